Context: an optimization exercise on an open-source flow, tuned for small area, a short achievable clock period and few clock cycles per item. The choices shown serve that exercise and are no tape-out recipe.
Only simulation tests tie the RTL to the original design; equivalence was not proved.
Runs are listed by start time; runs that overlapped did not see each other's results, and the first one shown may already differ from the original design.
Not every run is shown, and edits may drop behaviour that the tests do not exercise.

--- design.v ---
package vni_pkg;
  typedef enum logic [2:0] {
    ST_IDLE,
    ST_FILL,
    ST_PREP,
    ST_MUL,
    ST_DONE
  } state_e;
  localparam logic [1:0] MODE_STEP   = 2'd0;
  localparam logic [1:0] MODE_LINEAR = 2'd1;
  localparam logic [1:0] MODE_COSINE = 2'd2;
  localparam logic [1:0] MODE_CUBIC  = 2'd3;
  localparam logic [1:0] CFG_INTERP_MODE = 2'd0;
  localparam logic [1:0] CFG_CLIP_ENABLE = 2'd1;
  localparam logic [1:0] CFG_SEED        = 2'd2;
  localparam logic [1:0]  RST_INTERP_MODE = MODE_CUBIC;
  localparam logic        RST_CLIP_ENABLE = 1'b0;
  localparam logic [31:0] RST_SEED        = 32'd1;
  localparam longint unsigned PI_Q30 = 64'd3373259426;
  localparam int XS_A = 13;
  localparam int XS_B = 17;
  localparam int XS_C = 5;
  function automatic logic [31:0] xorshift32(input logic [31:0] x);
    logic [31:0] y;
    y = x ^ (x << XS_A);
    y = y ^ (y >> XS_B);
    y = y ^ (y << XS_C);
    xorshift32 = y;
  endfunction
endpackage
module value_noise_interpolator #(
  parameter int FRAC_BITS      = 16,
  parameter int COS_TABLE_BITS = 8
) (
  input  logic clk_i,
  input  logic rst_ni,
  input  logic                                 s_axis_tvalid,
  output logic                                 s_axis_tready,
  input  logic [((FRAC_BITS + 1 + 7) / 8) * 8 - 1:0] s_axis_tdata,
  input  logic                                 s_axis_tuser,
  output logic                                 m_axis_tvalid,
  input  logic                                 m_axis_tready,
  output logic [((FRAC_BITS + 3 + 7) / 8) * 8 - 1:0] m_axis_tdata,
  input  logic                                 cfg_we_i,
  input  logic [1:0]                           cfg_idx_i,
  input  logic [31:0]                          cfg_data_i
);
  localparam int F       = FRAC_BITS;
  localparam int C       = COS_TABLE_BITS;
  localparam int W       = F + 4;               
  localparam int PW      = W + F + 2;           
  localparam int OW      = F + 3;               
  localparam int OUT_DW  = ((F + 3 + 7) / 8) * 8;
  localparam int TAB_N   = 1 << C;
  localparam int TAB_LEN = TAB_N + 1;
  localparam int IDX_W   = C + 1;
  localparam int SH_R    = (F >= C) ? F - C : 0;
  localparam int SH_L    = (F >= C) ? 0 : C - F;
  localparam int EXT_W   = F + 1 + SH_L;
  localparam logic [F:0]          ONE_P  = {1'b1, {F{1'b0}}};
  localparam logic signed [W-1:0] ONE_W  = {3'b000, 1'b1, {F{1'b0}}};
  localparam logic signed [W-1:0] SAT_HI = {2'b00, {(F + 2){1'b1}}};
  localparam logic signed [W-1:0] SAT_LO = {2'b11, {(F + 2){1'b0}}};
  localparam logic [IDX_W-1:0]    IDX_MAX = IDX_W'(TAB_N);
  function automatic logic [TAB_LEN*(F+1)-1:0] build_cos_table();
    logic [TAB_LEN*(F+1)-1:0] tab;
    longint unsigned          theta;
    longint unsigned          term;
    longint                   sum;
    longint                   ent;
    tab = '0;
    for (int k = 0; k <= TAB_N / 2; k++) begin
      theta = (vni_pkg::PI_Q30 * 64'(k)) >> C;
      term  = 64'd1 << 30;
      sum   = 0;
      for (int m = 1; m <= 8; m++) begin
        term = (term * theta) >> 30;
        term = (term * theta) >> 30;
        term = term / 64'((2 * m - 1) * (2 * m));
        if ((m % 2) == 1) begin
          sum = sum + longint'(term);
        end else begin
          sum = sum - longint'(term);
        end
      end
      if (sum < 0) begin
        sum = 0;
      end
      ent = (sum + (longint'(1) << (30 - F))) >>> (31 - F);
      tab[k*(F+1) +: F+1] = (F + 1)'(ent);
    end
    for (int k = TAB_N / 2 + 1; k <= TAB_N; k++) begin
      tab[k*(F+1) +: F+1] = ONE_P - tab[(TAB_N - k)*(F+1) +: F+1];
    end
    build_cos_table = tab;
  endfunction
  localparam logic [TAB_LEN*(F+1)-1:0] COS_TAB = build_cos_table();
  vni_pkg::state_e state_q, state_d;
  logic [1:0]            mode_q;
  logic                  clip_q;
  logic [31:0]           seed_q;
  logic [31:0]           rng_q, rng_d;
  logic [3:0][F-1:0]     win_q;
  logic [3:0][F-1:0]     win_d;
  logic [F:0]            phase_q, phase_d;
  logic [F:0]            inc_q, inc_d;
  logic                  item_q, item_d;
  logic [1:0]            cnt_q, cnt_d;
  logic signed [W-1:0]   acc_q, acc_d;
  logic [F:0]            cos_q, cos_d;
  logic                  m_valid_q, m_valid_d;
  logic [OW-1:0]         out_q, out_d;
  logic [F-1:0]          sample;
  logic [F:0]            inc_in;
  logic                  need_shift;
  logic [F:0]            phase_sub;
  logic [3:0][F-1:0]     wn;
  logic signed [W-1:0]   n0, n1, n2, n3, p_new;
  logic signed [W-1:0]   v0, v1, v2, v3, q_cur, r_cur, addend;
  logic [EXT_W-1:0]      idx_ext;
  logic [IDX_W-1:0]      idx;
  logic [F:0]            mop;
  logic signed [PW-1:0]  prod;
  logic signed [W-1:0]   prod_sh;
  logic                  last_step;
  logic signed [W-1:0]   val_clip, val_sat;
  logic                  s_acc;
  assign s_axis_tready = (state_q == vni_pkg::ST_IDLE);
  assign s_acc         = s_axis_tvalid && s_axis_tready;
  assign m_axis_tvalid = m_valid_q;
  assign m_axis_tdata  = OUT_DW'(out_q);
  assign sample = rng_q[31 -: F];
  assign inc_in = (s_axis_tdata[F:0] > ONE_P) ? ONE_P : s_axis_tdata[F:0];
  assign need_shift = (phase_q >= ONE_P);
  assign phase_sub  = need_shift ? (phase_q - ONE_P) : phase_q;
  always_comb begin
    if (need_shift) begin
      wn[0] = win_q[1];
      wn[1] = win_q[2];
      wn[2] = win_q[3];
      wn[3] = sample;
    end else begin
      wn[0] = win_q[0];
      wn[1] = win_q[1];
      wn[2] = win_q[2];
      wn[3] = win_q[3];
    end
  end
  assign n0    = $signed(W'(wn[0]));
  assign n1    = $signed(W'(wn[1]));
  assign n2    = $signed(W'(wn[2]));
  assign n3    = $signed(W'(wn[3]));
  assign p_new = (n3 - n2) - (n0 - n1);
  assign v0    = $signed(W'(win_q[0]));
  assign v1    = $signed(W'(win_q[1]));
  assign v2    = $signed(W'(win_q[2]));
  assign v3    = $signed(W'(win_q[3]));
  assign q_cur = (v0 - v1) - ((v3 - v2) - (v0 - v1));
  assign r_cur = v2 - v0;
  assign idx_ext = (EXT_W'(phase_sub) << SH_L) >> SH_R;
  assign idx     = (idx_ext > EXT_W'(TAB_N)) ? IDX_MAX : idx_ext[IDX_W-1:0];
  assign mop     = (mode_q == vni_pkg::MODE_COSINE) ? cos_q : phase_q;
  assign prod    = PW'(acc_q) * $signed({1'b0, mop});
  assign prod_sh = W'(prod >>> F);
  always_comb begin
    if (mode_q == vni_pkg::MODE_CUBIC) begin
      unique case (cnt_q)
        2'd0:    addend = q_cur;
        2'd1:    addend = r_cur;
        default: addend = v1;
      endcase
    end else begin
      addend = v1;
    end
  end
  assign last_step = (mode_q != vni_pkg::MODE_CUBIC) || (cnt_q == 2'd2);
  always_comb begin
    val_clip = acc_q;
    if ((mode_q == vni_pkg::MODE_CUBIC) && clip_q) begin
      if (acc_q < 0) begin
        val_clip = '0;
      end else if (acc_q > ONE_W) begin
        val_clip = ONE_W;
      end
    end
    if (val_clip < SAT_LO) begin
      val_sat = SAT_LO;
    end else if (val_clip > SAT_HI) begin
      val_sat = SAT_HI;
    end else begin
      val_sat = val_clip;
    end
  end
  always_comb begin
    state_d   = state_q;
    rng_d     = rng_q;
    win_d     = win_q;
    phase_d   = phase_q;
    inc_d     = inc_q;
    item_d    = item_q;
    cnt_d     = cnt_q;
    acc_d     = acc_q;
    cos_d     = cos_q;
    m_valid_d = m_valid_q;
    out_d     = out_q;
    if (m_valid_q && m_axis_tready) begin
      m_valid_d = 1'b0;
    end
    unique case (state_q)
      vni_pkg::ST_IDLE: begin
        if (s_acc) begin
          inc_d  = inc_in;
          item_d = 1'b1;
          if (s_axis_tuser) begin
            rng_d   = seed_q;
            phase_d = '0;
            cnt_d   = '0;
            state_d = vni_pkg::ST_FILL;
          end else begin
            state_d = vni_pkg::ST_PREP;
          end
        end
      end
      vni_pkg::ST_FILL: begin
        win_d[0] = win_q[1];
        win_d[1] = win_q[2];
        win_d[2] = win_q[3];
        win_d[3] = sample;
        rng_d    = vni_pkg::xorshift32(rng_q);
        cnt_d    = cnt_q + 2'd1;
        if (cnt_q == 2'd3) begin
          cnt_d   = '0;
          state_d = item_q ? vni_pkg::ST_PREP : vni_pkg::ST_IDLE;
        end
      end
      vni_pkg::ST_PREP: begin
        win_d   = wn;
        phase_d = phase_sub;
        cos_d   = COS_TAB[idx*(F+1) +: F+1];
        cnt_d   = '0;
        if (need_shift) begin
          rng_d = vni_pkg::xorshift32(rng_q);
        end
        unique case (mode_q)
          vni_pkg::MODE_STEP: begin
            acc_d   = n1;
            state_d = vni_pkg::ST_DONE;
          end
          vni_pkg::MODE_CUBIC: begin
            acc_d   = p_new;
            state_d = vni_pkg::ST_MUL;
          end
          default: begin
            acc_d   = n2 - n1;
            state_d = vni_pkg::ST_MUL;
          end
        endcase
      end
      vni_pkg::ST_MUL: begin
        acc_d = prod_sh + addend;
        cnt_d = cnt_q + 2'd1;
        if (last_step) begin
          state_d = vni_pkg::ST_DONE;
        end
      end
      vni_pkg::ST_DONE: begin
        if (!m_valid_q || m_axis_tready) begin
          m_valid_d = 1'b1;
          out_d     = val_sat[OW-1:0];
          phase_d   = phase_q + inc_q;
          item_d    = 1'b0;
          state_d   = vni_pkg::ST_IDLE;
        end
      end
      default: begin
        state_d = vni_pkg::ST_IDLE;
      end
    endcase
  end
  always_ff @(posedge clk_i or negedge rst_ni) begin
    if (!rst_ni) begin
      state_q   <= vni_pkg::ST_FILL;
      rng_q     <= vni_pkg::RST_SEED;
      phase_q   <= '0;
      item_q    <= 1'b0;
      cnt_q     <= '0;
      m_valid_q <= 1'b0;
    end else begin
      state_q   <= state_d;
      rng_q     <= rng_d;
      phase_q   <= phase_d;
      item_q    <= item_d;
      cnt_q     <= cnt_d;
      m_valid_q <= m_valid_d;
    end
  end
  always_ff @(posedge clk_i or negedge rst_ni) begin
    if (!rst_ni) begin
      mode_q <= vni_pkg::RST_INTERP_MODE;
      clip_q <= vni_pkg::RST_CLIP_ENABLE;
      seed_q <= vni_pkg::RST_SEED;
    end else if (cfg_we_i) begin
      unique case (cfg_idx_i)
        vni_pkg::CFG_INTERP_MODE: mode_q <= cfg_data_i[1:0];
        vni_pkg::CFG_CLIP_ENABLE: clip_q <= cfg_data_i[0];
        vni_pkg::CFG_SEED:        seed_q <= cfg_data_i;
        default:                  ;
      endcase
    end
  end
  always_ff @(posedge clk_i) begin
    win_q <= win_d;
    inc_q <= inc_d;
    acc_q <= acc_d;
    cos_q <= cos_d;
    out_q <= out_d;
  end
endmodule
--- run.sh ---
#!/bin/bash
# synth_recipe.tcl (not shown) runs the flow's synth.tcl, then flattens the netlist and writes it again
# the make line also repeats each setting of config.mk as NAME=value (left out here)
make -C /OpenROAD-flow-scripts/flow DESIGN_CONFIG=/design/flow/config.mk WORK_HOME=/design/flow/orfs CLKGATE_MAP_FILE= SYNTH_SCRIPT=/design/flow/synth_recipe.tcl finish
--- config.mk ---
export PLATFORM = sky130hd
export DESIGN_NAME = value_noise_interpolator
export DESIGN_NICKNAME = value_noise_interpolator
export VERILOG_FILES = /design/flow/design.v
export SDC_FILE = /design/flow/constraint.sdc
export NUM_CORES = 4
export LEC_CHECK = 0
export CAP_MARGIN = 20
export CORE_MARGIN = 2
export CORE_UTILIZATION = 40
export SLEW_MARGIN = 20
--- constraint.sdc ---
create_clock -name core_clock -period 12.0 [get_ports {clk_i}]
set_input_delay 2.4000 -clock core_clock [delete_from_list [all_inputs] [get_ports {clk_i}]]
set_output_delay 2.4000 -clock core_clock [all_outputs]
set_load 0.01 [all_outputs]
==> run notes, run 1 <==
- The flow ran to the end and the layout has no timing, DRC or antenna violations.
- By instance count, the leading cell after synthesis is inv_1.
- Most used flip-flop cell after synthesis: edfxtp_1
- Setup repair after global routing left no endpoint under its margin.
- Setup TNS Final: 0 ps
* Final critical delay including setup and external delays: around 9800 ps
- In this run the number of H-tree levels came out at 1.
- In this run the remaining antenna-violating nets after routing total 0.
- Synth unique cells: 89
- I/O pin total: 90
- Flop and latch count out of synthesis: 228
- Synth top cells by count: 535 x inv_1, 458 x nand2_1, 337 x fa_1
- In this run, CTS created clock tree buffers numbering 30.
- Complex-gate fraction of the synthesized area: between 10% and 20%
- Insertion delay to the later sink of the worst-skew pair: around 640 ps
- Layout cell share with drive strength beyond 1: about 6.2%
* Xor and xnor area share after synthesis: ~5.4%
- Maximum clock frequency: roughly 0.1 GHz
* Initial standard-cell utilization of the core: about 40%
- The worst setup path is captured at a flip-flop.
* Share of the yosys chip area belonging to registers: between 10% and 20%
- The floorplan has roughly 110 rows.
* FF/Latch Area: ~6400 µm²
- Die width: 298 µm
- Total of cells resized after clock tree synthesis: 0
- Die extent in y: 298 µm
- Clock tree from TritonCTS: done
- After filler insertion, the fill cell instance count of the layout stands at 8500.
- Pins Over Slew Limit: 0
- The via count of the first global-routing pass was 29100.
* First-pass detailed-route iteration total: 6
- Layout-stage area growth over the synthesis result: 8.29%
* Max stage delay cell, worst path: mux2i_2
- First-pass GRT wire length: 168000 µm
* Routed via count divided by cell count: between 5 and 6
- Area of the multi-input gates: ~25000 µm²
* Placeable core area: 85300 µm²
- After detailed routing, the total wire length is roughly 110000 µm.
- Critical Setup Path Class: reg -> reg
- Area of the mapped netlist: 34500 µm²
- Measured against the total synthesized area, the mux share comes to 3.89%.
- Residual DRC count: 0
* Via count: 29100
* TritonCTS Sinks: ~230
- In this design, the critical path's most frequently occurring cell is fa_1.
* Fraction of synthesized cell area taken by the top area cell type: slightly below 20%
* Antenna diode count: 0
- The first routing iteration left roughly 2700 violations.
- Largest net degree at the start of global routing: 100
* Crit start category: flip-flop
- The hold violation total from the final report came to 0.
- Antenna violations before repair: 1
* Number of nets in the layout: 4703
* Biggest cell delay along the critical path: 770 ps
- Clock-pin slew was measured on the worst setup and hold paths at around 60 ps.
- For this run, the share of the core covered by cells in the final layout is a little over two fifths.
- Avg Synthesized Cell Area: 8.40 µm²
- Buffers inserted to repair hold after CTS numbered 0.
- Buffers inserted by post-CTS timing repair: 0
- In the global route stage, overall resource usage came out at 23.8%.
* Adder-cell area share of the yosys netlist: slightly below 30%
- The floorplan step defined a die boundary enclosing around 90000 µm².
- Setup violation total in the final timing report: 0
* YS warnings: 1
- Peak fanout along the critical path: 22
* Most area-consuming cells after synthesis: fa_1 20%, edfxtp_1 12%, ha_1 10%
- At the end of routability-driven placement, the weighted congestion stood at between 0.9 and 1.
- Post-synthesis cell type with the largest combined area: fa_1
- Main combinational cell family by area after synthesis: adder cells
- Tightest Pin Transition: between 1000 and 1500 ps
- For this run the aggregate overflow at the end of global routing stands at 0.
- Setup clock skew after layout: 39.5 ps
* Fraction of the mapped netlist area in simple logic gates: roughly 16%
* Number of enable-type register cells in the synthesized netlist: approximately 140
* Endpoint arrival time on the critical path: between 10000 and 15000 ps
* Maximum Capacitance Violations: 0
- Max-slew headroom at the worst pin: between 20 and 30%
- Final clock period utilization by the worst path: a little over 80%
- The clock passes through at most 3 buffers.
* Cells after Synth: roughly 4000
- The count of buffers added on input and output ports is 77.
* Average detailed-routed wire length per instance: between 20 and 25 µm
- After synthesis, the share of flip-flops with an asynchronous set or reset is 39.9%.
- Total half-perimeter wirelength after legalization and detailed placement: between 70000 and 80000 µm
- Data on the critical path is required at its endpoint by roughly 12000 ps.
* Kind of path behind the tightest hold check: reg -> reg
- In this run the clock root is driven by a clkbuf_16.
cells in the final DEF, fill, tap and decap left out, types with 12 or more instances in the layout:
master / count
inv_1: 535
nand2_1: 458
fa_1: 337
ha_1: 278
o21ai_0: 248
a21oi_1: 245
nor2_1: 212
xnor2_1: 138
edfxtp_1: 137
nor2b_1: 132
and2_1: 102
nand3_1: 95
mux2_2: 90
dfrtp_1: 81
xor2_1: 76
clkdlybuf4s50_1: 76
a21o_1: 66
nor3_1: 56
a211oi_1: 53
buf_4: 50
a31oi_1: 42
o21a_1: 33
nand2b_1: 32
clkbuf_16: 32
o211ai_1: 24
mux2i_1: 23
o21bai_1: 22
o22ai_1: 21
and3_1: 19
a21boi_0: 18
o21ai_1: 18
or2_2: 15
a221oi_1: 15
o31ai_1: 14
or3_1: 14
a211o_1: 14
nor4_1: 13
a311oi_1: 12
a22o_1: 12
final cells by class:
cell class              instances  area share [%]
multi-input cells            3095            67.5
inverters                     540            5.43
clock buffers                  39            2.32
clock inverters                17           0.503
repair buffers                129            3.25
flip-flops and latches        228            17.2
well taps                    1144            3.84
flip-flops by register name (all words and copies together) (netlist names):
register / flops
win_q: 64
rng_q: 32
seed_q: 32
acc_q: 20
out_q: 19
cos_q: 17
inc_q: 17
phase_q: 17
state_q: 3
cnt_q: 2
mode_q: 2
clip_q: 1
item_q: 1
m_valid_q: 1
critical path: cells and delay by family (launching register included):
family | cells | cell delay (ps)
fa+ha+maj | 9 | 3770
compound gates | 11 | 2690
buf+inv | 6 | 870
mux | 1 | 770
flops | 1 | 540
simple gates | 4 | 460
xor+xnor | 3 | 370
path summary, 6_finish.rpt:
kind	cells after the start	start	slack (ps)	to
worst min-delay path	1	item_q	480	item_q
min in group asynchronous	1	rst_ni	1710	seed_q[19]
worst max-delay path	34	mode_q[1]	2240	acc_q[19]
worst min register to register	1	item_q	480	item_q
max in group asynchronous	2	rst_ni	9020	phase_q[16]
worst max register to register	34	mode_q[1]	2240	acc_q[19]
layer usage:
layer / global-route usage, % / vias up / part of all wire [%]
li1: - / 13600 / -
met1: 33.5 / 14200 / 44
met2: 38.2 / 1133 / 45
met3: 3.86 / 168 / 8.3
met4: 5.52 / 0 / 2.4
met5: 0 / - / 0
cell families after synthesis:
logic type / Yosys count
simple gates: 1186
compound gates: 954
buf+inv: 786
fa+ha+maj: 615
flops: 228
xor+xnor: 214
mux: 120
other cells: 1
stage by stage:
stage	hold WS [ps]	setup slack [ps]	area (µm²)	instances
global route	508	1690	37300	5192
floorplan	450	3140	34500	4109
global placement	469	2260	36200	5133
detailed placement	479	2220	36200	5133
finish	483	2240	37300	5192
CTS	493	2170	37200	5189
Testbench counts, summed over its fixed seeds: cycles 24,424, items 4,800.
Power of run 1 is not shown: default switching activity piles up to over one toggle a cycle in this logic, so the estimate is an artifact.
==> run 2, diff against run 1 <==
==> design.v (replaced) <==
package vni_pkg;
  localparam logic [1:0] MODE_STEP   = 2'd0;
  localparam logic [1:0] MODE_LINEAR = 2'd1;
  localparam logic [1:0] MODE_COSINE = 2'd2;
  localparam logic [1:0] MODE_CUBIC  = 2'd3;
  localparam logic [1:0] CFG_INTERP_MODE = 2'd0;
  localparam logic [1:0] CFG_CLIP_ENABLE = 2'd1;
  localparam logic [1:0] CFG_SEED        = 2'd2;
  localparam logic [1:0]  RST_INTERP_MODE = MODE_CUBIC;
  localparam logic        RST_CLIP_ENABLE = 1'b0;
  localparam logic [31:0] RST_SEED        = 32'd1;
  localparam longint unsigned PI_Q30 = 64'd3373259426;
  localparam int XS_A = 13;
  localparam int XS_B = 17;
  localparam int XS_C = 5;
  function automatic logic [31:0] xorshift32(input logic [31:0] x);
    logic [31:0] y;
    y = x ^ (x << XS_A);
    y = y ^ (y >> XS_B);
    y = y ^ (y << XS_C);
    xorshift32 = y;
  endfunction
endpackage
module value_noise_interpolator #(
  parameter int FRAC_BITS      = 16,
  parameter int COS_TABLE_BITS = 8
) (
  input  logic clk_i,
  input  logic rst_ni,
  input  logic                                 s_axis_tvalid,
  output logic                                 s_axis_tready,
  input  logic [((FRAC_BITS + 1 + 7) / 8) * 8 - 1:0] s_axis_tdata,
  input  logic                                 s_axis_tuser,
  output logic                                 m_axis_tvalid,
  input  logic                                 m_axis_tready,
  output logic [((FRAC_BITS + 3 + 7) / 8) * 8 - 1:0] m_axis_tdata,
  input  logic                                 cfg_we_i,
  input  logic [1:0]                           cfg_idx_i,
  input  logic [31:0]                          cfg_data_i
);
  localparam int F       = FRAC_BITS;
  localparam int C       = COS_TABLE_BITS;
  localparam int OW      = F + 3;               
  localparam int OUT_DW  = ((F + 3 + 7) / 8) * 8;
  localparam int TAB_N   = 1 << C;
  localparam int TAB_LEN = TAB_N + 1;
  localparam logic [F:0] ONE_P = {1'b1, {F{1'b0}}};
  function automatic logic [TAB_LEN*(F+1)-1:0] build_cos_table();
    logic [TAB_LEN*(F+1)-1:0] tab;
    longint unsigned          theta;
    longint unsigned          term;
    longint                   sum;
    longint                   ent;
    tab = '0;
    for (int k = 0; k <= TAB_N / 2; k++) begin
      theta = (vni_pkg::PI_Q30 * 64'(k)) >> C;
      term  = 64'd1 << 30;
      sum   = 0;
      for (int m = 1; m <= 8; m++) begin
        term = (term * theta) >> 30;
        term = (term * theta) >> 30;
        term = term / 64'((2 * m - 1) * (2 * m));
        if ((m % 2) == 1) begin
          sum = sum + longint'(term);
        end else begin
          sum = sum - longint'(term);
        end
      end
      if (sum < 0) begin
        sum = 0;
      end
      ent = (sum + (longint'(1) << (30 - F))) >>> (31 - F);
      tab[k*(F+1) +: F+1] = (F + 1)'(ent);
    end
    for (int k = TAB_N / 2 + 1; k <= TAB_N; k++) begin
      tab[k*(F+1) +: F+1] = ONE_P - tab[(TAB_N - k)*(F+1) +: F+1];
    end
    build_cos_table = tab;
  endfunction
  localparam logic [TAB_LEN*(F+1)-1:0] COS_TAB = build_cos_table();
  logic [1:0]  mode_q;
  logic        clip_q;
  logic [31:0] seed_q;
  always_ff @(posedge clk_i or negedge rst_ni) begin
    if (!rst_ni) begin
      mode_q <= vni_pkg::RST_INTERP_MODE;
      clip_q <= vni_pkg::RST_CLIP_ENABLE;
      seed_q <= vni_pkg::RST_SEED;
    end else if (cfg_we_i) begin
      unique case (cfg_idx_i)
        vni_pkg::CFG_INTERP_MODE: mode_q <= cfg_data_i[1:0];
        vni_pkg::CFG_CLIP_ENABLE: clip_q <= cfg_data_i[0];
        vni_pkg::CFG_SEED:        seed_q <= cfg_data_i;
        default:                  ;
      endcase
    end
  end
  logic is_cubic, is_cos, is_step;
  assign is_cubic = (mode_q == vni_pkg::MODE_CUBIC);
  assign is_cos   = (mode_q == vni_pkg::MODE_COSINE);
  assign is_step  = (mode_q == vni_pkg::MODE_STEP);
  logic fill_q;                  
  logic v1_q, v2_q, v3_q, vo_q;  
  logic en, acc, do_fill;
  assign en            = !vo_q || m_axis_tready;
  assign s_axis_tready = en;
  assign acc           = s_axis_tvalid && en;
  assign do_fill       = fill_q || (acc && s_axis_tuser);
  assign m_axis_tvalid = vo_q;
  always_ff @(posedge clk_i or negedge rst_ni) begin
    if (!rst_ni) begin
      fill_q <= 1'b1;
      v1_q   <= 1'b0;
      v2_q   <= 1'b0;
      v3_q   <= 1'b0;
      vo_q   <= 1'b0;
    end else begin
      fill_q <= 1'b0;
      if (en) begin
        v1_q <= acc;
        v2_q <= v1_q;
        v3_q <= v2_q;
        vo_q <= v3_q;
      end
    end
  end
  logic [F-1:0]  w0_q, w1_q, w2_q;
  logic [31:0]   g3_q;
  logic [F-1:0]  t_q;
  logic [F:0]    inc_q;
  logic [F:0]    t_sum;
  logic          shift;
  logic [F:0]    inc_in;
  logic [31:0]   fs1, fs2, gsrc;
  assign t_sum  = {1'b0, t_q} + inc_q;
  assign shift  = t_sum[F];
  assign inc_in = (s_axis_tdata[F:0] > ONE_P) ? ONE_P : s_axis_tdata[F:0];
  assign fs1    = vni_pkg::xorshift32(seed_q);
  assign fs2    = vni_pkg::xorshift32(fs1);
  assign gsrc   = do_fill ? fs2 : g3_q;
  always_ff @(posedge clk_i) begin
    if (do_fill) begin
      w0_q <= seed_q[31 -: F];
      w1_q <= fs1[31 -: F];
      w2_q <= gsrc[31 -: F];
      g3_q <= vni_pkg::xorshift32(gsrc);
      t_q  <= '0;
    end else if (acc) begin
      if (shift) begin
        w0_q <= w1_q;
        w1_q <= w2_q;
        w2_q <= gsrc[31 -: F];
        g3_q <= vni_pkg::xorshift32(gsrc);
      end
      t_q <= t_sum[F-1:0];
    end
    if (acc) begin
      inc_q <= inc_in;
    end else if (fill_q) begin
      inc_q <= '0;
    end
  end
  logic signed [18:0] s1_p;        
  logic signed [19:0] s1_q;
  logic signed [18:0] s1_a;
  logic signed [17:0] s1_r;
  logic signed [36:0] s1_prod;
  always_comb begin
    logic signed [18:0] x0, x1, x2, x3;
    x0   = 19'(w0_q);
    x1   = 19'(w1_q);
    x2   = 19'(w2_q);
    x3   = 19'(g3_q[31 -: F]);
    s1_p = (x3 - x2) - (x0 - x1);
    s1_q = 20'(x0 - x1) - 20'(s1_p);
    if (is_cubic) begin
      s1_r = 18'(x2 - x0);
    end else if (is_step) begin
      s1_r = '0;
    end else begin
      s1_r = 18'(x2 - x1);
    end
  end
  assign s1_prod = 37'(s1_p) * $signed({1'b0, t_q}) + (37'(s1_q) <<< F);
  assign s1_a    = is_cubic ? 19'(s1_prod >>> F) : '0;
  logic signed [18:0] a2_q;
  logic signed [17:0] r2_q;
  logic [F-1:0]       w1_2_q, t2_q;
  always_ff @(posedge clk_i) begin
    if (en) begin
      a2_q   <= s1_a;
      r2_q   <= s1_r;
      w1_2_q <= w1_q;
      t2_q   <= t_q;
    end
  end
  logic signed [37:0] s2_prod;
  logic signed [18:0] s2_b;
  logic [F:0]         s2_cos;
  logic [F-1:0]       s2_m;
  assign s2_prod = 38'(a2_q) * $signed({1'b0, t2_q}) + (38'(r2_q) <<< F);
  assign s2_b    = 19'(s2_prod >>> F);
  assign s2_cos  = COS_TAB[t2_q[F-1 -: C]*(F+1) +: F+1];
  assign s2_m    = is_cos ? s2_cos[F-1:0] : t2_q;
  logic signed [18:0] b3_q;
  logic [F-1:0]       w1_3_q, m3_q;
  always_ff @(posedge clk_i) begin
    if (en) begin
      b3_q   <= s2_b;
      w1_3_q <= w1_2_q;
      m3_q   <= s2_m;
    end
  end
  logic signed [37:0] s3_prod;
  logic signed [20:0] s3_v;
  logic signed [20:0] val_clip;
  logic [OW-1:0]      val_sat;
  assign s3_prod = 38'(b3_q) * $signed({1'b0, m3_q}) + $signed({6'd0, w1_3_q, 16'd0});
  assign s3_v    = 21'(s3_prod >>> F);
  always_comb begin
    val_clip = s3_v;
    if (is_cubic && clip_q) begin
      if (s3_v < 0) begin
        val_clip = '0;
      end else if (s3_v > 21'sd65536) begin
        val_clip = 21'sd65536;
      end
    end
    if (val_clip < -21'sd262144) begin
      val_sat = 19'h40000;
    end else if (val_clip > 21'sd262143) begin
      val_sat = 19'h3ffff;
    end else begin
      val_sat = val_clip[OW-1:0];
    end
  end
  logic [OW-1:0] out_q;
  always_ff @(posedge clk_i) begin
    if (en) begin
      out_q <= val_sat;
    end
  end
  assign m_axis_tdata = OUT_DW'(out_q);
endmodule
==> run notes, run 2 <==
- The flow ran to the end and the layout has no timing, DRC or antenna violations.
- The worst hold path cell count was 0 (-1).
- Final weighted congestion of routability-driven global placement: 0.943 (-4.7%)
- The post-cts hold buffer count is 0 (unchanged).
- Floorplan row count: 138 (+29%)
- Pins Over Slew Limit: 0 (unchanged)
* Final clock period utilization by the worst path: 92.0% (+11 points)
- The worst setup path is of the reg -> reg kind.
* Crit start category: flip-flop
* Synth top cells by count: 1354 x inv_1, 989 x fa_1, 662 x nand2_1
* Mux contribution to synthesized area: 1.32% (-2.6 points)
* Cells after Synth: 6278 (+53%)
* Clk buf depth: 3 (unchanged)
- Synth unique cells: 85 (-4.5%)
* Post-synthesis async set-or-reset flop share: 13.7% (-26 points)
- In this run the worst hold path is classified as reg -> reg.
- Most frequent standard cell in the layout excluding fill and tap cells: inv_1
- Number of enable-type register cells in the synthesized netlist: 235 (+72%)
* Data required time of the critical path: 12330 ps (-30 ps)
- Placeable core area: 142000 µm² (+66%)
* Worst flop-to-flop path endpoint: a2_q[17]
- Reg2reg start: w0_q[0]
* Worst Hold Launch: w1_2_q[11]
* Root buffer cell: clkbuf_16
- Layout-stage area growth over the synthesis result: 6.96%
- The net count reported at finish came to 7674 (+63%).
- CP Launch Point: w0_q[0]
* Routed Wire Length: 154000 µm (+46%)
- Most area-consuming cells after synthesis: fa_1 35%, edfxtp_1 12%, ha_1 9.5%
* Setup clock skew after layout: 42.9 ps (+3.37 ps)
* TritonCTS Sinks: 291 (+28%)
- The most common cell in the synthesized netlist is inv_1.
- Die width: 382 µm (+28%)
- The path with the worst hold slack has its endpoint at w1_3_q[11].
- Worst-case reg-to-reg path depth: 44 (+29%)
* Antenna violations before repair: 5 (+4)
- In the final layout, the registers with the most flip-flops are g3_q x32, seed_q x32.
* Main combinational cell family by area after synthesis: adder cells
* Initial standard-cell utilization of the core: 40.3% (-0.10 points)
- The slew of the pin with the lowest slew margin came to 1290 ps (+176 ps).
* First DRT Iteration DRCs: 3130 (+18%)
- The number of buffers inserted during clock tree synthesis was 37 (+23%).
* Routed via count divided by cell count: 5.17 (-7.8%)
* Final critical delay including setup and external delays: 11030 ps (+1270 ps)
- Xor and xnor area share after synthesis: 5.64% (+0.20 points)
- Leading cell types in the layout, fill and taps excluded: 1354 x inv_1, 989 x fa_1, 662 x nand2_1
- Max-slew headroom at the worst pin: 11.6% (-14 points)
- Average detailed-routed wire length per instance: 19.0 µm (-6.6%)
- The number of routed nets with antenna violations was 0 (unchanged).
- Fraction of the mapped netlist area in simple logic gates: 13.9% (-2.3 points)
* Avg Synthesized Cell Area: 9.09 µm² (+8.3%)
- Die extent in y: 382 µm (+28%)
- Total routing resource utilization after global routing: 21.6% (-2.2 points)
- Buffers inserted by post-CTS timing repair: 0 (unchanged)
- TritonCTS built the clock tree.
- For this run, the leading register cell type out of synthesis is edfxtp_1.
- The total DRC errors in the routed layout is 0 (unchanged).
- The worst-case register-to-register setup slack came to 970 ps (-1270 ps).
- The number of port buffers is 77 (unchanged).
- Die area: 146000 µm² (+65%)
* Adder-cell area share of the yosys netlist: 44.2% (+15 points)
* Area of the mapped netlist: 57100 µm² (+66%)
- Maximum clock frequency: 0.0906 GHz (-12%)
- Insertion delay to the later sink of the worst-skew pair: 630 ps (about the same)
* Nature of the critical path endpoint: flip-flop
* First-pass GRT wire length: 249000 µm (+49%)
- The CTS clock-pin slew for the worst setup and hold paths is 70 ps (about the same).
- I/O pin total: 90 (unchanged)
- The top cell type's share of synthesized area was 34.7% (+15 points).
* FILL cells: 14000 (+65%)
* Max stage delay cell, worst path: fa_1
- The via count of the first global-routing pass came to 44700 (+54%).
- The maximum fanout encountered on the critical timing path came to 7 (-68%).
- Overflow left after global routing: 0 (unchanged)
- The synthesized design spends more area on one cell type than any other, namely fa_1.
- Layout cell share with drive strength beyond 1: 3.49% (-2.7 points)
- The area fraction in compound gates after synthesis came to 9.32% (-8.2 points).
* Biggest cell delay along the critical path: 570 ps (-200 ps)
- The number of cells upsized or downsized after cts came to 0 (unchanged).
* YS warnings: 1 (unchanged)
* Via count: 41900 (+44%)
- The number of iterations in the first detailed-routing pass came to 6 (unchanged).
- The final antenna diode count is 0 (unchanged).
- The pin count of the biggest net entering global routing came to 84 (-16%).
- The maximum level of the CTS H-tree came to 2 (+1).
* CP dominant cell by count: inv_1
- Endpoint arrival time on the critical path: 11370 ps (+1250 ps)
- The count of endpoints failing setup in the final report was 0 (unchanged).
- The half-perimeter wire length of the detailed placement result is 124000 µm (+59%).
* Final number of hold-violating endpoints: 0 (unchanged)
- The proportion of synthesized chip area in sequential cells was 14.7% (-3.9 points).
* Flop and latch count out of synthesis: 291 (+28%)
* RSZ-0062 raised after global routing: false
- The reported max-cap violation count was 0 (unchanged).
- The accumulated negative setup slack came to 0 ps (unchanged).
[run 2: changes by cell type in the layout (fill, tap and decap cells not counted), sizes merged, moves of 89 or more]
cell / previous run / this run
inv: 542 / 1358
fa: 337 / 989
nand2: 458 / 662
nor2b: 134 / 45
xnor2: 138 / 228
edfxtp: 137 / 235
ha: 278 / 434
and2: 102 / 494
[run 2: how the worst max path moves through the flow]
stage / end / slack (ps) / depth (start not counted)
6_report: a2_q[17] / 970 / 44
5_1_grt: a2_q[18] / 70 / 44
4_1_cts: a2_q[18] / 950 / 44
3_5_place_dp: a2_q[18] / 990 / 44
3_3_place_gp: a2_q[18] / 1050 / 44
2_1_floorplan: g3_q[0] / 780 / 10
[run 2: kinds of logic (layout without fill, tap and decap cells)]
group / count (synthesis) / count (layout)
flip-flops: 291 / 291
AO/OA/AOI/OAI: 857 / 857
XOR/XNOR: 363 / 363
AND/OR/NAND/NOR: 1639 / 1639
multiplexers: 58 / 58
adder cells (fa/ha/maj): 1423 / 1423
buffers and inverters: 1646 / 1578
other: 1 / 6
[run 2: layout make-up]
class                   count  area, µm²  area share, %
inverters                1359       5100           8.36
multi-input cells        4346      42600           69.7
repair buffers            152       1340           2.20
clock inverters            20        250          0.410
well taps                1890       2360           3.87
clock buffers              47       1030           1.70
flip-flops and latches    291       8380           13.7
[run 2: metal layers]
layer	up-vias	part of all wire (%)	global-route usage, %
met5	-	0.018	0
met4	4	2.9	6.24
met3	271	4.7	2.23
met2	1044	50	38.0
met1	21300	42	28.0
li1	19300	-	-
[run 2: through the flow]
stage               utilization (%)  hold WS [ps]  worst slack [ps]  instance area (µm²)  std cells
finish                         43.1           406               966                61000       8105
floorplan                         -           400               782                57100       6283
CTS                            43.1           409               954                61000       8105
detailed placement             42.2           405               993                59700       8038
global route                   43.1           427              68.1                61000       8105
global placement               42.2           402              1050                59700       8038
[run 2: critical path: cells and delay by family (launching register included)]
family                   cells  cell delay, ps
buffers and inverters        8             500
AO/OA/AOI/OAI               15            3650
XOR/XNOR                     2             440
flip-flops                   1             410
adder cells (fa/ha/maj)     10            4300
AND/OR/NAND/NOR              8            1280
multiplexers                 1             210
Testbench counts for the RTL of run 2, summed over its fixed seeds: cycles 4,992, items 4,800.
Power of run 2 is left out for the same reason.
--- run 3: outline of the changes from run 2 ---
design.v: 244 -> 2042 lines; modules unchanged: 0
  value_noise_interpolator: edited, 221 -> 224 lines
  vni_csa_s1: new, 588 lines, not shown
  vni_csa_s2: new, 603 lines, not shown
  vni_csa_s3: new, 604 lines, shown in part
==> module value_noise_interpolator, changes in run 3 <==
@@ -138,10 +138,9 @@
     end
   end
   logic signed [18:0] s1_p;        
-  logic signed [19:0] s1_q;
   logic signed [18:0] s1_a;
-  logic signed [17:0] s1_r;
-  logic signed [36:0] s1_prod;
+  logic signed [16:0] s1_r;
+  logic signed [16:0] s1_d;
   always_comb begin
     logic signed [18:0] x0, x1, x2, x3;
     x0   = 19'(w0_q);
@@ -149,19 +148,21 @@
     x2   = 19'(w2_q);
     x3   = 19'(g3_q[31 -: F]);
     s1_p = (x3 - x2) - (x0 - x1);
-    s1_q = 20'(x0 - x1) - 20'(s1_p);
+    s1_d = 17'(x0 - x1);
     if (is_cubic) begin
-      s1_r = 18'(x2 - x0);
+      s1_r = 17'(x2 - x0);
     end else if (is_step) begin
       s1_r = '0;
     end else begin
-      s1_r = 18'(x2 - x1);
-    end
-  end
-  assign s1_prod = 37'(s1_p) * $signed({1'b0, t_q}) + (37'(s1_q) <<< F);
-  assign s1_a    = is_cubic ? 19'(s1_prod >>> F) : '0;
+      s1_r = 17'(x2 - x1);
+    end
+  end
+  logic [34:0] s1_s, s1_c, s1_sum;
+  vni_csa_s1 u_csa1 (.x_i(s1_p[17:0]), .t_i(t_q), .d_i(s1_d), .s_o(s1_s), .c_o(s1_c));
+  assign s1_sum = s1_s + s1_c;
+  assign s1_a   = is_cubic ? $signed(s1_sum[34:16]) : '0;
   logic signed [18:0] a2_q;
-  logic signed [17:0] r2_q;
+  logic signed [16:0] r2_q;
   logic [F-1:0]       w1_2_q, t2_q;
   always_ff @(posedge clk_i) begin
     if (en) begin
@@ -171,12 +172,13 @@
       t2_q   <= t_q;
     end
   end
-  logic signed [37:0] s2_prod;
   logic signed [18:0] s2_b;
   logic [F:0]         s2_cos;
   logic [F-1:0]       s2_m;
-  assign s2_prod = 38'(a2_q) * $signed({1'b0, t2_q}) + (38'(r2_q) <<< F);
-  assign s2_b    = 19'(s2_prod >>> F);
+  logic [34:0] s2_s, s2_c, s2_sum;
+  vni_csa_s2 u_csa2 (.x_i(a2_q), .t_i(t2_q), .d_i(r2_q[16:0]), .s_o(s2_s), .c_o(s2_c));
+  assign s2_sum = s2_s + s2_c;
+  assign s2_b   = $signed(s2_sum[34:16]);
   assign s2_cos  = COS_TAB[t2_q[F-1 -: C]*(F+1) +: F+1];
   assign s2_m    = is_cos ? s2_cos[F-1:0] : t2_q;
   logic signed [18:0] b3_q;
@@ -188,12 +190,13 @@
       m3_q   <= s2_m;
     end
   end
-  logic signed [37:0] s3_prod;
   logic signed [20:0] s3_v;
   logic signed [20:0] val_clip;
   logic [OW-1:0]      val_sat;
-  assign s3_prod = 38'(b3_q) * $signed({1'b0, m3_q}) + $signed({6'd0, w1_3_q, 16'd0});
-  assign s3_v    = 21'(s3_prod >>> F);
+  logic [35:0] s3_s, s3_c, s3_sum;
+  vni_csa_s3 u_csa3 (.x_i(b3_q), .t_i(m3_q), .d_i(w1_3_q), .s_o(s3_s), .c_o(s3_c));
+  assign s3_sum = s3_s + s3_c;
+  assign s3_v   = 21'($signed(s3_sum[35:16]));
   always_comb begin
     val_clip = s3_v;
     if (is_cubic && clip_q) begin
==> module vni_csa_s3 as of run 3, first 7 of 604 lines <==
module vni_csa_s3 (
  input  logic [18:0] x_i,
  input  logic [15:0] t_i,
  input  logic [15:0] d_i,
  output logic [35:0] s_o,
  output logic [35:0] c_o
);
==> run notes, run 3 <==
- Status: complete, no violations
* Clk buf depth: 3 (unchanged)
* Share of the yosys chip area belonging to registers: 16.3% (+1.6 points)
- The vertical die dimension was 363 µm (-5.0%).
- The total number of placement rows is 131 (-5.1%).
- The highest attainable clock frequency was 0.0919 GHz (+1.4%).
* Peak fanout along the critical path: 18 (+11)
- The number of warnings reported in the yosys synthesis log came to 1 (unchanged).
* Largest net degree at the start of global routing: 205 (+140%)
- The number of clock sinks seen by CTS came to 291 (unchanged).
- From synthesis to final layout, the design area changed by 5.80%.
- Met3 demand-to-capacity share in global routing: 3.10% (+0.87 points)
- Min Hold Slack: 415 ps (+8.79 ps)
- The reported max-cap violation count is 0 (unchanged).
- Setup repair after global routing left no endpoint under its margin.
* Setup violation total in the final timing report: 0 (unchanged)
- Clock buffers created by TritonCTS: 37 (unchanged)
- Yosys attributes the largest share of cell area to fa_1 15%, edfxtp_1 14%, ha_1 7.2%.
- The hold violation total from the final report came to 0 (unchanged).
- The accumulated negative setup slack came to 0 ps (unchanged).
* Buffers inserted by post-CTS timing repair: 0 (unchanged)
* Total half-perimeter wirelength after legalization and detailed placement: 125000 µm (+0.91%)
- Most used standard cell by instance count after synthesis: inv_1
- The total DRC errors in the routed layout came to 0 (unchanged).
- The largest individual stage delay along the critical path comes from the cell nor2_2.
- Flop and latch count out of synthesis: 291 (unchanged)
* Most used flip-flop cell after synthesis: edfxtp_1
- Fraction of met1 tracks used by global routing: 36.6% (+8.6 points)
- The insertion delay to the later sink of the worst-skew pair was 600 ps (-30 ps).
* Die area: 131000 µm² (-9.8%)
* Root buffer cell: clkbuf_16
- In this run the worst hold path is classified as reg -> reg.
- The top-level port count is 90 (unchanged).
- The CTS clock-pin slew for the worst setup and hold paths was 60 ps (about the same).
- Die width: 363 µm (-5.0%)
- The library cells used most frequently in the layout, excluding fill and tap cells, are 741 x inv_1, 713 x nand2_1, 624 x a21oi_1.
- Data required time of the critical path: 12440 ps (+110 ps)
- The worst setup path is of the reg -> reg kind.
- Buffers on Ports: 77 (unchanged)
* Clock tree from TritonCTS: done
- Endpoint arrival time on the critical path: 11330 ps (-40 ps)
* Cells after Synth: 6815 (+8.6%)
- H-tree depth: 2 (unchanged)
- The largest registers in the layout are g3_q x32, seed_q x32.
- Fraction of synthesized cell area taken by the top area cell type: 15.4% (-19 points)
* CP Launch Point: w1_q[1]
- The worst setup path is captured at a flip-flop.
- Leaving out fill and tap cells, the most frequent cell in the layout is inv_1.
- Antenna violations before repair: 2 (-3)
* Post-synthesis async set-or-reset flop share: 13.7% (unchanged)
- The synthesized area divided by synthesized cell count was 7.54 µm² (-17%).
- Routed via count divided by cell count: 5.97 (+15%)
* First-pass detailed-route iteration total: 8 (+2)
- Tightest Pin Transition: 1180 ps (-113 ps)
* First DRT Iteration DRCs: 4967 (+59%)
- Biggest cell delay along the critical path: 670 ps (+100 ps)
- Total routing resource utilization after global routing: 26.0% (+4.4 points)
* Final critical delay including setup and external delays: 10880 ps (-151 ps)
* Most congested layer reported by global routing: met2
- The post-cts hold buffer count was 0 (unchanged).
- The number of routed nets with antenna violations came to 0 (unchanged).
- The remaining max-slew budget at the tightest pin came to 21.1% (+9.5 points).
- Initial standard-cell utilization of the core: 40.3% (about the same)
- The count of vias placed by the detailed router was 48600 (+16%).
* Via count of the first global-routing pass: 45500 (+1.7%)
- Placeable core area: 128000 µm² (-9.9%)
- Routed Wire Length: 174000 µm (+13%)
- Number of nets in the layout: 7192 (-6.3%)
- Worst Hold Launch: w1_2_q[15]
* Final clock period utilization by the worst path: 90.7% (-1.3 points)
* Average detailed-routed wire length per instance: 21.4 µm (+13%)
* Pins Over Slew Limit: 0 (unchanged)
- The startpoint identified for the worst register-to-register timing path is w1_q[1].
- Crit start category: flip-flop
* Number of enable-type register cells in the synthesized netlist: 235 (unchanged)
- fa_1 takes more of the synthesized area than any other cell.
* First-pass GRT wire length: 272000 µm (+9.3%)
- The overflow left after global routing came to 0 (unchanged).
- The area of the mapped netlist was 51400 µm² (-9.9%).
- Setup clock skew after layout: 44.3 ps (+1.35 ps)
* Synth unique cells: 101 (+19%)
- Synth top cells by count: 742 x inv_1, 713 x nand2_1, 625 x a21oi_1
- By instance count, the cell type seen most on the critical path is o21ai_0.
- Met2 usage in global routing: 41.5% (+3.5 points)
* Layout cell share with drive strength beyond 1: 5.54% (+2.0 points)
* Total of cells resized after clock tree synthesis: 0 (unchanged)
- Final weighted congestion of routability-driven global placement: 0.971 (+3.0%)
## run 3: changes by cell type after synthesis, moves of 54 or more
cell,previous run,this run
o21ai_0,233,470
inv_1,1354,742
buf_1,27,115
ha_1,434,294
clkbuf_1,251,525
nand3_1,50,104
fa_1,989,396
and2_1,493,61
a22oi_1,4,130
a21oi_1,263,625
o22ai_1,14,220
maj3_1,0,83
a221oi_1,6,137
nor2_1,218,608
## run 3: layout make-up
type | count | area (µm²)
fill | 13000 | 73100
multi-input combinational | 5126 | 37900
sequential | 291 | 8400
inverter | 743 | 2790
tap | 1662 | 2080
timing repair buffer | 239 | 2020
clock buffer | 44 | 993
clock inverter | 23 | 239
antenna | 1 | 2.50
## run 3: kinds of logic after synthesis
| kind of cell | count (synthesis) | share of synthesized area (%) |
|---|---|---|
| and+or+nand+nor | 1765 | 14.7 |
| other | 1 | 0.00729 |
| AOI/OAI and AO/OA | 2092 | 25.6 |
| buffers and inverters | 1403 | 10.3 |
| muxes | 86 | 1.90 |
| DFF | 291 | 16.3 |
| adders and majority gates | 773 | 24.2 |
| xor gates and xnor gates | 404 | 6.97 |
## run 3: worst paths after layout
check / end / slack [ps] / depth (start not counted)
worst max-delay path: a2_q[18] / 1120 / 37
worst max register to register: a2_q[18] / 1120 / 37
max in group asynchronous: v1_q / 9730 / 1
min in group asynchronous: clip_q / 1810 / 1
worst min-delay path: w1_3_q[15] / 420 / 0
worst min register to register: w1_3_q[15] / 420 / 0
## run 3: per-stage QoR
| step | setup WS, ps | utilization (%) | cell area [µm²] | cells |
|---|---|---|---|---|
| 5_1_grt | 214 | 42.7 | 54400 | 8129 |
| 2_1_floorplan | 1590 | - | 51400 | 6820 |
| 3_5_place_dp | 1260 | 41.7 | 53200 | 8061 |
| 4_1_cts | 1210 | 42.7 | 54400 | 8128 |
| 6_report | 1120 | 42.7 | 54400 | 8129 |
| 3_3_place_gp | 1440 | 41.7 | 53200 | 8061 |
## run 3: worst max-delay path: cells and delay by family (launching register included)
kind | cells | cell delay (ps)
buf+inv | 4 | 340
simple gates | 6 | 1460
flops | 1 | 370
compound gates | 17 | 4180
xor+xnor | 2 | 750
fa+ha+maj | 8 | 3640
## run 3: metal layers
layer / vias to the layer above / share of wire [%]
li1: 22800 / -
met1: 23500 / 44
met2: 1995 / 45
met3: 302 / 7.6
met4: 2 / 3.3
met5: - / 0.0046
Testbench counts for the RTL of run 3, summed over its fixed seeds: cycles 4,992, items 4,800.
Power of run 3 is left out for the same reason.
## Run 4: large edit since run 3, in outline
design.v: 2042 -> 3065 lines; modules unchanged: 0
  value_noise_interpolator: edited, 224 -> 303 lines
  vni_tree1: new, 882 lines, not shown
  vni_tree2: new, 930 lines, shown in part
  vni_tree3: new, 927 lines, not shown
  removed: vni_csa_s1, vni_csa_s2, vni_csa_s3
==> module value_noise_interpolator as of run 4 <==
module value_noise_interpolator #(
  parameter int FRAC_BITS      = 16,
  parameter int COS_TABLE_BITS = 8
) (
  input  logic clk_i,
  input  logic rst_ni,
  input  logic                                 s_axis_tvalid,
  output logic                                 s_axis_tready,
  input  logic [((FRAC_BITS + 1 + 7) / 8) * 8 - 1:0] s_axis_tdata,
  input  logic                                 s_axis_tuser,
  output logic                                 m_axis_tvalid,
  input  logic                                 m_axis_tready,
  output logic [((FRAC_BITS + 3 + 7) / 8) * 8 - 1:0] m_axis_tdata,
  input  logic                                 cfg_we_i,
  input  logic [1:0]                           cfg_idx_i,
  input  logic [31:0]                          cfg_data_i
);
  localparam int F       = FRAC_BITS;
  localparam int C       = COS_TABLE_BITS;
  localparam int OW      = F + 3;               
  localparam int OUT_DW  = ((F + 3 + 7) / 8) * 8;
  localparam int TAB_N   = 1 << C;
  localparam int TAB_LEN = TAB_N + 1;
  localparam int K       = 8;                   
  localparam logic [F:0] ONE_P = {1'b1, {F{1'b0}}};
  function automatic logic [TAB_LEN*(F+1)-1:0] build_cos_table();
    logic [TAB_LEN*(F+1)-1:0] tab;
    longint unsigned          theta;
    longint unsigned          term;
    longint                   sum;
    longint                   ent;
    tab = '0;
    for (int k = 0; k <= TAB_N / 2; k++) begin
      theta = (vni_pkg::PI_Q30 * 64'(k)) >> C;
      term  = 64'd1 << 30;
      sum   = 0;
      for (int m = 1; m <= 8; m++) begin
        term = (term * theta) >> 30;
        term = (term * theta) >> 30;
        term = term / 64'((2 * m - 1) * (2 * m));
        if ((m % 2) == 1) begin
          sum = sum + longint'(term);
        end else begin
          sum = sum - longint'(term);
        end
      end
      if (sum < 0) begin
        sum = 0;
      end
      ent = (sum + (longint'(1) << (30 - F))) >>> (31 - F);
      tab[k*(F+1) +: F+1] = (F + 1)'(ent);
    end
    for (int k = TAB_N / 2 + 1; k <= TAB_N; k++) begin
      tab[k*(F+1) +: F+1] = ONE_P - tab[(TAB_N - k)*(F+1) +: F+1];
    end
    build_cos_table = tab;
  endfunction
  localparam logic [TAB_LEN*(F+1)-1:0] COS_TAB = build_cos_table();
  logic [1:0]  mode_q;
  logic        clip_q;
  logic [31:0] seed_q;
  always_ff @(posedge clk_i or negedge rst_ni) begin
    if (!rst_ni) begin
      mode_q <= vni_pkg::RST_INTERP_MODE;
      clip_q <= vni_pkg::RST_CLIP_ENABLE;
      seed_q <= vni_pkg::RST_SEED;
    end else if (cfg_we_i) begin
      unique case (cfg_idx_i)
        vni_pkg::CFG_INTERP_MODE: mode_q <= cfg_data_i[1:0];
        vni_pkg::CFG_CLIP_ENABLE: clip_q <= cfg_data_i[0];
        vni_pkg::CFG_SEED:        seed_q <= cfg_data_i;
        default:                  ;
      endcase
    end
  end
  logic is_cubic, is_cos, is_step;
  assign is_cubic = (mode_q == vni_pkg::MODE_CUBIC);
  assign is_cos   = (mode_q == vni_pkg::MODE_COSINE);
  assign is_step  = (mode_q == vni_pkg::MODE_STEP);
  logic       en_q;              
  logic       fill_q;            
  logic       v0_q, v1_q, vr1_q, vra_q, vr2_q, vrb_q, vr3_q;
  logic [1:0] ocnt_q;            
  logic       push, pop;
  logic [1:0] ocnt_d;
  logic       acc, upd1, do_fill;
  assign s_axis_tready = en_q;
  assign acc           = s_axis_tvalid && en_q;
  assign upd1          = en_q && v0_q;
  assign do_fill       = fill_q || (upd1 && rst0_q);
  assign push          = en_q && vr3_q;
  assign pop           = (ocnt_q != 2'd0) && m_axis_tready;
  assign ocnt_d        = ocnt_q + {1'b0, push} - {1'b0, pop};
  assign m_axis_tvalid = (ocnt_q != 2'd0);
  always_ff @(posedge clk_i or negedge rst_ni) begin
    if (!rst_ni) begin
      en_q   <= 1'b1;
      fill_q <= 1'b1;
      ocnt_q <= 2'd0;
      v0_q   <= 1'b0;
      v1_q   <= 1'b0;
      vr1_q  <= 1'b0;
      vra_q  <= 1'b0;
      vr2_q  <= 1'b0;
      vrb_q  <= 1'b0;
      vr3_q  <= 1'b0;
    end else begin
      fill_q <= 1'b0;
      ocnt_q <= ocnt_d;
      en_q   <= (ocnt_d != 2'd2);
      if (en_q) begin
        v0_q  <= s_axis_tvalid;
        v1_q  <= v0_q;
        vr1_q <= v1_q;
        vra_q <= vr1_q;
        vr2_q <= vra_q;
        vrb_q <= vr2_q;
        vr3_q <= vrb_q;
      end
    end
  end
  logic [F:0] inc0_q;
  logic       rst0_q;
  always_ff @(posedge clk_i) begin
    if (acc) begin
      inc0_q <= (s_axis_tdata[F:0] > ONE_P) ? ONE_P : s_axis_tdata[F:0];
      rst0_q <= s_axis_tuser;
    end
  end
  logic [F-1:0]       w0_q, w1_q, w2_q;
  logic [31:0]        g3_q;
  logic [F-1:0]       t1_q;
  logic [F:0]         tn_q;
  logic signed [17:0] p1_q;
  logic signed [18:0] q1_q;
  logic signed [16:0] r1_q;
  logic [31:0]  fs1, fs2, gsrc, gnext;
  logic [F-1:0] nw0, nw1, nw2, nw3, nt;
  logic         shift;
  assign fs1   = vni_pkg::xorshift32(seed_q);
  assign fs2   = vni_pkg::xorshift32(fs1);
  assign shift = tn_q[F];
  assign gsrc  = do_fill ? fs2 : g3_q;
  assign gnext = vni_pkg::xorshift32(gsrc);
  always_comb begin
    if (do_fill) begin
      nw0 = seed_q[31 -: F];
      nw1 = fs1[31 -: F];
      nw2 = gsrc[31 -: F];
      nw3 = gnext[31 -: F];
      nt  = '0;
    end else if (shift) begin
      nw0 = w1_q;
      nw1 = w2_q;
      nw2 = gsrc[31 -: F];
      nw3 = gnext[31 -: F];
      nt  = tn_q[F-1:0];
    end else begin
      nw0 = w0_q;
      nw1 = w1_q;
      nw2 = w2_q;
      nw3 = g3_q[31 -: F];
      nt  = tn_q[F-1:0];
    end
  end
  logic signed [18:0] nd, ne, np, nq, nr;
  always_comb begin
    nd = 19'(nw0) - 19'(nw1);
    ne = 19'(nw3) - 19'(nw2);
    np = ne - nd;
    nq = (nd <<< 1) - ne;
    if (is_cubic) begin
      nr = 19'(nw2) - 19'(nw0);
    end else if (is_step) begin
      nr = '0;
    end else begin
      nr = 19'(nw2) - 19'(nw1);
    end
  end
  always_ff @(posedge clk_i) begin
    if (do_fill || upd1) begin
      w0_q <= nw0;
      w1_q <= nw1;
      w2_q <= nw2;
      if (do_fill || shift) begin
        g3_q <= gnext;
      end
      t1_q <= nt;
      tn_q <= fill_q && !upd1 ? '0 : ({1'b0, nt} + inc0_q);
      p1_q <= is_cubic ? np[17:0] : '0;
      q1_q <= is_cubic ? nq : '0;
      r1_q <= nr[16:0];
    end
  end
  logic [34:0] t1s, t1c;
  logic [K:0]  lo1;
  vni_tree1 u_tree1 (.x_i(p1_q), .t_i(t1_q), .d_i(q1_q), .s_o(t1s), .c_o(t1c));
  assign lo1 = {1'b0, t1s[K-1:0]} + {1'b0, t1c[K-1:0]};
  logic [34:K]        r1s_q, r1c_q;
  logic               r1k_q;
  logic [F-1:0]       ta_q, w1a_q;
  logic signed [16:0] ra_q;
  always_ff @(posedge clk_i) begin
    if (en_q) begin
      r1s_q <= t1s[34:K];
      r1c_q <= t1c[34:K];
      r1k_q <= lo1[K];
      ta_q  <= t1_q;
      w1a_q <= w1_q;
      ra_q  <= r1_q;
    end
  end
  logic [34:K] sum1;
  assign sum1 = r1s_q + r1c_q + {{(34 - K){1'b0}}, r1k_q};
  logic signed [18:0] a_q;
  logic [F-1:0]       tb_q, w1b_q;
  logic signed [16:0] rb_q;
  always_ff @(posedge clk_i) begin
    if (en_q) begin
      a_q   <= sum1[34:16];
      tb_q  <= ta_q;
      w1b_q <= w1a_q;
      rb_q  <= ra_q;
    end
  end
  logic [34:0] t2s, t2c;
  logic [K:0]  lo2;
  logic [F:0]  cos_w;
  vni_tree2 u_tree2 (.x_i(a_q), .t_i(tb_q), .d_i(rb_q), .s_o(t2s), .c_o(t2c));
  assign lo2   = {1'b0, t2s[K-1:0]} + {1'b0, t2c[K-1:0]};
  assign cos_w = COS_TAB[tb_q[F-1 -: C]*(F+1) +: F+1];
  logic [34:K]  r2s_q, r2c_q;
  logic         r2k_q;
  logic [F-1:0] mc_q, w1c_q;
  always_ff @(posedge clk_i) begin
    if (en_q) begin
      r2s_q <= t2s[34:K];
      r2c_q <= t2c[34:K];
      r2k_q <= lo2[K];
      mc_q  <= is_cos ? cos_w[F-1:0] : tb_q;
      w1c_q <= w1b_q;
    end
  end
  logic [34:K] sum2;
  assign sum2 = r2s_q + r2c_q + {{(34 - K){1'b0}}, r2k_q};
  logic signed [18:0] b_q;
  logic [F-1:0]       md_q, w1d_q;
  always_ff @(posedge clk_i) begin
    if (en_q) begin
      b_q   <= sum2[34:16];
      md_q  <= mc_q;
      w1d_q <= w1c_q;
    end
  end
  logic [35:0] t3s, t3c;
  logic [K:0]  lo3;
  vni_tree3 u_tree3 (.x_i(b_q), .t_i(md_q), .d_i(w1d_q), .s_o(t3s), .c_o(t3c));
  assign lo3 = {1'b0, t3s[K-1:0]} + {1'b0, t3c[K-1:0]};
  logic [35:K] r3s_q, r3c_q;
  logic        r3k_q;
  always_ff @(posedge clk_i) begin
    if (en_q) begin
      r3s_q <= t3s[35:K];
      r3c_q <= t3c[35:K];
      r3k_q <= lo3[K];
    end
  end
  logic [35:K]        sum3;
  logic signed [19:0] v;
  logic signed [19:0] val_clip;
  logic [OW-1:0]      res;
  assign sum3 = r3s_q + r3c_q + {{(35 - K){1'b0}}, r3k_q};
  assign v    = $signed(sum3[35:16]);
  always_comb begin
    val_clip = v;
    if (is_cubic && clip_q) begin
      if (v < 0) begin
        val_clip = '0;
      end else if (v > 20'sd65536) begin
        val_clip = 20'sd65536;
      end
    end
    if (val_clip < -20'sd262144) begin
      res = 19'h40000;
    end else if (val_clip > 20'sd262143) begin
      res = 19'h3ffff;
    end else begin
      res = val_clip[OW-1:0];
    end
  end
  logic [OW-1:0] out_q, skid_q;
  always_ff @(posedge clk_i) begin
    if (pop && ocnt_q == 2'd2) begin
      out_q <= skid_q;
    end else if (push && (ocnt_q == 2'd0 || (ocnt_q == 2'd1 && pop))) begin
      out_q <= res;
    end
    if (push && ((ocnt_q == 2'd1 && !pop) || (ocnt_q == 2'd2 && pop))) begin
      skid_q <= res;
    end
  end
  assign m_axis_tdata = OUT_DW'(out_q);
endmodule
==> module vni_tree2 as of run 4, first 7 of 930 lines <==
module vni_tree2 (
  input  logic [18:0] x_i,
  input  logic [15:0] t_i,
  input  logic [16:0] d_i,
  output logic [34:0] s_o,
  output logic [34:0] c_o
);
==> run notes, run 4 <==
- The count of vias placed by the detailed router came to 41500 (-15%).
- The detailed-route vias per instance is 5.24 (-12%).
- The core occupancy in the finished layout is 43.9% (+1.2 points).
* Endpoint arrival time on the critical path: 8230 ps (-3100 ps)
* Clock input transition at the sequential cells of the worst setup and hold paths: 60 ps (about the same)
- The highest attainable clock frequency is 0.128 GHz (+40%).
- Flop and latch count out of synthesis: 633 (+120%)
* Tightest Pin Transition: 1070 ps (-106 ps)
* Initial standard-cell utilization of the core: 40.3% (about the same)
- The insertion delay to the later sink of the worst-skew pair came to 710 ps (+110 ps).
* Clk buf depth: 3 (unchanged)
* Final number of hold-violating endpoints: 0 (unchanged)
- Clock buffers created by TritonCTS: 78 (+110%)
- The number of design-rule violations left by the first detailed-router iteration is 3080 (-38%).
* Number of enable-type register cells in the synthesized netlist: 587 (+150%)
* Area after detailed placement: 63200 µm² (+19%)
- Fraction of synthesized cell area taken by the top area cell type: 29.1% (+14 points)
* Die extent in y: 393 µm (+8.4%)
* Worst-case reg-to-reg path depth: 25 (-32%)
- Ranked by total cell area, the synthesized netlist is headed by edfxtp_1 29%, fa_1 25%, and2_1 6.7%.
- Clock tree synthesis selected as its root buffer the cell clkbuf_16.
- The half-perimeter wire length of the detailed placement result is 119000 µm (-4.8%).
- The total setup buffers inserted after CTS is 0 (unchanged).
- Share of the yosys chip area belonging to registers: 31.0% (+15 points)
* Final clock period utilization by the worst path: 65.0% (-26 points)
- The total number of placement rows was 142 (+8.4%).
- Compared with the post-synthesis result, the final layout area differs by 8.84%.
* Total of cells resized after clock tree synthesis: 0 (unchanged)
- I/O pin total: 90 (unchanged)
- The cell that appears most often on the critical path is xnor2_1.
- Buffers on Ports: 77 (unchanged)
* Area of the mapped netlist: 60600 µm² (+18%)
* Nature of the critical path endpoint: flip-flop
* Setup WS post-layout: 4200 ps (+3080 ps)
- The total buffers and inverters traversed by the critical path is 4 (unchanged).
- Most used standard cell by instance count after synthesis: inv_1
- Dpl ws: 4360 ps (+3100 ps)
- Setup violation total in the final timing report: 0 (unchanged)
* First-pass detailed-route iteration total: 5 (-3)
- The largest incremental delay on the critical path came to 810 ps (+140 ps).
* Data required time of the critical path: 12430 ps (about the same)
- Post-synthesis cell type with the largest combined area: edfxtp_1
- The final critical-path required period is 7800 ps (-3080 ps).
- YS warnings: 1 (unchanged)
- Finished Cell Area: 65900 µm² (+21%)
- The synthesized area divided by synthesized cell count was 10.2 µm² (+36%).
* ANT nets after route: 0 (unchanged)
- The critical path is of the reg -> reg type.
- Number of buffers inserted by hold repair at cts: 0 (unchanged)
- The global routing stage identified its most utilized layer as met2.
* H-tree depth: 3 (+1)
* First-pass GRT wire length: 254000 µm (-6.8%)
- Broken down by cell family, the worst path's largest delay share belongs to compound AO/OA/AOI/OAI gates.
- The top cell types in the final layout, fill and taps aside, are 893 x inv_1, 751 x fa_1, 652 x and2_1.
- Pins Over Slew Limit: 0 (unchanged)
* Synth unique cells: 89 (-12%)
- The reported max-cap violation count came to 0 (unchanged).
- The accumulated negative setup slack was 0 ps (unchanged).
- Setup clock skew after layout: 47.2 ps (+3.00 ps)
- By count the netlist is led by 893 x inv_1, 751 x fa_1, 653 x and2_1.
* Crit start category: flip-flop
- Most used flip-flop cell after synthesis: edfxtp_1
- The worst hold path cell count is 0 (unchanged).
* Average detailed-routed wire length per instance: 20.5 µm (-4.2%)
- The number of clock sinks seen by CTS was 633 (+120%).
- Routed Wire Length: 163000 µm (-6.6%)
- Residual DRC count: 0 (unchanged)
* Status: complete, no violations
- Largest net degree at the start of global routing: 162 (-21%)
- Setup repair after global routing left no endpoint under its margin.
- Met3 demand-to-capacity share in global routing: 3.42% (+0.32 points)
- Overflow left after global routing: 0 (unchanged)
- Die area: 155000 µm² (+18%)
- Clock tree from TritonCTS: done
- Number of nets in the layout: 6949 (-3.4%)
- The fraction of synthesis flops using an asynchronous set or reset pin is 7.27% (-6.5 points).
- Fraction of met1 tracks used by global routing: 28.7% (-7.9 points)
- The number of antenna violations at the first check in global routing came to 1 (-1).
- The maximum fanout encountered on the critical timing path came to 86 (+68).
- The width of the chip was 393 µm (+8.4%).
- The worst hold path belongs to the class reg -> reg.
* Total routing resource utilization after global routing: 21.4% (-4.5 points)
- Leaving out fill and tap cells, the most frequent cell in the layout is inv_1.
* Max stage delay cell, worst path: buf_4
- The via count of the first global-routing pass was 42800 (-5.8%).
- The weighted congestion at the end of routability-driven global placement was 0.938 (-3.5%).
- The largest registers in the layout are g3_q x32, seed_q x32.
- Max-slew headroom at the worst pin: 28.4% (+7.4 points)
- Antenna diode count: 0 (-1)
- The cell count along the critical path was 25 (-32%).
* Layout cell share with drive strength beyond 1: 5.14% (-0.39 points)
* Placeable core area: 150000 µm² (+18%)
- Cells after Synth: 5918 (-13%)
- Met2 usage in global routing: 35.4% (-6.1 points)
-- run 4: cell count changes after synthesis, sizes merged, moves of 275 or more --
cell,change
fa,+355
a21oi,-404
nor2,-343
edfxtp,+352
clkbuf,-294
and2,+592
o21ai,-275
-- run 4: worst paths after layout --
check | start | end | slack (ps)
max | en_q | q1_q[17] | 4200
min | w1a_q[0] | w1b_q[0] | 390
max reg2reg | en_q | q1_q[17] | 4200
min reg2reg | w1a_q[0] | w1b_q[0] | 390
max in group asynchronous | rst_ni | vra_q | 9870
min in group asynchronous | rst_ni | v0_q | 1680
-- run 4: logic make-up after synthesis --
group,after synthesis,synth area share (%)
DFF,633,31.0
adders and majority gates,1039,30.8
muxes,110,1.97
and+or+nand+nor,1790,15.0
xor gates and xnor gates,328,4.98
buffers and inverters,1173,7.31
other,1,0.00619
AOI/OAI and AO/OA,844,8.94
-- run 4: cell type report --
| type | instances | area, µm² |
|---|---|---|
| Fill cell | 14300 | 84200 |
| Tap cell | 2016 | 2520 |
| Timing Repair Buffer | 124 | 1160 |
| Sequential cell | 633 | 18800 |
| Clock buffer | 96 | 2080 |
| Inverter | 894 | 3360 |
| Multi-Input combinational cell | 4117 | 37400 |
| Clock inverter | 46 | 587 |
-- run 4: metal layers --
layer	part of all wire, %	vias up
met5	0	-
met4	3.2	0
met1	43	20900
met3	6.2	270
met2	47	1214
li1	-	19100
-- run 4: through the flow --
stage | cells | hold slack (ps)
finish | 7926 | 393
global route | 7926 | 403
CTS | 7925 | 395
detailed placement | 7783 | 405
global placement | 7783 | 400
floorplan | 5923 | 400
Testbench counts for the RTL of run 4, summed over its fixed seeds: cycles 5,184, items 4,800.
Power of run 4 is left out for the same reason.
==> run 5, diff against run 4 <==
--- a/design.v
+++ b/design.v
@@ -101,27 +101,32 @@
   assign is_cos   = (mode_q == vni_pkg::MODE_COSINE);
   assign is_step  = (mode_q == vni_pkg::MODE_STEP);
   logic       en_q;              
+  logic       rdy_q;             
+  logic       ovld_q;            
   logic       fill_q;            
-  logic       v0_q, v1_q, vr1_q, vra_q, vr2_q, vrb_q, vr3_q;
+  logic       v0_q, v1_q, vp_q, vr1_q, vra_q, vr2_q, vrb_q, vr3_q;
   logic [1:0] ocnt_q;            
   logic       push, pop;
   logic [1:0] ocnt_d;
   logic       acc, upd1, do_fill;
-  assign s_axis_tready = en_q;
-  assign acc           = s_axis_tvalid && en_q;
+  assign s_axis_tready = rdy_q;
+  assign acc           = s_axis_tvalid && rdy_q;
   assign upd1          = en_q && v0_q;
   assign do_fill       = fill_q || (upd1 && rst0_q);
   assign push          = en_q && vr3_q;
-  assign pop           = (ocnt_q != 2'd0) && m_axis_tready;
+  assign pop           = ovld_q && m_axis_tready;
   assign ocnt_d        = ocnt_q + {1'b0, push} - {1'b0, pop};
-  assign m_axis_tvalid = (ocnt_q != 2'd0);
+  assign m_axis_tvalid = ovld_q;
   always_ff @(posedge clk_i or negedge rst_ni) begin
     if (!rst_ni) begin
       en_q   <= 1'b1;
+      rdy_q  <= 1'b0;
+      ovld_q <= 1'b0;
       fill_q <= 1'b1;
       ocnt_q <= 2'd0;
       v0_q   <= 1'b0;
       v1_q   <= 1'b0;
+      vp_q   <= 1'b0;
       vr1_q  <= 1'b0;
       vra_q  <= 1'b0;
       vr2_q  <= 1'b0;
@@ -131,10 +136,13 @@
       fill_q <= 1'b0;
       ocnt_q <= ocnt_d;
       en_q   <= (ocnt_d != 2'd2);
+      rdy_q  <= (ocnt_d != 2'd2);
+      ovld_q <= (ocnt_d != 2'd0);
       if (en_q) begin
-        v0_q  <= s_axis_tvalid;
+        v0_q  <= acc;
         v1_q  <= v0_q;
-        vr1_q <= v1_q;
+        vp_q  <= v1_q;
+        vr1_q <= vp_q;
         vra_q <= vr1_q;
         vr2_q <= vra_q;
         vrb_q <= vr2_q;
@@ -154,9 +162,6 @@
   logic [31:0]        g3_q;
   logic [F-1:0]       t1_q;
   logic [F:0]         tn_q;
-  logic signed [17:0] p1_q;
-  logic signed [18:0] q1_q;
-  logic signed [16:0] r1_q;
   logic [31:0]  fs1, fs2, gsrc, gnext;
   logic [F-1:0] nw0, nw1, nw2, nw3, nt;
   logic         shift;
@@ -186,20 +191,6 @@
       nt  = tn_q[F-1:0];
     end
   end
-  logic signed [18:0] nd, ne, np, nq, nr;
-  always_comb begin
-    nd = 19'(nw0) - 19'(nw1);
-    ne = 19'(nw3) - 19'(nw2);
-    np = ne - nd;
-    nq = (nd <<< 1) - ne;
-    if (is_cubic) begin
-      nr = 19'(nw2) - 19'(nw0);
-    end else if (is_step) begin
-      nr = '0;
-    end else begin
-      nr = 19'(nw2) - 19'(nw1);
-    end
-  end
   always_ff @(posedge clk_i) begin
     if (do_fill || upd1) begin
       w0_q <= nw0;
@@ -210,14 +201,32 @@
       end
       t1_q <= nt;
       tn_q <= fill_q && !upd1 ? '0 : ({1'b0, nt} + inc0_q);
-      p1_q <= is_cubic ? np[17:0] : '0;
-      q1_q <= is_cubic ? nq : '0;
-      r1_q <= nr[16:0];
+    end
+  end
+  logic signed [18:0] cd, ce, cp, cq, cr;
+  always_comb begin
+    cd = 19'(w0_q) - 19'(w1_q);
+    ce = 19'(g3_q[31 -: F]) - 19'(w2_q);
+    cp = ce - cd;
+    cq = (cd <<< 1) - ce;
+    cr = 19'(w2_q) - 19'(is_cubic ? w0_q : w1_q);
+  end
+  logic signed [17:0] p1_q;
+  logic signed [18:0] q1_q;
+  logic signed [16:0] r1_q;
+  logic [F-1:0]       tp_q, w1p_q;
+  always_ff @(posedge clk_i) begin
+    if (en_q) begin
+      p1_q  <= is_cubic ? cp[17:0] : '0;
+      q1_q  <= is_cubic ? cq : '0;
+      r1_q  <= is_step ? '0 : cr[16:0];
+      tp_q  <= t1_q;
+      w1p_q <= w1_q;
     end
   end
   logic [34:0] t1s, t1c;
   logic [K:0]  lo1;
-  vni_tree1 u_tree1 (.x_i(p1_q), .t_i(t1_q), .d_i(q1_q), .s_o(t1s), .c_o(t1c));
+  vni_tree1 u_tree1 (.x_i(p1_q), .t_i(tp_q), .d_i(q1_q), .s_o(t1s), .c_o(t1c));
   assign lo1 = {1'b0, t1s[K-1:0]} + {1'b0, t1c[K-1:0]};
   logic [34:K]        r1s_q, r1c_q;
   logic               r1k_q;
@@ -228,8 +237,8 @@
       r1s_q <= t1s[34:K];
       r1c_q <= t1c[34:K];
       r1k_q <= lo1[K];
-      ta_q  <= t1_q;
-      w1a_q <= w1_q;
+      ta_q  <= tp_q;
+      w1a_q <= w1p_q;
       ra_q  <= r1_q;
     end
   end
==> run notes, run 5 <==
- The pin count of the biggest net entering global routing is 169 (+4.3%).
- The fraction of synthesis flops using an asynchronous set or reset pin came to 7.34% (+0.068 points).
* Status: complete, no violations
* Buffers inserted by post-CTS timing repair: 0 (unchanged)
- The maximum level of the CTS H-tree came to 3 (unchanged).
* Setup TNS Final: 0 ps (unchanged)
- The met3 usage came to 2.71% (-0.71 points).
- STA classifies the critical path endpoint as a flip-flop.
- The starting density of the core was 40.2% (-0.15 points).
- In this run the worst setup path begins at w2_q[1].
* First-pass detailed-route iteration total: 6 (+1)
* Endpoint arrival time on the critical path: 5720 ps (-2510 ps)
- Maximum Capacitance Violations: 0 (unchanged)
- Buffers on Ports: 77 (unchanged)
* Most frequent standard cell in the layout excluding fill and tap cells: inv_1
* Total half-perimeter wirelength after legalization and detailed placement: 108000 µm (-9.7%)
* Cells after Synth: 5745 (-2.9%)
* Most area-consuming cells after synthesis: edfxtp_1 31%, fa_1 25%, and2_1 6.7%
- The post-cts hold buffer count is 0 (unchanged).
- The maximum fanout encountered on the critical timing path came to 5 (-94%).
* Pins Over Slew Limit: 0 (unchanged)
* Fin cells: 7752 (-2.2%)
- Among all flip-flop cells after synthesis, the most frequent one is edfxtp_1.
- Compared with the post-synthesis result, the final layout area differs by 8.49%.
- Worst-case reg-to-reg path depth: 16 (-36%)
- Max-slew headroom at the worst pin: 27.0% (-1.5 points)
- Final weighted congestion of routability-driven global placement: 0.893 (-4.7%)
- The top-level port count was 90 (unchanged).
- The via count of the first global-routing pass was 42600 (-0.54%).
- The number of routed nets with antenna violations came to 0 (unchanged).
* Number of nets in the layout: 6753 (-2.8%)
- Kind of path behind the tightest hold check: reg -> reg
- Reg2reg start: w2_q[1]
* Total of cells resized after clock tree synthesis: 0 (unchanged)
- The critical path in this run is classified as reg -> reg.
- The count of endpoints failing setup in the final report was 0 (unchanged).
- Final number of hold-violating endpoints: 0 (unchanged)
- Average detailed-routed wire length per instance: 19.7 µm (-4.0%)
- Final clock period utilization by the worst path: 43.2% (-22 points)
- First DRT Iteration DRCs: 3761 (+22%)
* Most congested layer reported by global routing: met2
- The total DRC errors in the routed layout was 0 (unchanged).
* Data required time of the critical path: 12530 ps (+100 ps)
* Die extent in y: 391 µm (-0.42%)
- The total number of placement rows was 142 (unchanged).
- The total routing resource utilization after global routing came to 20.4% (-1.0 points).
- The CTS clock-pin slew for the worst setup and hold paths is 60 ps (about the same).
- The number of warnings reported in the yosys synthesis log was 1 (unchanged).
- TritonCTS Sinks: 668 (+5.5%)
- Via count: 40600 (-2.2%)
- The met2 demand-to-capacity share in global routing was 33.7% (-1.7 points).
- First-pass GRT wire length: 243000 µm (-4.3%)
- Insertion delay to the later sink of the worst-skew pair: 700 ps (about the same)
* RSZ-0062 raised after global routing: false
- The worst register-to-register path ends at q1_q[18].
- The slew of the pin with the lowest slew margin came to 1100 ps (+21.9 ps).
- The total detailed-routing wirelength was 153000 µm (-6.1%).
* Maximum clock frequency: 0.193 GHz (+51%)
* Clock buffers created by TritonCTS: 78 (unchanged)
* Antenna violations before repair: 2 (+1)
* Share of the yosys chip area belonging to registers: 33.0% (+2.0 points)
- The synthesized area divided by synthesized cell count was 10.5 µm² (+2.1%).
- The clock tree buffer depth came to 3 (unchanged).
- Placeable core area: 149000 µm² (-0.47%)
- Leading cell types in the layout, fill and taps excluded: 892 x inv_1, 750 x fa_1, 646 x and2_1
* Number of enable-type register cells in the synthesized netlist: 619 (+5.5%)
* Flop and latch count out of synthesis: 668 (+5.5%)
* Post-synthesis cell type with the largest combined area: edfxtp_1
* Routed via count divided by cell count: 5.24 (about the same)
- Clock tree from TritonCTS: done
- Layout cell share with drive strength beyond 1: 4.64% (-0.50 points)
- The post-synthesis cell type count was 92 (+3.4%).
* Area of the mapped netlist: 60100 µm² (-0.84%)
- inv_1 is the most common cell in the netlist.
- Overflow left after global routing: 0 (unchanged)
- Fraction of synthesized cell area taken by the top area cell type: 31.0% (+1.8 points)
* Final critical delay including setup and external delays: 5180 ps (-2620 ps)
- The worst-case register-to-register setup slack is 6820 ps (+2620 ps).
- The full die area came to 153000 µm² (-0.83%).
- Registers with the most flip-flops: g3_q x32, seed_q x32
- The critical path ends at q1_q[18].
- The width of the chip is 391 µm (-0.42%).
* Cell count after placement: 7606 (-2.3%)
* Fraction of met1 tracks used by global routing: 28.0% (-0.74 points)
- The clock skew came to 45.9 ps (-1.36 ps).
- Clock tree synthesis selected as its root buffer the cell clkbuf_16.
- STA classifies the critical path startpoint as a flip-flop.
- The commonest cells after synthesis are 892 x inv_1, 750 x fa_1, 646 x and2_1.
==> run 5: how the worst min path moves through the flow <==
stage | from | endpoint | cells after the start
2_1_floorplan | mc_q[0] | md_q[0] | 0
3_3_place_gp | mc_q[5] | md_q[5] | 0
3_5_place_dp | mc_q[6] | md_q[6] | 0
4_1_cts | mc_q[15] | md_q[15] | 0
5_1_grt | mc_q[15] | md_q[15] | 0
6_report | mc_q[15] | md_q[15] | 0
==> run 5: cell families after synthesis <==
family / count (synthesis) / synth area share, %
simple gates: 1748 / 14.8
buf+inv: 1168 / 7.36
fa+ha+maj: 1019 / 30.6
compound gates: 773 / 8.32
flops: 668 / 33.0
xor+xnor: 295 / 4.42
mux: 73 / 1.44
other cells: 1 / 0.00624
==> run 5: stage by stage <==
stage	util (%)	hold WS (ps)	setup slack, ps	area, µm²
after floorplan	-	400	2240	60100
after global placement	41.9	401	6910	62700
after detailed placement	41.9	405	6950	62700
after CTS	43.6	403	6860	65100
after global routing	43.6	410	6400	65100
final	43.6	402	6820	65200
==> run 5: critical path: stages (launching register included) <==
cell	delay [ps]
edfxtp_1	430
inv_1	200
ha_1	250
nor2b_1	120
o21ai_0	200
a21boi_0	160
o21a_1	210
o311ai_0	480
a31oi_1	260
a41oi_1	330
mux2_2	380
a2111oi_0	650
ha_1	420
nand3_1	110
o2111ai_1	180
a2111oi_0	480
o21ba_2	180
==> run 5: cell type report <==
class | count | area (µm²)
diodes | 3 | 7.51
clock buffers | 105 | 2120
clock inverters | 38 | 350
fillers | 14200 | 84300
inverters | 892 | 3350
multi-input cells | 3914 | 35900
flip-flops and latches | 668 | 19800
well taps | 2016 | 2520
repair buffers | 116 | 1110
==> run 5: per-layer routing <==
metal  wire length [µm]  vias up  part of all wire [%]
met5                  0        -                     0
met4               4630        0                   3.0
met3               8360      298                   5.5
met2              72700     1278                    48
met1              67300    20600                    44
li1                   -    18500                     -
Testbench counts for the RTL of run 5, summed over its fixed seeds: cycles 5,232, items 4,800.
Power of run 5 is left out for the same reason.
==> run 6, diff against run 5 <==
--- a/design.v
+++ b/design.v
@@ -104,15 +104,15 @@
   logic       rdy_q;             
   logic       ovld_q;            
   logic       fill_q;            
-  logic       v0_q, v1_q, vp_q, vr1_q, vra_q, vr2_q, vrb_q, vr3_q;
+  logic       v1_q, vp_q, vr1_q, vra_q, vr2_q, vrb_q, vr3_q;
   logic [1:0] ocnt_q;            
   logic       push, pop;
   logic [1:0] ocnt_d;
   logic       acc, upd1, do_fill;
   assign s_axis_tready = rdy_q;
   assign acc           = s_axis_tvalid && rdy_q;
-  assign upd1          = en_q && v0_q;
-  assign do_fill       = fill_q || (upd1 && rst0_q);
+  assign upd1          = acc;
+  assign do_fill       = fill_q || (acc && s_axis_tuser);
   assign push          = en_q && vr3_q;
   assign pop           = ovld_q && m_axis_tready;
   assign ocnt_d        = ocnt_q + {1'b0, push} - {1'b0, pop};
@@ -124,7 +124,6 @@
       ovld_q <= 1'b0;
       fill_q <= 1'b1;
       ocnt_q <= 2'd0;
-      v0_q   <= 1'b0;
       v1_q   <= 1'b0;
       vp_q   <= 1'b0;
       vr1_q  <= 1'b0;
@@ -139,8 +138,7 @@
       rdy_q  <= (ocnt_d != 2'd2);
       ovld_q <= (ocnt_d != 2'd0);
       if (en_q) begin
-        v0_q  <= acc;
-        v1_q  <= v0_q;
+        v1_q  <= acc;
         vp_q  <= v1_q;
         vr1_q <= vp_q;
         vra_q <= vr1_q;
@@ -150,14 +148,8 @@
       end
     end
   end
-  logic [F:0] inc0_q;
-  logic       rst0_q;
-  always_ff @(posedge clk_i) begin
-    if (acc) begin
-      inc0_q <= (s_axis_tdata[F:0] > ONE_P) ? ONE_P : s_axis_tdata[F:0];
-      rst0_q <= s_axis_tuser;
-    end
-  end
+  logic [F:0] inc_in;
+  assign inc_in = (s_axis_tdata[F:0] > ONE_P) ? ONE_P : s_axis_tdata[F:0];
   logic [F-1:0]       w0_q, w1_q, w2_q;
   logic [31:0]        g3_q;
   logic [F-1:0]       t1_q;
@@ -200,7 +192,7 @@
         g3_q <= gnext;
       end
       t1_q <= nt;
-      tn_q <= fill_q && !upd1 ? '0 : ({1'b0, nt} + inc0_q);
+      tn_q <= fill_q && !upd1 ? '0 : ({1'b0, nt} + inc_in);
     end
   end
   logic signed [18:0] cd, ce, cp, cq, cr;
==> run notes, run 6 <==
* Status: complete, no violations
- Flop and latch count out of synthesis: 649 (-2.8%)
- The number of routed nets with antenna violations came to 0 (unchanged).
- Number of enable-type register cells in the synthesized netlist: 601 (-2.9%)
- Leading cell types in the layout, fill and taps excluded: 876 x inv_1, 750 x fa_1, 642 x and2_1
- Layout-stage area growth over the synthesis result: 8.14%
- Antenna violations before repair: 4 (+2)
- The top-level port count was 90 (unchanged).
- Final critical delay including setup and external delays: 7070 ps (+1890 ps)
- The number of iterations in the first detailed-routing pass came to 8 (+2).
- The post-cts hold buffer count came to 0 (unchanged).
- Summed over all instances, the cell type with the most area after synthesis is edfxtp_1.
* Worst flop-to-flop path endpoint: tn_q[16]
- Residual DRC count: 0 (unchanged)
* TritonCTS Sinks: 649 (-2.8%)
* Final number of hold-violating endpoints: 0 (unchanged)
* Via count: 39800 (-1.9%)
- The final antenna diode count was 0 (-3).
- The number of warnings reported in the yosys synthesis log came to 1 (unchanged).
* CP dominant cell by count: o21ai_0
- End point of the most critical hold path: w1d_q[10]
- The worst hold path cell count was 0 (unchanged).
- H-tree depth: 3 (unchanged)
* Worst-case reg-to-reg path depth: 17 (+1)
* Overflow left after global routing: 0 (unchanged)
- Die extent in y: 389 µm (-0.51%)
- Crit start category: input port
* Area of the mapped netlist: 59400 µm² (-1.0%)
- The worst setup path is captured at a flip-flop.
- Total half-perimeter wirelength after legalization and detailed placement: 111000 µm (+2.8%)
- Setup repair after global routing left no endpoint under its margin.
* Worst Hold Launch: w1c_q[10]
- The top cell type's share of synthesized area was 30.4% (-0.59 points).
- The CTS clock-pin slew for the worst setup and hold paths was 60 ps (about the same).
- The wire length of the first global-routing pass came to 241000 µm (-0.71%).
* Post-synthesis async set-or-reset flop share: 7.40% (+0.061 points)
- The required time at the endpoint of the critical path was 12420 ps (-110 ps).
* Most used flip-flop cell after synthesis: edfxtp_1
- Root buffer cell: clkbuf_16
- Avg Synthesized Cell Area: 10.5 µm² (+0.28%)
- Setup TNS Final: 0 ps (unchanged)
- The number of fill cells in the layout came to 14000 (-1.6%).
- Clock tree from TritonCTS: done
- First DRT Iteration DRCs: 3046 (-19%)
- Routed Wire Length: 152000 µm (-0.59%)
- Final clock period utilization by the worst path: 59.0% (+16 points)
* Max stage delay cell, worst path: buf_4
- Synth top cells by count: 876 x inv_1, 750 x fa_1, 642 x and2_1
- Tightest Pin Transition: 1140 ps (+43.6 ps)
- The total number of placement rows was 141 (-0.70%).
- Cells after Synth: 5670 (-1.3%)
- Number of nets in the layout: 6687 (-0.98%)
- Worst-path cell chain: clkdlybuf4s50_1, nand2_1, nand2b_1, o21ai_4, buf_4, and2_1, ha_1, inv_1, fa_1, nor2b_1, o21ai_0, a21boi_0, o21ai_0, a21boi_0, o2111ai_1, a311oi_1, o21ai_0, a311o_1
* Die width: 389 µm (-0.51%)
* Most frequent standard cell in the layout excluding fill and tap cells: inv_1
- Insertion delay to the later sink of the worst-skew pair: 680 ps (-20 ps)
- The detailed-route vias per instance came to 5.25 (+0.21%).
- Max-slew headroom at the worst pin: 23.8% (-3.2 points)
* Synth unique cells: 90 (-2.2%)
- The number of buffers inserted during clock tree synthesis was 74 (-5.1%).
- Maximum Capacitance Violations: 0 (unchanged)
- Endpoint arrival time on the critical path: 7500 ps (+1780 ps)
* Most used standard cell by instance count after synthesis: inv_1
- Placeable core area: 148000 µm² (-1.2%)
- The total setup buffers inserted after CTS was 0 (unchanged).
- The worst setup path is of the in -> reg kind.
- Buffers on Ports: 77 (unchanged)
* Kind of path behind the tightest hold check: reg -> reg
- Register-to-register setup slack: 6920 ps (+100 ps)
- The count of endpoints failing setup in the final report came to 0 (unchanged).
* Initial standard-cell utilization of the core: 40.2% (+0.058 points)
- Reg2reg start: rdy_q
- Final weighted congestion of routability-driven global placement: 0.932 (+4.3%)
* Biggest cell delay along the critical path: 630 ps (-20 ps)
- The number of cells upsized or downsized after cts was 0 (unchanged).
* Clk buf depth: 3 (unchanged)
* Most area-consuming cells after synthesis: edfxtp_1 30%, fa_1 25%, and2_1 6.8%
- Total routing resource utilization after global routing: 20.4% (about the same)
- Layout cell share with drive strength beyond 1: 5.05% (+0.41 points)
* Peak fanout along the critical path: 77 (+72)
- Maximum clock frequency: 0.141 GHz (-27%)
- The pin count of the biggest net entering global routing was 169 (unchanged).
- Setup clock skew after layout: 39.3 ps (-6.56 ps)
* Share of the yosys chip area belonging to registers: 32.4% (-0.61 points)
* Die area: 152000 µm² (-1.0%)
- The number of max-slew violations in the final report was 0 (unchanged).
* Registers with the most flip-flops: g3_q x32, seed_q x32
- Via count of the first global-routing pass: 41900 (-1.5%)
- The mean routed wirelength per cell came to 20.0 µm (+1.5%).
[run 6: cell count changes after synthesis, sizes merged, moves of 12 or more]
cell,change
edfxtp,-18
clkbuf,-13
xor2,+17
o21a,+15
nor3,+12
nand2,-26
xnor2,-20
mux2,+14
or3,-13
nand3,-19
inv,-16
[run 6: how the worst max path moves through the flow]
stage               slack [ps]         to  cells past startpoint          start
floorplan                 4430  skid_q[0]                      3           en_q
global placement          4290   tn_q[16]                     18  s_axis_tvalid
detailed placement        4310   tn_q[16]                     18  s_axis_tvalid
CTS                       5030   tn_q[16]                     18  s_axis_tvalid
global route              4500   tn_q[16]                     18  s_axis_tvalid
finish                    4930   tn_q[16]                     18  s_axis_tvalid
[run 6: worst max-delay path, delay by kind of cell]
family | cells | cell delay [ps]
AOI/OAI and AO/OA | 9 | 2060
adders and majority gates | 2 | 580
buffers and inverters | 3 | 1270
and+or+nand+nor | 4 | 1150
[run 6: through the flow]
step	setup WS (ps)	utilization (%)	instance area (µm²)	hold WS [ps]	std cells
2_1_floorplan	4430	-	59400	400	5675
3_3_place_gp	4290	41.9	61900	401	7458
3_5_place_dp	4310	41.9	61900	405	7458
4_1_cts	5030	43.5	64300	414	7592
5_1_grt	4500	43.5	64300	419	7592
6_report	4930	43.5	64300	406	7592
[run 6: routing by layer]
metal / global-route usage [%] / share of wire (%) / vias to the layer above
met5: 0 / 0.024 / -
met4: 6.61 / 3.2 / 6
met3: 3.36 / 6.4 / 283
met2: 34.0 / 48 / 1294
met1: 27.2 / 43 / 20000
li1: - / - / 18300
[run 6: area by class of cell]
type	instances	area (µm²)	area share [%]
Clock buffer	86	1920	2.98
Clock inverter	48	399	0.621
Inverter	880	3300	5.14
Multi-Input combinational cell	3880	35900	55.8
Sequential cell	649	19300	30.0
Tap cell	1930	2410	3.76
Timing Repair Buffer	119	1110	1.72
[run 6: kinds of logic (layout without fill, tap and decap cells)]
kind of cell	Yosys count	after routing	synth area share, %
simple gates	1711	1711	14.7
buf+inv	1146	1133	7.33
fa+ha+maj	1019	1019	30.9
compound gates	760	760	8.36
flops	649	649	32.4
xor+xnor	293	293	4.51
mux	91	91	1.79
other cells	1	6	0.00631
Testbench counts for the RTL of run 6, summed over its fixed seeds: cycles 5,184, items 4,800.
Power of run 6 is left out for the same reason.
==> run 7, diff against run 6 <==
--- a/design.v
+++ b/design.v
@@ -104,15 +104,15 @@
   logic       rdy_q;             
   logic       ovld_q;            
   logic       fill_q;            
-  logic       v1_q, vp_q, vr1_q, vra_q, vr2_q, vrb_q, vr3_q;
+  logic       v0_q, v1_q, vp_q, vr1_q, vra_q, vr2_q, vrb_q, vr3_q;
   logic [1:0] ocnt_q;            
   logic       push, pop;
   logic [1:0] ocnt_d;
   logic       acc, upd1, do_fill;
   assign s_axis_tready = rdy_q;
   assign acc           = s_axis_tvalid && rdy_q;
-  assign upd1          = acc;
-  assign do_fill       = fill_q || (acc && s_axis_tuser);
+  assign upd1          = en_q && v0_q;
+  assign do_fill       = fill_q || (upd1 && rst0_q);
   assign push          = en_q && vr3_q;
   assign pop           = ovld_q && m_axis_tready;
   assign ocnt_d        = ocnt_q + {1'b0, push} - {1'b0, pop};
@@ -124,6 +124,7 @@
       ovld_q <= 1'b0;
       fill_q <= 1'b1;
       ocnt_q <= 2'd0;
+      v0_q   <= 1'b0;
       v1_q   <= 1'b0;
       vp_q   <= 1'b0;
       vr1_q  <= 1'b0;
@@ -138,7 +139,8 @@
       rdy_q  <= (ocnt_d != 2'd2);
       ovld_q <= (ocnt_d != 2'd0);
       if (en_q) begin
-        v1_q  <= acc;
+        v0_q  <= acc;
+        v1_q  <= v0_q;
         vp_q  <= v1_q;
         vr1_q <= vp_q;
         vra_q <= vr1_q;
@@ -148,8 +150,14 @@
       end
     end
   end
-  logic [F:0] inc_in;
-  assign inc_in = (s_axis_tdata[F:0] > ONE_P) ? ONE_P : s_axis_tdata[F:0];
+  logic [F:0] inc0_q;
+  logic       rst0_q;
+  always_ff @(posedge clk_i) begin
+    if (acc) begin
+      inc0_q <= (s_axis_tdata[F:0] > ONE_P) ? ONE_P : s_axis_tdata[F:0];
+      rst0_q <= s_axis_tuser;
+    end
+  end
   logic [F-1:0]       w0_q, w1_q, w2_q;
   logic [31:0]        g3_q;
   logic [F-1:0]       t1_q;
@@ -192,25 +200,23 @@
         g3_q <= gnext;
       end
       t1_q <= nt;
-      tn_q <= fill_q && !upd1 ? '0 : ({1'b0, nt} + inc_in);
+      tn_q <= fill_q && !upd1 ? '0 : ({1'b0, nt} + inc0_q);
     end
   end
-  logic signed [18:0] cd, ce, cp, cq, cr;
+  logic signed [18:0] cd, cp, cr;
   always_comb begin
     cd = 19'(w0_q) - 19'(w1_q);
-    ce = 19'(g3_q[31 -: F]) - 19'(w2_q);
-    cp = ce - cd;
-    cq = (cd <<< 1) - ce;
+    cp = 19'(g3_q[31 -: F]) - 19'(w2_q) - 19'(w0_q) + 19'(w1_q);
     cr = 19'(w2_q) - 19'(is_cubic ? w0_q : w1_q);
   end
   logic signed [17:0] p1_q;
-  logic signed [18:0] q1_q;
+  logic signed [16:0] d1_q;
   logic signed [16:0] r1_q;
   logic [F-1:0]       tp_q, w1p_q;
   always_ff @(posedge clk_i) begin
     if (en_q) begin
       p1_q  <= is_cubic ? cp[17:0] : '0;
-      q1_q  <= is_cubic ? cq : '0;
+      d1_q  <= is_cubic ? cd[16:0] : '0;
       r1_q  <= is_step ? '0 : cr[16:0];
       tp_q  <= t1_q;
       w1p_q <= w1_q;
@@ -218,7 +224,7 @@
   end
   logic [34:0] t1s, t1c;
   logic [K:0]  lo1;
-  vni_tree1 u_tree1 (.x_i(p1_q), .t_i(tp_q), .d_i(q1_q), .s_o(t1s), .c_o(t1c));
+  vni_tree1 u_tree1 (.x_i(p1_q), .t_i(tp_q), .d_i(d1_q), .s_o(t1s), .c_o(t1c));
   assign lo1 = {1'b0, t1s[K-1:0]} + {1'b0, t1c[K-1:0]};
   logic [34:K]        r1s_q, r1c_q;
   logic               r1k_q;
@@ -235,24 +241,25 @@
     end
   end
   logic [34:K] sum1;
-  assign sum1 = r1s_q + r1c_q + {{(34 - K){1'b0}}, r1k_q};
+  logic [F:0]  cos_w;
+  assign sum1  = r1s_q + r1c_q + {{(34 - K){1'b0}}, r1k_q};
+  assign cos_w = COS_TAB[ta_q[F-1 -: C]*(F+1) +: F+1];
   logic signed [18:0] a_q;
-  logic [F-1:0]       tb_q, w1b_q;
+  logic [F-1:0]       tb_q, mb_q, w1b_q;
   logic signed [16:0] rb_q;
   always_ff @(posedge clk_i) begin
     if (en_q) begin
       a_q   <= sum1[34:16];
       tb_q  <= ta_q;
+      mb_q  <= is_cos ? cos_w[F-1:0] : ta_q;
       w1b_q <= w1a_q;
       rb_q  <= ra_q;
     end
   end
   logic [34:0] t2s, t2c;
   logic [K:0]  lo2;
-  logic [F:0]  cos_w;
   vni_tree2 u_tree2 (.x_i(a_q), .t_i(tb_q), .d_i(rb_q), .s_o(t2s), .c_o(t2c));
-  assign lo2   = {1'b0, t2s[K-1:0]} + {1'b0, t2c[K-1:0]};
-  assign cos_w = COS_TAB[tb_q[F-1 -: C]*(F+1) +: F+1];
+  assign lo2 = {1'b0, t2s[K-1:0]} + {1'b0, t2c[K-1:0]};
   logic [34:K]  r2s_q, r2c_q;
   logic         r2k_q;
   logic [F-1:0] mc_q, w1c_q;
@@ -261,7 +268,7 @@
       r2s_q <= t2s[34:K];
       r2c_q <= t2c[34:K];
       r2k_q <= lo2[K];
-      mc_q  <= is_cos ? cos_w[F-1:0] : tb_q;
+      mc_q  <= mb_q;
       w1c_q <= w1b_q;
     end
   end
@@ -328,11 +335,11 @@
 module vni_tree1 (
   input  logic [17:0] x_i,
   input  logic [15:0] t_i,
-  input  logic [18:0] d_i,
+  input  logic [16:0] d_i,
   output logic [34:0] s_o,
   output logic [34:0] c_o
 );
-  logic n0, n1, n2, n3, n4, n5, n6, n7, n8, n9, n10, n11, n12, n13, n14, n15, n16, n17, n18, n19, n20, n21, n22, n23, n24, n25, n26, n27, n28, n29, n30, n31, n32, n33, n34, n35, n36, n37, n38, n39, n40, n41, n42, n43, n44, n45, n46, n47, n48, n49, n50, n51, n52, n53, n54, n55, n56, n57, n58, n59, n60, n61, n62, n63, n64, n65, n66, n67, n68, n69, n70, n71, n72, n73, n74, n75, n76, n77, n78, n79, n80, n81, n82, n83, n84, n85, n86, n87, n88, n89, n90, n91, n92, n93, n94, n95, n96, n97, n98, n99, n100, n101, n102, n103, n104, n105, n106, n107, n108, n109, n110, n111, n112, n113, n114, n115, n116, n117, n118, n119, n120, n121, n122, n123, n124, n125, n126, n127, n128, n129, n130, n131, n132, n133, n134, n135, n136, n137, n138, n139, n140, n141, n142, n143, n144, n145, n146, n147, n148, n149, n150, n151, n152, n153, n154, n155, n156, n157, n158, n159, n160, n161, n162, n163, n164, n165, n166, n167, n168, n169, n170, n171, n172, n173, n174, n175, n176, n177, n178, n179, n180, n181, n182, n183, n184, n185, n186, n187, n188, n189, n190, n191, n192, n193, n194, n195, n196, n197, n198, n199, n200, n201, n202, n203, n204, n205, n206, n207, n208, n209, n210, n211, n212, n213, n214, n215, n216, n217, n218, n219, n220, n221, n222, n223, n224, n225, n226, n227, n228, n229, n230, n231, n232, n233, n234, n235, n236, n237, n238, n239, n240, n241, n242, n243, n244, n245, n246, n247, n248, n249, n250, n251, n252, n253, n254, n255, n256, n257, n258, n259, n260, n261, n262, n263, n264, n265, n266, n267, n268, n269, n270, n271, n272, n273, n274, n275, n276, n277, n278, n279, n280, n281, n282, n283, n284, n285, n286, n287, n288, n289, n290, n291, n292, n293, n294, n295, n296, n297, n298, n299, n300, n301, n302, n303, n304, n305, n306, n307, n308, n309, n310, n311, n312, n313, n314, n315, n316, n317, n318, n319, n320, n321, n322, n323, n324, n325, n326, n327, n328, n329, n330, n331, n332, n333, n334, n335, n336, n337, n338, n339, n340, n341, n342, n343, n344, n345, n346, n347, n348, n349, n350, n351, n352, n353, n354, n355, n356, n357, n358, n359, n360, n361, n362, n363, n364, n365, n366, n367, n368, n369, n370, n371, n372, n373, n374, n375, n376, n377, n378, n379, n380, n381, n382, n383, n384, n385, n386, n387, n388, n389, n390, n391, n392, n393, n394, n395, n396, n397, n398, n399, n400, n401, n402, n403, n404, n405, n406, n407, n408, n409, n410, n411, n412, n413, n414, n415, n416, n417, n418, n419, n420, n421, n422, n423, n424, n425, n426, n427, n428, n429, n430, n431, n432, n433, n434, n435, n436, n437, n438, n439, n440, n441, n442, n443, n444, n445, n446, n447, n448, n449, n450, n451, n452, n453, n454, n455, n456, n457, n458, n459, n460, n461, n462, n463, n464, n465, n466, n467, n468, n469, n470, n471, n472, n473, n474, n475, n476, n477, n478, n479, n480, n481, n482, n483, n484, n485, n486, n487, n488, n489, n490, n491, n492, n493, n494, n495, n496, n497, n498, n499, n500, n501, n502, n503, n504, n505, n506, n507, n508, n509, n510, n511, n512, n513, n514, n515, n516, n517, n518, n519, n520, n521, n522, n523, n524, n525, n526, n527, n528, n529, n530, n531, n532, n533, n534, n535, n536, n537, n538, n539, n540, n541, n542, n543, n544, n545, n546, n547, n548, n549, n550, n551, n552, n553, n554, n555, n556, n557, n558, n559, n560, n561, n562, n563, n564, n565, n566, n567, n568, n569, n570, n571, n572, n573, n574, n575, n576, n577, n578, n579, n580, n581, n582, n583, n584, n585, n586, n587, n588, n589, n590, n591, n592, n593, n594, n595, n596, n597, n598, n599, n600, n601, n602, n603, n604, n605, n606, n607, n608, n609, n610, n611, n612, n613, n614, n615, n616, n617, n618, n619, n620, n621, n622, n623, n624, n625, n626, n627, n628, n629, n630, n631, n632, n633, n634, n635, n636, n637, n638, n639, n640, n641, n642, n643, n644, n645, n646, n647, n648, n649, n650, n651, n652, n653, n654, n655, n656, n657, n658, n659, n660, n661, n662, n663, n664, n665, n666, n667, n668, n669, n670, n671, n672, n673, n674, n675, n676, n677, n678, n679, n680, n681, n682, n683, n684, n685, n686, n687, n688, n689, n690, n691, n692, n693, n694, n695, n696, n697, n698, n699, n700, n701, n702, n703, n704, n705, n706, n707, n708, n709, n710, n711, n712, n713, n714, n715, n716, n717, n718, n719, n720, n721, n722, n723, n724, n725, n726, n727, n728, n729, n730, n731, n732, n733, n734, n735, n736, n737, n738, n739, n740, n741, n742, n743, n744, n745, n746, n747, n748, n749, n750, n751, n752, n753, n754, n755, n756, n757, n758, n759, n760, n761, n762, n763, n764, n765, n766, n767, n768, n769, n770, n771, n772, n773, n774, n775, n776, n777, n778, n779, n780, n781, n782, n783, n784, n785, n786, n787, n788, n789, n790, n791, n792, n793, n794, n795, n796, n797, n798, n799, n800, n801, n802;
+  logic n0, n1, n2, n3, n4, n5, n6, n7, n8, n9, n10, n11, n12, n13, n14, n15, n16, n17, n18, n19, n20, n21, n22, n23, n24, n25, n26, n27, n28, n29, n30, n31, n32, n33, n34, n35, n36, n37, n38, n39, n40, n41, n42, n43, n44, n45, n46, n47, n48, n49, n50, n51, n52, n53, n54, n55, n56, n57, n58, n59, n60, n61, n62, n63, n64, n65, n66, n67, n68, n69, n70, n71, n72, n73, n74, n75, n76, n77, n78, n79, n80, n81, n82, n83, n84, n85, n86, n87, n88, n89, n90, n91, n92, n93, n94, n95, n96, n97, n98, n99, n100, n101, n102, n103, n104, n105, n106, n107, n108, n109, n110, n111, n112, n113, n114, n115, n116, n117, n118, n119, n120, n121, n122, n123, n124, n125, n126, n127, n128, n129, n130, n131, n132, n133, n134, n135, n136, n137, n138, n139, n140, n141, n142, n143, n144, n145, n146, n147, n148, n149, n150, n151, n152, n153, n154, n155, n156, n157, n158, n159, n160, n161, n162, n163, n164, n165, n166, n167, n168, n169, n170, n171, n172, n173, n174, n175, n176, n177, n178, n179, n180, n181, n182, n183, n184, n185, n186, n187, n188, n189, n190, n191, n192, n193, n194, n195, n196, n197, n198, n199, n200, n201, n202, n203, n204, n205, n206, n207, n208, n209, n210, n211, n212, n213, n214, n215, n216, n217, n218, n219, n220, n221, n222, n223, n224, n225, n226, n227, n228, n229, n230, n231, n232, n233, n234, n235, n236, n237, n238, n239, n240, n241, n242, n243, n244, n245, n246, n247, n248, n249, n250, n251, n252, n253, n254, n255, n256, n257, n258, n259, n260, n261, n262, n263, n264, n265, n266, n267, n268, n269, n270, n271, n272, n273, n274, n275, n276, n277, n278, n279, n280, n281, n282, n283, n284, n285, n286, n287, n288, n289, n290, n291, n292, n293, n294, n295, n296, n297, n298, n299, n300, n301, n302, n303, n304, n305, n306, n307, n308, n309, n310, n311, n312, n313, n314, n315, n316, n317, n318, n319, n320, n321, n322, n323, n324, n325, n326, n327, n328, n329, n330, n331, n332, n333, n334, n335, n336, n337, n338, n339, n340, n341, n342, n343, n344, n345, n346, n347, n348, n349, n350, n351, n352, n353, n354, n355, n356, n357, n358, n359, n360, n361, n362, n363, n364, n365, n366, n367, n368, n369, n370, n371, n372, n373, n374, n375, n376, n377, n378, n379, n380, n381, n382, n383, n384, n385, n386, n387, n388, n389, n390, n391, n392, n393, n394, n395, n396, n397, n398, n399, n400, n401, n402, n403, n404, n405, n406, n407, n408, n409, n410, n411, n412, n413, n414, n415, n416, n417, n418, n419, n420, n421, n422, n423, n424, n425, n426, n427, n428, n429, n430, n431, n432, n433, n434, n435, n436, n437, n438, n439, n440, n441, n442, n443, n444, n445, n446, n447, n448, n449, n450, n451, n452, n453, n454, n455, n456, n457, n458, n459, n460, n461, n462, n463, n464, n465, n466, n467, n468, n469, n470, n471, n472, n473, n474, n475, n476, n477, n478, n479, n480, n481, n482, n483, n484, n485, n486, n487, n488, n489, n490, n491, n492, n493, n494, n495, n496, n497, n498, n499, n500, n501, n502, n503, n504, n505, n506, n507, n508, n509, n510, n511, n512, n513, n514, n515, n516, n517, n518, n519, n520, n521, n522, n523, n524, n525, n526, n527, n528, n529, n530, n531, n532, n533, n534, n535, n536, n537, n538, n539, n540, n541, n542, n543, n544, n545, n546, n547, n548, n549, n550, n551, n552, n553, n554, n555, n556, n557, n558, n559, n560, n561, n562, n563, n564, n565, n566, n567, n568, n569, n570, n571, n572, n573, n574, n575, n576, n577, n578, n579, n580, n581, n582, n583, n584, n585, n586, n587, n588, n589, n590, n591, n592, n593, n594, n595, n596, n597, n598, n599, n600, n601, n602, n603, n604, n605, n606, n607, n608, n609, n610, n611, n612, n613, n614, n615, n616, n617, n618, n619, n620, n621, n622, n623, n624, n625, n626, n627, n628, n629, n630, n631, n632, n633, n634, n635, n636, n637, n638, n639, n640, n641, n642, n643, n644, n645, n646, n647, n648, n649, n650, n651, n652, n653, n654, n655, n656, n657, n658, n659, n660, n661, n662, n663, n664, n665, n666, n667, n668, n669, n670, n671, n672, n673, n674, n675, n676, n677, n678, n679, n680, n681, n682, n683, n684, n685, n686, n687, n688, n689, n690, n691, n692, n693, n694, n695, n696, n697, n698, n699, n700, n701, n702, n703, n704, n705, n706, n707, n708, n709, n710, n711, n712, n713, n714, n715, n716, n717, n718, n719, n720, n721, n722, n723, n724, n725, n726, n727, n728, n729, n730, n731, n732, n733, n734, n735, n736, n737, n738, n739, n740, n741, n742, n743, n744, n745, n746, n747, n748, n749, n750, n751, n752, n753, n754, n755, n756, n757, n758, n759, n760, n761, n762, n763, n764, n765, n766, n767, n768, n769, n770, n771, n772, n773, n774, n775, n776, n777, n778, n779, n780, n781, n782, n783, n784, n785, n786, n787, n788, n789, n790, n791, n792, n793, n794, n795, n796, n797, n798, n799, n800, n801, n802, n803, n804, n805, n806, n807, n808, n809, n810, n811, n812, n813, n814, n815, n816, n817, n818, n819, n820, n821, n822, n823, n824, n825, n826, n827, n828, n829, n830, n831, n832, n833, n834, n835, n836, n837, n838, n839, n840, n841, n842, n843, n844, n845, n846, n847, n848, n849, n850, n851, n852, n853, n854, n855, n856, n857;
   assign n0 = x_i[0] & t_i[0];
   assign n1 = x_i[1] & t_i[0];
   assign n2 = x_i[2] & t_i[0];
@@ -621,591 +628,646 @@
   assign n285 = x_i[15] & t_i[15];
   assign n286 = x_i[16] & t_i[15];
   assign n287 = ~(x_i[17] & t_i[15]);
-  assign n288 = ~d_i[18];
-  assign n289 = n13 ^ n30;
-  assign n290 = n13 & n30;
-  assign n291 = n14 ^ n31 ^ n48;
-  assign n292 = (n14 & n31) | (n14 & n48) | (n31 & n48);
-  assign n293 = n65 ^ n82;
-  assign n294 = n65 & n82;
-  assign n295 = n15 ^ n32 ^ n49;
-  assign n296 = (n15 & n32) | (n15 & n49) | (n32 & n49);
-  assign n297 = n66 ^ n83 ^ n100;
-  assign n298 = (n66 & n83) | (n66 & n100) | (n83 & n100);
-  assign n299 = n117 ^ n134;
-  assign n300 = n117 & n134;
-  assign n301 = n16 ^ n33 ^ n50;
-  assign n302 = (n16 & n33) | (n16 & n50) | (n33 & n50);
-  assign n303 = n67 ^ n84 ^ n101;
-  assign n304 = (n67 & n84) | (n67 & n101) | (n84 & n101);
-  assign n305 = n118 ^ n135 ^ n152;
-  assign n306 = (n118 & n135) | (n118 & n152) | (n135 & n152);
-  assign n307 = n169 ^ n186;
-  assign n308 = n169 & n186;
-  assign n309 = n17 ^ n34 ^ n51;
-  assign n310 = (n17 & n34) | (n17 & n51) | (n34 & n51);
-  assign n311 = n68 ^ n85 ^ n102;
-  assign n312 = (n68 & n85) | (n68 & n102) | (n85 & n102);
-  assign n313 = n119 ^ n136 ^ n153;
-  assign n314 = (n119 & n136) | (n119 & n153) | (n136 & n153);
-  assign n315 = n170 ^ n187 ^ n204;
-  assign n316 = (n170 & n187) | (n170 & n204) | (n187 & n204);
-  assign n317 = n221 ^ n238;
-  assign n318 = n221 & n238;
-  assign n319 = n35 ^ n52 ^ n69;
-  assign n320 = (n35 & n52) | (n35 & n69) | (n52 & n69);
-  assign n321 = n86 ^ n103 ^ n120;
-  assign n322 = (n86 & n103) | (n86 & n120) | (n103 & n120);
-  assign n323 = n137 ^ n154 ^ n171;
-  assign n324 = (n137 & n154) | (n137 & n171) | (n154 & n171);
-  assign n325 = n188 ^ n205 ^ n222;
-  assign n326 = (n188 & n205) | (n188 & n222) | (n205 & n222);
-  assign n327 = n53 ^ n70 ^ n87;
-  assign n328 = (n53 & n70) | (n53 & n87) | (n70 & n87);
-  assign n329 = n104 ^ n121 ^ n138;
-  assign n330 = (n104 & n121) | (n104 & n138) | (n121 & n138);
-  assign n331 = n155 ^ n172 ^ n189;
-  assign n332 = (n155 & n172) | (n155 & n189) | (n172 & n189);
-  assign n333 = n71 ^ n88 ^ n105;
-  assign n334 = (n71 & n88) | (n71 & n105) | (n88 & n105);
-  assign n335 = n122 ^ n139 ^ n156;
-  assign n336 = (n122 & n139) | (n122 & n156) | (n139 & n156);
-  assign n337 = n89 ^ n106 ^ n123;
-  assign n338 = (n89 & n106) | (n89 & n123) | (n106 & n123);
-  assign n339 = n9 ^ n26;
-  assign n340 = n9 & n26;
-  assign n341 = n10 ^ n27 ^ n44;
-  assign n342 = (n10 & n27) | (n10 & n44) | (n27 & n44);
-  assign n343 = n61 ^ n78;
-  assign n344 = n61 & n78;
-  assign n345 = n11 ^ n28 ^ n45;
-  assign n346 = (n11 & n28) | (n11 & n45) | (n28 & n45);
-  assign n347 = n62 ^ n79 ^ n96;
-  assign n348 = (n62 & n79) | (n62 & n96) | (n79 & n96);
-  assign n349 = n113 ^ n130;
-  assign n350 = n113 & n130;
-  assign n351 = n12 ^ n29 ^ n46;
-  assign n352 = (n12 & n29) | (n12 & n46) | (n29 & n46);
-  assign n353 = n63 ^ n80 ^ n97;
-  assign n354 = (n63 & n80) | (n63 & n97) | (n80 & n97);
-  assign n355 = n114 ^ n131 ^ n148;
-  assign n356 = (n114 & n131) | (n114 & n148) | (n131 & n148);
-  assign n357 = n165 ^ n182;
-  assign n358 = n165 & n182;
-  assign n359 = n47 ^ n64 ^ n81;
-  assign n360 = (n47 & n64) | (n47 & n81) | (n64 & n81);
-  assign n361 = n98 ^ n115 ^ n132;
-  assign n362 = (n98 & n115) | (n98 & n132) | (n115 & n132);
-  assign n363 = n149 ^ n166 ^ n183;
-  assign n364 = (n149 & n166) | (n149 & n183) | (n166 & n183);
-  assign n365 = n200 ^ n217 ^ n234;
-  assign n366 = (n200 & n217) | (n200 & n234) | (n217 & n234);
-  assign n367 = n99 ^ n116 ^ n133;
-  assign n368 = (n99 & n116) | (n99 & n133) | (n116 & n133);
-  assign n369 = n150 ^ n167 ^ n184;
-  assign n370 = (n150 & n167) | (n150 & n184) | (n167 & n184);
-  assign n371 = n201 ^ n218 ^ n235;
-  assign n372 = (n201 & n218) | (n201 & n235) | (n218 & n235);
-  assign n373 = n252 ^ n290 ^ n291;
-  assign n374 = (n252 & n290) | (n252 & n291) | (n290 & n291);
-  assign n375 = n151 ^ n168 ^ n185;
-  assign n376 = (n151 & n168) | (n151 & n185) | (n168 & n185);
-  assign n377 = n202 ^ n219 ^ n236;
-  assign n378 = (n202 & n219) | (n202 & n236) | (n219 & n236);
-  assign n379 = n253 ^ n270 ^ n292;
-  assign n380 = (n253 & n270) | (n253 & n292) | (n270 & n292);
-  assign n381 = n294 ^ n295 ^ n297;
-  assign n382 = (n294 & n295) | (n294 & n297) | (n295 & n297);
-  assign n383 = n203 ^ n220 ^ n237;
-  assign n384 = (n203 & n220) | (n203 & n237) | (n220 & n237);
-  assign n385 = n254 ^ n271 ^ d_i[0];
-  assign n386 = (n254 & n271) | (n254 & d_i[0]) | (n271 & d_i[0]);
-  assign n387 = n296 ^ n298 ^ n300;
-  assign n388 = (n296 & n298) | (n296 & n300) | (n298 & n300);
-  assign n389 = n301 ^ n303 ^ n305;
-  assign n390 = (n301 & n303) | (n301 & n305) | (n303 & n305);
-  assign n391 = n255 ^ n272 ^ d_i[1];
-  assign n392 = (n255 & n272) | (n255 & d_i[1]) | (n272 & d_i[1]);
-  assign n393 = 1'b1 ^ n302 ^ n304;
-  assign n394 = (1'b1 & n302) | (1'b1 & n304) | (n302 & n304);
-  assign n395 = n306 ^ n308 ^ n309;
-  assign n396 = (n306 & n308) | (n306 & n309) | (n308 & n309);
-  assign n397 = n311 ^ n313 ^ n315;
-  assign n398 = (n311 & n313) | (n311 & n315) | (n313 & n315);
-  assign n399 = n239 ^ n256 ^ n273;
-  assign n400 = (n239 & n256) | (n239 & n273) | (n256 & n273);
-  assign n401 = d_i[2] ^ n310 ^ n312;
-  assign n402 = (d_i[2] & n310) | (d_i[2] & n312) | (n310 & n312);
-  assign n403 = n314 ^ n316 ^ n318;
-  assign n404 = (n314 & n316) | (n314 & n318) | (n316 & n318);
-  assign n405 = n319 ^ n321 ^ n323;
-  assign n406 = (n319 & n321) | (n319 & n323) | (n321 & n323);
-  assign n407 = n206 ^ n223 ^ n240;
-  assign n408 = (n206 & n223) | (n206 & n240) | (n223 & n240);
-  assign n409 = n257 ^ n274 ^ d_i[3];
-  assign n410 = (n257 & n274) | (n257 & d_i[3]) | (n274 & d_i[3]);
-  assign n411 = n320 ^ n322 ^ n324;
-  assign n412 = (n320 & n322) | (n320 & n324) | (n322 & n324);
-  assign n413 = n326 ^ n327 ^ n329;
-  assign n414 = (n326 & n327) | (n326 & n329) | (n327 & n329);
-  assign n415 = n173 ^ n190 ^ n207;
-  assign n416 = (n173 & n190) | (n173 & n207) | (n190 & n207);
-  assign n417 = n224 ^ n241 ^ n258;
-  assign n418 = (n224 & n241) | (n224 & n258) | (n241 & n258);
-  assign n419 = n275 ^ d_i[4] ^ n328;
-  assign n420 = (n275 & d_i[4]) | (n275 & n328) | (d_i[4] & n328);
-  assign n421 = n330 ^ n332 ^ n333;
-  assign n422 = (n330 & n332) | (n330 & n333) | (n332 & n333);
-  assign n423 = n140 ^ n157 ^ n174;
-  assign n424 = (n140 & n157) | (n140 & n174) | (n157 & n174);
-  assign n425 = n191 ^ n208 ^ n225;
-  assign n426 = (n191 & n208) | (n191 & n225) | (n208 & n225);
-  assign n427 = n242 ^ n259 ^ n276;
-  assign n428 = (n242 & n259) | (n242 & n276) | (n259 & n276);
-  assign n429 = d_i[5] ^ n334 ^ n336;
-  assign n430 = (d_i[5] & n334) | (d_i[5] & n336) | (n334 & n336);
-  assign n431 = n107 ^ n124 ^ n141;
-  assign n432 = (n107 & n124) | (n107 & n141) | (n124 & n141);
-  assign n433 = n158 ^ n175 ^ n192;
-  assign n434 = (n158 & n175) | (n158 & n192) | (n175 & n192);
-  assign n435 = n209 ^ n226 ^ n243;
-  assign n436 = (n209 & n226) | (n209 & n243) | (n226 & n243);
-  assign n437 = n260 ^ n277 ^ d_i[6];
-  assign n438 = (n260 & n277) | (n260 & d_i[6]) | (n277 & d_i[6]);
-  assign n439 = n125 ^ n142 ^ n159;
-  assign n440 = (n125 & n142) | (n125 & n159) | (n142 & n159);
-  assign n441 = n176 ^ n193 ^ n210;
-  assign n442 = (n176 & n193) | (n176 & n210) | (n193 & n210);
-  assign n443 = n227 ^ n244 ^ n261;
-  assign n444 = (n227 & n244) | (n227 & n261) | (n244 & n261);
-  assign n445 = n143 ^ n160 ^ n177;
-  assign n446 = (n143 & n160) | (n143 & n177) | (n160 & n177);
-  assign n447 = n194 ^ n211 ^ n228;
-  assign n448 = (n194 & n211) | (n194 & n228) | (n211 & n228);
-  assign n449 = n161 ^ n178 ^ n195;
-  assign n450 = (n161 & n178) | (n161 & n195) | (n178 & n195);
-  assign n451 = n6 ^ n23;
-  assign n452 = n6 & n23;
-  assign n453 = n7 ^ n24 ^ n41;
-  assign n454 = (n7 & n24) | (n7 & n41) | (n24 & n41);
-  assign n455 = n58 ^ n75;
-  assign n456 = n58 & n75;
-  assign n457 = n8 ^ n25 ^ n42;
-  assign n458 = (n8 & n25) | (n8 & n42) | (n25 & n42);
-  assign n459 = n59 ^ n76 ^ n93;
-  assign n460 = (n59 & n76) | (n59 & n93) | (n76 & n93);
-  assign n461 = n110 ^ n127;
-  assign n462 = n110 & n127;
-  assign n463 = n43 ^ n60 ^ n77;
-  assign n464 = (n43 & n60) | (n43 & n77) | (n60 & n77);
-  assign n465 = n94 ^ n111 ^ n128;
-  assign n466 = (n94 & n111) | (n94 & n128) | (n111 & n128);
-  assign n467 = n145 ^ n162 ^ n339;
-  assign n468 = (n145 & n162) | (n145 & n339) | (n162 & n339);
-  assign n469 = n95 ^ n112 ^ n129;
-  assign n470 = (n95 & n112) | (n95 & n129) | (n112 & n129);
-  assign n471 = n146 ^ n163 ^ n180;
-  assign n472 = (n146 & n163) | (n146 & n180) | (n163 & n180);
-  assign n473 = n340 ^ n341 ^ n343;
-  assign n474 = (n340 & n341) | (n340 & n343) | (n341 & n343);
-  assign n475 = n147 ^ n164 ^ n181;
-  assign n476 = (n147 & n164) | (n147 & n181) | (n164 & n181);
-  assign n477 = n198 ^ n342 ^ n344;
-  assign n478 = (n198 & n342) | (n198 & n344) | (n342 & n344);
-  assign n479 = n345 ^ n347 ^ n349;
-  assign n480 = (n345 & n347) | (n345 & n349) | (n347 & n349);
-  assign n481 = n199 ^ n216 ^ n346;
-  assign n482 = (n199 & n216) | (n199 & n346) | (n216 & n346);
-  assign n483 = n348 ^ n350 ^ n351;
-  assign n484 = (n348 & n350) | (n348 & n351) | (n350 & n351);
-  assign n485 = n353 ^ n355 ^ n357;
-  assign n486 = (n353 & n355) | (n353 & n357) | (n355 & n357);
-  assign n487 = n289 ^ n352 ^ n354;
-  assign n488 = (n289 & n352) | (n289 & n354) | (n352 & n354);
-  assign n489 = n356 ^ n358 ^ n359;
-  assign n490 = (n356 & n358) | (n356 & n359) | (n358 & n359);
-  assign n491 = n361 ^ n363 ^ n365;
-  assign n492 = (n361 & n363) | (n361 & n365) | (n363 & n365);
-  assign n493 = n293 ^ n360 ^ n362;
-  assign n494 = (n293 & n360) | (n293 & n362) | (n360 & n362);
-  assign n495 = n364 ^ n366 ^ n367;
-  assign n496 = (n364 & n366) | (n364 & n367) | (n366 & n367);
-  assign n497 = n369 ^ n371 ^ n373;
-  assign n498 = (n369 & n371) | (n369 & n373) | (n371 & n373);
-  assign n499 = n299 ^ n368 ^ n370;
-  assign n500 = (n299 & n368) | (n299 & n370) | (n368 & n370);
-  assign n501 = n372 ^ n374 ^ n375;
-  assign n502 = (n372 & n374) | (n372 & n375) | (n374 & n375);
-  assign n503 = n377 ^ n379 ^ n381;
-  assign n504 = (n377 & n379) | (n377 & n381) | (n379 & n381);
-  assign n505 = n307 ^ n376 ^ n378;
-  assign n506 = (n307 & n376) | (n307 & n378) | (n376 & n378);
-  assign n507 = n380 ^ n382 ^ n383;
-  assign n508 = (n380 & n382) | (n380 & n383) | (n382 & n383);
-  assign n509 = n385 ^ n387 ^ n389;
-  assign n510 = (n385 & n387) | (n385 & n389) | (n387 & n389);
-  assign n511 = n317 ^ n384 ^ n386;
-  assign n512 = (n317 & n384) | (n317 & n386) | (n384 & n386);
-  assign n513 = n388 ^ n390 ^ n391;
-  assign n514 = (n388 & n390) | (n388 & n391) | (n390 & n391);
-  assign n515 = n393 ^ n395 ^ n397;
-  assign n516 = (n393 & n395) | (n393 & n397) | (n395 & n397);
-  assign n517 = n325 ^ n392 ^ n394;
-  assign n518 = (n325 & n392) | (n325 & n394) | (n392 & n394);
-  assign n519 = n396 ^ n398 ^ n399;
-  assign n520 = (n396 & n398) | (n396 & n399) | (n398 & n399);
-  assign n521 = n401 ^ n403 ^ n405;
-  assign n522 = (n401 & n403) | (n401 & n405) | (n403 & n405);
-  assign n523 = n331 ^ n400 ^ n402;
-  assign n524 = (n331 & n400) | (n331 & n402) | (n400 & n402);
-  assign n525 = n404 ^ n406 ^ n407;
-  assign n526 = (n404 & n406) | (n404 & n407) | (n406 & n407);
-  assign n527 = n409 ^ n411 ^ n413;
-  assign n528 = (n409 & n411) | (n409 & n413) | (n411 & n413);
-  assign n529 = n335 ^ n408 ^ n410;
-  assign n530 = (n335 & n408) | (n335 & n410) | (n408 & n410);
-  assign n531 = n412 ^ n414 ^ n415;
-  assign n532 = (n412 & n414) | (n412 & n415) | (n414 & n415);
-  assign n533 = n417 ^ n419 ^ n421;
-  assign n534 = (n417 & n419) | (n417 & n421) | (n419 & n421);
-  assign n535 = n337 ^ n416 ^ n418;
-  assign n536 = (n337 & n416) | (n337 & n418) | (n416 & n418);
-  assign n537 = n420 ^ n422 ^ n423;
-  assign n538 = (n420 & n422) | (n420 & n423) | (n422 & n423);
-  assign n539 = n425 ^ n427 ^ n429;
-  assign n540 = (n425 & n427) | (n425 & n429) | (n427 & n429);
-  assign n541 = n338 ^ n424 ^ n426;
-  assign n542 = (n338 & n424) | (n338 & n426) | (n424 & n426);
-  assign n543 = n428 ^ n430 ^ n431;
-  assign n544 = (n428 & n430) | (n428 & n431) | (n430 & n431);
-  assign n545 = n433 ^ n435 ^ n437;
-  assign n546 = (n433 & n435) | (n433 & n437) | (n435 & n437);
-  assign n547 = n278 ^ d_i[7] ^ n432;
-  assign n548 = (n278 & d_i[7]) | (n278 & n432) | (d_i[7] & n432);
-  assign n549 = n434 ^ n436 ^ n438;
-  assign n550 = (n434 & n436) | (n434 & n438) | (n436 & n438);
-  assign n551 = n439 ^ n441 ^ n443;
-  assign n552 = (n439 & n441) | (n439 & n443) | (n441 & n443);
-  assign n553 = n245 ^ n262 ^ n279;
-  assign n554 = (n245 & n262) | (n245 & n279) | (n262 & n279);
-  assign n555 = d_i[8] ^ n440 ^ n442;
-  assign n556 = (d_i[8] & n440) | (d_i[8] & n442) | (n440 & n442);
-  assign n557 = n444 ^ n445 ^ n447;
-  assign n558 = (n444 & n445) | (n444 & n447) | (n445 & n447);
-  assign n559 = n212 ^ n229 ^ n246;
-  assign n560 = (n212 & n229) | (n212 & n246) | (n229 & n246);
-  assign n561 = n263 ^ n280 ^ d_i[9];
-  assign n562 = (n263 & n280) | (n263 & d_i[9]) | (n280 & d_i[9]);
-  assign n563 = n446 ^ n448 ^ n449;
-  assign n564 = (n446 & n448) | (n446 & n449) | (n448 & n449);
-  assign n565 = n179 ^ n196 ^ n213;
-  assign n566 = (n179 & n196) | (n179 & n213) | (n196 & n213);
-  assign n567 = n230 ^ n247 ^ n264;
-  assign n568 = (n230 & n247) | (n230 & n264) | (n247 & n264);
-  assign n569 = n281 ^ d_i[10] ^ n450;
-  assign n570 = (n281 & d_i[10]) | (n281 & n450) | (d_i[10] & n450);
-  assign n571 = n197 ^ n214 ^ n231;
-  assign n572 = (n197 & n214) | (n197 & n231) | (n214 & n231);
-  assign n573 = n248 ^ n265 ^ n282;
-  assign n574 = (n248 & n265) | (n248 & n282) | (n265 & n282);
-  assign n575 = n215 ^ n232 ^ n249;
-  assign n576 = (n215 & n232) | (n215 & n249) | (n232 & n249);
-  assign n577 = n4 ^ n21;
-  assign n578 = n4 & n21;
-  assign n579 = n5 ^ n22 ^ n39;
-  assign n580 = (n5 & n22) | (n5 & n39) | (n22 & n39);
-  assign n581 = n56 ^ n73;
-  assign n582 = n56 & n73;
-  assign n583 = n40 ^ n57 ^ n74;
-  assign n584 = (n40 & n57) | (n40 & n74) | (n57 & n74);
-  assign n585 = n91 ^ n108 ^ n451;
-  assign n586 = (n91 & n108) | (n91 & n451) | (n108 & n451);
-  assign n587 = n92 ^ n109 ^ n126;
-  assign n588 = (n92 & n109) | (n92 & n126) | (n109 & n126);
-  assign n589 = n452 ^ n453 ^ n455;
-  assign n590 = (n452 & n453) | (n452 & n455) | (n453 & n455);
-  assign n591 = n144 ^ n454 ^ n456;
-  assign n592 = (n144 & n454) | (n144 & n456) | (n454 & n456);
-  assign n593 = n457 ^ n459 ^ n461;
-  assign n594 = (n457 & n459) | (n457 & n461) | (n459 & n461);
-  assign n595 = n458 ^ n460 ^ n462;
-  assign n596 = (n458 & n460) | (n458 & n462) | (n460 & n462);
-  assign n597 = n463 ^ n465 ^ n467;
-  assign n598 = (n463 & n465) | (n463 & n467) | (n465 & n467);
-  assign n599 = n464 ^ n466 ^ n468;
-  assign n600 = (n464 & n466) | (n464 & n468) | (n466 & n468);
-  assign n601 = n469 ^ n471 ^ n473;
-  assign n602 = (n469 & n471) | (n469 & n473) | (n471 & n473);
-  assign n603 = n470 ^ n472 ^ n474;
-  assign n604 = (n470 & n472) | (n470 & n474) | (n472 & n474);
-  assign n605 = n475 ^ n477 ^ n479;
-  assign n606 = (n475 & n477) | (n475 & n479) | (n477 & n479);
-  assign n607 = n476 ^ n478 ^ n480;
-  assign n608 = (n476 & n478) | (n476 & n480) | (n478 & n480);
-  assign n609 = n481 ^ n483 ^ n485;
-  assign n610 = (n481 & n483) | (n481 & n485) | (n483 & n485);
-  assign n611 = n482 ^ n484 ^ n486;
-  assign n612 = (n482 & n484) | (n482 & n486) | (n484 & n486);
-  assign n613 = n487 ^ n489 ^ n491;
-  assign n614 = (n487 & n489) | (n487 & n491) | (n489 & n491);
-  assign n615 = n488 ^ n490 ^ n492;
-  assign n616 = (n488 & n490) | (n488 & n492) | (n490 & n492);
-  assign n617 = n493 ^ n495 ^ n497;
-  assign n618 = (n493 & n495) | (n493 & n497) | (n495 & n497);
-  assign n619 = n494 ^ n496 ^ n498;
-  assign n620 = (n494 & n496) | (n494 & n498) | (n496 & n498);
-  assign n621 = n499 ^ n501 ^ n503;
-  assign n622 = (n499 & n501) | (n499 & n503) | (n501 & n503);
-  assign n623 = n500 ^ n502 ^ n504;
-  assign n624 = (n500 & n502) | (n500 & n504) | (n502 & n504);
-  assign n625 = n505 ^ n507 ^ n509;
-  assign n626 = (n505 & n507) | (n505 & n509) | (n507 & n509);
-  assign n627 = n506 ^ n508 ^ n510;
-  assign n628 = (n506 & n508) | (n506 & n510) | (n508 & n510);
-  assign n629 = n511 ^ n513 ^ n515;
-  assign n630 = (n511 & n513) | (n511 & n515) | (n513 & n515);
-  assign n631 = n512 ^ n514 ^ n516;
-  assign n632 = (n512 & n514) | (n512 & n516) | (n514 & n516);
-  assign n633 = n517 ^ n519 ^ n521;
-  assign n634 = (n517 & n519) | (n517 & n521) | (n519 & n521);
-  assign n635 = n518 ^ n520 ^ n522;
-  assign n636 = (n518 & n520) | (n518 & n522) | (n520 & n522);
-  assign n637 = n523 ^ n525 ^ n527;
-  assign n638 = (n523 & n525) | (n523 & n527) | (n525 & n527);
-  assign n639 = n524 ^ n526 ^ n528;
-  assign n640 = (n524 & n526) | (n524 & n528) | (n526 & n528);
-  assign n641 = n529 ^ n531 ^ n533;
-  assign n642 = (n529 & n531) | (n529 & n533) | (n531 & n533);
-  assign n643 = n530 ^ n532 ^ n534;
-  assign n644 = (n530 & n532) | (n530 & n534) | (n532 & n534);
-  assign n645 = n535 ^ n537 ^ n539;
-  assign n646 = (n535 & n537) | (n535 & n539) | (n537 & n539);
-  assign n647 = n536 ^ n538 ^ n540;
-  assign n648 = (n536 & n538) | (n536 & n540) | (n538 & n540);
-  assign n649 = n541 ^ n543 ^ n545;
-  assign n650 = (n541 & n543) | (n541 & n545) | (n543 & n545);
-  assign n651 = n542 ^ n544 ^ n546;
-  assign n652 = (n542 & n544) | (n542 & n546) | (n544 & n546);
-  assign n653 = n547 ^ n549 ^ n551;
-  assign n654 = (n547 & n549) | (n547 & n551) | (n549 & n551);
-  assign n655 = n548 ^ n550 ^ n552;
-  assign n656 = (n548 & n550) | (n548 & n552) | (n550 & n552);
-  assign n657 = n553 ^ n555 ^ n557;
-  assign n658 = (n553 & n555) | (n553 & n557) | (n555 & n557);
-  assign n659 = n554 ^ n556 ^ n558;
-  assign n660 = (n554 & n556) | (n554 & n558) | (n556 & n558);
-  assign n661 = n559 ^ n561 ^ n563;
-  assign n662 = (n559 & n561) | (n559 & n563) | (n561 & n563);
-  assign n663 = n560 ^ n562 ^ n564;
-  assign n664 = (n560 & n562) | (n560 & n564) | (n562 & n564);
-  assign n665 = n565 ^ n567 ^ n569;
-  assign n666 = (n565 & n567) | (n565 & n569) | (n567 & n569);
-  assign n667 = d_i[11] ^ n566 ^ n568;
-  assign n668 = (d_i[11] & n566) | (d_i[11] & n568) | (n566 & n568);
-  assign n669 = n570 ^ n571 ^ n573;
-  assign n670 = (n570 & n571) | (n570 & n573) | (n571 & n573);
-  assign n671 = n266 ^ n283 ^ d_i[12];
-  assign n672 = (n266 & n283) | (n266 & d_i[12]) | (n283 & d_i[12]);
-  assign n673 = n572 ^ n574 ^ n575;
-  assign n674 = (n572 & n574) | (n572 & n575) | (n574 & n575);
-  assign n675 = n233 ^ n250 ^ n267;
-  assign n676 = (n233 & n250) | (n233 & n267) | (n250 & n267);
-  assign n677 = n284 ^ d_i[13] ^ n576;
-  assign n678 = (n284 & d_i[13]) | (n284 & n576) | (d_i[13] & n576);
-  assign n679 = n251 ^ n268 ^ n285;
-  assign n680 = (n251 & n268) | (n251 & n285) | (n268 & n285);
-  assign n681 = n3 ^ n20;
-  assign n682 = n3 & n20;
-  assign n683 = n38 ^ n55 ^ n72;
-  assign n684 = (n38 & n55) | (n38 & n72) | (n55 & n72);
-  assign n685 = n90 ^ n578 ^ n579;
-  assign n686 = (n90 & n578) | (n90 & n579) | (n578 & n579);
-  assign n687 = n580 ^ n582 ^ n583;
-  assign n688 = (n580 & n582) | (n580 & n583) | (n582 & n583);
-  assign n689 = n584 ^ n586 ^ n587;
-  assign n690 = (n584 & n586) | (n584 & n587) | (n586 & n587);
-  assign n691 = n588 ^ n590 ^ n591;
-  assign n692 = (n588 & n590) | (n588 & n591) | (n590 & n591);
-  assign n693 = n592 ^ n594 ^ n595;
-  assign n694 = (n592 & n594) | (n592 & n595) | (n594 & n595);
-  assign n695 = n596 ^ n598 ^ n599;
-  assign n696 = (n596 & n598) | (n596 & n599) | (n598 & n599);
-  assign n697 = n600 ^ n602 ^ n603;
-  assign n698 = (n600 & n602) | (n600 & n603) | (n602 & n603);
-  assign n699 = n604 ^ n606 ^ n607;
-  assign n700 = (n604 & n606) | (n604 & n607) | (n606 & n607);
-  assign n701 = n608 ^ n610 ^ n611;
-  assign n702 = (n608 & n610) | (n608 & n611) | (n610 & n611);
-  assign n703 = n612 ^ n614 ^ n615;
-  assign n704 = (n612 & n614) | (n612 & n615) | (n614 & n615);
-  assign n705 = n616 ^ n618 ^ n619;
-  assign n706 = (n616 & n618) | (n616 & n619) | (n618 & n619);
-  assign n707 = n620 ^ n622 ^ n623;
-  assign n708 = (n620 & n622) | (n620 & n623) | (n622 & n623);
-  assign n709 = n624 ^ n626 ^ n627;
-  assign n710 = (n624 & n626) | (n624 & n627) | (n626 & n627);
-  assign n711 = n628 ^ n630 ^ n631;
-  assign n712 = (n628 & n630) | (n628 & n631) | (n630 & n631);
-  assign n713 = n632 ^ n634 ^ n635;
-  assign n714 = (n632 & n634) | (n632 & n635) | (n634 & n635);
-  assign n715 = n636 ^ n638 ^ n639;
-  assign n716 = (n636 & n638) | (n636 & n639) | (n638 & n639);
-  assign n717 = n640 ^ n642 ^ n643;
-  assign n718 = (n640 & n642) | (n640 & n643) | (n642 & n643);
-  assign n719 = n644 ^ n646 ^ n647;
-  assign n720 = (n644 & n646) | (n644 & n647) | (n646 & n647);
-  assign n721 = n648 ^ n650 ^ n651;
-  assign n722 = (n648 & n650) | (n648 & n651) | (n650 & n651);
-  assign n723 = n652 ^ n654 ^ n655;
-  assign n724 = (n652 & n654) | (n652 & n655) | (n654 & n655);
-  assign n725 = n656 ^ n658 ^ n659;
-  assign n726 = (n656 & n658) | (n656 & n659) | (n658 & n659);
-  assign n727 = n660 ^ n662 ^ n663;
-  assign n728 = (n660 & n662) | (n660 & n663) | (n662 & n663);
-  assign n729 = n664 ^ n666 ^ n667;
-  assign n730 = (n664 & n666) | (n664 & n667) | (n666 & n667);
-  assign n731 = n668 ^ n670 ^ n671;
-  assign n732 = (n668 & n670) | (n668 & n671) | (n670 & n671);
-  assign n733 = n672 ^ n674 ^ n675;
-  assign n734 = (n672 & n674) | (n672 & n675) | (n674 & n675);
-  assign n735 = d_i[14] ^ n676 ^ n678;
-  assign n736 = (d_i[14] & n676) | (d_i[14] & n678) | (n676 & n678);
-  assign n737 = n269 ^ n286 ^ d_i[15];
-  assign n738 = (n269 & n286) | (n269 & d_i[15]) | (n286 & d_i[15]);
-  assign n739 = n2 ^ n19;
-  assign n740 = n2 & n19;
-  assign n741 = n37 ^ n54 ^ n681;
-  assign n742 = (n37 & n54) | (n37 & n681) | (n54 & n681);
-  assign n743 = n577 ^ n682 ^ n683;
-  assign n744 = (n577 & n682) | (n577 & n683) | (n682 & n683);
-  assign n745 = n581 ^ n684 ^ n685;
-  assign n746 = (n581 & n684) | (n581 & n685) | (n684 & n685);
-  assign n747 = n585 ^ n686 ^ n687;
-  assign n748 = (n585 & n686) | (n585 & n687) | (n686 & n687);
-  assign n749 = n589 ^ n688 ^ n689;
-  assign n750 = (n589 & n688) | (n589 & n689) | (n688 & n689);
-  assign n751 = n593 ^ n690 ^ n691;
-  assign n752 = (n593 & n690) | (n593 & n691) | (n690 & n691);
-  assign n753 = n597 ^ n692 ^ n693;
-  assign n754 = (n597 & n692) | (n597 & n693) | (n692 & n693);
-  assign n755 = n601 ^ n694 ^ n695;
-  assign n756 = (n601 & n694) | (n601 & n695) | (n694 & n695);
-  assign n757 = n605 ^ n696 ^ n697;
-  assign n758 = (n605 & n696) | (n605 & n697) | (n696 & n697);
-  assign n759 = n609 ^ n698 ^ n699;
-  assign n760 = (n609 & n698) | (n609 & n699) | (n698 & n699);
-  assign n761 = n613 ^ n700 ^ n701;
-  assign n762 = (n613 & n700) | (n613 & n701) | (n700 & n701);
-  assign n763 = n617 ^ n702 ^ n703;
-  assign n764 = (n617 & n702) | (n617 & n703) | (n702 & n703);
-  assign n765 = n621 ^ n704 ^ n705;
-  assign n766 = (n621 & n704) | (n621 & n705) | (n704 & n705);
-  assign n767 = n625 ^ n706 ^ n707;
-  assign n768 = (n625 & n706) | (n625 & n707) | (n706 & n707);
-  assign n769 = n629 ^ n708 ^ n709;
-  assign n770 = (n629 & n708) | (n629 & n709) | (n708 & n709);
-  assign n771 = n633 ^ n710 ^ n711;
-  assign n772 = (n633 & n710) | (n633 & n711) | (n710 & n711);
-  assign n773 = n637 ^ n712 ^ n713;
-  assign n774 = (n637 & n712) | (n637 & n713) | (n712 & n713);
-  assign n775 = n641 ^ n714 ^ n715;
-  assign n776 = (n641 & n714) | (n641 & n715) | (n714 & n715);
-  assign n777 = n645 ^ n716 ^ n717;
-  assign n778 = (n645 & n716) | (n645 & n717) | (n716 & n717);
-  assign n779 = n649 ^ n718 ^ n719;
-  assign n780 = (n649 & n718) | (n649 & n719) | (n718 & n719);
-  assign n781 = n653 ^ n720 ^ n721;
-  assign n782 = (n653 & n720) | (n653 & n721) | (n720 & n721);
-  assign n783 = n657 ^ n722 ^ n723;
-  assign n784 = (n657 & n722) | (n657 & n723) | (n722 & n723);
-  assign n785 = n661 ^ n724 ^ n725;
-  assign n786 = (n661 & n724) | (n661 & n725) | (n724 & n725);
-  assign n787 = n665 ^ n726 ^ n727;
-  assign n788 = (n665 & n726) | (n665 & n727) | (n726 & n727);
-  assign n789 = n669 ^ n728 ^ n729;
-  assign n790 = (n669 & n728) | (n669 & n729) | (n728 & n729);
-  assign n791 = n673 ^ n730 ^ n731;
-  assign n792 = (n673 & n730) | (n673 & n731) | (n730 & n731);
-  assign n793 = n677 ^ n732 ^ n733;
-  assign n794 = (n677 & n732) | (n677 & n733) | (n732 & n733);
-  assign n795 = n679 ^ n734 ^ n735;
-  assign n796 = (n679 & n734) | (n679 & n735) | (n734 & n735);
-  assign n797 = n680 ^ n736 ^ n737;
-  assign n798 = (n680 & n736) | (n680 & n737) | (n736 & n737);
-  assign n799 = n287 ^ d_i[16] ^ n738;
-  assign n800 = (n287 & d_i[16]) | (n287 & n738) | (d_i[16] & n738);
-  assign n801 = d_i[17] ^ 1'b1;
-  assign n802 = d_i[17] & 1'b1;
+  assign n288 = ~x_i[0];
+  assign n289 = ~x_i[1];
+  assign n290 = ~x_i[2];
+  assign n291 = ~x_i[3];
+  assign n292 = ~x_i[4];
+  assign n293 = ~x_i[5];
+  assign n294 = ~x_i[6];
+  assign n295 = ~x_i[7];
+  assign n296 = ~x_i[8];
+  assign n297 = ~x_i[9];
+  assign n298 = ~x_i[10];
+  assign n299 = ~x_i[11];
+  assign n300 = ~x_i[12];
+  assign n301 = ~x_i[13];
+  assign n302 = ~x_i[14];
+  assign n303 = ~x_i[15];
+  assign n304 = ~x_i[16];
+  assign n305 = ~d_i[16];
+  assign n306 = n13 ^ n30;
+  assign n307 = n13 & n30;
+  assign n308 = n14 ^ n31 ^ n48;
+  assign n309 = (n14 & n31) | (n14 & n48) | (n31 & n48);
+  assign n310 = n65 ^ n82;
+  assign n311 = n65 & n82;
+  assign n312 = n15 ^ n32 ^ n49;
+  assign n313 = (n15 & n32) | (n15 & n49) | (n32 & n49);
+  assign n314 = n66 ^ n83 ^ n100;
+  assign n315 = (n66 & n83) | (n66 & n100) | (n83 & n100);
+  assign n316 = n117 ^ n134;
+  assign n317 = n117 & n134;
+  assign n318 = n16 ^ n33 ^ n50;
+  assign n319 = (n16 & n33) | (n16 & n50) | (n33 & n50);
+  assign n320 = n67 ^ n84 ^ n101;
+  assign n321 = (n67 & n84) | (n67 & n101) | (n84 & n101);
+  assign n322 = n118 ^ n135 ^ n152;
+  assign n323 = (n118 & n135) | (n118 & n152) | (n135 & n152);
+  assign n324 = n169 ^ n186 ^ n203;
+  assign n325 = (n169 & n186) | (n169 & n203) | (n186 & n203);
+  assign n326 = n220 ^ n237;
+  assign n327 = n220 & n237;
+  assign n328 = n17 ^ n34 ^ n51;
+  assign n329 = (n17 & n34) | (n17 & n51) | (n34 & n51);
+  assign n330 = n68 ^ n85 ^ n102;
+  assign n331 = (n68 & n85) | (n68 & n102) | (n85 & n102);
+  assign n332 = n119 ^ n136 ^ n153;
+  assign n333 = (n119 & n136) | (n119 & n153) | (n136 & n153);
+  assign n334 = n170 ^ n187 ^ n204;
+  assign n335 = (n170 & n187) | (n170 & n204) | (n187 & n204);
+  assign n336 = n221 ^ n238 ^ n255;
+  assign n337 = (n221 & n238) | (n221 & n255) | (n238 & n255);
+  assign n338 = n272 ^ n289;
+  assign n339 = n272 & n289;
+  assign n340 = n35 ^ n52 ^ n69;
+  assign n341 = (n35 & n52) | (n35 & n69) | (n52 & n69);
+  assign n342 = n86 ^ n103 ^ n120;
+  assign n343 = (n86 & n103) | (n86 & n120) | (n103 & n120);
+  assign n344 = n137 ^ n154 ^ n171;
+  assign n345 = (n137 & n154) | (n137 & n171) | (n154 & n171);
+  assign n346 = n188 ^ n205 ^ n222;
+  assign n347 = (n188 & n205) | (n188 & n222) | (n205 & n222);
+  assign n348 = n239 ^ n256 ^ n273;
+  assign n349 = (n239 & n256) | (n239 & n273) | (n256 & n273);
+  assign n350 = n53 ^ n70 ^ n87;
+  assign n351 = (n53 & n70) | (n53 & n87) | (n70 & n87);
+  assign n352 = n104 ^ n121 ^ n138;
+  assign n353 = (n104 & n121) | (n104 & n138) | (n121 & n138);
+  assign n354 = n155 ^ n172 ^ n189;
+  assign n355 = (n155 & n172) | (n155 & n189) | (n172 & n189);
+  assign n356 = n206 ^ n223 ^ n240;
+  assign n357 = (n206 & n223) | (n206 & n240) | (n223 & n240);
+  assign n358 = n71 ^ n88 ^ n105;
+  assign n359 = (n71 & n88) | (n71 & n105) | (n88 & n105);
+  assign n360 = n122 ^ n139 ^ n156;
+  assign n361 = (n122 & n139) | (n122 & n156) | (n139 & n156);
+  assign n362 = n173 ^ n190 ^ n207;
+  assign n363 = (n173 & n190) | (n173 & n207) | (n190 & n207);
+  assign n364 = n89 ^ n106 ^ n123;
+  assign n365 = (n89 & n106) | (n89 & n123) | (n106 & n123);
+  assign n366 = n140 ^ n157 ^ n174;
+  assign n367 = (n140 & n157) | (n140 & n174) | (n157 & n174);
+  assign n368 = n107 ^ n124 ^ n141;
+  assign n369 = (n107 & n124) | (n107 & n141) | (n124 & n141);
+  assign n370 = n9 ^ n26;
+  assign n371 = n9 & n26;
+  assign n372 = n10 ^ n27 ^ n44;
+  assign n373 = (n10 & n27) | (n10 & n44) | (n27 & n44);
+  assign n374 = n61 ^ n78;
+  assign n375 = n61 & n78;
+  assign n376 = n11 ^ n28 ^ n45;
+  assign n377 = (n11 & n28) | (n11 & n45) | (n28 & n45);
+  assign n378 = n62 ^ n79 ^ n96;
+  assign n379 = (n62 & n79) | (n62 & n96) | (n79 & n96);
+  assign n380 = n113 ^ n130;
+  assign n381 = n113 & n130;
+  assign n382 = n12 ^ n29 ^ n46;
+  assign n383 = (n12 & n29) | (n12 & n46) | (n29 & n46);
+  assign n384 = n63 ^ n80 ^ n97;
+  assign n385 = (n63 & n80) | (n63 & n97) | (n80 & n97);
+  assign n386 = n114 ^ n131 ^ n148;
+  assign n387 = (n114 & n131) | (n114 & n148) | (n131 & n148);
+  assign n388 = n165 ^ n182;
+  assign n389 = n165 & n182;
+  assign n390 = n47 ^ n64 ^ n81;
+  assign n391 = (n47 & n64) | (n47 & n81) | (n64 & n81);
+  assign n392 = n98 ^ n115 ^ n132;
+  assign n393 = (n98 & n115) | (n98 & n132) | (n115 & n132);
+  assign n394 = n149 ^ n166 ^ n183;
+  assign n395 = (n149 & n166) | (n149 & n183) | (n166 & n183);
+  assign n396 = n200 ^ n217 ^ n234;
+  assign n397 = (n200 & n217) | (n200 & n234) | (n217 & n234);
+  assign n398 = n99 ^ n116 ^ n133;
+  assign n399 = (n99 & n116) | (n99 & n133) | (n116 & n133);
+  assign n400 = n150 ^ n167 ^ n184;
+  assign n401 = (n150 & n167) | (n150 & n184) | (n167 & n184);
+  assign n402 = n201 ^ n218 ^ n235;
+  assign n403 = (n201 & n218) | (n201 & n235) | (n218 & n235);
+  assign n404 = n252 ^ n307 ^ n308;
+  assign n405 = (n252 & n307) | (n252 & n308) | (n307 & n308);
+  assign n406 = n151 ^ n168 ^ n185;
+  assign n407 = (n151 & n168) | (n151 & n185) | (n168 & n185);
+  assign n408 = n202 ^ n219 ^ n236;
+  assign n409 = (n202 & n219) | (n202 & n236) | (n219 & n236);
+  assign n410 = n253 ^ n270 ^ n309;
+  assign n411 = (n253 & n270) | (n253 & n309) | (n270 & n309);
+  assign n412 = n311 ^ n312 ^ n314;
+  assign n413 = (n311 & n312) | (n311 & n314) | (n312 & n314);
+  assign n414 = n254 ^ n271 ^ n288;
+  assign n415 = (n254 & n271) | (n254 & n288) | (n271 & n288);
+  assign n416 = d_i[0] ^ 1'b1 ^ n313;
+  assign n417 = (d_i[0] & 1'b1) | (d_i[0] & n313) | (1'b1 & n313);
+  assign n418 = n315 ^ n317 ^ n318;
+  assign n419 = (n315 & n317) | (n315 & n318) | (n317 & n318);
+  assign n420 = n320 ^ n322 ^ n324;
+  assign n421 = (n320 & n322) | (n320 & n324) | (n322 & n324);
+  assign n422 = d_i[1] ^ 1'b1 ^ n319;
+  assign n423 = (d_i[1] & 1'b1) | (d_i[1] & n319) | (1'b1 & n319);
+  assign n424 = n321 ^ n323 ^ n325;
+  assign n425 = (n321 & n323) | (n321 & n325) | (n323 & n325);
+  assign n426 = n327 ^ n328 ^ n330;
+  assign n427 = (n327 & n328) | (n327 & n330) | (n328 & n330);
+  assign n428 = n332 ^ n334 ^ n336;
+  assign n429 = (n332 & n334) | (n332 & n336) | (n334 & n336);
+  assign n430 = n290 ^ d_i[2] ^ n329;
+  assign n431 = (n290 & d_i[2]) | (n290 & n329) | (d_i[2] & n329);
+  assign n432 = n331 ^ n333 ^ n335;
+  assign n433 = (n331 & n333) | (n331 & n335) | (n333 & n335);
+  assign n434 = n337 ^ n339 ^ n340;
+  assign n435 = (n337 & n339) | (n337 & n340) | (n339 & n340);
+  assign n436 = n342 ^ n344 ^ n346;
+  assign n437 = (n342 & n344) | (n342 & n346) | (n344 & n346);
+  assign n438 = n257 ^ n274 ^ n291;
+  assign n439 = (n257 & n274) | (n257 & n291) | (n274 & n291);
+  assign n440 = d_i[3] ^ n341 ^ n343;
+  assign n441 = (d_i[3] & n341) | (d_i[3] & n343) | (n341 & n343);
+  assign n442 = n345 ^ n347 ^ n349;
+  assign n443 = (n345 & n347) | (n345 & n349) | (n347 & n349);
+  assign n444 = n350 ^ n352 ^ n354;
+  assign n445 = (n350 & n352) | (n350 & n354) | (n352 & n354);
+  assign n446 = n224 ^ n241 ^ n258;
+  assign n447 = (n224 & n241) | (n224 & n258) | (n241 & n258);
+  assign n448 = n275 ^ n292 ^ d_i[4];
+  assign n449 = (n275 & n292) | (n275 & d_i[4]) | (n292 & d_i[4]);
+  assign n450 = n351 ^ n353 ^ n355;
+  assign n451 = (n351 & n353) | (n351 & n355) | (n353 & n355);
+  assign n452 = n357 ^ n358 ^ n360;
+  assign n453 = (n357 & n358) | (n357 & n360) | (n358 & n360);
+  assign n454 = n191 ^ n208 ^ n225;
+  assign n455 = (n191 & n208) | (n191 & n225) | (n208 & n225);
+  assign n456 = n242 ^ n259 ^ n276;
+  assign n457 = (n242 & n259) | (n242 & n276) | (n259 & n276);
+  assign n458 = n293 ^ d_i[5] ^ n359;
+  assign n459 = (n293 & d_i[5]) | (n293 & n359) | (d_i[5] & n359);
+  assign n460 = n361 ^ n363 ^ n364;
+  assign n461 = (n361 & n363) | (n361 & n364) | (n363 & n364);
+  assign n462 = n158 ^ n175 ^ n192;
+  assign n463 = (n158 & n175) | (n158 & n192) | (n175 & n192);
+  assign n464 = n209 ^ n226 ^ n243;
+  assign n465 = (n209 & n226) | (n209 & n243) | (n226 & n243);
+  assign n466 = n260 ^ n277 ^ n294;
+  assign n467 = (n260 & n277) | (n260 & n294) | (n277 & n294);
+  assign n468 = d_i[6] ^ n365 ^ n367;
+  assign n469 = (d_i[6] & n365) | (d_i[6] & n367) | (n365 & n367);
+  assign n470 = n125 ^ n142 ^ n159;
+  assign n471 = (n125 & n142) | (n125 & n159) | (n142 & n159);
+  assign n472 = n176 ^ n193 ^ n210;
+  assign n473 = (n176 & n193) | (n176 & n210) | (n193 & n210);
+  assign n474 = n227 ^ n244 ^ n261;
+  assign n475 = (n227 & n244) | (n227 & n261) | (n244 & n261);
+  assign n476 = n278 ^ n295 ^ d_i[7];
+  assign n477 = (n278 & n295) | (n278 & d_i[7]) | (n295 & d_i[7]);
+  assign n478 = n143 ^ n160 ^ n177;
+  assign n479 = (n143 & n160) | (n143 & n177) | (n160 & n177);
+  assign n480 = n194 ^ n211 ^ n228;
+  assign n481 = (n194 & n211) | (n194 & n228) | (n211 & n228);
+  assign n482 = n245 ^ n262 ^ n279;
+  assign n483 = (n245 & n262) | (n245 & n279) | (n262 & n279);
+  assign n484 = n161 ^ n178 ^ n195;
+  assign n485 = (n161 & n178) | (n161 & n195) | (n178 & n195);
+  assign n486 = n212 ^ n229 ^ n246;
+  assign n487 = (n212 & n229) | (n212 & n246) | (n229 & n246);
+  assign n488 = n179 ^ n196 ^ n213;
+  assign n489 = (n179 & n196) | (n179 & n213) | (n196 & n213);
+  assign n490 = n6 ^ n23;
+  assign n491 = n6 & n23;
+  assign n492 = n7 ^ n24 ^ n41;
+  assign n493 = (n7 & n24) | (n7 & n41) | (n24 & n41);
+  assign n494 = n58 ^ n75;
+  assign n495 = n58 & n75;
+  assign n496 = n8 ^ n25 ^ n42;
+  assign n497 = (n8 & n25) | (n8 & n42) | (n25 & n42);
+  assign n498 = n59 ^ n76 ^ n93;
+  assign n499 = (n59 & n76) | (n59 & n93) | (n76 & n93);
+  assign n500 = n110 ^ n127;
+  assign n501 = n110 & n127;
+  assign n502 = n43 ^ n60 ^ n77;
+  assign n503 = (n43 & n60) | (n43 & n77) | (n60 & n77);
+  assign n504 = n94 ^ n111 ^ n128;
+  assign n505 = (n94 & n111) | (n94 & n128) | (n111 & n128);
+  assign n506 = n145 ^ n162 ^ n370;
+  assign n507 = (n145 & n162) | (n145 & n370) | (n162 & n370);
+  assign n508 = n95 ^ n112 ^ n129;
+  assign n509 = (n95 & n112) | (n95 & n129) | (n112 & n129);
+  assign n510 = n146 ^ n163 ^ n180;
+  assign n511 = (n146 & n163) | (n146 & n180) | (n163 & n180);
+  assign n512 = n371 ^ n372 ^ n374;
+  assign n513 = (n371 & n372) | (n371 & n374) | (n372 & n374);
+  assign n514 = n147 ^ n164 ^ n181;
+  assign n515 = (n147 & n164) | (n147 & n181) | (n164 & n181);
+  assign n516 = n198 ^ n373 ^ n375;
+  assign n517 = (n198 & n373) | (n198 & n375) | (n373 & n375);
+  assign n518 = n376 ^ n378 ^ n380;
+  assign n519 = (n376 & n378) | (n376 & n380) | (n378 & n380);
+  assign n520 = n199 ^ n216 ^ n377;
+  assign n521 = (n199 & n216) | (n199 & n377) | (n216 & n377);
+  assign n522 = n379 ^ n381 ^ n382;
+  assign n523 = (n379 & n381) | (n379 & n382) | (n381 & n382);
+  assign n524 = n384 ^ n386 ^ n388;
+  assign n525 = (n384 & n386) | (n384 & n388) | (n386 & n388);
+  assign n526 = n306 ^ n383 ^ n385;
+  assign n527 = (n306 & n383) | (n306 & n385) | (n383 & n385);
+  assign n528 = n387 ^ n389 ^ n390;
+  assign n529 = (n387 & n389) | (n387 & n390) | (n389 & n390);
+  assign n530 = n392 ^ n394 ^ n396;
+  assign n531 = (n392 & n394) | (n392 & n396) | (n394 & n396);
+  assign n532 = n310 ^ n391 ^ n393;
+  assign n533 = (n310 & n391) | (n310 & n393) | (n391 & n393);
+  assign n534 = n395 ^ n397 ^ n398;
+  assign n535 = (n395 & n397) | (n395 & n398) | (n397 & n398);
+  assign n536 = n400 ^ n402 ^ n404;
+  assign n537 = (n400 & n402) | (n400 & n404) | (n402 & n404);
+  assign n538 = n316 ^ n399 ^ n401;
+  assign n539 = (n316 & n399) | (n316 & n401) | (n399 & n401);
+  assign n540 = n403 ^ n405 ^ n406;
+  assign n541 = (n403 & n405) | (n403 & n406) | (n405 & n406);
+  assign n542 = n408 ^ n410 ^ n412;
+  assign n543 = (n408 & n410) | (n408 & n412) | (n410 & n412);
+  assign n544 = n326 ^ n407 ^ n409;
+  assign n545 = (n326 & n407) | (n326 & n409) | (n407 & n409);
+  assign n546 = n411 ^ n413 ^ n414;
+  assign n547 = (n411 & n413) | (n411 & n414) | (n413 & n414);
+  assign n548 = n416 ^ n418 ^ n420;
+  assign n549 = (n416 & n418) | (n416 & n420) | (n418 & n420);
+  assign n550 = n338 ^ n415 ^ n417;
+  assign n551 = (n338 & n415) | (n338 & n417) | (n415 & n417);
+  assign n552 = n419 ^ n421 ^ n422;
+  assign n553 = (n419 & n421) | (n419 & n422) | (n421 & n422);
+  assign n554 = n424 ^ n426 ^ n428;
+  assign n555 = (n424 & n426) | (n424 & n428) | (n426 & n428);
+  assign n556 = n348 ^ n423 ^ n425;
+  assign n557 = (n348 & n423) | (n348 & n425) | (n423 & n425);
+  assign n558 = n427 ^ n429 ^ n430;
+  assign n559 = (n427 & n429) | (n427 & n430) | (n429 & n430);
+  assign n560 = n432 ^ n434 ^ n436;
+  assign n561 = (n432 & n434) | (n432 & n436) | (n434 & n436);
+  assign n562 = n356 ^ n431 ^ n433;
+  assign n563 = (n356 & n431) | (n356 & n433) | (n431 & n433);
+  assign n564 = n435 ^ n437 ^ n438;
+  assign n565 = (n435 & n437) | (n435 & n438) | (n437 & n438);
+  assign n566 = n440 ^ n442 ^ n444;
+  assign n567 = (n440 & n442) | (n440 & n444) | (n442 & n444);
+  assign n568 = n362 ^ n439 ^ n441;
+  assign n569 = (n362 & n439) | (n362 & n441) | (n439 & n441);
+  assign n570 = n443 ^ n445 ^ n446;
+  assign n571 = (n443 & n445) | (n443 & n446) | (n445 & n446);
+  assign n572 = n448 ^ n450 ^ n452;
+  assign n573 = (n448 & n450) | (n448 & n452) | (n450 & n452);
+  assign n574 = n366 ^ n447 ^ n449;
+  assign n575 = (n366 & n447) | (n366 & n449) | (n447 & n449);
+  assign n576 = n451 ^ n453 ^ n454;
+  assign n577 = (n451 & n453) | (n451 & n454) | (n453 & n454);
+  assign n578 = n456 ^ n458 ^ n460;
+  assign n579 = (n456 & n458) | (n456 & n460) | (n458 & n460);
+  assign n580 = n368 ^ n455 ^ n457;
+  assign n581 = (n368 & n455) | (n368 & n457) | (n455 & n457);
+  assign n582 = n459 ^ n461 ^ n462;
+  assign n583 = (n459 & n461) | (n459 & n462) | (n461 & n462);
+  assign n584 = n464 ^ n466 ^ n468;
+  assign n585 = (n464 & n466) | (n464 & n468) | (n466 & n468);
+  assign n586 = n369 ^ n463 ^ n465;
+  assign n587 = (n369 & n463) | (n369 & n465) | (n463 & n465);
+  assign n588 = n467 ^ n469 ^ n470;
+  assign n589 = (n467 & n469) | (n467 & n470) | (n469 & n470);
+  assign n590 = n472 ^ n474 ^ n476;
+  assign n591 = (n472 & n474) | (n472 & n476) | (n474 & n476);
+  assign n592 = n296 ^ d_i[8] ^ n471;
+  assign n593 = (n296 & d_i[8]) | (n296 & n471) | (d_i[8] & n471);
+  assign n594 = n473 ^ n475 ^ n477;
+  assign n595 = (n473 & n475) | (n473 & n477) | (n475 & n477);
+  assign n596 = n478 ^ n480 ^ n482;
+  assign n597 = (n478 & n480) | (n478 & n482) | (n480 & n482);
+  assign n598 = n263 ^ n280 ^ n297;
+  assign n599 = (n263 & n280) | (n263 & n297) | (n280 & n297);
+  assign n600 = d_i[9] ^ n479 ^ n481;
+  assign n601 = (d_i[9] & n479) | (d_i[9] & n481) | (n479 & n481);
+  assign n602 = n483 ^ n484 ^ n486;
+  assign n603 = (n483 & n484) | (n483 & n486) | (n484 & n486);
+  assign n604 = n230 ^ n247 ^ n264;
+  assign n605 = (n230 & n247) | (n230 & n264) | (n247 & n264);
+  assign n606 = n281 ^ n298 ^ d_i[10];
+  assign n607 = (n281 & n298) | (n281 & d_i[10]) | (n298 & d_i[10]);
+  assign n608 = n485 ^ n487 ^ n488;
+  assign n609 = (n485 & n487) | (n485 & n488) | (n487 & n488);
+  assign n610 = n197 ^ n214 ^ n231;
+  assign n611 = (n197 & n214) | (n197 & n231) | (n214 & n231);
+  assign n612 = n248 ^ n265 ^ n282;
+  assign n613 = (n248 & n265) | (n248 & n282) | (n265 & n282);
+  assign n614 = n299 ^ d_i[11] ^ n489;
+  assign n615 = (n299 & d_i[11]) | (n299 & n489) | (d_i[11] & n489);
+  assign n616 = n215 ^ n232 ^ n249;
+  assign n617 = (n215 & n232) | (n215 & n249) | (n232 & n249);
+  assign n618 = n266 ^ n283 ^ n300;
+  assign n619 = (n266 & n283) | (n266 & n300) | (n283 & n300);
+  assign n620 = n233 ^ n250 ^ n267;
+  assign n621 = (n233 & n250) | (n233 & n267) | (n250 & n267);
+  assign n622 = n4 ^ n21;
+  assign n623 = n4 & n21;
+  assign n624 = n5 ^ n22 ^ n39;
+  assign n625 = (n5 & n22) | (n5 & n39) | (n22 & n39);
+  assign n626 = n56 ^ n73;
+  assign n627 = n56 & n73;
+  assign n628 = n40 ^ n57 ^ n74;
+  assign n629 = (n40 & n57) | (n40 & n74) | (n57 & n74);
+  assign n630 = n91 ^ n108 ^ n490;
+  assign n631 = (n91 & n108) | (n91 & n490) | (n108 & n490);
+  assign n632 = n92 ^ n109 ^ n126;
+  assign n633 = (n92 & n109) | (n92 & n126) | (n109 & n126);
+  assign n634 = n491 ^ n492 ^ n494;
+  assign n635 = (n491 & n492) | (n491 & n494) | (n492 & n494);
+  assign n636 = n144 ^ n493 ^ n495;
+  assign n637 = (n144 & n493) | (n144 & n495) | (n493 & n495);
+  assign n638 = n496 ^ n498 ^ n500;
+  assign n639 = (n496 & n498) | (n496 & n500) | (n498 & n500);
+  assign n640 = n497 ^ n499 ^ n501;
+  assign n641 = (n497 & n499) | (n497 & n501) | (n499 & n501);
+  assign n642 = n502 ^ n504 ^ n506;
+  assign n643 = (n502 & n504) | (n502 & n506) | (n504 & n506);
+  assign n644 = n503 ^ n505 ^ n507;
+  assign n645 = (n503 & n505) | (n503 & n507) | (n505 & n507);
+  assign n646 = n508 ^ n510 ^ n512;
+  assign n647 = (n508 & n510) | (n508 & n512) | (n510 & n512);
+  assign n648 = n509 ^ n511 ^ n513;
+  assign n649 = (n509 & n511) | (n509 & n513) | (n511 & n513);
+  assign n650 = n514 ^ n516 ^ n518;
+  assign n651 = (n514 & n516) | (n514 & n518) | (n516 & n518);
+  assign n652 = n515 ^ n517 ^ n519;
+  assign n653 = (n515 & n517) | (n515 & n519) | (n517 & n519);
+  assign n654 = n520 ^ n522 ^ n524;
+  assign n655 = (n520 & n522) | (n520 & n524) | (n522 & n524);
+  assign n656 = n521 ^ n523 ^ n525;
+  assign n657 = (n521 & n523) | (n521 & n525) | (n523 & n525);
+  assign n658 = n526 ^ n528 ^ n530;
+  assign n659 = (n526 & n528) | (n526 & n530) | (n528 & n530);
+  assign n660 = n527 ^ n529 ^ n531;
+  assign n661 = (n527 & n529) | (n527 & n531) | (n529 & n531);
+  assign n662 = n532 ^ n534 ^ n536;
+  assign n663 = (n532 & n534) | (n532 & n536) | (n534 & n536);
+  assign n664 = n533 ^ n535 ^ n537;
+  assign n665 = (n533 & n535) | (n533 & n537) | (n535 & n537);
+  assign n666 = n538 ^ n540 ^ n542;
+  assign n667 = (n538 & n540) | (n538 & n542) | (n540 & n542);
+  assign n668 = n539 ^ n541 ^ n543;
+  assign n669 = (n539 & n541) | (n539 & n543) | (n541 & n543);
+  assign n670 = n544 ^ n546 ^ n548;
+  assign n671 = (n544 & n546) | (n544 & n548) | (n546 & n548);
+  assign n672 = n545 ^ n547 ^ n549;
+  assign n673 = (n545 & n547) | (n545 & n549) | (n547 & n549);
+  assign n674 = n550 ^ n552 ^ n554;
+  assign n675 = (n550 & n552) | (n550 & n554) | (n552 & n554);
+  assign n676 = n551 ^ n553 ^ n555;
+  assign n677 = (n551 & n553) | (n551 & n555) | (n553 & n555);
+  assign n678 = n556 ^ n558 ^ n560;
+  assign n679 = (n556 & n558) | (n556 & n560) | (n558 & n560);
+  assign n680 = n557 ^ n559 ^ n561;
+  assign n681 = (n557 & n559) | (n557 & n561) | (n559 & n561);
+  assign n682 = n562 ^ n564 ^ n566;
+  assign n683 = (n562 & n564) | (n562 & n566) | (n564 & n566);
+  assign n684 = n563 ^ n565 ^ n567;
+  assign n685 = (n563 & n565) | (n563 & n567) | (n565 & n567);
+  assign n686 = n568 ^ n570 ^ n572;
+  assign n687 = (n568 & n570) | (n568 & n572) | (n570 & n572);
+  assign n688 = n569 ^ n571 ^ n573;
+  assign n689 = (n569 & n571) | (n569 & n573) | (n571 & n573);
+  assign n690 = n574 ^ n576 ^ n578;
+  assign n691 = (n574 & n576) | (n574 & n578) | (n576 & n578);
+  assign n692 = n575 ^ n577 ^ n579;
+  assign n693 = (n575 & n577) | (n575 & n579) | (n577 & n579);
+  assign n694 = n580 ^ n582 ^ n584;
+  assign n695 = (n580 & n582) | (n580 & n584) | (n582 & n584);
+  assign n696 = n581 ^ n583 ^ n585;
+  assign n697 = (n581 & n583) | (n581 & n585) | (n583 & n585);
+  assign n698 = n586 ^ n588 ^ n590;
+  assign n699 = (n586 & n588) | (n586 & n590) | (n588 & n590);
+  assign n700 = n587 ^ n589 ^ n591;
+  assign n701 = (n587 & n589) | (n587 & n591) | (n589 & n591);
+  assign n702 = n592 ^ n594 ^ n596;
+  assign n703 = (n592 & n594) | (n592 & n596) | (n594 & n596);
+  assign n704 = n593 ^ n595 ^ n597;
+  assign n705 = (n593 & n595) | (n593 & n597) | (n595 & n597);
+  assign n706 = n598 ^ n600 ^ n602;
+  assign n707 = (n598 & n600) | (n598 & n602) | (n600 & n602);
+  assign n708 = n599 ^ n601 ^ n603;
+  assign n709 = (n599 & n601) | (n599 & n603) | (n601 & n603);
+  assign n710 = n604 ^ n606 ^ n608;
+  assign n711 = (n604 & n606) | (n604 & n608) | (n606 & n608);
+  assign n712 = n605 ^ n607 ^ n609;
+  assign n713 = (n605 & n607) | (n605 & n609) | (n607 & n609);
+  assign n714 = n610 ^ n612 ^ n614;
+  assign n715 = (n610 & n612) | (n610 & n614) | (n612 & n614);
+  assign n716 = d_i[12] ^ n611 ^ n613;
+  assign n717 = (d_i[12] & n611) | (d_i[12] & n613) | (n611 & n613);
+  assign n718 = n615 ^ n616 ^ n618;
+  assign n719 = (n615 & n616) | (n615 & n618) | (n616 & n618);
+  assign n720 = n284 ^ n301 ^ d_i[13];
+  assign n721 = (n284 & n301) | (n284 & d_i[13]) | (n301 & d_i[13]);
+  assign n722 = n617 ^ n619 ^ n620;
+  assign n723 = (n617 & n619) | (n617 & n620) | (n619 & n620);
+  assign n724 = n251 ^ n268 ^ n285;
+  assign n725 = (n251 & n268) | (n251 & n285) | (n268 & n285);
+  assign n726 = n302 ^ d_i[14] ^ n621;
+  assign n727 = (n302 & d_i[14]) | (n302 & n621) | (d_i[14] & n621);
+  assign n728 = n269 ^ n286 ^ n303;
+  assign n729 = (n269 & n286) | (n269 & n303) | (n286 & n303);
+  assign n730 = n287 ^ n304;
+  assign n731 = n287 & n304;
+  assign n732 = n3 ^ n20;
+  assign n733 = n3 & n20;
+  assign n734 = n38 ^ n55 ^ n72;
+  assign n735 = (n38 & n55) | (n38 & n72) | (n55 & n72);
+  assign n736 = n90 ^ n623 ^ n624;
+  assign n737 = (n90 & n623) | (n90 & n624) | (n623 & n624);
+  assign n738 = n625 ^ n627 ^ n628;
+  assign n739 = (n625 & n627) | (n625 & n628) | (n627 & n628);
+  assign n740 = n629 ^ n631 ^ n632;
+  assign n741 = (n629 & n631) | (n629 & n632) | (n631 & n632);
+  assign n742 = n633 ^ n635 ^ n636;
+  assign n743 = (n633 & n635) | (n633 & n636) | (n635 & n636);
+  assign n744 = n637 ^ n639 ^ n640;
+  assign n745 = (n637 & n639) | (n637 & n640) | (n639 & n640);
+  assign n746 = n641 ^ n643 ^ n644;
+  assign n747 = (n641 & n643) | (n641 & n644) | (n643 & n644);
+  assign n748 = n645 ^ n647 ^ n648;
+  assign n749 = (n645 & n647) | (n645 & n648) | (n647 & n648);
+  assign n750 = n649 ^ n651 ^ n652;
+  assign n751 = (n649 & n651) | (n649 & n652) | (n651 & n652);
+  assign n752 = n653 ^ n655 ^ n656;
+  assign n753 = (n653 & n655) | (n653 & n656) | (n655 & n656);
+  assign n754 = n657 ^ n659 ^ n660;
+  assign n755 = (n657 & n659) | (n657 & n660) | (n659 & n660);
+  assign n756 = n661 ^ n663 ^ n664;
+  assign n757 = (n661 & n663) | (n661 & n664) | (n663 & n664);
+  assign n758 = n665 ^ n667 ^ n668;
+  assign n759 = (n665 & n667) | (n665 & n668) | (n667 & n668);
+  assign n760 = n669 ^ n671 ^ n672;
+  assign n761 = (n669 & n671) | (n669 & n672) | (n671 & n672);
+  assign n762 = n673 ^ n675 ^ n676;
+  assign n763 = (n673 & n675) | (n673 & n676) | (n675 & n676);
+  assign n764 = n677 ^ n679 ^ n680;
+  assign n765 = (n677 & n679) | (n677 & n680) | (n679 & n680);
+  assign n766 = n681 ^ n683 ^ n684;
+  assign n767 = (n681 & n683) | (n681 & n684) | (n683 & n684);
+  assign n768 = n685 ^ n687 ^ n688;
+  assign n769 = (n685 & n687) | (n685 & n688) | (n687 & n688);
+  assign n770 = n689 ^ n691 ^ n692;
+  assign n771 = (n689 & n691) | (n689 & n692) | (n691 & n692);
+  assign n772 = n693 ^ n695 ^ n696;
+  assign n773 = (n693 & n695) | (n693 & n696) | (n695 & n696);
+  assign n774 = n697 ^ n699 ^ n700;
+  assign n775 = (n697 & n699) | (n697 & n700) | (n699 & n700);
+  assign n776 = n701 ^ n703 ^ n704;
+  assign n777 = (n701 & n703) | (n701 & n704) | (n703 & n704);
+  assign n778 = n705 ^ n707 ^ n708;
+  assign n779 = (n705 & n707) | (n705 & n708) | (n707 & n708);
+  assign n780 = n709 ^ n711 ^ n712;
+  assign n781 = (n709 & n711) | (n709 & n712) | (n711 & n712);
+  assign n782 = n713 ^ n715 ^ n716;
+  assign n783 = (n713 & n715) | (n713 & n716) | (n715 & n716);
+  assign n784 = n717 ^ n719 ^ n720;
+  assign n785 = (n717 & n719) | (n717 & n720) | (n719 & n720);
+  assign n786 = n721 ^ n723 ^ n724;
+  assign n787 = (n721 & n723) | (n721 & n724) | (n723 & n724);
+  assign n788 = d_i[15] ^ n725 ^ n727;
+  assign n789 = (d_i[15] & n725) | (d_i[15] & n727) | (n725 & n727);
+  assign n790 = n305 ^ 1'b1 ^ n729;
+  assign n791 = (n305 & 1'b1) | (n305 & n729) | (1'b1 & n729);
+  assign n792 = x_i[17] ^ 1'b1;
+  assign n793 = x_i[17] & 1'b1;
+  assign n794 = n2 ^ n19;
+  assign n795 = n2 & n19;
+  assign n796 = n37 ^ n54 ^ n732;
+  assign n797 = (n37 & n54) | (n37 & n732) | (n54 & n732);
+  assign n798 = n622 ^ n733 ^ n734;
+  assign n799 = (n622 & n733) | (n622 & n734) | (n733 & n734);
+  assign n800 = n626 ^ n735 ^ n736;
+  assign n801 = (n626 & n735) | (n626 & n736) | (n735 & n736);
+  assign n802 = n630 ^ n737 ^ n738;
+  assign n803 = (n630 & n737) | (n630 & n738) | (n737 & n738);
+  assign n804 = n634 ^ n739 ^ n740;
+  assign n805 = (n634 & n739) | (n634 & n740) | (n739 & n740);
+  assign n806 = n638 ^ n741 ^ n742;
+  assign n807 = (n638 & n741) | (n638 & n742) | (n741 & n742);
+  assign n808 = n642 ^ n743 ^ n744;
+  assign n809 = (n642 & n743) | (n642 & n744) | (n743 & n744);
+  assign n810 = n646 ^ n745 ^ n746;
+  assign n811 = (n646 & n745) | (n646 & n746) | (n745 & n746);
+  assign n812 = n650 ^ n747 ^ n748;
+  assign n813 = (n650 & n747) | (n650 & n748) | (n747 & n748);
+  assign n814 = n654 ^ n749 ^ n750;
+  assign n815 = (n654 & n749) | (n654 & n750) | (n749 & n750);
+  assign n816 = n658 ^ n751 ^ n752;
+  assign n817 = (n658 & n751) | (n658 & n752) | (n751 & n752);
+  assign n818 = n662 ^ n753 ^ n754;
+  assign n819 = (n662 & n753) | (n662 & n754) | (n753 & n754);
+  assign n820 = n666 ^ n755 ^ n756;
+  assign n821 = (n666 & n755) | (n666 & n756) | (n755 & n756);
+  assign n822 = n670 ^ n757 ^ n758;
+  assign n823 = (n670 & n757) | (n670 & n758) | (n757 & n758);
+  assign n824 = n674 ^ n759 ^ n760;
+  assign n825 = (n674 & n759) | (n674 & n760) | (n759 & n760);
+  assign n826 = n678 ^ n761 ^ n762;
+  assign n827 = (n678 & n761) | (n678 & n762) | (n761 & n762);
+  assign n828 = n682 ^ n763 ^ n764;
+  assign n829 = (n682 & n763) | (n682 & n764) | (n763 & n764);
+  assign n830 = n686 ^ n765 ^ n766;
+  assign n831 = (n686 & n765) | (n686 & n766) | (n765 & n766);
+  assign n832 = n690 ^ n767 ^ n768;
+  assign n833 = (n690 & n767) | (n690 & n768) | (n767 & n768);
+  assign n834 = n694 ^ n769 ^ n770;
+  assign n835 = (n694 & n769) | (n694 & n770) | (n769 & n770);
+  assign n836 = n698 ^ n771 ^ n772;
+  assign n837 = (n698 & n771) | (n698 & n772) | (n771 & n772);
+  assign n838 = n702 ^ n773 ^ n774;
+  assign n839 = (n702 & n773) | (n702 & n774) | (n773 & n774);
+  assign n840 = n706 ^ n775 ^ n776;
+  assign n841 = (n706 & n775) | (n706 & n776) | (n775 & n776);
+  assign n842 = n710 ^ n777 ^ n778;
+  assign n843 = (n710 & n777) | (n710 & n778) | (n777 & n778);
+  assign n844 = n714 ^ n779 ^ n780;
+  assign n845 = (n714 & n779) | (n714 & n780) | (n779 & n780);
+  assign n846 = n718 ^ n781 ^ n782;
+  assign n847 = (n718 & n781) | (n718 & n782) | (n781 & n782);
+  assign n848 = n722 ^ n783 ^ n784;
+  assign n849 = (n722 & n783) | (n722 & n784) | (n783 & n784);
+  assign n850 = n726 ^ n785 ^ n786;
+  assign n851 = (n726 & n785) | (n726 & n786) | (n785 & n786);
+  assign n852 = n728 ^ n787 ^ n788;
+  assign n853 = (n728 & n787) | (n728 & n788) | (n787 & n788);
+  assign n854 = n730 ^ n789 ^ n790;
+  assign n855 = (n730 & n789) | (n730 & n790) | (n789 & n790);
+  assign n856 = n731 ^ n791 ^ n792;
+  assign n857 = (n731 & n791) | (n731 & n792) | (n791 & n792);
   assign s_o[0] = n0;
   assign c_o[0] = 1'b0;
   assign s_o[1] = n1;
   assign c_o[1] = n18;
   assign s_o[2] = n36;
-  assign c_o[2] = n739;
-  assign s_o[3] = n740;
-  assign c_o[3] = n741;
-  assign s_o[4] = n742;
-  assign c_o[4] = n743;
-  assign s_o[5] = n744;
-  assign c_o[5] = n745;
-  assign s_o[6] = n746;
-  assign c_o[6] = n747;
-  assign s_o[7] = n748;
-  assign c_o[7] = n749;
-  assign s_o[8] = n750;
-  assign c_o[8] = n751;
-  assign s_o[9] = n752;
-  assign c_o[9] = n753;
-  assign s_o[10] = n754;
-  assign c_o[10] = n755;
-  assign s_o[11] = n756;
-  assign c_o[11] = n757;
-  assign s_o[12] = n758;
-  assign c_o[12] = n759;
-  assign s_o[13] = n760;
-  assign c_o[13] = n761;
-  assign s_o[14] = n762;
-  assign c_o[14] = n763;
-  assign s_o[15] = n764;
-  assign c_o[15] = n765;
-  assign s_o[16] = n766;
-  assign c_o[16] = n767;
-  assign s_o[17] = n768;
-  assign c_o[17] = n769;
-  assign s_o[18] = n770;
-  assign c_o[18] = n771;
-  assign s_o[19] = n772;
-  assign c_o[19] = n773;
-  assign s_o[20] = n774;
-  assign c_o[20] = n775;
-  assign s_o[21] = n776;
-  assign c_o[21] = n777;
-  assign s_o[22] = n778;
-  assign c_o[22] = n779;
-  assign s_o[23] = n780;
-  assign c_o[23] = n781;
-  assign s_o[24] = n782;
-  assign c_o[24] = n783;
-  assign s_o[25] = n784;
-  assign c_o[25] = n785;
-  assign s_o[26] = n786;
-  assign c_o[26] = n787;
-  assign s_o[27] = n788;
-  assign c_o[27] = n789;
-  assign s_o[28] = n790;
-  assign c_o[28] = n791;
-  assign s_o[29] = n792;
-  assign c_o[29] = n793;
-  assign s_o[30] = n794;
-  assign c_o[30] = n795;
-  assign s_o[31] = n796;
-  assign c_o[31] = n797;
-  assign s_o[32] = n798;
-  assign c_o[32] = n799;
-  assign s_o[33] = n800;
-  assign c_o[33] = n801;
-  assign s_o[34] = n288;
-  assign c_o[34] = n802;
+  assign c_o[2] = n794;
+  assign s_o[3] = n795;
+  assign c_o[3] = n796;
+  assign s_o[4] = n797;
+  assign c_o[4] = n798;
+  assign s_o[5] = n799;
+  assign c_o[5] = n800;
+  assign s_o[6] = n801;
+  assign c_o[6] = n802;
+  assign s_o[7] = n803;
+  assign c_o[7] = n804;
+  assign s_o[8] = n805;
+  assign c_o[8] = n806;
+  assign s_o[9] = n807;
+  assign c_o[9] = n808;
+  assign s_o[10] = n809;
+  assign c_o[10] = n810;
+  assign s_o[11] = n811;
+  assign c_o[11] = n812;
+  assign s_o[12] = n813;
+  assign c_o[12] = n814;
+  assign s_o[13] = n815;
+  assign c_o[13] = n816;
+  assign s_o[14] = n817;
+  assign c_o[14] = n818;
+  assign s_o[15] = n819;
+  assign c_o[15] = n820;
+  assign s_o[16] = n821;
+  assign c_o[16] = n822;
+  assign s_o[17] = n823;
+  assign c_o[17] = n824;
+  assign s_o[18] = n825;
+  assign c_o[18] = n826;
+  assign s_o[19] = n827;
+  assign c_o[19] = n828;
+  assign s_o[20] = n829;
+  assign c_o[20] = n830;
+  assign s_o[21] = n831;
+  assign c_o[21] = n832;
+  assign s_o[22] = n833;
+  assign c_o[22] = n834;
+  assign s_o[23] = n835;
+  assign c_o[23] = n836;
+  assign s_o[24] = n837;
+  assign c_o[24] = n838;
+  assign s_o[25] = n839;
+  assign c_o[25] = n840;
+  assign s_o[26] = n841;
+  assign c_o[26] = n842;
+  assign s_o[27] = n843;
+  assign c_o[27] = n844;
+  assign s_o[28] = n845;
+  assign c_o[28] = n846;
+  assign s_o[29] = n847;
+  assign c_o[29] = n848;
+  assign s_o[30] = n849;
+  assign c_o[30] = n850;
+  assign s_o[31] = n851;
+  assign c_o[31] = n852;
+  assign s_o[32] = n853;
+  assign c_o[32] = n854;
+  assign s_o[33] = n855;
+  assign c_o[33] = n856;
+  assign s_o[34] = n793;
+  assign c_o[34] = n857;
 endmodule
 module vni_tree2 (
   input  logic [18:0] x_i,
==> run notes, run 7 <==
- The run finished with no timing, DRC or antenna violations.
- Among all stages on the critical path, the largest delay is contributed by fa_1.
- The required time at the endpoint of the critical path came to 12520 ps (+100 ps).
* Final clock period utilization by the worst path: 41.1% (-18 points)
* Avg Synthesized Cell Area: 10.6 µm² (+1.4%)
- The area growth from synthesis to layout is 8.74%.
* Post-synthesis cell type with the largest combined area: edfxtp_1
- The gate count after technology mapping came to 5672 (+0.035%).
- The half-perimeter wire length of the detailed placement result was 111000 µm (+0.43%).
* Maximum Capacitance Violations: 0 (unchanged)
- The accumulated negative setup slack was 0 ps (unchanged).
- RSZ-0062 raised after global routing: false
- Leaving out fill and tap cells, the most frequent cell in the layout is inv_1.
- Crit start category: flip-flop
- Insertion delay to the later sink of the worst-skew pair: 700 ps (+20 ps)
- Setup clock skew after layout: 55.5 ps (+16.2 ps)
- Traced cell by cell, the critical path runs through inv_1, ha_1, inv_1, fa_1, a21o_1, a21oi_1, o21ai_0, a21oi_1, o21bai_1, a211o_1, a21oi_1, xnor2_1, fa_1, ha_1, nor3_1, o211ai_1, a31oi_1, o31ai_1, a21o_1, a211oi_1.
- Nature of the critical path endpoint: flip-flop
- For this run, the leading register cell type out of synthesis is edfxtp_1.
- The arrival time reported for the critical path endpoint was 5440 ps (-2060 ps).
- Clock tree from TritonCTS: done
* First-pass GRT wire length: 241000 µm (-0.14%)
- Final number of hold-violating endpoints: 0 (unchanged)
- The number of buffers inserted during clock tree synthesis is 81 (+9.5%).
* Sum of met2 wire segment lengths after detailed routing: 72900 µm (+0.67%)
* Fraction of synthesized cell area taken by the top area cell type: 31.5% (+1.1 points)
- Registers with the most flip-flops: g3_q x32, seed_q x32
- Total of cells resized after clock tree synthesis: 0 (unchanged)
- The number of max-slew violations in the final report came to 0 (unchanged).
- The post-synthesis cell type count was 83 (-7.8%).
* Topmost layer with routed signal wires: met5
* Number of nets in the layout: 6736 (+0.73%)
- Die area: 154000 µm² (+1.4%)
- The slew of the pin with the lowest slew margin was 1030 ps (-106 ps).
* Leading cell types in the layout, fill and taps excluded: 894 x inv_1, 779 x fa_1, 640 x and2_1
- The count of vias placed by the detailed router came to 39800 (-0.045%).
- Clock input transition at the sequential cells of the worst setup and hold paths: 60 ps (about the same)
* Peak fanout along the critical path: 5 (-94%)
* Met3 layer wire length in the routed design: 8910 µm (-8.4%)
* Overflow left after global routing: 0 (unchanged)
- The number of routed nets with antenna violations is 0 (unchanged).
* Metal-1 WL: 66200 µm (+1.9%)
- After synthesis, the cell types taking the most area are edfxtp_1 31%, fa_1 26%, and2_1 6.6%.
- Layout cell share with drive strength beyond 1: 4.70% (-0.36 points)
- Flop and latch count out of synthesis: 681 (+4.9%)
- The vertical die dimension is 392 µm (+0.69%).
* Via count of the first global-routing pass: 41800 (-0.40%)
- Final weighted congestion of routability-driven global placement: 0.929 (-0.31%)
- The starting density of the core is 40.2% (about the same).
* Routed Wire Length: 152000 µm (+0.25%)
* YS warnings: 1 (unchanged)
- The total DRC errors in the routed layout was 0 (unchanged).
* H-tree depth: 3 (unchanged)
- The cell that appears most often on the critical path is a21oi_1.
* Most used standard cell by instance count after synthesis: inv_1
- The pin count of the biggest net entering global routing was 170 (+0.59%).
- Antenna violations before repair: 5 (+1)
* Area of the mapped netlist: 60300 µm² (+1.4%)
* Average detailed-routed wire length per instance: 19.8 µm (-1.2%)
* Placeable core area: 150000 µm² (+1.4%)
* Kind of path behind the tightest hold check: reg -> reg
- The final critical-path required period is 4930 ps (-2150 ps).
* First-pass detailed-route iteration total: 8 (unchanged)
- Total routing resource utilization after global routing: 20.3% (-0.13 points)
- Die width: 392 µm (+0.69%)
- The fraction of synthesis flops using an asynchronous set or reset pin came to 7.20% (-0.20 points).
- The tree is rooted in a clkbuf_16.
- Maximum clock frequency: 0.203 GHz (+44%)
- Number of enable-type register cells in the synthesized netlist: 632 (+5.2%)
- Max-slew headroom at the worst pin: 31.2% (+7.4 points)
- The total setup buffers inserted after CTS is 0 (unchanged).
- The count of endpoints failing setup in the final report is 0 (unchanged).
- Number of buffers inserted by hold repair at cts: 0 (unchanged)
- Synth top cells by count: 895 x inv_1, 779 x fa_1, 640 x and2_1
* Buffers on Ports: 77 (unchanged)
- Critical Setup Path Class: reg -> reg
* Min Hold Slack: 412 ps (+6.28 ps)
- I/O pin total: 90 (unchanged)
- Floorplan row count: 142 (+0.71%)
- The number of clock sinks seen by CTS came to 681 (+4.9%).
- The largest incremental delay on the critical path was 500 ps (-130 ps).
- First DRT Iteration DRCs: 3103 (+1.9%)
- The proportion of synthesized chip area in sequential cells came to 33.5% (+1.1 points).
- The detailed-route vias per instance was 5.17 (-1.5%).
- Clk buf depth: 3 (unchanged)
## run 7: area by class of cell
type | count | area [µm²]
tap | 2016 | 2520
timing repair buffer | 120 | 1110
antenna | 2 | 5.00
fill | 14000 | 84200
clock buffer | 109 | 2200
multi-input combinational | 3841 | 35700
sequential | 681 | 20200
inverter | 896 | 3360
clock inverter | 39 | 385
## run 7: layer usage
metal | vias up | GRT usage, %
met2 | 1242 | 33.8
met3 | 273 | 3.03
met5 | - | 0
met1 | 20100 | 27.3
li1 | 18300 | -
met4 | 4 | 6.13
## run 7: cell families (layout without fill, tap and decap cells)
group / count (synthesis) / count (layout) / share of synthesized area (%)
simple gates: 1672 / 1672 / 14.1
fa+ha+maj: 1051 / 1051 / 31.5
buf+inv: 1155 / 1164 / 7.28
compound gates: 766 / 766 / 8.06
other cells: 1 / 8 / 0.00622
mux: 73 / 73 / 1.43
xor+xnor: 273 / 273 / 4.01
flops: 681 / 681 / 33.5
## run 7: critical path, delay by kind of cell, from the launching register on
family | cells | cell delay [ps]
AO/OA/AOI/OAI | 12 | 2550
XOR/XNOR | 1 | 200
adder cells (fa/ha/maj) | 4 | 1310
buffers and inverters | 2 | 120
flip-flops | 1 | 380
AND/OR/NAND/NOR | 1 | 160
## run 7: final timing paths
kind / endpoint / slack (ps) / startpoint / depth (start not counted)
worst max-delay path: p1_q[17] / 7070 / g3_q[16] / 20
min in group asynchronous: rdy_q / 1840 / rst_ni / 2
worst min-delay path: md_q[8] / 410 / mc_q[8] / 0
worst min register to register: md_q[8] / 410 / mc_q[8] / 0
worst max register to register: p1_q[17] / 7070 / g3_q[16] / 20
max in group asynchronous: ocnt_q[0] / 9540 / rst_ni / 2
## run 7: through the flow
| step | utilization, % | setup WS (ps) | instance area, µm² | std cells |
|---|---|---|---|---|
| finish | 43.8 | 7070 | 65500 | 7704 |
| global route | 43.7 | 6820 | 65500 | 7702 |
| CTS | 43.7 | 7080 | 65500 | 7702 |
| detailed placement | 42.0 | 7140 | 62900 | 7554 |
| global placement | 42.0 | 7160 | 62900 | 7554 |
| floorplan | - | 2380 | 60300 | 5677 |
Testbench counts for the RTL of run 7, summed over its fixed seeds: cycles 5,232, items 4,800.
Power of run 7 is left out for the same reason.
==> run 8, diff against run 7 <==
--- a/design.v
+++ b/design.v
@@ -165,6 +165,8 @@
   logic [31:0]  fs1, fs2, gsrc, gnext;
   logic [F-1:0] nw0, nw1, nw2, nw3, nt;
   logic         shift;
+  logic [F:0]   tsum;
+  assign tsum  = {1'b0, tn_q[F-1:0]} + inc0_q;
   assign fs1   = vni_pkg::xorshift32(seed_q);
   assign fs2   = vni_pkg::xorshift32(fs1);
   assign shift = tn_q[F];
@@ -200,7 +202,7 @@
         g3_q <= gnext;
       end
       t1_q <= nt;
-      tn_q <= fill_q && !upd1 ? '0 : ({1'b0, nt} + inc0_q);
+      tn_q <= do_fill ? (upd1 ? inc0_q : '0) : tsum;
     end
   end
   logic signed [18:0] cd, cp, cr;
--- a/config.mk
+++ b/config.mk
@@ -7,5 +7,6 @@
 export LEC_CHECK = 0
 export CAP_MARGIN = 20
 export CORE_MARGIN = 2
-export CORE_UTILIZATION = 40
+export CORE_UTILIZATION = 65
+export PLACE_DENSITY = 0.75
 export SLEW_MARGIN = 20
==> run notes, run 8 <==
- The clock tree buffer depth came to 3 (unchanged).
- The final critical-path required period is 5010 ps (+82.3 ps).
- The worst hold path belongs to the class reg -> reg.
- Nature of the critical path endpoint: flip-flop
* Total of cells resized after clock tree synthesis: 0 (unchanged)
* Endpoint arrival time on the critical path: 5450 ps (about the same)
- Setup TNS Final: 0 ps (unchanged)
- Root buffer cell: clkbuf_16
* Tightest Pin Transition: 1090 ps (+55.2 ps)
- From synthesis to final layout, the design area changed by 6.72%.
- The synthesized area divided by synthesized cell count is 10.6 µm² (-0.34%).
- In the final layout, the registers with the most flip-flops are g3_q x32, seed_q x32.
- The via count of the first global-routing pass was 42800 (+2.6%).
- Overflow left after global routing: 0 (unchanged)
- H-tree depth: 3 (unchanged)
* Setup violation total in the final timing report: 0 (unchanged)
- The number of design-rule violations left by the first detailed-router iteration was 3692 (+19%).
- Max-slew headroom at the worst pin: 26.6% (-4.6 points)
* Buffers inserted by post-CTS timing repair: 0 (unchanged)
- Leading cell types in the layout, fill and taps excluded: 900 x inv_1, 779 x fa_1, 645 x and2_1
* First-pass detailed-route iteration total: 5 (-3)
- The net count reported at finish was 6803 (+0.99%).
- The number of antenna violations at the first check in global routing came to 2 (-3).
* Share of the yosys chip area belonging to registers: 33.2% (-0.32 points)
- I/O pin total: 90 (unchanged)
- RSZ-0062 raised after global routing: false
- Total half-perimeter wirelength after legalization and detailed placement: 113000 µm (+1.6%)
- Most frequent standard cell in the layout excluding fill and tap cells: inv_1
- Insertion delay to the later sink of the worst-skew pair: 670 ps (-30 ps)
- Most used standard cell by instance count after synthesis: inv_1
* Clock buffers created by TritonCTS: 74 (-8.6%)
- The weighted congestion at the end of routability-driven global placement is 0.999 (+7.6%).
- The number of routed nets with antenna violations is 0 (unchanged).
* Synth unique cells: 98 (+18%)
- Post-synthesis cell type with the largest combined area: edfxtp_1
- The fraction of synthesis flops using an asynchronous set or reset pin came to 7.20% (unchanged).
- Buffers on Ports: 77 (unchanged)
- Setup clock skew after layout: 36.3 ps (-19.3 ps)
- Average detailed-routed wire length per instance: 21.8 µm (+10%)
- The number of warnings reported in the yosys synthesis log was 1 (unchanged).
- The gate count after technology mapping came to 5747 (+1.3%).
* Final clock period utilization by the worst path: 41.7% (+0.69 points)
- Sorting the synthesized cells by how often they occur yields 900 x inv_1, 779 x fa_1, 644 x and2_1.
- Maximum clock frequency: 0.200 GHz (-1.6%)
- The flip-flop and latch count after synthesis was 681 (unchanged).
- The number of clock sinks seen by CTS came to 681 (unchanged).
- Die extent in y: 310 µm (-21%)
* Number of enable-type register cells in the synthesized netlist: 632 (unchanged)
* Clock input transition at the sequential cells of the worst setup and hold paths: 60 ps (about the same)
- Die width: 310 µm (-21%)
* First-pass GRT wire length: 241000 µm (+0.14%)
* Most area-consuming cells after synthesis: edfxtp_1 31%, fa_1 26%, and2_1 6.6%
- The total detailed-routing wirelength was 153000 µm (+0.15%).
- Fraction of synthesized cell area taken by the top area cell type: 31.2% (-0.30 points)
- Die area: 96100 µm² (-38%)
- Pins Over Slew Limit: 0 (unchanged)
- The area of the mapped netlist came to 60900 µm² (+0.98%).
- In the synthesized netlist the dominant register cell turns out to be edfxtp_1.
- The fraction of final layout cells with drive strength greater than 1 was 4.96% (+0.26 points).
- Critical Setup Path Class: reg -> reg
- The maximum fanout encountered on the critical timing path is 4 (-1).
* Total routing resource utilization after global routing: 32.9% (+13 points)
* Placeable core area: 93000 µm² (-38%)
- Final number of hold-violating endpoints: 0 (unchanged)
- Number of buffers inserted by hold repair at cts: 0 (unchanged)
* Routed via count divided by cell count: 5.89 (+14%)
- Floorplan row count: 112 (-21%)
- TritonCTS built the clock tree.
- Crit start category: flip-flop
* FILL cells: 6915 (-51%)
- The required time at the endpoint of the critical path was 12440 ps (-80 ps).
- The reported max-cap violation count came to 0 (unchanged).
- The pin count of the biggest net entering global routing is 168 (-1.2%).
- The starting density of the core was 65.4% (+25 points).
- Status: complete, no violations
- The count of vias placed by the detailed router came to 41200 (+3.5%).
* Residual DRC count: 0 (unchanged)
-- run 8: kinds of logic after synthesis --
family | count (synthesis) | synth area share [%]
other cells | 1 | 0.00616
fa+ha+maj | 1051 | 31.2
flops | 681 | 33.2
xor+xnor | 279 | 4.19
simple gates | 1724 | 14.5
buf+inv | 1163 | 7.25
mux | 77 | 1.55
compound gates | 771 | 8.09
-- run 8: final timing paths --
| check | startpoint | endpoint | slack, ps | depth (start not counted) |
|---|---|---|---|---|
| max | w2_q[1] | p1_q[17] | 6990 | 19 |
| min | w1c_q[2] | w1d_q[2] | 400 | 0 |
| max reg2reg | w2_q[1] | p1_q[17] | 6990 | 19 |
| min reg2reg | w1c_q[2] | w1d_q[2] | 400 | 0 |
| max in group asynchronous | rst_ni | vr3_q | 9580 | 2 |
| min in group asynchronous | rst_ni | v0_q | 1920 | 2 |
-- run 8: stage by stage --
| stage | cell area (µm²) | utilization, % | cells | setup WS (ps) | hold WS [ps] |
|---|---|---|---|---|---|
| global placement | 62600 | 67.2 | 6866 | 6750 | 400 |
| CTS | 64900 | 69.8 | 7000 | 7090 | 399 |
| global route | 64900 | 69.8 | 7000 | 6610 | 405 |
| detailed placement | 62600 | 67.2 | 6866 | 6690 | 405 |
| floorplan | 60900 | - | 5752 | 2400 | 400 |
| finish | 64900 | 69.8 | 7001 | 6990 | 395 |
-- run 8: metal layers --
metal | vias to the layer above | share of wire, % | track usage (%)
li1 | 18500 | - | -
met1 | 20700 | 41 | 44.8
met2 | 1733 | 47 | 52.8
met3 | 328 | 8.7 | 6.68
met4 | 2 | 3.9 | 12.5
met5 | - | 0.012 | 0
-- run 8: critical path, stage by stage (launching register included) --
cell and delay, ps:
edfxtp_1 430, inv_1 180, ha_1 250, nor2b_1 120, o21ai_0 190, a21boi_0 150, o21ai_0 290, a211oi_1 170
o31ai_1 520, o21bai_1 110, a21oi_1 190, xnor2_1 180, fa_1 470, ha_1 360, a21o_1 250, a21o_1 210
a21oi_1 120, inv_1 80, o211a_1 200, a2111oi_0 330
-- run 8: area by class of cell --
type                    instances  area, µm²  area share (%)
repair buffers                121       1110            1.71
multi-input cells            3908      36300            55.9
well taps                    1254       1570            2.42
clock inverters                36        280           0.432
clock buffers                  98       2090            3.22
inverters                     902       3390            5.21
flip-flops and latches        681      20200            31.1
diodes                          1       2.50         0.00385
Testbench counts for the RTL of run 8, summed over its fixed seeds: cycles 5,232, items 4,800.
Power of run 8 is left out for the same reason.
==> run 9, diff against run 8 <==
--- a/design.v
+++ b/design.v
@@ -205,11 +205,14 @@
       tn_q <= do_fill ? (upd1 ? inc0_q : '0) : tsum;
     end
   end
-  logic signed [18:0] cd, cp, cr;
+  logic signed [18:0] cd, ce, cp, cr, rc, rl;
   always_comb begin
-    cd = 19'(w0_q) - 19'(w1_q);
-    cp = 19'(g3_q[31 -: F]) - 19'(w2_q) - 19'(w0_q) + 19'(w1_q);
-    cr = 19'(w2_q) - 19'(is_cubic ? w0_q : w1_q);
+    cd = is_cubic ? (19'(w0_q) - 19'(w1_q)) : '0;
+    ce = is_cubic ? (19'(g3_q[31 -: F]) - 19'(w2_q)) : '0;
+    cp = ce - cd;
+    rc = 19'(w2_q) - 19'(w0_q);
+    rl = 19'(w2_q) - 19'(w1_q);
+    cr = (rc & {19{is_cubic}}) | (rl & {19{!is_cubic}});    
   end
   logic signed [17:0] p1_q;
   logic signed [16:0] d1_q;
@@ -217,8 +220,8 @@
   logic [F-1:0]       tp_q, w1p_q;
   always_ff @(posedge clk_i) begin
     if (en_q) begin
-      p1_q  <= is_cubic ? cp[17:0] : '0;
-      d1_q  <= is_cubic ? cd[16:0] : '0;
+      p1_q  <= cp[17:0];
+      d1_q  <= cd[16:0];
       r1_q  <= is_step ? '0 : cr[16:0];
       tp_q  <= t1_q;
       w1p_q <= w1_q;
@@ -231,6 +234,7 @@
   logic [34:K]        r1s_q, r1c_q;
   logic               r1k_q;
   logic [F-1:0]       ta_q, w1a_q;
+  logic [C-1:0]       ikn_q, ik_q;    
   logic signed [16:0] ra_q;
   always_ff @(posedge clk_i) begin
     if (en_q) begin
@@ -238,6 +242,8 @@
       r1c_q <= t1c[34:K];
       r1k_q <= lo1[K];
       ta_q  <= tp_q;
+      ikn_q <= ~tp_q[F-1 -: C];
+      ik_q  <= tp_q[F-1 -: C];
       w1a_q <= w1p_q;
       ra_q  <= r1_q;
     end
@@ -245,7 +251,12 @@
   logic [34:K] sum1;
   logic [F:0]  cos_w;
   assign sum1  = r1s_q + r1c_q + {{(34 - K){1'b0}}, r1k_q};
-  assign cos_w = COS_TAB[ta_q[F-1 -: C]*(F+1) +: F+1];
+  logic [C-1:0] cidx;
+  logic [F:0]   cos_a, cos_b;
+  assign cidx  = ~ikn_q;
+  assign cos_a = COS_TAB[cidx*(F+1) +: F+1];
+  assign cos_b = COS_TAB[ik_q*(F+1) +: F+1];
+  assign cos_w = {cos_b[F:F/2], cos_a[F/2-1:0]};
   logic signed [18:0] a_q;
   logic [F-1:0]       tb_q, mb_q, w1b_q;
   logic signed [16:0] rb_q;
--- a/config.mk
+++ b/config.mk
@@ -7,6 +7,5 @@
 export LEC_CHECK = 0
 export CAP_MARGIN = 20
 export CORE_MARGIN = 2
-export CORE_UTILIZATION = 65
-export PLACE_DENSITY = 0.75
+export CORE_UTILIZATION = 40
 export SLEW_MARGIN = 20
==> run notes, run 9 <==
- Synth unique cells: 90 (-8.2%)
- The top-level port count is 90 (unchanged).
- The total routing resource utilization after global routing came to 19.7% (-13 points).
* Post-synthesis async set-or-reset flop share: 7.10% (-0.094 points)
- The number of antenna violations at the first check in global routing was 2 (unchanged).
* Most used flip-flop cell after synthesis: edfxtp_1
* Setup clock skew after layout: 53.0 ps (+16.8 ps)
* Total of cells resized after clock tree synthesis: 0 (unchanged)
* Placeable core area: 152000 µm² (+64%)
* Most frequent standard cell in the layout excluding fill and tap cells: inv_1
* Flop and latch count out of synthesis: 690 (+1.3%)
- The area of the mapped netlist is 61500 µm² (+1.0%).
- The global-route met1 utilization is 26.1% (-19 points).
* Clock input transition at the sequential cells of the worst setup and hold paths: 70 ps (about the same)
- Buffers inserted by post-CTS timing repair: 0 (unchanged)
- The remaining max-slew budget at the tightest pin came to 29.4% (+2.8 points).
* Setup TNS Final: 0 ps (unchanged)
* Tightest Pin Transition: 1060 ps (-28.3 ps)
* Synth top cells by count: 925 x inv_1, 765 x fa_1, 641 x edfxtp_1
- By area the synthesized netlist is led by edfxtp_1 31%, fa_1 25%, and2_1 6.2%.
- The half-perimeter wire length of the detailed placement result is 114000 µm (+1.3%).
- First-pass detailed-route iteration total: 5 (unchanged)
- The wire length of the first global-routing pass is 243000 µm (+0.93%).
- The maximum fanout encountered on the critical timing path was 7 (+3).
- Final critical delay including setup and external delays: 4880 ps (-128 ps)
- Leading cell types in the layout, fill and taps excluded: 925 x inv_1, 765 x fa_1, 641 x edfxtp_1
* Maximum clock frequency: 0.205 GHz (+2.6%)
* Min Hold Slack: 406 ps (+11.2 ps)
* Final number of hold-violating endpoints: 0 (unchanged)
- Routed Wire Length: 153000 µm (+0.26%)
- The proportion of synthesized chip area in sequential cells came to 33.3% (+0.099 points).
* Fraction of synthesized cell area taken by the top area cell type: 31.3% (+0.12 points)
- RSZ-0062 raised after global routing: false
* Die extent in y: 396 µm (+28%)
- Clk buf depth: 3 (unchanged)
- Layout-stage area growth over the synthesis result: 9.22%
- Residual DRC count: 0 (unchanged)
- The gate count after technology mapping came to 5889 (+2.5%).
- Registers with the most flip-flops: g3_q x32, seed_q x32
* Final clock period utilization by the worst path: 40.7% (-1.1 points)
- The post-cts hold buffer count came to 0 (unchanged).
- Kind of path behind the tightest hold check: reg -> reg
- Antenna diode count: 0 (-1)
- First DRT Iteration DRCs: 2902 (-21%)
- The overflow left after global routing is 0 (unchanged).
- Final weighted congestion of routability-driven global placement: 0.898 (-10%)
- The count of vias placed by the detailed router came to 41300 (+0.31%).
* Most congested layer reported by global routing: met2
- Most used standard cell by instance count after synthesis: inv_1
- Die area: 157000 µm² (+63%)
- The insertion delay to the later sink of the worst-skew pair is 710 ps (+40 ps).
- Status: complete, no violations
- The pin count of the biggest net entering global routing is 186 (+11%).
* Number of nets in the layout: 6949 (+2.1%)
- Critical Setup Path Class: reg -> reg
- The number of clock sinks seen by CTS came to 690 (+1.3%).
- The count of endpoints failing setup in the final report is 0 (unchanged).
- Die width: 396 µm (+28%)
- The number of fill cells in the layout came to 14300 (+110%).
- Pins Over Slew Limit: 0 (unchanged)
- Number of enable-type register cells in the synthesized netlist: 641 (+1.4%)
- Data required time of the critical path: 12460 ps (+20 ps)
- Average detailed-routed wire length per instance: 19.3 µm (-12%)
- Layout cell share with drive strength beyond 1: 5.09% (+0.13 points)
- Clock buffers created by TritonCTS: 84 (+14%)
* Clock tree from TritonCTS: done
- Routed via count divided by cell count: 5.20 (-12%)
- The number of warnings reported in the yosys synthesis log came to 1 (unchanged).
- Nature of the critical path endpoint: flip-flop
- The number of port buffers came to 77 (unchanged).
- The number of routed nets with antenna violations is 0 (unchanged).
- Maximum Capacitance Violations: 0 (unchanged)
* Crit start category: flip-flop
* Avg Synthesized Cell Area: 10.4 µm² (-1.4%)
- Met2 usage in global routing: 33.2% (-20 points)
- Initial standard-cell utilization of the core: 40.4% (-25 points)
- The met3 usage was 2.90% (-3.8 points).
- CTS placed an instance of clkbuf_16 at the clock tree root.
* Post-synthesis cell type with the largest combined area: edfxtp_1
- Via count of the first global-routing pass: 42900 (+0.075%)
- H-tree depth: 3 (unchanged)
- The arrival time reported for the critical path endpoint is 5340 ps (-110 ps).
- The core occupancy in the finished layout was 44.1% (-26 points).
- The total number of placement rows came to 143 (+28%).
## run 9: cell count changes after synthesis, sizes merged, moves of 12 or more
cell / delta
buf: -12
o211ai: +13
fa: -14
nand2b: -17
nand2: +12
o31ai: +14
inv: +26
xor2: +24
clkbuf: +13
and2: -33
nor2: +68
o21ai: +31
## run 9: cell families after synthesis
family	Yosys count	synth area share, %
simple gates	1739	14.2
other cells	1	0.00610
xor+xnor	299	4.26
mux	69	1.42
flops	690	33.3
compound gates	856	8.97
fa+ha+maj	1040	30.5
buf+inv	1195	7.36
## run 9: layer usage
metal  routed length (µm)  up-vias
li1                     -    19100
met1                65900    20800
met2                73500     1231
met3                 8910      290
met4                 4760        0
met5                    0        -
## run 9: worst paths after layout
check                          from  cells past startpoint  slack, ps        end
setup reg to reg            w1_q[0]                     18       7120   p1_q[16]
min in group asynchronous    rst_ni                      2       1860  seed_q[8]
hold reg to reg            w1c_q[9]                      0        410   w1d_q[9]
max in group asynchronous    rst_ni                      2       9610  ocnt_q[1]
setup / recovery            w1_q[0]                     18       7120   p1_q[16]
hold / removal             w1c_q[9]                      0        410   w1d_q[9]
## run 9: final cells by class
type | count | area [µm²] | share of cell area (%)
Sequential cell | 690 | 20500 | 30.5
Tap cell | 2030 | 2540 | 3.78
Multi-Input combinational cell | 4009 | 36500 | 54.4
Timing Repair Buffer | 127 | 1150 | 1.72
Clock buffer | 93 | 2170 | 3.23
Clock inverter | 64 | 761 | 1.13
Inverter | 933 | 3500 | 5.22
## run 9: worst max-delay path, stage by stage (launching register included)
cell and delay, ps:
edfxtp_1 490, ha_1 220, inv_1 60, fa_1 400, a21o_1 170, a21oi_1 220, o21bai_1 90, a21o_1 200
a21oi_1 230, o21ai_0 170, o41ai_1 490, o21ai_0 250, xor2_1 340, nand2_1 140, ha_1 410, and3_1 220
a211o_1 290, a21oi_1 170, xnor2_1 90
## run 9: per-stage QoR
stage | area [µm²] | setup slack [ps] | cells
after floorplan | 61500 | 2460 | 5894
after global placement | 64200 | 7270 | 7789
after detailed placement | 64200 | 7230 | 7789
after CTS | 67100 | 7190 | 7946
after global routing | 67200 | 6770 | 7946
final | 67200 | 7120 | 7946
Testbench counts for the RTL of run 9, summed over its fixed seeds: cycles 5,232, items 4,800.
Power of run 9 is left out for the same reason.
==> run 10, diff against run 9 <==
--- a/design.v
+++ b/design.v
@@ -205,10 +205,24 @@
       tn_q <= do_fill ? (upd1 ? inc0_q : '0) : tsum;
     end
   end
+  logic [31:0]        gsh;
+  logic               upd_sh;
+  logic signed [16:0] e1_q, dd1_q;
+  logic signed [16:0] es, eh, ds, dh;
+  assign gsh    = vni_pkg::xorshift32(g3_q);
+  assign upd_sh = upd1 && shift;
+  assign es     = 17'(gsh[31 -: F]) - 17'(g3_q[31 -: F]);
+  assign eh     = 17'(g3_q[31 -: F]) - 17'(w2_q);
+  assign ds     = 17'(w1_q) - 17'(w2_q);
+  assign dh     = 17'(w0_q) - 17'(w1_q);
+  always_ff @(posedge clk_i) begin
+    e1_q  <= (es & {17{upd_sh}}) | (eh & {17{!upd_sh}});
+    dd1_q <= (ds & {17{upd_sh}}) | (dh & {17{!upd_sh}});
+  end
   logic signed [18:0] cd, ce, cp, cr, rc, rl;
   always_comb begin
-    cd = is_cubic ? (19'(w0_q) - 19'(w1_q)) : '0;
-    ce = is_cubic ? (19'(g3_q[31 -: F]) - 19'(w2_q)) : '0;
+    cd = 19'(dd1_q);
+    ce = 19'(e1_q);
     cp = ce - cd;
     rc = 19'(w2_q) - 19'(w0_q);
     rl = 19'(w2_q) - 19'(w1_q);
@@ -220,8 +234,8 @@
   logic [F-1:0]       tp_q, w1p_q;
   always_ff @(posedge clk_i) begin
     if (en_q) begin
-      p1_q  <= cp[17:0];
-      d1_q  <= cd[16:0];
+      p1_q  <= cp[17:0] & {18{is_cubic}};
+      d1_q  <= cd[16:0] & {17{is_cubic}};
       r1_q  <= is_step ? '0 : cr[16:0];
       tp_q  <= t1_q;
       w1p_q <= w1_q;
==> run notes, run 10 <==
- The run finished with no timing, DRC or antenna violations.
* Pins Over Slew Limit: 0 (unchanged)
- The root buffer cell chosen for the clock tree is clkbuf_16.
- Routed Wire Length: 161000 µm (+5.2%)
* Fraction of synthesized cell area taken by the top area cell type: 30.0% (-1.3 points)
- The maximum fanout encountered on the critical timing path is 18 (+11).
- I/O pin total: 90 (unchanged)
- Share of the yosys chip area belonging to registers: 33.0% (-0.35 points)
* Most area-consuming cells after synthesis: edfxtp_1 30%, fa_1 24%, ha_1 6.1%
- The largest registers in the layout are g3_q x32, seed_q x32.
* Buffers on Ports: 77 (unchanged)
* Fraction of the mapped netlist area in simple logic gates: 14.2% (about the same)
* Mux contribution to synthesized area: 1.56% (+0.14 points)
* Leading cell types in the layout, fill and taps excluded: 969 x inv_1, 767 x fa_1, 641 x edfxtp_1
- The final worst slack was 7450 ps (+335 ps).
* Via count of the first global-routing pass: 45100 (+5.2%)
- Biggest cell delay along the critical path: 890 ps (+400 ps)
- Main combinational cell family by area after synthesis: adder cells
- The synthesized area divided by synthesized cell count came to 10.4 µm² (-0.83%).
* Antenna violations before repair: 0 (-2)
- CP dominant cell by count: o21ai_0
* Final critical delay including setup and external delays: 4550 ps (-335 ps)
- The post-synthesis cell type count came to 93 (+3.3%).
- The hold violation total from the final report is 0 (unchanged).
- The arithmetic-cell share of the synthesized area counting full adders, half adders and majority gates came to 30.0% (-0.51 points).
* Area of the multi-input gates: 38400 µm² (+5.0%)
- The filler-free cell count of the finished design is 8291 (+4.3%).
* Placeable core area: 160000 µm² (+5.1%)
- The area growth from synthesis to layout is 8.44%.
- Initial standard-cell utilization of the core: 40.1% (-0.26 points)
* Data required time of the critical path: 12480 ps (+20 ps)
- Layout cell share with drive strength beyond 1: 4.67% (-0.41 points)
* Post-synthesis cell type with the largest combined area: edfxtp_1
* Die extent in y: 405 µm (+2.2%)
- The arrival time reported for the critical path endpoint came to 5030 ps (-310 ps).
- Via count: 43500 (+5.2%)
- The gate count after technology mapping was 6201 (+5.3%).
- The pin count of the biggest net entering global routing was 176 (-5.4%).
- The number of fill cells in the layout was 15100 (+5.8%).
* Overflow left after global routing: 0 (unchanged)
- The area of the mapped netlist was 64200 µm² (+4.4%).
- Leaving out fill and tap cells, the most frequent cell in the layout is inv_1.
- The maximum level of the CTS H-tree was 3 (unchanged).
- On the critical path the largest part of the delay comes from flip-flops.
* Clock tree from TritonCTS: done
* TritonCTS Sinks: 724 (+4.9%)
* Floorplan row count: 147 (+2.8%)
* Average detailed-routed wire length per instance: 19.4 µm (+0.87%)
* Setup violation total in the final timing report: 0 (unchanged)
- Final clock period utilization by the worst path: 37.9% (-2.8 points)
* Total of cells resized after clock tree synthesis: 0 (unchanged)
* Nature of the critical path endpoint: flip-flop
* Clock input transition at the sequential cells of the worst setup and hold paths: 70 ps (about the same)
* Critical path buffers and inverters: 1 (unchanged)
- Post-synthesis async set-or-reset flop share: 6.77% (-0.33 points)
- The number of buffers inserted during clock tree synthesis came to 82 (-2.4%).
* Clk buf depth: 3 (unchanged)
* Buffers inserted by post-CTS timing repair: 0 (unchanged)
- The full die area was 164000 µm² (+4.4%).
- By instance count, the leading cell after synthesis is inv_1.
* Max stage delay cell, worst path: edfxtp_1
- The fraction of synthesized cell area in xor and xnor cells was 5.09% (+0.83 points).
- Maximum Capacitance Violations: 0 (unchanged)
- RSZ-0062 raised after global routing: false
- The clock skew came to 33.9 ps (-19.1 ps).
* Dpl ws: 7350 ps (+125 ps)
- Complex-gate fraction of the synthesized area: 8.85% (-0.13 points)
- The flip-flop and latch count after synthesis came to 724 (+4.9%).
- Most used flip-flop cell after synthesis: edfxtp_1
- Crit start category: flip-flop
- Setup TNS Final: 0 ps (unchanged)
- The total DRC errors in the routed layout was 0 (unchanged).
- Worst-path cell chain: inv_1, ha_1, and2_1, nor3_1, a211o_1, o21ai_0, o21ai_0, mux4_2, o21ai_0
* Final weighted congestion of routability-driven global placement: 0.917 (+2.1%)
- The storage element area was 21200 µm² (+3.3%).
- Tightest Pin Transition: 1040 ps (-23.4 ps)
- Insertion delay to the later sink of the worst-skew pair: 700 ps (about the same)
- The post-cts hold buffer count is 0 (unchanged).
- First-pass detailed-route iteration total: 5 (unchanged)
- ANT nets after route: 0 (unchanged)
* Number of enable-type register cells in the synthesized netlist: 641 (unchanged)
- The wire length of the first global-routing pass was 255000 µm (+5.0%).
* Number of nets in the layout: 7279 (+4.7%)
- The critical path is of the reg -> reg type.
* Die width: 405 µm (+2.2%)
- Max-slew headroom at the worst pin: 30.9% (+1.6 points)
- The detailed-route vias per instance came to 5.25 (+0.83%).
* First DRT Iteration DRCs: 3043 (+4.9%)
- By count the netlist is led by 969 x inv_1, 767 x fa_1, 641 x edfxtp_1.
* Kind of path behind the tightest hold check: reg -> reg
- The number of warnings reported in the yosys synthesis log is 1 (unchanged).
- The highest attainable clock frequency was 0.220 GHz (+7.4%).
* Total routing resource utilization after global routing: 20.0% (+0.26 points)
* Total half-perimeter wirelength after legalization and detailed placement: 120000 µm (+4.7%)
- The count of placed standard cells including taps came to 8138 (+4.5%).
-- run 10: changes by cell type in the layout (fill, tap and decap cells not counted), moves of 23 or more --
cell,delta
nor2_1,+29
dfxtp_1,+34
inv_1,+44
ha_1,+37
or3_1,+23
o21ai_0,+36
xnor2_1,+28
-- run 10: final timing paths --
kind | from | to | slack (ps) | cells past startpoint
max in group asynchronous | rst_ni | ocnt_q[1] | 9530 | 2
min in group asynchronous | rst_ni | v0_q | 1880 | 2
setup reg to reg | ikn_q[0] | mb_q[2] | 7450 | 9
hold / removal | w1a_q[2] | w1b_q[2] | 410 | 0
hold reg to reg | w1a_q[2] | w1b_q[2] | 410 | 0
setup / recovery | ikn_q[0] | mb_q[2] | 7450 | 9
-- run 10: final cells by class --
type	count	area share, %
antenna	1	0.00359
clock buffer	105	3.17
clock inverter	47	0.665
inverter	973	5.25
multi-input combinational	4232	55.1
sequential	724	30.4
tap	2086	3.75
timing repair buffer	123	1.63
-- run 10: logic make-up after synthesis --
logic type	after synthesis
AND/OR/NAND/NOR	1808
buffers and inverters	1250
adder cells (fa/ha/maj)	1079
AO/OA/AOI/OAI	900
flip-flops	724
XOR/XNOR	357
multiplexers	82
other	1
-- run 10: per-stage QoR --
stage | hold WS, ps | util (%) | cell area, µm²
after floorplan | 400 | - | 64200
after global placement | 401 | 41.8 | 66900
after detailed placement | 405 | 41.8 | 66900
after CTS | 405 | 43.5 | 69600
after global routing | 406 | 43.5 | 69600
final | 411 | 43.5 | 69600
-- run 10: per-layer routing --
metal	global-route usage [%]	wire (µm)	up-vias
met5	0	0	-
met3	2.61	8600	299
met2	33.7	77400	1299
met4	6.72	5090	0
met1	26.5	70000	21900
li1	-	-	20000
Testbench counts for the RTL of run 10, summed over its fixed seeds: cycles 5,232, items 4,800.
Power of run 10 is left out for the same reason.
==> run 11, diff against run 10 <==
==> design.v: back to that of run 7 <==
--- a/config.mk
+++ b/config.mk
@@ -8,4 +8,5 @@
 export CAP_MARGIN = 20
 export CORE_MARGIN = 2
 export CORE_UTILIZATION = 40
+export CTS_BUF_LIST = sky130_fd_sc_hd__clkbuf_8
 export SLEW_MARGIN = 20
==> run notes, run 11 <==
- The number of warnings reported in the yosys synthesis log came to 1 (unchanged).
* Clock input transition at the sequential cells of the worst setup and hold paths: 80 ps (about the same)
- After synthesis, the most frequently instantiated cells are 895 x inv_1, 779 x fa_1, 640 x and2_1.
* Overflow left after global routing: 0 (unchanged)
* Clock tree from TritonCTS: done
* First-pass detailed-route iteration total: 5 (unchanged)
- Register-to-register setup slack: 7070 ps (-380 ps)
* Synth unique cells: 83 (-11%)
- The top cell type's share of synthesized area is 31.5% (+1.5 points).
- Utilization after layout: 43.6% (+0.088 points)
- Final weighted congestion of routability-driven global placement: 0.929 (+1.3%)
- Tightest Pin Transition: 1040 ps (+1.41 ps)
- Max stage delay cell, worst path: fa_1
* Total of cells resized after clock tree synthesis: 0 (unchanged)
- ANT nets after route: 0 (unchanged)
- The number of fill cells in the layout is 14100 (-6.7%).
- Share of the yosys chip area belonging to registers: 33.5% (+0.58 points)
- The starting density of the core is 40.2% (+0.11 points).
- Layout-stage area growth over the synthesis result: 8.36% (about the same)
* Crit start category: flip-flop
* TritonCTS Sinks: 681 (-5.9%)
- The net count reported at finish was 6772 (-7.0%).
- The filler-free cell count of the finished design was 7778 (-6.2%).
* Flop and latch count out of synthesis: 681 (-5.9%)
* Number of buffers inserted by hold repair at cts: 0 (unchanged)
- The top-level port count came to 90 (unchanged).
- Die width: 392 µm (-3.1%)
- By startpoint and endpoint, the worst setup path is classified as reg -> reg.
- The number of design-rule violations left by the first detailed-router iteration is 2966 (-2.5%).
* Routed Wire Length: 153000 µm (-5.0%)
- The portion of the clock cycle consumed by the worst path in the final layout is 41.1% (+3.2 points).
* Max-slew headroom at the worst pin: 30.8% (-0.094 points)
- Cell count after placement: 7554 (-7.2%)
* Maximum Capacitance Violations: 0 (unchanged)
* Routed via count divided by cell count: 5.15 (-1.8%)
- Via count: 40100 (-7.9%)
- The gate count after technology mapping was 5672 (-8.5%).
- The total DRC errors in the routed layout is 0 (unchanged).
* Post-synthesis cell type with the largest combined area: edfxtp_1
- STA classifies the critical path endpoint as a flip-flop.
- Counting stages on the worst path, the most repeated cell is a21oi_1.
- Final number of hold-violating endpoints: 0 (unchanged)
- Via count of the first global-routing pass: 42100 (-6.6%)
* Setup clock skew after layout: 56.4 ps (+22.4 ps)
* H-tree depth: 3 (unchanged)
* First-pass GRT wire length: 242000 µm (-5.2%)
- Leading cell types in the layout, fill and taps excluded: 933 x inv_1, 779 x fa_1, 640 x and2_1
- Clk buf depth: 3 (unchanged)
* Most used flip-flop cell after synthesis: edfxtp_1
- Buffers on Ports: 77 (unchanged)
- The critical path goes through inv_1, ha_1, inv_1, fa_1, a21o_1, a21oi_1, o21ai_0, a21oi_1, o21bai_1, a211o_1, a21oi_1, xnor2_1, fa_1, ha_1, nor3_1, o211ai_1, a31oi_1, o31ai_1, a21o_1, a211oi_1.
- Maximum clock frequency: 0.203 GHz (-7.7%)
- Insertion delay to the later sink of the worst-skew pair: 850 ps (+150 ps)
- Setup violation total in the final timing report: 0 (unchanged)
- The fraction of synthesis flops using an asynchronous set or reset pin was 7.20% (+0.43 points).
- The arrival time reported for the critical path endpoint was 5540 ps (+510 ps).
- Clock buffers created by TritonCTS: 117 (+43%)
* Data required time of the critical path: 12620 ps (+140 ps)
- inv_1 is the most common cell in the netlist.
- Most frequent standard cell in the layout excluding fill and tap cells: inv_1
- The pin count of the biggest net entering global routing came to 170 (-3.4%).
* Pins Over Slew Limit: 0 (unchanged)
- Biggest cell delay along the critical path: 500 ps (-390 ps)
- Total half-perimeter wirelength after legalization and detailed placement: 111000 µm (-7.2%)
- Buffers inserted by post-CTS timing repair: 0 (unchanged)
- The flow ran to the end and the layout has no timing, DRC or antenna violations.
- Total routing resource utilization after global routing: 20.4% (+0.41 points)
* Layout cell share with drive strength beyond 1: 5.33% (+0.66 points)
* Kind of path behind the tightest hold check: reg -> reg
* Avg Synthesized Cell Area: 10.6 µm² (+2.6%)
* Most area-consuming cells after synthesis: edfxtp_1 31%, fa_1 26%, and2_1 6.6%
- The cell sitting at the root of the clock tree is a clkbuf_8.
* Setup TNS Final: 0 ps (unchanged)
- Number of enable-type register cells in the synthesized netlist: 632 (-1.4%)
- The total number of placement rows came to 142 (-3.4%).
- Final critical delay including setup and external delays: 4930 ps (+381 ps)
* Placeable core area: 150000 µm² (-6.4%)
- Area of the mapped netlist: 60300 µm² (-6.1%)
- Antenna violations before repair: 7 (+7)
- The mean routed wirelength per cell came to 19.7 µm (+1.3%).
* Registers with the most flip-flops: g3_q x32, seed_q x32
- The maximum fanout encountered on the critical timing path is 5 (-13).
- RSZ-0062 raised after global routing: false
- The full die area is 154000 µm² (-6.1%).
- The vertical die dimension is 392 µm (-3.1%).
## run 11: changes by cell type after synthesis, moves of 35 or more
| cell | previous run | this run |
|---|---|---|
| nor2_1 | 306 | 223 |
| inv_1 | 969 | 895 |
| ha_1 | 312 | 272 |
| xor2_1 | 132 | 92 |
| o21ai_0 | 273 | 234 |
| a21oi_1 | 231 | 196 |
## run 11: cell families after synthesis
group	after synthesis	share of synthesized area (%)
AO/OA/AOI/OAI	766	8.06
flip-flops	681	33.5
AND/OR/NAND/NOR	1672	14.1
buffers and inverters	1155	7.28
multiplexers	73	1.43
adder cells (fa/ha/maj)	1051	31.5
XOR/XNOR	273	4.01
other	1	0.00622
## run 11: through the flow
stage / hold slack (ps) / instance area, µm² / setup WS, ps
floorplan: 400 / 60300 / 2380
global placement: 400 / 62900 / 7160
detailed placement: 405 / 62900 / 7140
CTS: 392 / 65300 / 7050
global route: 408 / 65300 / 6760
finish: 405 / 65300 / 7070
## run 11: worst max-delay path, delay by kind of cell, from the launching register on
| family | cells | cell delay [ps] |
|---|---|---|
| compound gates | 12 | 2530 |
| fa+ha+maj | 4 | 1310 |
| flops | 1 | 380 |
| buf+inv | 2 | 120 |
| simple gates | 1 | 160 |
| xor+xnor | 1 | 200 |
## run 11: final timing paths
path	cells after the start	to	startpoint
min reg2reg	0	rb_q[9]	ra_q[9]
max	20	p1_q[17]	g3_q[16]
max reg2reg	20	p1_q[17]	g3_q[16]
max in group asynchronous	2	ovld_q	rst_ni
min in group asynchronous	2	seed_q[16]	rst_ni
min	0	rb_q[9]	ra_q[9]
## run 11: metal layers
| layer | global-route usage (%) | wire length, µm | up-vias |
|---|---|---|---|
| met5 | 0 | 0 | - |
| met4 | 6.57 | 4540 | 0 |
| met3 | 3.11 | 9200 | 298 |
| met2 | 33.6 | 72600 | 1285 |
| met1 | 27.5 | 66800 | 20100 |
| li1 | - | - | 18300 |
## run 11: area by class of cell
| cell class | instances | area, µm² | share of cell area (%) |
|---|---|---|---|
| clock buffers | 122 | 1680 | 2.57 |
| flip-flops and latches | 681 | 20200 | 31.0 |
| repair buffers | 120 | 1110 | 1.71 |
| multi-input cells | 3841 | 35700 | 54.7 |
| clock inverters | 95 | 668 | 1.02 |
| well taps | 2016 | 2520 | 3.86 |
| diodes | 7 | 17.5 | 0.0268 |
| inverters | 896 | 3360 | 5.15 |
Testbench counts for the RTL of run 11, summed over its fixed seeds: cycles 5,232, items 4,800.
Power of run 11 is left out for the same reason.
==> run 12, diff against run 11 <==
==> design.v: back to that of run 10 <==
==> run notes, run 12 <==
- Maximum Capacitance Violations: 0 (unchanged)
- Final critical delay including setup and external delays: 4590 ps (-341 ps)
* Clock input transition at the sequential cells of the worst setup and hold paths: 70 ps (about the same)
- The total routing resource utilization after global routing was 20.1% (-0.28 points).
* Pins Over Slew Limit: 0 (unchanged)
* Number of enable-type register cells in the synthesized netlist: 641 (+1.4%)
- The post-synthesis cell type count came to 93 (+12%).
* CP Launch Point: ikn_q[0]
- The total detailed-routing wirelength was 162000 µm (+5.6%).
- Most used flip-flop cell after synthesis: edfxtp_1
- Finished Cell Area: 69700 µm² (+6.8%)
* Maximum clock frequency: 0.218 GHz (+7.4%)
- Post-synthesis async set-or-reset flop share: 6.77% (-0.43 points)
- Avg Synthesized Cell Area: 10.4 µm² (-2.6%)
- By instance count, the cell type seen most on the critical path is o21ai_0.
- The width of the chip was 405 µm (+3.2%).
* H-tree depth: 4 (+1)
- Biggest cell delay along the critical path: 890 ps (+390 ps)
- Tightest Pin Transition: 1020 ps (-19.2 ps)
- The vertical die dimension is 405 µm (+3.2%).
- The number of port buffers was 77 (unchanged).
* Leading cell types in the layout, fill and taps excluded: 1000 x inv_1, 767 x fa_1, 641 x edfxtp_1
- The number of warnings reported in the yosys synthesis log is 1 (unchanged).
* Number of nets in the layout: 7329 (+8.2%)
- Final number of hold-violating endpoints: 0 (unchanged)
- Routed via count divided by cell count: 5.21 (+1.1%)
* Number of buffers inserted by hold repair at cts: 0 (unchanged)
- Leaving out fill and tap cells, the most frequent cell in the layout is inv_1.
* Area of the multi-input gates: 38400 µm² (+7.5%)
- Setup TNS Final: 0 ps (unchanged)
- TritonCTS Sinks: 724 (+6.3%)
- The fraction of final layout cells with drive strength greater than 1 was 5.77% (+0.44 points).
- The path class of the tightest hold or removal check is reg -> reg.
- The top cell type's share of synthesized area came to 30.0% (-1.5 points).
- Total half-perimeter wirelength after legalization and detailed placement: 120000 µm (+7.8%)
- The maximum fanout encountered on the critical timing path is 18 (+13).
- Final clock period utilization by the worst path: 38.2% (-2.8 points)
- Endpoint arrival time on the critical path: 5180 ps (-360 ps)
* Area after detailed placement: 66900 µm² (+6.4%)
* Cells after Synth: 6201 (+9.3%)
- Crit start category: flip-flop
- From synthesis to final layout, the design area changed by 8.60%.
- Summed over all instances, the cell type with the most area after synthesis is edfxtp_1.
- The count of endpoints failing setup in the final report came to 0 (unchanged).
* Largest net degree at the start of global routing: 176 (+3.5%)
- The total setup buffers inserted after CTS is 0 (unchanged).
* Flop and latch count out of synthesis: 724 (+6.3%)
- Critical Setup Path Class: reg -> reg
- Max-slew headroom at the worst pin: 32.1% (+1.3 points)
* Clk buf depth: 3 (unchanged)
- Antenna violations before repair: 1 (-6)
* Most area-consuming cells after synthesis: edfxtp_1 30%, fa_1 24%, ha_1 6.1%
* ANT nets after route: 0 (unchanged)
- Via count: 43600 (+8.9%)
* RSZ-0062 raised after global routing: false
- FF/Latch Area: 21200 µm² (+4.7%)
- Insertion delay to the later sink of the worst-skew pair: 840 ps (about the same)
* Placeable core area: 160000 µm² (+6.8%)
* Die area: 164000 µm² (+6.5%)
* FILL cells: 15200 (+7.6%)
- In the post-synthesis netlist, the cell with the most instances is inv_1.
- Utilization after layout: 43.6% (about the same)
- In this run the most critical hold path is launched from w1c_q[2].
* Worst-path cell chain: inv_1, ha_1, and2_1, nor3_1, a211o_1, o21ai_0, o21ai_0, mux4_2, o21ai_0
- The number of design-rule violations left by the first detailed-router iteration came to 3184 (+7.3%).
- On the critical path, the stage with the largest delay is an instance of edfxtp_1.
* Share of the yosys chip area belonging to registers: 33.0% (-0.58 points)
- The number of iterations in the first detailed-routing pass is 5 (unchanged).
- The number of cells upsized or downsized after cts is 0 (unchanged).
- The top-level port count was 90 (unchanged).
- Status: complete, no violations
- The required time at the endpoint of the critical path was 12600 ps (-20 ps).
* Initial standard-cell utilization of the core: 40.1% (-0.11 points)
- The mean routed wirelength per cell came to 19.3 µm (-2.0%).
- The cell sitting at the root of the clock tree is a clkbuf_8.
- STA classifies the critical path endpoint as a flip-flop.
- Registers with the most flip-flops: g3_q x32, seed_q x32
- First-pass GRT wire length: 256000 µm (+6.0%)
- TritonCTS built the clock tree.
- The area of the mapped netlist is 64200 µm² (+6.5%).
* Overflow left after global routing: 0 (unchanged)
* Setup clock skew after layout: 44.6 ps (-11.8 ps)
- The via count of the first global-routing pass is 45600 (+8.3%).
- Floorplan row count: 147 (+3.5%)
* Synth top cells by count: 969 x inv_1, 767 x fa_1, 641 x edfxtp_1
- The number of buffers inserted during clock tree synthesis was 132 (+13%).
- The weighted congestion at the end of routability-driven global placement is 0.917 (-1.3%).
- The total DRC errors in the routed layout was 0 (unchanged).
- The worst register-to-register path begins at ikn_q[0].
-- run 12: cell types whose count changed after synthesis, moves of 16 or more --
cell	before	now
xnor2_1	178	211
xor2_1	92	132
a21oi_1	196	231
dfxtp_1	0	34
and2_1	640	610
inv_1	895	969
ha_1	272	312
or3_1	2	30
o21ai_0	234	273
nand2_1	510	539
o211ai_1	29	45
nor2_1	223	306
-- run 12: path summary, 6_finish.rpt --
check / end / slack (ps) / depth (start not counted)
hold reg to reg: w1d_q[2] / 380 / 0
min in group asynchronous: v0_q / 1750 / 2
setup / recovery: mb_q[2] / 7410 / 9
max in group asynchronous: vr2_q / 9660 / 2
setup reg to reg: mb_q[2] / 7410 / 9
hold / removal: w1d_q[2] / 380 / 0
-- run 12: final cells by class --
| cell class | count | area share (%) |
|---|---|---|
| diodes | 5 | 0.0179 |
| clock buffers | 148 | 2.92 |
| clock inverters | 88 | 1.04 |
| inverters | 973 | 5.24 |
| multi-input cells | 4232 | 55.1 |
| flip-flops and latches | 724 | 30.4 |
| well taps | 2086 | 3.74 |
| repair buffers | 123 | 1.63 |
-- run 12: critical path, delay by kind of cell (launching register included) --
| kind | cells | cell delay (ps) |
|---|---|---|
| AOI/OAI and AO/OA | 4 | 880 |
| buffers and inverters | 1 | 560 |
| DFF | 1 | 890 |
| and+or+nand+nor | 2 | 710 |
| muxes | 1 | 480 |
| adders and majority gates | 1 | 830 |
-- run 12: kinds of logic after synthesis --
family	synth area share [%]
AND/OR/NAND/NOR	14.2
buffers and inverters	7.39
adder cells (fa/ha/maj)	30.0
AO/OA/AOI/OAI	8.85
flip-flops	33.0
XOR/XNOR	5.09
multiplexers	1.56
other	0.00584
-- run 12: per-layer routing --
layer  part of all wire [%]  vias up  track usage, %
li1                       -    20100               -
met1                     43    21900            26.2
met2                     48     1307            34.0
met3                    5.5      298            3.18
met4                    2.9        0            6.74
met5                      0        -               0
-- run 12: stage by stage --
step           setup slack (ps)  cells  hold WS [ps]
4_1_cts                    7400   8374           397
5_1_grt                    7320   8375           406
3_5_place_dp               7350   8138           405
6_report                   7410   8379           381
2_1_floorplan              2460   6206           400
3_3_place_gp               7380   8138           401
Testbench counts for the RTL of run 12, summed over its fixed seeds: cycles 5,232, items 4,800.
Power of run 12 is left out for the same reason.
==> run 13, diff against run 12 <==
--- a/config.mk
+++ b/config.mk
@@ -8,5 +8,5 @@
 export CAP_MARGIN = 20
 export CORE_MARGIN = 2
 export CORE_UTILIZATION = 40
-export CTS_BUF_LIST = sky130_fd_sc_hd__clkbuf_8
+export CTS_BUF_LIST = sky130_fd_sc_hd__clkbuf_4
 export SLEW_MARGIN = 20
==> run notes, run 13 <==
- The overflow left after global routing is 0 (unchanged).
- The count of vias placed by the detailed router came to 44100 (+1.0%).
- FILL cells: 15300 (+0.79%)
* Max stage delay cell, worst path: dfrtp_1
* Layout cell share with drive strength beyond 1: 7.46% (+1.7 points)
- The synthesized area divided by synthesized cell count came to 10.4 µm² (unchanged).
* Most used flip-flop cell after synthesis: edfxtp_1
* First-pass detailed-route iteration total: 5 (unchanged)
- By instance count, the leading cell after synthesis is inv_1.
- Leaving out fill and tap cells, the most frequent cells in the layout are 969 x inv_1, 767 x fa_1, 641 x edfxtp_1.
* Status: complete, no violations
* First-pass GRT wire length: 257000 µm (+0.31%)
- The hold violation total from the final report came to 0 (unchanged).
- The clock skew is 97.8 ps (+53.2 ps).
* Clock tree from TritonCTS: done
- Placeable core area: 160000 µm² (unchanged)
- Reg2reg start: tp_q[11]
* Clock input transition at the sequential cells of the worst setup and hold paths: 70 ps (about the same)
* RSZ-0062 raised after global routing: false
- Maximum Capacitance Violations: 0 (unchanged)
- The number of max-slew violations in the final report is 0 (unchanged).
- Biggest cell delay along the critical path: 680 ps (-210 ps)
- The cell count of the worst reg-to-reg path was 12 (+3).
- Family with the most delay on the worst path: flip-flops
- Finished Cell Area: 69500 µm² (-0.27%)
* TritonCTS Sinks: 724 (unchanged)
- The number of design-rule violations left by the first detailed-router iteration is 3020 (-5.2%).
- Clock buffers created by TritonCTS: 189 (+43%)
- The number of port buffers is 77 (unchanged).
* Total routing resource utilization after global routing: 20.1% (+0.051 points)
- The path with the worst hold slack has its endpoint at md_q[10].
* Antenna violations before repair: 3 (+2)
- Area of the mapped netlist: 64200 µm² (unchanged)
- The number of warnings reported in the yosys synthesis log came to 1 (unchanged).
- Final weighted congestion of routability-driven global placement: 0.917 (unchanged)
- Most frequent standard cell in the layout excluding fill and tap cells: inv_1
- The tightest min-delay check is of the reg -> reg type.
- The critical path goes through clkdlybuf4s50_1.
* H-tree depth: 4 (unchanged)
- Total of cells resized after clock tree synthesis: 0 (unchanged)
- The net count reported at finish came to 7386 (+0.78%).
* Total half-perimeter wirelength after legalization and detailed placement: 120000 µm (unchanged)
* Critical Setup Path Class: reg -> out
* Synth top cells by count: 969 x inv_1, 767 x fa_1, 641 x edfxtp_1
* Endpoint arrival time on the critical path: 2460 ps (-2720 ps)
* Initial standard-cell utilization of the core: 40.1% (unchanged)
* Flop and latch count out of synthesis: 724 (unchanged)
- The mean routed wirelength per cell is 19.1 µm (-0.94%).
* Maximum clock frequency: 0.206 GHz (-5.5%)
- Insertion delay to the later sink of the worst-skew pair: 1190 ps (+350 ps)
- Register-to-register setup slack: 7470 ps (+60 ps)
* Registers with the most flip-flops: g3_q x32, seed_q x32
* Critical path buffers and inverters: 1 (unchanged)
- Area after detailed placement: 66900 µm² (unchanged)
- The via count of the first global-routing pass is 46100 (+1.1%).
* Tightest Pin Transition: 1040 ps (+23.0 ps)
- The clock tree buffer depth came to 3 (unchanged).
- The accumulated negative setup slack is 0 ps (unchanged).
* Root buffer cell: clkbuf_4
* Cells after Synth: 6201 (unchanged)
- Routed via count divided by cell count: 5.19 (-0.26%)
- The total setup buffers inserted after CTS is 0 (unchanged).
- Die area: 164000 µm² (unchanged)
* Most area-consuming cells after synthesis: edfxtp_1 30%, fa_1 24%, ha_1 6.1%
- The width of the chip came to 405 µm (unchanged).
- Floorplan row count: 147 (unchanged)
* Data required time of the critical path: 9600 ps (-3000 ps)
- The top-level port count came to 90 (unchanged).
- The post-cts hold buffer count was 0 (unchanged).
- The final critical-path required period is 4860 ps (+269 ps).
* Post-synthesis async set-or-reset flop share: 6.77% (unchanged)
- ANT nets after route: 0 (unchanged)
- Number of enable-type register cells in the synthesized netlist: 641 (unchanged)
* Nature of the critical path endpoint: primary output
- Peak fanout along the critical path: 2 (-16)
- STA classifies the critical path startpoint as a flip-flop.
* Worst Hold Launch: mc_q[10]
- Compared with the post-synthesis result, the final layout area differs by 8.31%.
- Post-synthesis cell type with the largest combined area: edfxtp_1
- The worst hold path cell count is 0 (unchanged).
- Share of the yosys chip area belonging to registers: 33.0% (unchanged)
- Synth unique cells: 93 (unchanged)
- The total detailed-routing wirelength was 162000 µm (+0.33%).
- The vertical die dimension came to 405 µm (unchanged).
- Final clock period utilization by the worst path: 40.5% (+2.2 points)
- Setup violation total in the final timing report: 0 (unchanged)
- The top cell type's share of synthesized area is 30.0% (unchanged).
- Largest net degree at the start of global routing: 176 (unchanged)
- Residual DRC count: 0 (unchanged)
- The remaining max-slew budget at the tightest pin is 30.6% (-1.5 points).
- Worst flop-to-flop path endpoint: r1c_q[18]
run 13: cell counts after synthesis:
Identical to the previous run, type by type.
run 13: cell families after synthesis:
kind of cell / Yosys count / share of synthesized area, %
simple gates: 1808 / 14.2
buf+inv: 1250 / 7.39
fa+ha+maj: 1079 / 30.0
compound gates: 900 / 8.85
flops: 724 / 33.0
xor+xnor: 357 / 5.09
mux: 82 / 1.56
other cells: 1 / 0.00584
run 13: per-stage QoR:
step	hold WS (ps)	std cells	util (%)	setup WS, ps
after floorplan	400	6206	-	2460
after global placement	401	8138	41.8	7380
after detailed placement	405	8138	41.8	7350
after CTS	361	8480	43.4	7020
after global routing	389	8486	43.5	7020
final	382	8487	43.5	7140
run 13: final cells by class:
| type | instances | area [µm²] | share of cell area, % |
|---|---|---|---|
| well taps | 2086 | 2610 | 3.75 |
| multi-input cells | 4232 | 38400 | 55.2 |
| repair buffers | 123 | 1140 | 1.63 |
| diodes | 7 | 17.5 | 0.0252 |
| clock buffers | 282 | 2120 | 3.04 |
| flip-flops and latches | 724 | 21200 | 30.4 |
| inverters | 973 | 3650 | 5.25 |
| clock inverters | 60 | 457 | 0.657 |
run 13: worst max-delay path by stage:
stage | startpoint | cells after the start | end
5_1_grt | rdy_q | 1 | s_axis_tready
2_1_floorplan | en_q | 6 | g3_q[0]
3_5_place_dp | m_axis_tready | 5 | skid_q[15]
4_1_cts | rdy_q | 1 | s_axis_tready
6_report | rdy_q | 1 | s_axis_tready
3_3_place_gp | m_axis_tready | 5 | skid_q[15]
run 13: per-layer routing:
metal	wire [µm]	track usage [%]
met1	69500	26.2
met2	78600	33.9
met3	9290	3.11
met4	4750	7.47
met5	20	0
Power of run 13 is left out for the same reason.

[separate check: timing with driven ports]
No port has a modelled driver above. Below, the same layouts with a new extraction and two added sets of constraints.
Step 1 assumes that a clkbuf_16 drives the clock port and a buf_2 every other input.
Step 2, shift: input delay + t, output delay - t, t = (earliest + latest rising clock arrival at the registers) / 2. This alone moves slack from input paths to output paths.
Three values: ideal ports, drivers, drivers and shift; two values: the first two.
run	t (ns)	setup slack, ns	hold WS [ns]	worst setup path at the end	worst register clock-pin slew, ns
run 1	0.686	2.240 / 2.240 / 2.240	0.483 / 0.483 / 0.483	register to register	0.07 / 0.07
run 2	0.679	0.966 / 0.966 / 0.966	0.406 / 0.406 / 0.406	register to register	0.07 / 0.07
run 3	0.647	1.116 / 1.116 / 1.116	0.415 / 0.415 / 0.415	register to register	0.06 / 0.06
run 4	0.754	4.201 / 4.201 / 4.201	0.393 / 0.393 / 0.393	register to register	0.07 / 0.07
run 5	0.744	6.818 / 6.818 / 6.818	0.402 / 0.402 / 0.402	register to register	0.07 / 0.07
run 6	0.738	4.925 / 4.982 / 4.244	0.406 / 0.406 / 0.406	input to register	0.06 / 0.06
run 7	0.746	7.073 / 7.073 / 7.073	0.412 / 0.412 / 0.412	register to register	0.06 / 0.06
run 8	0.718	6.991 / 6.991 / 6.991	0.395 / 0.395 / 0.395	register to register	0.07 / 0.07
run 9	0.758	7.118 / 7.118 / 7.118	0.406 / 0.406 / 0.406	register to register	0.07 / 0.07
run 10	0.758	7.454 / 7.454 / 7.454	0.411 / 0.411 / 0.411	register to register	0.07 / 0.07
run 11	0.882	7.072 / 7.072 / 7.072	0.405 / 0.405 / 0.405	register to register	0.08 / 0.08
run 12	0.895	7.414 / 7.414 / 7.414	0.381 / 0.381 / 0.381	register to register	0.07 / 0.07
run 13	1.203	7.144 / 7.064 / 7.466	0.382 / 0.382 / 0.382	register to register	0.09 / 0.09
After both steps every run listed still meets setup and hold. The setup slack of run 6, which loses most, moves by +0.057 ns with the drivers and by -0.681 ns with both steps.
